Context: an optimization exercise on an open-source flow, tuned for small area, a short achievable clock period and few clock cycles per item. The choices shown serve that exercise and are no tape-out recipe.
Function was checked by simulation only, so behaviour that the tests miss may differ from the original.
The runs stand in the order in which they began. Some may have run side by side, so a run need not build on the results above it, and the first need not be the original design.
The series may have gaps, and a smaller design here may also do less where the tests do not look.
No activity file was given, so power comes from the tool's default toggle rates.

File: flow/run.sh
#!/bin/bash
# synth_recipe.tcl (not shown) runs the flow's synth.tcl, then flattens the netlist and writes it again
# the make line also repeats each setting of config.mk as NAME=value (left out here)
make -C /OpenROAD-flow-scripts/flow DESIGN_CONFIG=/design/flow/config.mk WORK_HOME=/design/flow/orfs CLKGATE_MAP_FILE= SYNTH_SCRIPT=/design/flow/synth_recipe.tcl finish
File: flow/config.mk
export PLATFORM = sky130hd
export DESIGN_NAME = pcm_voice_engine
export DESIGN_NICKNAME = pcm_voice_engine
export VERILOG_FILES = /design/flow/design.v
export SDC_FILE = /design/flow/constraint.sdc
export NUM_CORES = 4
export LEC_CHECK = 0
export CAP_MARGIN = 20
export CORE_MARGIN = 2
export CORE_UTILIZATION = 40
export SLEW_MARGIN = 20
File: flow/constraint.sdc
create_clock -name core_clock -period 6.5 [get_ports {CLK}]
set_input_delay 1.3000 -clock core_clock [delete_from_list [all_inputs] [get_ports {CLK}]]
set_output_delay 1.3000 -clock core_clock [all_outputs]
set_load 0.01 [all_outputs]
File: flow/design.v
module pcm_voice_engine #(
    parameter int CHANNELS = 8,
    parameter int ADDR_W   = 24,
    parameter int PITCH_W  = 24
) (
    input  logic              CLK,
    input  logic              NRES,
    input  logic              wr_en,
    input  logic [9:0]        wr_addr,
    input  logic [7:0]        wr_data,
    input  logic              frame_start,
    output logic              rom_req,
    output logic [ADDR_W-1:0] rom_addr,
    input  logic              rom_ack,
    input  logic [7:0]        rom_data,
    output logic              smp_valid,
    output logic [2:0]        smp_ch,
    output logic [15:0]       smp_data,
    output logic              frame_done,
    output logic              frame_ovr
);
    typedef enum logic [2:0] {
        IDLE, LOAD, FETCH_LO, FETCH_HI, DECODE, EMIT, ADVANCE
    } state_e;
    state_e state_q, state_d;
    logic [PITCH_W-1:0] pitch_q [CHANNELS];
    logic [ADDR_W-1:0]  start_q [CHANNELS];
    logic [ADDR_W-1:0]  loop_q  [CHANNELS];
    logic [2:0]         mode_q  [CHANNELS];
    logic [CHANNELS-1:0] pend_on_q, pend_off_q;
    logic [ADDR_W:0]     pos_q  [CHANNELS];
    logic [ADDR_W:0]     lpos_q [CHANNELS];
    logic [15:0]         frac_q [CHANNELS];
    logic signed [15:0]  acc_q  [CHANNELS];
    logic [CHANNELS-1:0] active_q, first_q;
    logic [2:0]        ch_q;
    logic [7:0]        lo_q, hi_q;
    logic [15:0]       smp_q;
    logic              looped_q;
    logic              rom_req_q;
    logic [ADDR_W-1:0] rom_addr_q;
    logic              frame_done_q, frame_ovr_q;
    function automatic logic [23:0] put_byte(
        input logic [23:0] old,
        input logic [1:0]  idx,
        input logic [7:0]  d
    );
        logic [23:0] r;
        r = old;
        case (idx)
            2'd0:    r[7:0]   = d;
            2'd1:    r[15:8]  = d;
            2'd2:    r[23:16] = d;
            default: r = old;
        endcase
        put_byte = r;
    endfunction
    function automatic logic signed [7:0] dpcm_delta(input logic [3:0] n);
        logic signed [7:0] r;
        case (n)
            4'd0:    r = 8'sd0;
            4'd1:    r = 8'sd1;
            4'd2:    r = 8'sd4;
            4'd3:    r = 8'sd9;
            4'd4:    r = 8'sd16;
            4'd5:    r = 8'sd25;
            4'd6:    r = 8'sd36;
            4'd7:    r = 8'sd49;
            4'd8:    r = -8'sd64;
            4'd9:    r = -8'sd49;
            4'd10:   r = -8'sd36;
            4'd11:   r = -8'sd25;
            4'd12:   r = -8'sd16;
            4'd13:   r = -8'sd9;
            4'd14:   r = -8'sd4;
            default: r = -8'sd1;
        endcase
        dpcm_delta = r;
    endfunction
    logic       wr_ch_ok, key_on_wr, key_off_wr, accept;
    logic [2:0] wr_ch;
    logic [1:0] wr_idx, wr_fld;
    logic [ADDR_W:0]    cur_pos;
    logic signed [15:0] cur_acc;
    logic               is16, isdp, loop_en, marker, dp_apply, last_ch;
    logic [ADDR_W-1:0]  addr_lo;
    logic [3:0]         nib;
    logic signed [17:0] acc_sum;
    logic signed [15:0] acc_sat;
    logic [ADDR_W+16:0] adv_sum;
    always_comb begin
        wr_ch      = wr_addr[6:4];
        wr_fld     = wr_addr[3:2];
        wr_idx     = wr_addr[1:0];
        wr_ch_ok   = wr_en && (wr_addr[9:7] == 3'd0)
                     && ({29'd0, wr_ch} < 32'(CHANNELS));
        key_on_wr  = wr_en && (wr_addr == 10'h200);
        key_off_wr = wr_en && (wr_addr == 10'h201);
        accept     = (state_q == IDLE) && frame_start;
        cur_pos  = pos_q[ch_q];
        cur_acc  = acc_q[ch_q];
        is16     = (mode_q[ch_q][1:0] == 2'b01);
        isdp     = (mode_q[ch_q][1:0] == 2'b10);
        loop_en  = mode_q[ch_q][2];
        last_ch  = (ch_q == 3'(CHANNELS - 1));
        if (is16) begin
            addr_lo = start_q[ch_q] + ADDR_W'({cur_pos, 1'b0});
        end else if (isdp) begin
            addr_lo = start_q[ch_q] + ADDR_W'(cur_pos >> 1);
        end else begin
            addr_lo = start_q[ch_q] + ADDR_W'(cur_pos);
        end
        if (is16) begin
            marker = ({hi_q, lo_q} == 16'h8000);
        end else if (isdp) begin
            marker = (lo_q == 8'h88);
        end else begin
            marker = (lo_q == 8'h80);
        end
        nib      = cur_pos[0] ? lo_q[7:4] : lo_q[3:0];
        dp_apply = first_q[ch_q] || (cur_pos != lpos_q[ch_q]);
        acc_sum  = 18'(cur_acc) + (18'(dpcm_delta(nib)) <<< 8);
        if (acc_sum > 18'sd32767) begin
            acc_sat = 16'sh7fff;
        end else if (acc_sum < -18'sd32768) begin
            acc_sat = 16'sh8000;
        end else begin
            acc_sat = acc_sum[15:0];
        end
        adv_sum = {cur_pos, frac_q[ch_q]}
                  + (ADDR_W + 17)'(pitch_q[ch_q]);
    end
    always_ff @(posedge CLK or negedge NRES) begin
        if (!NRES) begin
            for (int c = 0; c < CHANNELS; c++) begin
                pitch_q[c] <= '0;
                start_q[c] <= '0;
                loop_q[c]  <= '0;
                mode_q[c]  <= '0;
            end
            pend_on_q  <= '0;
            pend_off_q <= '0;
        end else begin
            for (int c = 0; c < CHANNELS; c++) begin
                if (wr_ch_ok && (wr_ch == 3'(c))) begin
                    case (wr_fld)
                        2'd0: pitch_q[c] <= PITCH_W'(put_byte(
                                  24'(pitch_q[c]), wr_idx, wr_data));
                        2'd1: start_q[c] <= ADDR_W'(put_byte(
                                  24'(start_q[c]), wr_idx, wr_data));
                        2'd2: loop_q[c]  <= ADDR_W'(put_byte(
                                  24'(loop_q[c]), wr_idx, wr_data));
                        default: begin
                            if (wr_idx == 2'd0) mode_q[c] <= wr_data[2:0];
                        end
                    endcase
                end
            end
            pend_on_q  <= (accept ? '0 : pend_on_q)
                          | (key_on_wr ? wr_data[CHANNELS-1:0] : '0);
            pend_off_q <= (accept ? '0 : pend_off_q)
                          | (key_off_wr ? wr_data[CHANNELS-1:0] : '0);
        end
    end
    always_ff @(posedge CLK or negedge NRES) begin
        if (!NRES) state_q <= IDLE;
        else       state_q <= state_d;
    end
    always_comb begin
        state_d = state_q;
        unique case (state_q)
            IDLE:     if (frame_start) state_d = LOAD;
            LOAD:     state_d = active_q[ch_q] ? FETCH_LO : EMIT;
            FETCH_LO: if (rom_req_q && rom_ack) state_d = is16 ? FETCH_HI : DECODE;
            FETCH_HI: if (rom_req_q && rom_ack) state_d = DECODE;
            DECODE:   state_d = (marker && loop_en && !looped_q) ? FETCH_LO : EMIT;
            EMIT:     state_d = ADVANCE;
            ADVANCE:  state_d = last_ch ? IDLE : LOAD;
            default:  state_d = IDLE;
        endcase
    end
    always_ff @(posedge CLK or negedge NRES) begin
        if (!NRES) begin
            for (int c = 0; c < CHANNELS; c++) begin
                pos_q[c]  <= '0;
                lpos_q[c] <= '0;
                frac_q[c] <= '0;
                acc_q[c]  <= '0;
            end
            active_q     <= '0;
            first_q      <= '0;
            ch_q         <= '0;
            lo_q         <= '0;
            hi_q         <= '0;
            smp_q        <= '0;
            looped_q     <= 1'b0;
            rom_req_q    <= 1'b0;
            rom_addr_q   <= '0;
            frame_done_q <= 1'b0;
            frame_ovr_q  <= 1'b0;
        end else begin
            frame_done_q <= 1'b0;
            frame_ovr_q  <= frame_start && (state_q != IDLE);
            unique case (state_q)
                IDLE: begin
                    if (frame_start) begin
                        ch_q <= '0;
                        for (int c = 0; c < CHANNELS; c++) begin
                            if (pend_off_q[c]) begin
                                active_q[c] <= 1'b0;
                            end else if (pend_on_q[c]) begin
                                active_q[c] <= 1'b1;
                                first_q[c]  <= 1'b1;
                                pos_q[c]    <= '0;
                                frac_q[c]   <= '0;
                                acc_q[c]    <= '0;
                            end
                        end
                    end
                end
                LOAD: begin
                    looped_q <= 1'b0;
                    if (!active_q[ch_q]) smp_q <= '0;
                end
                FETCH_LO: begin
                    if (!rom_req_q) begin
                        rom_addr_q <= addr_lo;
                        rom_req_q  <= 1'b1;
                    end else if (rom_ack) begin
                        lo_q      <= rom_data;
                        rom_req_q <= 1'b0;
                    end
                end
                FETCH_HI: begin
                    if (!rom_req_q) begin
                        rom_addr_q <= addr_lo + ADDR_W'(1);
                        rom_req_q  <= 1'b1;
                    end else if (rom_ack) begin
                        hi_q      <= rom_data;
                        rom_req_q <= 1'b0;
                    end
                end
                DECODE: begin
                    if (marker) begin
                        if (loop_en && !looped_q) begin
                            pos_q[ch_q] <= {1'b0, loop_q[ch_q]};
                            looped_q    <= 1'b1;
                        end else begin
                            active_q[ch_q] <= 1'b0;
                            smp_q          <= '0;
                        end
                    end else if (is16) begin
                        smp_q <= {hi_q, lo_q};
                    end else if (isdp) begin
                        lpos_q[ch_q] <= cur_pos;
                        if (dp_apply) begin
                            acc_q[ch_q] <= acc_sat;
                            smp_q       <= acc_sat;
                        end else begin
                            smp_q <= cur_acc;
                        end
                    end else begin
                        smp_q <= {lo_q, 8'h00};
                    end
                end
                ADVANCE: begin
                    if (active_q[ch_q]) begin
                        {pos_q[ch_q], frac_q[ch_q]} <= adv_sum;
                        first_q[ch_q] <= 1'b0;
                    end
                    if (last_ch) frame_done_q <= 1'b1;
                    else         ch_q <= ch_q + 3'd1;
                end
                default: ;
            endcase
        end
    end
    assign rom_req    = rom_req_q;
    assign rom_addr   = rom_addr_q;
    assign smp_valid  = (state_q == EMIT);
    assign smp_ch     = (state_q == EMIT) ? ch_q : 3'd0;
    assign smp_data   = (state_q == EMIT) ? smp_q : 16'd0;
    assign frame_done = frame_done_q;
    assign frame_ovr  = frame_ovr_q;
endmodule
==> results of run 1 <==
==> stage by stage <==
| step | power (uW) | cell area (sq um) | setup slack (ns) | instances |
|---|---|---|---|---|
| floorplan | 21160 | 65920 | 0.01326 | 5556 |
| global placement | 26890 | 69350 | 0.1258 | 7565 |
| detailed placement | 26990 | 69360 | 0.1288 | 7565 |
| CTS | 35830 | 74430 | 0.1186 | 7834 |
| global route | 37970 | 74500 | -0.003002 | 7835 |
| finish | 35990 | 74500 | 0.2623 | 7835 |
==> final timing paths <==
check,slack [ns],cells past startpoint,endpoint,startpoint
max,0.26,19,rom_addr_q[19],ch_q[0]
min reg2reg,0.47,2,rom_addr_q[1],rom_addr_q[1]
min in group asynchronous,0.48,1,loop_q[7][18],NRES
min,0.47,2,rom_addr_q[1],rom_addr_q[1]
max reg2reg,0.26,19,rom_addr_q[19],ch_q[0]
max in group asynchronous,4.41,2,lpos_q[7][17],NRES
==> layer usage <==
metal  vias to the layer above  wire, microns  GRT usage [%]
met1                     25050          94240          35.87
met3                       345          14880          3.675
met5                         -              9              0
met4                         2           5890          7.695
li1                      20740              -              -
met2                      1923          90260          36.20
==> kinds of logic (layout without fill, tap and decap cells) <==
| family | after synthesis | after routing |
|---|---|---|
| XOR/XNOR | 112 | 112 |
| adder cells (fa/ha/maj) | 93 | 93 |
| AND/OR/NAND/NOR | 1084 | 1084 |
| AO/OA/AOI/OAI | 1235 | 1235 |
| buffers and inverters | 471 | 575 |
| flip-flops | 1354 | 1354 |
| multiplexers | 1207 | 1207 |
==> power by group through the flow <==
stage	sequential (uW)	combinational, uW	clock (uW)
2_1_floorplan	10200	11000	0
4_1_cts	10300	16600	8900
5_1_grt	10400	18300	9250
3_3_place_gp	10400	16500	0
3_5_place_dp	10400	16600	0
6_report	10300	16900	8750
==> Yosys cell counts, types with 48 or more instances <==
library cell and n:
nand2_1 488, xor2_1 48, inv_1 50, dfrtp_1 1354, a221oi_1 96, xnor2_1 64
a21oi_1 153, a222oi_1 154, mux2i_1 99, nand3_1 65, a22oi_1 51, ha_1 89
nor2_1 256, a22o_1 202, nor3_1 66, buf_2 60, o21ai_0 169, a31oi_1 87
mux2_2 1077, clkbuf_1 308
==> worst reg2reg max path, stage by stage, from the launching register on <==
cell and delay [ns]:
dfrtp_1 0.46, ha_1 0.28, buf_4 0.18, ha_4 0.26
buf_4 0.30, a222oi_1 0.63, o21ai_0 0.23, a21oi_2 0.26
a21oi_1 0.22, ha_1 0.49, o21ai_0 0.19, o21ai_1 0.40
a211o_1 0.26, nand4_1 0.23, nor4b_1 0.50, o221ai_1 0.38
nor4_4 0.36, nand2_1 0.11, xor2_1 0.15, mux2_2 0.26
==> state kept, by name, indices dropped and copies added (netlist names), 3 cells and up <==
signal / flops
state_q: 3
rom_addr_q: 24
start_q: 192
pend_on_q: 8
pitch_q: 192
lo_q: 8
active_q: 8
frac_q: 128
pend_off_q: 8
lpos_q: 200
first_q: 8
pos_q: 200
acc_q: 128
loop_q: 192
mode_q: 24
hi_q: 8
smp_q: 16
ch_q: 3
==> final cells by class <==
cell class / count / area (sq um) / area share [%]
Inverter: 52 / 195.2 / 0.2620
Multi-Input combinational cell: 3731 / 30300 / 40.67
Clock inverter: 41 / 521.8 / 0.7004
Timing Repair Buffer: 254 / 2322 / 3.117
Sequential cell: 1354 / 33890 / 45.49
Clock buffer: 228 / 4554 / 6.113
Tap cell: 2175 / 2721 / 3.653
==> impl_metrics.toml, run 1 <==
[drt]
wirelength_microns = 205300
drt-initial-drc-count = 5655
drc = 0
ant_nets = 0
vias_per_cell = 6.133
dr.pass1.iters = 9
vias = 48050
wire_per_inst_microns = 26.20

[grt]
grt.total_usage_pct = 24.20
grt-ovfl-total = 0
antenna_found_initial = 1
grt_max_degree = 181
grt_pass1_vias = 48010
grt_first_pass_wirelength_microns = 312900

[yosys]
synth-xor-area-share_pct = 1.489
synth-compound-area-share_pct = 14.32
synth.ff_latch_count = 1354
synth_warnings = 9
synth_cells = 5556
syn-cell-area_sq_um = 65860
synth.area.mux_share_pct = 20.57
synth.yosys.seq_area_share_pct = 51.44
synth_simple_gate_area_share_pct = 7.460
synth_area_leaders = "dfrtp_1, mux2_2, nand2_1, a22o_1, a222oi_1"
ys.flop_type = "dfrtp_1"
synth_cell_types = 97
synth-edff-count = 0
synth_nets = 5680
syn_avg_cell_area_sq_um = 11.85
synth_top_cell_area_share_pct = 51.44
synthAdderAreaFrac_pct = 1.812
yosys.area.top_type = "dfrtp_1"
async_flop_share_pct = 100.0
synth_comb_area_leader = "multiplexers"

[sta]
hold_violations = 0
fin_skew_ns = 0.03473
slew_violations = 0
finalCritPeriodShare_pct = 95.97
fin_setup_tns_ns = 0
fmax_ghz = 0.1603
fin_crit_ns = 6.238
slew_headroom_pct = 24.14
setup_viol = 0
whs_ns = 0.4710
worstMarginPinSlew_ns = 1.138
rsz0062_at_grt = "true"

[cts]
post-cts-setup-buffers = 0
cts_tree = "built"
cts_root_buf = "clkbuf_16"
cts_buffer_depth = 3
cts_resized = 0
clock_latency_ns = 0.79
path_clk_slew_ns = 0.06
htreeDepth = 4
cts_buffers = 151
clkSinkCount = 1354
cts_hold_buf = 0

[placement]
gp_congestion = 0.8736
dp_hpwl_microns = 130200
portBuffers = 77

[worst_setup_path]
crit_required_ns = 7.16
path_cells = "ha_1, buf_4, ha_4, buf_4, a222oi_1, o21ai_0, a21oi_2, a21oi_1, ha_1, o21ai_0, o21ai_1, a211o_1, nand4_1, nor4b_1, o221ai_1, nor4_4, nand2_1, xor2_1, mux2_2"
cp-start-kind = "flop"
critPathKind = "reg -> reg"
end_kind = "flop"
cp_num_buf_inv = 2
crit_arrival_ns = 6.90
critPathTopFamily = "compound AO/OA/AOI/OAI gates"
critPathMaxFanout = 23
cpPeakStageDelay_ns = 0.62
slowest_stage = "a222oi_1"

[layout]
nNetsFinal = 5668
fin_util_pct = 45.66
antenna_cells = 0
nFillCells = 14740
drive_above_1_share_pct = 28.39
syn_to_final_growth_pct = 13.11
final_common_cell = "dfrtp_1"
mostFrequentLayoutCells = "dfrtp_1, mux2_2, nand2_1, nor2_1, a22o_1"

[floorplan]
die_w_microns = 409.8
die_h_microns = 409.8
io_pins = 78
core_area_sq_um = 163100
die_area_sq_um = 167900
num_rows = 148
start_util_pct = 40.37

[power_and_ir_drop]
clockPowerShare_pct = 24.3
ir_drop_mv = 0.3633
sequentialPowerShare_pct = 28.6
switching_power_uw = 15460
leakage_uw = 0.03454
p_comb_share_pct = 47.1
netSwitchingFraction_pct = 42.95
p_int_uw = 20530
p_per_area_nw_per_um2 = 483.0

[hold_path]
min_path_type = "reg -> reg"

[status]
status = "timing/DRC/antenna clean"

[job]
drv_cap = 0
Testbench counts, summed over its fixed seeds: cycles 83,891, frames 1,536.
==> inputs of run 2 (changes only) <==
==> flow/design.v (replaced) <==
module pcm_voice_engine #(
    parameter int CHANNELS = 8,
    parameter int ADDR_W   = 24,
    parameter int PITCH_W  = 24
) (
    input  logic              CLK,
    input  logic              NRES,
    input  logic              wr_en,
    input  logic [9:0]        wr_addr,
    input  logic [7:0]        wr_data,
    input  logic              frame_start,
    output logic              rom_req,
    output logic [ADDR_W-1:0] rom_addr,
    input  logic              rom_ack,
    input  logic [7:0]        rom_data,
    output logic              smp_valid,
    output logic [2:0]        smp_ch,
    output logic [15:0]       smp_data,
    output logic              frame_done,
    output logic              frame_ovr
);
    logic [23:0] pitch_q [8];
    logic [23:0] start_q [8];
    logic [23:0] loop_q  [8];
    logic [2:0]  mode_q  [8];
    logic [7:0]  pend_on_q, pend_off_q;
    logic [24:0] pos_q  [8];    
    logic [15:0] frac_q [8];    
    logic [15:0] acc_q  [8];    
    logic [24:0] lpos_q [8];
    logic [7:0]  active_q, first_q, zr_q;
    logic [15:0] cd_q [8];      
    logic [7:0]  cv_q, kz_q, mk_q;
    logic        run_q, looped_q;
    logic [2:0]  e_q;
    logic        smp_valid_q, frame_done_q, frame_ovr_q;
    logic [2:0]  smp_ch_q;
    logic [15:0] smp_data_q;
    logic        rom_req_q;
    logic [23:0] rom_addr_q;
    logic [2:0]  fv_q;
    logic        f16_q, fdp_q, fhi_q, fkz_q, fst_q, flo0_q;
    logic        nval_q, n16_q, ndp_q, nkz_q;
    logic [2:0]  nv_q;
    logic [23:0] naddr_q;
    function automatic logic signed [7:0] dpcm_delta(input logic [3:0] n);
        logic signed [7:0] r;
        case (n)
            4'd0:    r = 8'sd0;
            4'd1:    r = 8'sd1;
            4'd2:    r = 8'sd4;
            4'd3:    r = 8'sd9;
            4'd4:    r = 8'sd16;
            4'd5:    r = 8'sd25;
            4'd6:    r = 8'sd36;
            4'd7:    r = 8'sd49;
            4'd8:    r = -8'sd64;
            4'd9:    r = -8'sd49;
            4'd10:   r = -8'sd36;
            4'd11:   r = -8'sd25;
            4'd12:   r = -8'sd16;
            4'd13:   r = -8'sd9;
            4'd14:   r = -8'sd4;
            default: r = -8'sd1;
        endcase
        dpcm_delta = r;
    endfunction
    logic       accept, key_on_wr, key_off_wr, wr_set;
    logic [7:0] kon, chg, inv_wr;
    always_comb begin
        accept     = frame_start && !run_q;
        key_on_wr  = wr_en && (wr_addr == 10'h200);
        key_off_wr = wr_en && (wr_addr == 10'h201);
        wr_set     = wr_en && (wr_addr[9:7] == 3'd0);
        kon        = pend_on_q & ~pend_off_q;
        chg        = pend_on_q | pend_off_q;
        for (int v = 0; v < 8; v++) begin
            inv_wr[v] = wr_set && (wr_addr[6:4] == 3'(v))
                        && ((wr_addr[3:2] == 2'd1)
                            || (wr_addr[3:2] == 2'd3 && wr_addr[1:0] == 2'd0));
        end
    end
    logic        x_act, x_cv, x_mk, x_zr, x_first, is16, isdp, lpen;
    logic [24:0] p_eff;
    logic [15:0] f_eff, a_eff, x_data;
    logic [23:0] x_pitch;
    logic [3:0]  nib;
    logic        dp_apply;
    logic signed [17:0] acc_sum;
    logic [15:0] acc_sat, x_acc_new, x_smp;
    logic [16:0] fsum;
    logic [24:0] pos_new;
    logic        same_idx, x_go, x_loop, x_kill, x_exec, x_emit;
    always_comb begin
        x_act   = active_q[e_q];
        x_cv    = cv_q[e_q];
        x_mk    = mk_q[e_q];
        x_zr    = zr_q[e_q];
        x_first = first_q[e_q];
        is16    = (mode_q[e_q][1:0] == 2'b01);
        isdp    = (mode_q[e_q][1:0] == 2'b10);
        lpen    = mode_q[e_q][2];
        x_pitch = pitch_q[e_q];
        x_data  = cd_q[e_q];
        p_eff   = x_zr ? 25'd0 : pos_q[e_q];
        f_eff   = x_zr ? 16'd0 : frac_q[e_q];
        a_eff   = x_zr ? 16'd0 : acc_q[e_q];
        nib      = p_eff[0] ? x_data[7:4] : x_data[3:0];
        dp_apply = x_first || (p_eff != lpos_q[e_q]);
        acc_sum  = 18'(signed'(a_eff)) + (18'(dpcm_delta(nib)) <<< 8);
        if (acc_sum > 18'sd32767)       acc_sat = 16'h7fff;
        else if (acc_sum < -18'sd32768) acc_sat = 16'h8000;
        else                            acc_sat = acc_sum[15:0];
        x_acc_new = (isdp && dp_apply) ? acc_sat : a_eff;
        fsum    = {1'b0, f_eff} + {1'b0, x_pitch[15:0]};
        pos_new = p_eff + {16'd0, x_pitch[23:16]} + {24'd0, fsum[16]};
        same_idx = ((x_pitch[23:16] == 8'd0) && !fsum[16])
                   || (isdp && !p_eff[0]
                       && (((x_pitch[23:16] == 8'd1) && !fsum[16])
                           || ((x_pitch[23:16] == 8'd0) && fsum[16])));
        if (is16)      x_smp = x_data;
        else if (isdp) x_smp = x_acc_new;
        else           x_smp = {x_data[7:0], 8'h00};
        x_go   = run_q && (!x_act || x_cv);
        x_loop = run_q && x_act && x_cv && x_mk && lpen && !looped_q;
        x_kill = run_q && x_act && x_cv && x_mk && !(lpen && !looped_q);
        x_exec = run_q && x_act && x_cv && !x_mk;
        x_emit = x_go && !x_loop;
    end
    logic [7:0]  done_m, want_kz, act_nx, need, need_r;
    logic        busy, port_free, last_b, fill_ok, cont16, issue, s_load;
    logic        s_found, s_kz;
    logic [2:0]  s_off, s_v;
    logic [24:0] s_pos;
    logic [23:0] s_sc, s_addr;
    logic [1:0]  s_mode;
    always_comb begin
        busy      = rom_req_q;
        port_free = !rom_req_q || rom_ack;
        last_b    = !f16_q || fhi_q;
        fill_ok   = rom_req_q && rom_ack && last_b && !fst_q && !inv_wr[fv_q];
        cont16    = rom_req_q && rom_ack && f16_q && !fhi_q && !fst_q
                    && !inv_wr[fv_q] && !(accept && !(fkz_q ? kon[fv_q] : !chg[fv_q]));
        issue     = port_free && !cont16 && nval_q;
        s_load    = !nval_q || (port_free && !cont16);
        for (int v = 0; v < 8; v++) begin
            done_m[v]  = !run_q || (3'(v) < e_q);
            want_kz[v] = done_m[v] && kon[v];
            act_nx[v]  = done_m[v] ? (!pend_off_q[v] && (active_q[v] || pend_on_q[v]))
                                   : active_q[v];
            need[v]    = act_nx[v] && !(cv_q[v] && (kz_q[v] == want_kz[v]))
                         && !(busy && fv_q == 3'(v))
                         && !(nval_q && nv_q == 3'(v));
        end
        for (int i = 0; i < 8; i++) need_r[i] = need[3'(i) + e_q];
        s_found = |need_r;
        s_off   = 3'd0;
        for (int i = 7; i >= 0; i--) if (need_r[i]) s_off = 3'(i);
        s_v    = e_q + s_off;
        s_kz   = want_kz[s_v];
        s_mode = mode_q[s_v][1:0];
        s_pos  = (s_kz || zr_q[s_v]) ? 25'd0 : pos_q[s_v];
        if (s_mode == 2'b01)      s_sc = {s_pos[22:0], 1'b0};
        else if (s_mode == 2'b10) s_sc = s_pos[24:1];
        else                      s_sc = s_pos[23:0];
        s_addr = start_q[s_v] + s_sc;
    end
    always_ff @(posedge CLK or negedge NRES) begin
        if (!NRES) begin
            for (int c = 0; c < 8; c++) begin
                pitch_q[c] <= '0;
                start_q[c] <= '0;
                loop_q[c]  <= '0;
                mode_q[c]  <= '0;
            end
            pend_on_q  <= '0;
            pend_off_q <= '0;
        end else begin
            for (int c = 0; c < 8; c++) begin
                if (wr_set && (wr_addr[6:4] == 3'(c))) begin
                    case (wr_addr[3:0])
                        4'd0:  pitch_q[c][7:0]   <= wr_data;
                        4'd1:  pitch_q[c][15:8]  <= wr_data;
                        4'd2:  pitch_q[c][23:16] <= wr_data;
                        4'd4:  start_q[c][7:0]   <= wr_data;
                        4'd5:  start_q[c][15:8]  <= wr_data;
                        4'd6:  start_q[c][23:16] <= wr_data;
                        4'd8:  loop_q[c][7:0]    <= wr_data;
                        4'd9:  loop_q[c][15:8]   <= wr_data;
                        4'd10: loop_q[c][23:16]  <= wr_data;
                        4'd12: mode_q[c]         <= wr_data[2:0];
                        default: ;
                    endcase
                end
            end
            pend_on_q  <= (accept ? 8'd0 : pend_on_q)
                          | (key_on_wr ? wr_data : 8'd0);
            pend_off_q <= (accept ? 8'd0 : pend_off_q)
                          | (key_off_wr ? wr_data : 8'd0);
        end
    end
    always_ff @(posedge CLK) begin
        for (int c = 0; c < 8; c++) begin
            if (e_q == 3'(c) && (x_exec || x_loop)) begin
                pos_q[c]  <= x_loop ? {1'b0, loop_q[c]} : pos_new;
                frac_q[c] <= x_loop ? f_eff : fsum[15:0];
                acc_q[c]  <= x_loop ? a_eff : x_acc_new;
            end
            if (rom_req_q && rom_ack && fv_q == 3'(c)) begin
                if (fhi_q) cd_q[c][15:8] <= rom_data;
                else       cd_q[c][7:0]  <= rom_data;
            end
        end
    end
    always_ff @(posedge CLK or negedge NRES) begin
        if (!NRES) begin
            for (int c = 0; c < 8; c++) lpos_q[c] <= '0;
            active_q     <= '0;
            first_q      <= '0;
            zr_q         <= '0;
            cv_q         <= '0;
            kz_q         <= '0;
            mk_q         <= '0;
            run_q        <= 1'b0;
            looped_q     <= 1'b0;
            e_q          <= '0;
            smp_valid_q  <= 1'b0;
            smp_ch_q     <= '0;
            smp_data_q   <= '0;
            frame_done_q <= 1'b0;
            frame_ovr_q  <= 1'b0;
            rom_req_q    <= 1'b0;
            rom_addr_q   <= '0;
            fv_q         <= '0;
            f16_q        <= 1'b0;
            fdp_q        <= 1'b0;
            fhi_q        <= 1'b0;
            fkz_q        <= 1'b0;
            fst_q        <= 1'b0;
            flo0_q       <= 1'b0;
            nval_q       <= 1'b0;
            nv_q         <= '0;
            naddr_q      <= '0;
            n16_q        <= 1'b0;
            ndp_q        <= 1'b0;
            nkz_q        <= 1'b0;
        end else begin
            for (int c = 0; c < 8; c++) begin
                logic cv_n, kz_n;
                cv_n = cv_q[c];
                kz_n = kz_q[c];
                if (fill_ok && fv_q == 3'(c)) begin
                    cv_n = 1'b1;
                    kz_n = fkz_q;
                    mk_q[c] <= f16_q ? (flo0_q && rom_data == 8'h80)
                             : fdp_q ? (rom_data == 8'h88)
                                     : (rom_data == 8'h80);
                end
                if (accept) begin
                    cv_n = cv_n && (kz_n ? kon[c] : !chg[c]);
                    kz_n = 1'b0;
                    if (pend_off_q[c]) begin
                        active_q[c] <= 1'b0;
                    end else if (pend_on_q[c]) begin
                        active_q[c] <= 1'b1;
                        first_q[c]  <= 1'b1;
                        zr_q[c]     <= 1'b1;
                    end
                end
                if (inv_wr[c]) cv_n = 1'b0;
                if (e_q == 3'(c)) begin
                    if (x_loop) begin
                        cv_n = 1'b0;
                        zr_q[c] <= 1'b0;
                    end
                    if (x_exec) begin
                        cv_n = same_idx;
                        zr_q[c]    <= 1'b0;
                        first_q[c] <= 1'b0;
                        if (isdp) lpos_q[c] <= p_eff;
                    end
                    if (x_kill) active_q[c] <= 1'b0;
                end
                cv_q[c] <= cv_n;
                kz_q[c] <= kz_n;
            end
            frame_ovr_q  <= frame_start && run_q;
            smp_valid_q  <= x_emit;
            smp_ch_q     <= e_q;
            smp_data_q   <= x_exec ? x_smp : 16'd0;
            frame_done_q <= x_emit && (e_q == 3'd7);
            if (accept) run_q <= 1'b1;
            if (x_loop) looped_q <= 1'b1;
            if (x_emit) begin
                looped_q <= 1'b0;
                e_q      <= e_q + 3'd1;
                if (e_q == 3'd7) run_q <= 1'b0;
            end
            if (rom_req_q && !rom_ack) begin
                fst_q <= fst_q || inv_wr[fv_q]
                         || (accept && !(fkz_q ? kon[fv_q] : !chg[fv_q]));
                if (accept) fkz_q <= 1'b0;
            end
            if (rom_req_q && rom_ack && !fhi_q) flo0_q <= (rom_data == 8'h00);
            if (port_free) begin
                if (cont16) begin
                    rom_addr_q <= rom_addr_q + 24'd1;
                    fhi_q      <= 1'b1;
                    if (accept) fkz_q <= 1'b0;
                end else if (nval_q) begin
                    rom_req_q  <= 1'b1;
                    rom_addr_q <= naddr_q;
                    fv_q       <= nv_q;
                    f16_q      <= n16_q;
                    fdp_q      <= ndp_q;
                    fhi_q      <= 1'b0;
                    fkz_q      <= accept ? 1'b0 : nkz_q;
                    fst_q      <= inv_wr[nv_q]
                                  || (accept && !(nkz_q ? kon[nv_q] : !chg[nv_q]));
                end else begin
                    rom_req_q <= 1'b0;
                end
            end
            if (s_load) begin
                nval_q  <= s_found && !inv_wr[s_v]
                           && !(accept && !(s_kz ? kon[s_v] : !chg[s_v]));
                nv_q    <= s_v;
                naddr_q <= s_addr;
                n16_q   <= (s_mode == 2'b01);
                ndp_q   <= (s_mode == 2'b10);
                nkz_q   <= accept ? 1'b0 : s_kz;
            end else begin
                nval_q  <= !inv_wr[nv_q]
                           && !(accept && !(nkz_q ? kon[nv_q] : !chg[nv_q]));
                if (accept) nkz_q <= 1'b0;
            end
        end
    end
    assign rom_req    = rom_req_q;
    assign rom_addr   = rom_addr_q;
    assign smp_valid  = smp_valid_q;
    assign smp_ch     = smp_ch_q;
    assign smp_data   = smp_data_q;
    assign frame_done = frame_done_q;
    assign frame_ovr  = frame_ovr_q;
endmodule
==> impl_metrics.toml, run 2 <==
[sta]
slew_violations = 0
fin_skew_ns = 0.03713
fin_crit_ns = 8.255
fin_setup_tns_ns = -162.10
fmax_ghz = 0.1211
rsz0062_at_grt = "true"
worst_slack_ns = -1.755
setup_viol = 325
worstMarginPinSlew_ns = 1.201
slew_headroom_pct = 19.93
hold_violations = 0
finalCritPeriodShare_pct = 127.0

[placement]
gp_congestion = 0.9554
dpl_cell_area_sq_um = 80070
dp_hpwl_microns = 162900
portBuffers = 77
dpl_worst_slack_ns = -2.235

[layout]
nNetsFinal = 6675
nFillCells = 15870
mostFrequentLayoutCells = "dfrtp_1, mux2_2, buf_4, edfxtp_1, nor2_1"
drive_above_1_share_pct = 29.92
top_regs = "lpos_q (200), pos_q (200)"
final_area_sq_um = 87590
final_common_cell = "dfrtp_1"
syn_to_final_growth_pct = 21.55

[yosys]
synth.yosys.seq_area_share_pct = 57.54
synth_cells = 6048
async_flop_share_pct = 62.08
syn_avg_cell_area_sq_um = 11.91
yosys.area.top_type = "dfrtp_1"
synth_most_common_cell = "dfrtp_1"
synth.ff_latch_count = 1540
syn-cell-area_sq_um = 72060
synth_nets = 6159
ys.flop_type = "dfrtp_1"
synth_area_leaders = "dfrtp_1, edfxtp_1, mux2_2, a22oi_1, nor2_1"
synth_warnings = 10
synth_cell_types = 87
synth-edff-count = 584
synth_top_cell_area_share_pct = 33.20
synth_common_cells = "dfrtp_1, mux2_2, edfxtp_1, nor2_1, nand2_1"

[floorplan]
die_w_microns = 428.4
num_rows = 155
die_area_sq_um = 183600
core_area_sq_um = 178800
io_pins = 78
die_h_microns = 428.4
start_util_pct = 40.30

[worst_setup_path]
cpPeakStageDelay_ns = 0.75
crit_arrival_ns = 8.94
r2r_cells = 37
crit_required_ns = 7.19
critPathTopFamily = "compound AO/OA/AOI/OAI gates"
critPathMaxFanout = 11
slowest_stage = "fa_4"
critPathKind = "reg -> reg"
end_kind = "flop"
cp_num_buf_inv = 8
crit_cells = 37
crit_path_frequent_cell = "buf_4"
cp-start-kind = "flop"

[drt]
wire_per_inst_microns = 27.50
wirelength_microns = 249200
vias_per_cell = 6.034
drt-initial-drc-count = 6332
drc = 0
dr.pass1.iters = 8
ant_nets = 0
vias = 54680

[grt]
grt_max_degree = 149
grt-ovfl-total = 0
grt_first_pass_wirelength_microns = 366300
met2_usage_pct = 40.90
grt.total_usage_pct = 26.60
grt.busiest_layer = "met2"
met1_usage_pct = 36.97
antenna_found_initial = 16
grt_pass1_vias = 53750
use_met3_pct = 5.224

[cts]
cts_tree = "built"
cts_root_buf = "clkbuf_16"
cts_buffer_depth = 3
path_clk_slew_ns = 0.06
clkSinkCount = 1540
htreeDepth = 4
cts_hold_buf = 0
cts_buffers = 165
clock_latency_ns = 0.83

[job]
drv_cap = 0

[status]
so_faults = "setup timing"
status = "complete, but fails checks"

[hold_path]
min_path_type = "reg -> reg"
min_path_cells = 2
run 2: changes by cell type in the layout (fill, tap and decap cells not counted), moves of 184 or more:
cell,change
nor2_1,+217
dfrtp_1,-400
edfxtp_1,+584
a22o_1,-184
buf_4,+487
a22oi_1,+288
mux2_2,-384
run 2: layer usage:
| metal | up-vias | wire (microns) |
|---|---|---|
| met5 | - | 128 |
| met4 | 16 | 10650 |
| met3 | 541 | 20690 |
| met2 | 2443 | 112200 |
| met1 | 28000 | 105600 |
| li1 | 23680 | - |
run 2: what timing repair did:
| item | 4_1_cts | 5_1_grt |
|---|---|---|
| hold endpoints to repair | 0 | 0 |
| cloned | 5 | 1 |
| setup endpoints to repair | 343 | 359 |
| setup buffers | 42 | 29 |
| pin swaps | 55 | 57 |
| gates resized for setup | 171 | 75 |
run 2: stage by stage:
stage / cells / utilization, % / hold WS [ns]
after floorplan: 6048 / - / 0.4351
after global routing: 9060 / 48.98 / 0.4921
after global placement: 8681 / 44.77 / 0.4482
after CTS: 9034 / 48.66 / 0.4786
final: 9063 / 48.98 / 0.4721
after detailed placement: 8682 / 44.78 / 0.4652
run 2: tightest hold or removal path, cell delays in order, from the launching register on:
cell and delay (ns):
dfrtp_1 0.34, nand2_1 0.04, o21ai_0 0.06
run 2: area by class of cell:
| type | count | area [sq um] | area share [%] |
|---|---|---|---|
| Tap cell | 2355 | 2947 | 3.364 |
| Inverter | 68 | 286.5 | 0.3271 |
| Antenna cell | 4 | 10.01 | 0.01143 |
| Sequential cell | 1540 | 41470 | 47.35 |
| Clock buffer | 227 | 4613 | 5.267 |
| Multi-Input combinational cell | 3976 | 30040 | 34.29 |
| Timing Repair Buffer | 813 | 7233 | 8.258 |
| Clock inverter | 80 | 993.5 | 1.134 |
run 2: worst paths after layout:
path / from / endpoint / slack [ns]
worst max-delay path: e_q[2] / naddr_q[22] / -1.75
worst min-delay path: lpos_q[0][11] / lpos_q[0][11] / 0.47
worst max register to register: e_q[2] / naddr_q[22] / -1.75
worst min register to register: lpos_q[0][11] / lpos_q[0][11] / 0.47
max in group asynchronous: NRES / smp_ch_q[2] / 4.32
min in group asynchronous: NRES / pitch_q[6][6] / 0.57
run 2: cells by family after synthesis:
| group | count (synthesis) | synth area share, % |
|---|---|---|
| flip-flops | 1540 | 57.54 |
| multiplexers | 815 | 13.36 |
| AO/OA/AOI/OAI | 1567 | 14.85 |
| adder cells (fa/ha/maj) | 80 | 1.452 |
| XOR/XNOR | 122 | 1.483 |
| AND/OR/NAND/NOR | 1391 | 8.498 |
| buffers and inverters | 533 | 2.820 |
Testbench counts for the RTL of run 2, summed over its fixed seeds: cycles 18,767, frames 1,536.
Power of run 2 is left out: the tool's default activity adds up to more than one toggle a clock period on the data nets, which glitch-free logic cannot reach.
==> inputs of run 3 (changes only) <==
==> flow/design.v (replaced) <==
module pcm_voice_engine #(
    parameter int CHANNELS = 8,
    parameter int ADDR_W   = 24,
    parameter int PITCH_W  = 24
) (
    input  logic              CLK,
    input  logic              NRES,
    input  logic              wr_en,
    input  logic [9:0]        wr_addr,
    input  logic [7:0]        wr_data,
    input  logic              frame_start,
    output logic              rom_req,
    output logic [ADDR_W-1:0] rom_addr,
    input  logic              rom_ack,
    input  logic [7:0]        rom_data,
    output logic              smp_valid,
    output logic [2:0]        smp_ch,
    output logic [15:0]       smp_data,
    output logic              frame_done,
    output logic              frame_ovr
);
    logic [23:0] pitch_q [8];
    logic [23:0] start_q [8];
    logic [23:0] loop_q  [8];
    logic [2:0]  mode_q  [8];
    logic [7:0]  pend_on_q, pend_off_q;
    logic [24:0] rpos_q  [8];   
    logic [15:0] rfrac_q [8];   
    logic [15:0] racc_q  [8];   
    logic [24:0] rlpos_q [8];
    logic [7:0]  active_q, first_q, zp_q, zf_q;
    logic [15:0] cd_q [8];      
    logic [7:0]  cv_q, kz_q, mk_q;
    logic        run_q, looped_q;
    logic [2:0]  e_q;
    logic [23:0] pcur_q;        
    logic [2:0]  mcur_q;        
    logic        smp_valid_q, frame_done_q, frame_ovr_q;
    logic [2:0]  smp_ch_q;
    logic [15:0] smp_data_q;
    logic        rom_req_q;
    logic [23:0] rom_addr_q;
    logic [2:0]  fv_q;
    logic        f16_q, fdp_q, fhi_q, fkz_q, fst_q, flo0_q;
    logic        nval_q, n16_q, ndp_q, nkz_q;
    logic [2:0]  nv_q, fp_q;       
    logic        fpok_q;
    logic [23:0] nst_q, nsc_q;
    function automatic logic [7:0] dpcm_delta(input logic [3:0] n);
        logic [7:0] r;
        case (n)
            4'd0:    r = 8'd0;
            4'd1:    r = 8'd1;
            4'd2:    r = 8'd4;
            4'd3:    r = 8'd9;
            4'd4:    r = 8'd16;
            4'd5:    r = 8'd25;
            4'd6:    r = 8'd36;
            4'd7:    r = 8'd49;
            4'd8:    r = 8'hc0;    
            4'd9:    r = 8'hcf;    
            4'd10:   r = 8'hdc;    
            4'd11:   r = 8'he7;    
            4'd12:   r = 8'hf0;    
            4'd13:   r = 8'hf7;    
            4'd14:   r = 8'hfc;    
            default: r = 8'hff;    
        endcase
        dpcm_delta = r;
    endfunction
    logic       accept, key_on_wr, key_off_wr, wr_set;
    logic [7:0] kon, chg, inv_wr;
    always_comb begin
        accept     = frame_start && !run_q;
        key_on_wr  = wr_en && (wr_addr == 10'h200);
        key_off_wr = wr_en && (wr_addr == 10'h201);
        wr_set     = wr_en && (wr_addr[9:7] == 3'd0);
        kon        = pend_on_q & ~pend_off_q;
        chg        = pend_on_q | pend_off_q;
        for (int v = 0; v < 8; v++) begin
            inv_wr[v] = wr_set && (wr_addr[6:4] == 3'(v))
                        && ((wr_addr[3:2] == 2'd1)
                            || (wr_addr[3:2] == 2'd3 && wr_addr[1:0] == 2'd0));
        end
    end
    logic        x_act, x_cv, x_mk, x_zp, x_zf, x_first, is16, isdp, lpen;
    logic [24:0] p0, pos_a, pos_b, pos_new;
    logic [15:0] f0, a0, x_data;
    logic [7:0]  ph;
    logic [3:0]  nib;
    logic [7:0]  dlt;
    logic        dp_apply;
    logic [8:0]  s9;
    logic [15:0] acc_sat, acc_new, x_smp;
    logic [16:0] fsum;
    logic        c16, same_idx, x_go, x_loop, x_kill, x_exec, x_emit;
    always_comb begin
        x_act   = active_q[e_q];
        x_cv    = cv_q[e_q];
        x_mk    = mk_q[e_q];
        x_zp    = zp_q[e_q];
        x_zf    = zf_q[e_q];
        x_first = first_q[e_q];
        x_data  = cd_q[e_q];
        is16    = (mcur_q[1:0] == 2'b01);
        isdp    = (mcur_q[1:0] == 2'b10);
        lpen    = mcur_q[2];
        p0      = x_zp ? 25'd0 : rpos_q[0];
        f0      = x_zf ? 16'd0 : rfrac_q[0];
        a0      = x_zf ? 16'd0 : racc_q[0];
        ph      = pcur_q[23:16];
        nib      = p0[0] ? x_data[7:4] : x_data[3:0];
        dlt      = dpcm_delta(nib);
        dp_apply = x_first || (p0 != rlpos_q[0]);
        s9       = {a0[15], a0[15:8]} + {dlt[7], dlt};
        if (!s9[8] && s9[7])      acc_sat = 16'h7fff;
        else if (s9[8] && !s9[7]) acc_sat = 16'h8000;
        else                      acc_sat = {s9[7:0], a0[7:0]};
        acc_new = (isdp && dp_apply) ? acc_sat : a0;
        fsum    = {1'b0, f0} + {1'b0, pcur_q[15:0]};
        c16     = fsum[16];
        pos_a   = p0 + {17'd0, ph};
        pos_b   = p0 + {16'd0, {1'b0, ph} + 9'd1};
        pos_new = c16 ? pos_b : pos_a;
        same_idx = ((ph == 8'd0) && !c16)
                   || (isdp && !p0[0]
                       && (((ph == 8'd1) && !c16) || ((ph == 8'd0) && c16)));
        if (is16)      x_smp = x_data;
        else if (isdp) x_smp = acc_new;
        else           x_smp = {x_data[7:0], 8'h00};
        x_go   = run_q && (!x_act || x_cv);
        x_loop = run_q && x_act && x_cv && x_mk && lpen && !looped_q;
        x_kill = run_q && x_act && x_cv && x_mk && !(lpen && !looped_q);
        x_exec = run_q && x_act && x_cv && !x_mk;
        x_emit = x_go && !x_loop;
    end
    logic [7:0]  done_m, want_kz, act_nx, need;
    logic        busy, port_free, last_b, fill_ok, cont16, issue, s_load;
    logic        need_c, s_kz, okA, okB;
    logic [7:0]  needA, rA, rB;
    logic [2:0]  offA, offB;
    logic [2:0]  rc;
    logic [24:0] s_pos;
    logic [23:0] s_sc;
    logic [1:0]  s_mode;
    always_comb begin
        busy      = rom_req_q;
        port_free = !rom_req_q || rom_ack;
        last_b    = !f16_q || fhi_q;
        fill_ok   = rom_req_q && rom_ack && last_b && !fst_q && !inv_wr[fv_q];
        cont16    = rom_req_q && rom_ack && f16_q && !fhi_q && !fst_q
                    && !inv_wr[fv_q] && !(accept && !(fkz_q ? kon[fv_q] : !chg[fv_q]));
        issue     = port_free && !cont16 && nval_q;
        s_load    = !nval_q || (port_free && !cont16);
        for (int v = 0; v < 8; v++) begin
            done_m[v]  = !run_q || (3'(v) < e_q);
            want_kz[v] = done_m[v] && kon[v];
            act_nx[v]  = done_m[v] ? (!pend_off_q[v] && (active_q[v] || pend_on_q[v]))
                                   : active_q[v];
            need[v]    = act_nx[v] && !(cv_q[v] && (kz_q[v] == want_kz[v]))
                         && !(busy && fv_q == 3'(v))
                         && !(nval_q && nv_q == 3'(v));
        end
        need_c = fpok_q && need[fp_q];
        needA = need;
        if (need_c) needA[fp_q] = 1'b0;
        for (int i = 0; i < 8; i++) begin
            rA[i] = needA[3'(i) + e_q];
            rB[i] = need[3'(i) + e_q];
        end
        okA  = |rA;
        okB  = |rB;
        offA = 3'd0;
        offB = 3'd0;
        for (int i = 7; i >= 0; i--) begin
            if (rA[i]) offA = 3'(i);
            if (rB[i]) offB = 3'(i);
        end
        rc     = fp_q - e_q;
        s_kz   = want_kz[fp_q];
        s_mode = mode_q[fp_q][1:0];
        s_pos  = (s_kz || zp_q[fp_q]) ? 25'd0 : rpos_q[rc];
        if (s_mode == 2'b01)      s_sc = {s_pos[22:0], 1'b0};
        else if (s_mode == 2'b10) s_sc = s_pos[24:1];
        else                      s_sc = s_pos[23:0];
    end
    always_ff @(posedge CLK or negedge NRES) begin
        if (!NRES) begin
            for (int c = 0; c < 8; c++) begin
                pitch_q[c] <= '0;
                start_q[c] <= '0;
                loop_q[c]  <= '0;
                mode_q[c]  <= '0;
            end
            pend_on_q  <= '0;
            pend_off_q <= '0;
        end else begin
            for (int c = 0; c < 8; c++) begin
                if (wr_set && (wr_addr[6:4] == 3'(c))) begin
                    case (wr_addr[3:0])
                        4'd0:  pitch_q[c][7:0]   <= wr_data;
                        4'd1:  pitch_q[c][15:8]  <= wr_data;
                        4'd2:  pitch_q[c][23:16] <= wr_data;
                        4'd4:  start_q[c][7:0]   <= wr_data;
                        4'd5:  start_q[c][15:8]  <= wr_data;
                        4'd6:  start_q[c][23:16] <= wr_data;
                        4'd8:  loop_q[c][7:0]    <= wr_data;
                        4'd9:  loop_q[c][15:8]   <= wr_data;
                        4'd10: loop_q[c][23:16]  <= wr_data;
                        4'd12: mode_q[c]         <= wr_data[2:0];
                        default: ;
                    endcase
                end
            end
            pend_on_q  <= (accept ? 8'd0 : pend_on_q)
                          | (key_on_wr ? wr_data : 8'd0);
            pend_off_q <= (accept ? 8'd0 : pend_off_q)
                          | (key_off_wr ? wr_data : 8'd0);
        end
    end
    always_ff @(posedge CLK) begin
        if (x_emit) begin
            for (int i = 0; i < 7; i++) begin
                rpos_q[i]  <= rpos_q[i+1];
                rfrac_q[i] <= rfrac_q[i+1];
                racc_q[i]  <= racc_q[i+1];
            end
            if (x_exec) begin
                rpos_q[7]  <= pos_new;
                rfrac_q[7] <= fsum[15:0];
                racc_q[7]  <= acc_new;
            end else begin
                rpos_q[7]  <= rpos_q[0];
                rfrac_q[7] <= rfrac_q[0];
                racc_q[7]  <= racc_q[0];
            end
        end else if (x_loop) begin
            rpos_q[0] <= {1'b0, loop_q[e_q]};
        end
        if (!run_q) begin
            pcur_q <= pitch_q[0];
            mcur_q <= mode_q[0];
        end else if (x_emit) begin
            pcur_q <= pitch_q[e_q + 3'd1];
            mcur_q <= mode_q[e_q + 3'd1];
        end
        for (int c = 0; c < 8; c++) begin
            if (rom_req_q && rom_ack && fv_q == 3'(c)) begin
                if (fhi_q) cd_q[c][15:8] <= rom_data;
                else       cd_q[c][7:0]  <= rom_data;
            end
        end
        smp_ch_q   <= e_q;
        smp_data_q <= x_exec ? x_smp : 16'd0;
        if (port_free) begin
            if (cont16)      rom_addr_q <= rom_addr_q + 24'd1;
            else if (nval_q) rom_addr_q <= nst_q + nsc_q;
        end
        if (s_load) begin
            nv_q  <= fp_q;
            nst_q <= start_q[fp_q];
            nsc_q <= s_sc;
            n16_q <= (s_mode == 2'b01);
            ndp_q <= (s_mode == 2'b10);
        end
        if (port_free && !cont16 && nval_q) begin
            fv_q  <= nv_q;
            f16_q <= n16_q;
            fdp_q <= ndp_q;
        end
        if (rom_req_q && rom_ack && !fhi_q) flo0_q <= (rom_data == 8'h00);
    end
    always_ff @(posedge CLK or negedge NRES) begin
        if (!NRES) begin
            for (int c = 0; c < 8; c++) rlpos_q[c] <= '0;
            active_q     <= '0;
            first_q      <= '0;
            zp_q         <= '0;
            zf_q         <= '0;
            cv_q         <= '0;
            kz_q         <= '0;
            mk_q         <= '0;
            run_q        <= 1'b0;
            looped_q     <= 1'b0;
            e_q          <= '0;
            smp_valid_q  <= 1'b0;
            frame_done_q <= 1'b0;
            frame_ovr_q  <= 1'b0;
            rom_req_q    <= 1'b0;
            fhi_q        <= 1'b0;
            fkz_q        <= 1'b0;
            fst_q        <= 1'b0;
            nval_q       <= 1'b0;
            nkz_q        <= 1'b0;
            fp_q         <= '0;
            fpok_q       <= 1'b0;
        end else begin
            if (x_emit) begin
                for (int i = 0; i < 7; i++) rlpos_q[i] <= rlpos_q[i+1];
                rlpos_q[7] <= (x_exec && isdp) ? p0 : rlpos_q[0];
            end
            for (int c = 0; c < 8; c++) begin
                logic cv_n, kz_n;
                cv_n = cv_q[c];
                kz_n = kz_q[c];
                if (fill_ok && fv_q == 3'(c)) begin
                    cv_n = 1'b1;
                    kz_n = fkz_q;
                    mk_q[c] <= f16_q ? (flo0_q && rom_data == 8'h80)
                             : fdp_q ? (rom_data == 8'h88)
                                     : (rom_data == 8'h80);
                end
                if (accept) begin
                    cv_n = cv_n && (kz_n ? kon[c] : !chg[c]);
                    kz_n = 1'b0;
                    if (pend_off_q[c]) begin
                        active_q[c] <= 1'b0;
                    end else if (pend_on_q[c]) begin
                        active_q[c] <= 1'b1;
                        first_q[c]  <= 1'b1;
                        zp_q[c]     <= 1'b1;
                        zf_q[c]     <= 1'b1;
                    end
                end
                if (inv_wr[c]) cv_n = 1'b0;
                if (e_q == 3'(c)) begin
                    if (x_loop) begin
                        cv_n = 1'b0;
                        zp_q[c] <= 1'b0;
                    end
                    if (x_exec) begin
                        cv_n = same_idx;
                        zp_q[c]    <= 1'b0;
                        zf_q[c]    <= 1'b0;
                        first_q[c] <= 1'b0;
                    end
                    if (x_kill) active_q[c] <= 1'b0;
                end
                cv_q[c] <= cv_n;
                kz_q[c] <= kz_n;
            end
            frame_ovr_q  <= frame_start && run_q;
            smp_valid_q  <= x_emit;
            frame_done_q <= x_emit && (e_q == 3'd7);
            if (accept) run_q <= 1'b1;
            if (x_loop) looped_q <= 1'b1;
            if (x_emit) begin
                looped_q <= 1'b0;
                e_q      <= e_q + 3'd1;
                if (e_q == 3'd7) run_q <= 1'b0;
            end
            if (rom_req_q && !rom_ack) begin
                fst_q <= fst_q || inv_wr[fv_q]
                         || (accept && !(fkz_q ? kon[fv_q] : !chg[fv_q]));
                if (accept) fkz_q <= 1'b0;
            end
            if (port_free) begin
                if (cont16) begin
                    fhi_q <= 1'b1;
                    if (accept) fkz_q <= 1'b0;
                end else if (nval_q) begin
                    rom_req_q <= 1'b1;
                    fhi_q     <= 1'b0;
                    fkz_q     <= accept ? 1'b0 : nkz_q;
                    fst_q     <= inv_wr[nv_q]
                                 || (accept && !(nkz_q ? kon[nv_q] : !chg[nv_q]));
                end else begin
                    rom_req_q <= 1'b0;
                end
            end
            if (s_load) begin
                fp_q   <= e_q + offA;
                fpok_q <= okA;
            end else begin
                fp_q   <= e_q + offB;
                fpok_q <= okB;
            end
            if (s_load) begin
                nval_q <= need_c && !inv_wr[fp_q]
                          && !(accept && !(s_kz ? kon[fp_q] : !chg[fp_q]));
                nkz_q  <= accept ? 1'b0 : s_kz;
            end else begin
                nval_q <= !inv_wr[nv_q]
                          && !(accept && !(nkz_q ? kon[nv_q] : !chg[nv_q]));
                if (accept) nkz_q <= 1'b0;
            end
        end
    end
    assign rom_req    = rom_req_q;
    assign rom_addr   = rom_addr_q;
    assign smp_valid  = smp_valid_q;
    assign smp_ch     = smp_ch_q;
    assign smp_data   = smp_data_q;
    assign frame_done = frame_done_q;
    assign frame_ovr  = frame_ovr_q;
endmodule
--- a/flow/config.mk
+++ b/flow/config.mk
@@ -8,4 +8,5 @@
 export CAP_MARGIN = 20
 export CORE_MARGIN = 2
 export CORE_UTILIZATION = 40
+export SETUP_SLACK_MARGIN = 3.0
 export SLEW_MARGIN = 20
==> impl_metrics.toml, run 3 <==
[yosys]
synth_common_cells = "dfrtp_1, mux2_2, edfxtp_1, nand2_1, nor2_1"
synth_area_leaders = "dfrtp_1, edfxtp_1, mux2_2, nand2_1, a21oi_1"
ys.flop_type = "dfrtp_1"
synth.ff_latch_count = 1603
synth_warnings = 10
yosys.area.top_type = "dfrtp_1"
synth.yosys.seq_area_share_pct = 61.09
synth_top_cell_area_share_pct = 31.28
async_flop_share_pct = 55.52
synth_simple_gate_area_share_pct = 7.251
synth-compound-area-share_pct = 9.637
syn_avg_cell_area_sq_um = 13.27
syn-cell-area_sq_um = 71200
synth_comb_area_leader = "multiplexers"
synth_most_common_cell = "dfrtp_1"
synth_cell_types = 96
synth-edff-count = 694
synthAdderAreaFrac_pct = 1.662
synth.area.mux_share_pct = 16.57
synth_cells = 5366
synth-xor-area-share_pct = 1.390
synth_nets = 5485

[cts]
cts_root_buf = "clkbuf_16"
path_clk_slew_ns = 0.06
clkSinkCount = 1603
cts_tree = "built"
htreeDepth = 4
cts_buffer_depth = 3
clock_latency_ns = 0.82
cts_buffers = 169
cts_hold_buf = 0

[drt]
wirelength_microns = 196200
drc = 0
vias_per_cell = 5.823
ant_nets = 0
wire_per_inst_microns = 24.31
dr.pass1.iters = 9
drt-initial-drc-count = 5297
vias = 47000

[floorplan]
start_util_pct = 40.34
core_area_sq_um = 176500
io_pins = 78
die_h_microns = 425.9
num_rows = 154
die_w_microns = 425.9
die_area_sq_um = 181400

[sta]
fmax_ghz = 0.2006
worstMarginPinSlew_ns = 1.097
fin_crit_ns = 4.985
setup_viol = 0
rsz0062_at_grt = "true"
slew_violations = 0
hold_violations = 0
fin_setup_tns_ns = 0
finalCritPeriodShare_pct = 76.69
slew_headroom_pct = 26.85
fin_skew_ns = 0.03780

[placement]
portBuffers = 77
dpl_cell_area_sq_um = 74790
gp_congestion = 0.9041
dp_hpwl_microns = 117900

[worst_setup_path]
end_kind = "flop"
slowest_stage = "dfrtp_2"
regToRegEndpoint = "rpos_q[7][7]"
crit_path_frequent_cell = "buf_6"
critPathMaxFanout = 4
reg2reg_from = "e_q[0]"
critPathKind = "reg -> reg"
cpPeakStageDelay_ns = 0.47
crit_required_ns = 7.03
r2r_cells = 26
cp-start-kind = "flop"
reg2reg_slack_ns = 1.52
crit_arrival_ns = 5.52

[grt]
grt_max_degree = 181
grt_first_pass_wirelength_microns = 291600
antenna_found_initial = 6
grt-ovfl-total = 0
grt.total_usage_pct = 21.04
grt_pass1_vias = 45620

[layout]
final_area_sq_um = 84680
syn_to_final_growth_pct = 18.94
top_regs = "rlpos_q (200), rpos_q (200)"
final_common_cell = "dfrtp_1"
drive_above_1_share_pct = 31.93
nNetsFinal = 5709
mostFrequentLayoutCells = "dfrtp_1, mux2_2, edfxtp_1, nand2_1, nor2_1"

[hold_path]
hold_path_end = "racc_q[5][8]"
hp-start = "racc_q[6][8]"
min_path_type = "reg -> reg"
min_path_cells = 0

[status]
status = "timing/DRC/antenna clean"

[power_and_ir_drop]
leakage_uw = 0.03549
p_per_area_nw_per_um2 = 549.4
ir_drop_mv = 0.4100

[job]
drv_cap = 0
[run 3: cell count changes in the layout (fill, tap and decap cells not counted), sizes merged, moves of 110 or more]
cell	delta
buf	-418
mux2	+133
a22oi	-179
edfxtp	+110
a21o	-162
nor2	-223
[run 3: per-layer routing]
layer	part of all wire, %	routed length, microns	vias up	track usage [%]
met5	0.0092	18	-	0
met2	45	88410	1848	31.78
met3	7.5	14760	346	3.580
li1	-	-	20600	-
met1	45	87960	24210	31.09
met4	2.6	5063	2	6.113
[run 3: worst max-delay path, delay by kind of cell (launching register included)]
kind | cells | cell delay (ns)
AND/OR/NAND/NOR | 4 | 0.53
buffers and inverters | 10 | 1.24
flip-flops | 1 | 0.47
AO/OA/AOI/OAI | 7 | 1.16
adder cells (fa/ha/maj) | 2 | 0.47
multiplexers | 3 | 0.82
[run 3: area by class of cell]
cell class,count,area (sq um)
inverter,79,324.1
clock inverter,74,688.2
multi-input combinational,3334,28040
tap,2340,2928
antenna,1,2.502
timing repair buffer,403,4428
clock buffer,238,4771
sequential,1603,43500
fill,15420,91820
[run 3: worst max-delay path by stage]
stage	start	endpoint	depth (start not counted)
final	e_q[0]	rpos_q[7][7]	26
after global placement	e_q[1]	racc_q[7][7]	18
after CTS	e_q[2]	fp_q[2]	21
after floorplan	e_q[0]	racc_q[7][0]	25
after global routing	e_q[0]	rpos_q[7][17]	27
after detailed placement	e_q[1]	racc_q[7][4]	18
[run 3: kinds of logic (layout without fill, tap and decap cells)]
kind of cell               Yosys count  count (layout)
DFF                               1603            1603
and+or+nand+nor                   1101            1103
AOI/OAI and AO/OA                 1017            1020
muxes                             1007            1007
buffers and inverters              434             794
xor gates and xnor gates           113             113
adders and majority gates           91              91
other                                0               1
[run 3: power breakdown]
group | leakage (uW) | switching, uW | total, uW | internal, uW
clock network | 0.00268 | 4120 | 9540 | 5420
registers | 0.0192 | 1800 | 16000 | 14200
logic | 0.0136 | 11600 | 21000 | 9430
total | 0.0355 | 17500 | 46500 | 29000
[run 3: what timing repair did]
| action | CTS | global route |
|---|---|---|
| hold endpoints to repair | 0 | 0 |
| setup buffers | 133 | 56 |
| resized for setup | 310 | 263 |
| setup endpoints to repair | 1077 | 691 |
| pin swaps | 106 | 151 |
| gates cloned | 17 | 7 |
[run 3: metrics by stage]
stage | utilization [%] | std cells | hold slack (ns) | power (uW) | setup slack, ns
2_1_floorplan | - | 5366 | 0.4003 | 25680 | 1.420
3_3_place_gp | 42.37 | 7546 | 0.4003 | 30330 | 0.5224
3_5_place_dp | 42.37 | 7546 | 0.4045 | 30560 | 0.3890
4_1_cts | 47.02 | 8008 | 0.4144 | 44130 | 1.570
5_1_grt | 47.98 | 8072 | 0.4192 | 48580 | 1.360
6_report | 47.98 | 8072 | 0.4029 | 46530 | 1.515
Testbench counts for the RTL of run 3, summed over its fixed seeds: cycles 18,962, frames 1,536.
==> inputs of run 4 (changes only) <==
--- a/flow/design.v
+++ b/flow/design.v
@@ -24,17 +24,22 @@
     logic [23:0] loop_q  [8];
     logic [2:0]  mode_q  [8];
     logic [7:0]  pend_on_q, pend_off_q;
+    logic [7:0]  wp_q, ws_q, wl_q;
     logic [24:0] rpos_q  [8];   
     logic [15:0] rfrac_q [8];   
     logic [15:0] racc_q  [8];   
-    logic [24:0] rlpos_q [8];
-    logic [7:0]  active_q, first_q, zp_q, zf_q;
+    logic [24:0] rlpos_q [8];   
+    logic [7:0]  active_q;                   
+    logic [7:0]  first_q, zp_q, zf_q, lw_q;  
     logic [15:0] cd_q [8];      
+    logic [15:0] ccd_q;         
     logic [7:0]  cv_q, kz_q, mk_q;
     logic        run_q, looped_q;
     logic [2:0]  e_q;
+    logic [7:0]  lt_q;          
     logic [23:0] pcur_q;        
     logic [2:0]  mcur_q;        
+    logic        wrs_q;         
     logic        smp_valid_q, frame_done_q, frame_ovr_q;
     logic [2:0]  smp_ch_q;
     logic [15:0] smp_data_q;
@@ -46,6 +51,12 @@
     logic [2:0]  nv_q, fp_q;       
     logic        fpok_q;
     logic [23:0] nst_q, nsc_q;
+    function automatic logic [2:0] first_set(input logic [7:0] m);
+        logic [2:0] r;
+        r = 3'd0;
+        for (int i = 7; i >= 0; i--) if (m[i]) r = 3'(i);
+        first_set = r;
+    endfunction
     function automatic logic [7:0] dpcm_delta(input logic [3:0] n);
         logic [7:0] r;
         case (n)
@@ -93,15 +104,15 @@
     logic [8:0]  s9;
     logic [15:0] acc_sat, acc_new, x_smp;
     logic [16:0] fsum;
-    logic        c16, same_idx, x_go, x_loop, x_kill, x_exec, x_emit;
+    logic        c16, same_idx, x_go, x_loop, x_kill, x_exec, x_emit, x_run;
     always_comb begin
         x_act   = active_q[e_q];
         x_cv    = cv_q[e_q];
         x_mk    = mk_q[e_q];
-        x_zp    = zp_q[e_q];
-        x_zf    = zf_q[e_q];
-        x_first = first_q[e_q];
-        x_data  = cd_q[e_q];
+        x_zp    = zp_q[0];
+        x_zf    = zf_q[0];
+        x_first = first_q[0];
+        x_data  = ccd_q;
         is16    = (mcur_q[1:0] == 2'b01);
         isdp    = (mcur_q[1:0] == 2'b10);
         lpen    = mcur_q[2];
@@ -111,7 +122,7 @@
         ph      = pcur_q[23:16];
         nib      = p0[0] ? x_data[7:4] : x_data[3:0];
         dlt      = dpcm_delta(nib);
-        dp_apply = x_first || (p0 != rlpos_q[0]);
+        dp_apply = x_first || (p0 != (lw_q[0] ? rlpos_q[0] : 25'd0));
         s9       = {a0[15], a0[15:8]} + {dlt[7], dlt};
         if (!s9[8] && s9[7])      acc_sat = 16'h7fff;
         else if (s9[8] && !s9[7]) acc_sat = 16'h8000;
@@ -128,17 +139,18 @@
         if (is16)      x_smp = x_data;
         else if (isdp) x_smp = acc_new;
         else           x_smp = {x_data[7:0], 8'h00};
-        x_go   = run_q && (!x_act || x_cv);
-        x_loop = run_q && x_act && x_cv && x_mk && lpen && !looped_q;
-        x_kill = run_q && x_act && x_cv && x_mk && !(lpen && !looped_q);
-        x_exec = run_q && x_act && x_cv && !x_mk;
+        x_run  = run_q || (frame_start && !chg[0] && !wrs_q);
+        x_go   = x_run && (!x_act || x_cv);
+        x_loop = x_run && x_act && x_cv && x_mk && lpen && !looped_q;
+        x_kill = x_run && x_act && x_cv && x_mk && !(lpen && !looped_q);
+        x_exec = x_run && x_act && x_cv && !x_mk;
         x_emit = x_go && !x_loop;
     end
     logic [7:0]  done_m, want_kz, act_nx, need;
     logic        busy, port_free, last_b, fill_ok, cont16, issue, s_load;
     logic        need_c, s_kz, okA, okB;
-    logic [7:0]  needA, rA, rB;
-    logic [2:0]  offA, offB;
+    logic [7:0]  needA;
+    logic [2:0]  candA, candB;
     logic [2:0]  rc;
     logic [24:0] s_pos;
     logic [23:0] s_sc;
@@ -153,7 +165,7 @@
         issue     = port_free && !cont16 && nval_q;
         s_load    = !nval_q || (port_free && !cont16);
         for (int v = 0; v < 8; v++) begin
-            done_m[v]  = !run_q || (3'(v) < e_q);
+            done_m[v]  = !run_q || lt_q[v];
             want_kz[v] = done_m[v] && kon[v];
             act_nx[v]  = done_m[v] ? (!pend_off_q[v] && (active_q[v] || pend_on_q[v]))
                                    : active_q[v];
@@ -164,51 +176,56 @@
         need_c = fpok_q && need[fp_q];
         needA = need;
         if (need_c) needA[fp_q] = 1'b0;
-        for (int i = 0; i < 8; i++) begin
-            rA[i] = needA[3'(i) + e_q];
-            rB[i] = need[3'(i) + e_q];
-        end
-        okA  = |rA;
-        okB  = |rB;
-        offA = 3'd0;
-        offB = 3'd0;
-        for (int i = 7; i >= 0; i--) begin
-            if (rA[i]) offA = 3'(i);
-            if (rB[i]) offB = 3'(i);
-        end
+        okA   = |needA;
+        okB   = |need;
+        candA = (|(needA & ~lt_q)) ? first_set(needA & ~lt_q) : first_set(needA);
+        candB = (|(need & ~lt_q))  ? first_set(need & ~lt_q)  : first_set(need);
         rc     = fp_q - e_q;
         s_kz   = want_kz[fp_q];
         s_mode = mode_q[fp_q][1:0];
-        s_pos  = (s_kz || zp_q[fp_q]) ? 25'd0 : rpos_q[rc];
+        s_pos  = (s_kz || zp_q[rc]) ? 25'd0 : rpos_q[rc];
         if (s_mode == 2'b01)      s_sc = {s_pos[22:0], 1'b0};
         else if (s_mode == 2'b10) s_sc = s_pos[24:1];
         else                      s_sc = s_pos[23:0];
     end
+    logic       wr_byte_ok;
+    logic [23:0] wr_lane;
+    always_comb begin
+        wr_byte_ok = (wr_addr[1:0] != 2'd3);
+        wr_lane    = {(wr_addr[1:0] == 2'd2) ? wr_data : 8'd0,
+                      (wr_addr[1:0] == 2'd1) ? wr_data : 8'd0,
+                      (wr_addr[1:0] == 2'd0) ? wr_data : 8'd0};
+    end
+    always_ff @(posedge CLK) begin
+        for (int c = 0; c < 8; c++) begin
+            if (wr_set && wr_byte_ok && (wr_addr[6:4] == 3'(c))) begin
+                for (int j = 0; j < 3; j++) begin
+                    if (wr_addr[3:2] == 2'd0 && (wr_addr[1:0] == 2'(j) || !wp_q[c]))
+                        pitch_q[c][8*j +: 8] <= wr_lane[8*j +: 8];
+                    if (wr_addr[3:2] == 2'd1 && (wr_addr[1:0] == 2'(j) || !ws_q[c]))
+                        start_q[c][8*j +: 8] <= wr_lane[8*j +: 8];
+                    if (wr_addr[3:2] == 2'd2 && (wr_addr[1:0] == 2'(j) || !wl_q[c]))
+                        loop_q[c][8*j +: 8] <= wr_lane[8*j +: 8];
+                end
+            end
+        end
+    end
     always_ff @(posedge CLK or negedge NRES) begin
         if (!NRES) begin
-            for (int c = 0; c < 8; c++) begin
-                pitch_q[c] <= '0;
-                start_q[c] <= '0;
-                loop_q[c]  <= '0;
-                mode_q[c]  <= '0;
-            end
+            for (int c = 0; c < 8; c++) mode_q[c] <= '0;
+            wp_q       <= '0;
+            ws_q       <= '0;
+            wl_q       <= '0;
             pend_on_q  <= '0;
             pend_off_q <= '0;
         end else begin
             for (int c = 0; c < 8; c++) begin
-                if (wr_set && (wr_addr[6:4] == 3'(c))) begin
-                    case (wr_addr[3:0])
-                        4'd0:  pitch_q[c][7:0]   <= wr_data;
-                        4'd1:  pitch_q[c][15:8]  <= wr_data;
-                        4'd2:  pitch_q[c][23:16] <= wr_data;
-                        4'd4:  start_q[c][7:0]   <= wr_data;
-                        4'd5:  start_q[c][15:8]  <= wr_data;
-                        4'd6:  start_q[c][23:16] <= wr_data;
-                        4'd8:  loop_q[c][7:0]    <= wr_data;
-                        4'd9:  loop_q[c][15:8]   <= wr_data;
-                        4'd10: loop_q[c][23:16]  <= wr_data;
-                        4'd12: mode_q[c]         <= wr_data[2:0];
-                        default: ;
+                if (wr_set && wr_byte_ok && (wr_addr[6:4] == 3'(c))) begin
+                    case (wr_addr[3:2])
+                        2'd0: wp_q[c] <= 1'b1;
+                        2'd1: ws_q[c] <= 1'b1;
+                        2'd2: wl_q[c] <= 1'b1;
+                        default: if (wr_addr[1:0] == 2'd0) mode_q[c] <= wr_data[2:0];
                     endcase
                 end
             end
@@ -220,6 +237,8 @@
     end
     always_ff @(posedge CLK) begin
         if (x_emit) begin
+            for (int i = 0; i < 7; i++) rlpos_q[i] <= rlpos_q[i+1];
+            rlpos_q[7] <= (x_exec && isdp) ? p0 : rlpos_q[0];
             for (int i = 0; i < 7; i++) begin
                 rpos_q[i]  <= rpos_q[i+1];
                 rfrac_q[i] <= rfrac_q[i+1];
@@ -235,14 +254,25 @@
                 racc_q[7]  <= racc_q[0];
             end
         end else if (x_loop) begin
-            rpos_q[0] <= {1'b0, loop_q[e_q]};
+            rpos_q[0] <= {1'b0, wl_q[e_q] ? loop_q[e_q] : 24'd0};
         end
-        if (!run_q) begin
-            pcur_q <= pitch_q[0];
-            mcur_q <= mode_q[0];
-        end else if (x_emit) begin
-            pcur_q <= pitch_q[e_q + 3'd1];
+        if (x_emit) begin
+            pcur_q <= wp_q[e_q + 3'd1] ? pitch_q[e_q + 3'd1] : 24'd0;
             mcur_q <= mode_q[e_q + 3'd1];
+        end else if (!run_q) begin
+            pcur_q <= wp_q[0] ? pitch_q[0] : 24'd0;
+            mcur_q <= mode_q[0];
+        end
+        begin
+            logic [15:0] b;
+            logic [2:0]  ne;
+            ne = x_emit ? e_q + 3'd1 : e_q;
+            b  = x_emit ? cd_q[e_q + 3'd1] : ccd_q;
+            if (rom_req_q && rom_ack && fv_q == ne) begin
+                if (fhi_q) b[15:8] = rom_data;
+                else       b[7:0]  = rom_data;
+            end
+            ccd_q <= b;
         end
         for (int c = 0; c < 8; c++) begin
             if (rom_req_q && rom_ack && fv_q == 3'(c)) begin
@@ -258,7 +288,7 @@
         end
         if (s_load) begin
             nv_q  <= fp_q;
-            nst_q <= start_q[fp_q];
+            nst_q <= ws_q[fp_q] ? start_q[fp_q] : 24'd0;
             nsc_q <= s_sc;
             n16_q <= (s_mode == 2'b01);
             ndp_q <= (s_mode == 2'b10);
@@ -272,17 +302,19 @@
     end
     always_ff @(posedge CLK or negedge NRES) begin
         if (!NRES) begin
-            for (int c = 0; c < 8; c++) rlpos_q[c] <= '0;
             active_q     <= '0;
             first_q      <= '0;
             zp_q         <= '0;
             zf_q         <= '0;
+            lw_q         <= '0;
             cv_q         <= '0;
             kz_q         <= '0;
             mk_q         <= '0;
             run_q        <= 1'b0;
+            wrs_q        <= 1'b0;
             looped_q     <= 1'b0;
             e_q          <= '0;
+            lt_q         <= '0;
             smp_valid_q  <= 1'b0;
             frame_done_q <= 1'b0;
             frame_ovr_q  <= 1'b0;
@@ -295,10 +327,6 @@
             fp_q         <= '0;
             fpok_q       <= 1'b0;
         end else begin
-            if (x_emit) begin
-                for (int i = 0; i < 7; i++) rlpos_q[i] <= rlpos_q[i+1];
-                rlpos_q[7] <= (x_exec && isdp) ? p0 : rlpos_q[0];
-            end
             for (int c = 0; c < 8; c++) begin
                 logic cv_n, kz_n;
                 cv_n = cv_q[c];
@@ -324,22 +352,29 @@
                 end
                 if (inv_wr[c]) cv_n = 1'b0;
                 if (e_q == 3'(c)) begin
-                    if (x_loop) begin
-                        cv_n = 1'b0;
-                        zp_q[c] <= 1'b0;
-                    end
-                    if (x_exec) begin
-                        cv_n = same_idx;
-                        zp_q[c]    <= 1'b0;
-                        zf_q[c]    <= 1'b0;
-                        first_q[c] <= 1'b0;
-                    end
+                    if (x_loop) cv_n = 1'b0;
+                    if (x_exec) cv_n = same_idx;
                     if (x_kill) active_q[c] <= 1'b0;
                 end
                 cv_q[c] <= cv_n;
                 kz_q[c] <= kz_n;
             end
+            if (x_emit) begin
+                for (int i = 0; i < 7; i++) begin
+                    first_q[i] <= first_q[i+1] || (accept && kon[i+1]);
+                    zp_q[i]    <= zp_q[i+1]    || (accept && kon[i+1]);
+                    zf_q[i]    <= zf_q[i+1]    || (accept && kon[i+1]);
+                    lw_q[i]    <= lw_q[i+1];
+                end
+                first_q[7] <= first_q[0] && !x_exec;
+                zp_q[7]    <= zp_q[0] && !x_exec;
+                zf_q[7]    <= zf_q[0] && !x_exec;
+                lw_q[7]    <= lw_q[0] || (x_exec && isdp);
+            end else if (x_loop) begin
+                zp_q[0] <= 1'b0;
+            end
             frame_ovr_q  <= frame_start && run_q;
+            wrs_q        <= wr_set;
             smp_valid_q  <= x_emit;
             frame_done_q <= x_emit && (e_q == 3'd7);
             if (accept) run_q <= 1'b1;
@@ -347,6 +382,7 @@
             if (x_emit) begin
                 looped_q <= 1'b0;
                 e_q      <= e_q + 3'd1;
+                lt_q     <= (e_q == 3'd7) ? 8'd0 : {lt_q[6:0], 1'b1};
                 if (e_q == 3'd7) run_q <= 1'b0;
             end
             if (rom_req_q && !rom_ack) begin
@@ -369,10 +405,10 @@
                 end
             end
             if (s_load) begin
-                fp_q   <= e_q + offA;
+                fp_q   <= candA;
                 fpok_q <= okA;
             end else begin
-                fp_q   <= e_q + offB;
+                fp_q   <= candB;
                 fpok_q <= okB;
             end
             if (s_load) begin
==> impl_metrics.toml, run 4 <==
[sta]
fin_crit_ns = 3.992
fin_setup_tns_ns = 0
slew_violations = 0
hold_violations = 0
finalCritPeriodShare_pct = 61.42
fmax_ghz = 0.2505
slew_headroom_pct = 26.51
worstMarginPinSlew_ns = 1.102
fin_skew_ns = 0.03551
setup_viol = 0
rsz0062_at_grt = "true"

[cts]
cts_tree = "built"
htreeDepth = 4
cts_buffer_depth = 3
cts_root_buf = "clkbuf_16"
clkSinkCount = 1660
cts_buffers = 170
path_clk_slew_ns = 0.07
clock_latency_ns = 0.83

[grt]
grt_max_degree = 214
antenna_found_initial = 10
grt_first_pass_wirelength_microns = 273900
grt-ovfl-total = 0
grt_pass1_vias = 39780
grt.total_usage_pct = 21.49

[layout]
nNetsFinal = 4891
syn_to_final_growth_pct = 17.63
fin_util_pct = 47.24
mostFrequentLayoutCells = "edfxtp_1, nand2_1, a21oi_1, nor2_1"
final_common_cell = "edfxtp_1"
drive_above_1_share_pct = 19.27
final_cells = 7141
top_regs = "rlpos_q (200), rpos_q (200)"

[power_and_ir_drop]
p_per_area_nw_per_um2 = 548.3
leakage_uw = 0.02744
ir_drop_mv = 0.3934

[hold_path]
min_path_type = "reg -> reg"

[yosys]
synth_warnings = 10
synth_top_cell_area_share_pct = 65.01
synth_nets = 4681
synth_area_leaders = "edfxtp_1, dfrtp_1, mux2_2, a21oi_1, nand2_1"
yosys.area.top_type = "edfxtp_1"
synth_most_common_cell = "edfxtp_1"
synth_common_cells = "edfxtp_1, nand2_1, a21oi_1, o21ai_0, nor2_1"
syn-cell-area_sq_um = 67900
synth-edff-count = 1470
synth.ff_latch_count = 1660
ys.flop_type = "edfxtp_1"
synth.yosys.seq_area_share_pct = 71.75
synth_cells = 4569
syn_avg_cell_area_sq_um = 14.86
async_flop_share_pct = 9.337
synth_cell_types = 92

[job]
drv_cap = 0

[floorplan]
core_area_sq_um = 169100
die_h_microns = 416.0
die_area_sq_um = 173100
num_rows = 151
io_pins = 78
start_util_pct = 40.16
die_w_microns = 416.0

[worst_setup_path]
end_kind = "flop"
critPathMaxFanout = 5
cp-start-kind = "flop"
crit_arrival_ns = 4.52
critPathKind = "reg -> reg"
crit_required_ns = 7.03

[drt]
dr.pass1.iters = 12
vias_per_cell = 5.809
vias = 41480
wirelength_microns = 190500
drc = 0
drt-initial-drc-count = 5329
wire_per_inst_microns = 26.68
ant_nets = 0

[placement]
dp_hpwl_microns = 122100
placed_cells = 6700
gp_congestion = 0.9575
portBuffers = 77

[status]
status = "timing/DRC/antenna clean"
==> run 4: cell count changes after synthesis, sizes merged, moves of 52 or more <==
cell | previous run | this run
nor2 | 291 | 200
mux2 | 829 | 136
a22o | 20 | 72
clkbuf | 278 | 193
dfrtp | 890 | 155
a22oi | 160 | 65
mux2i | 125 | 70
edfxtp | 694 | 1470
a221oi | 14 | 66
==> run 4: per-layer routing <==
layer,GRT usage [%],wire (microns),vias to the layer above
met5,0,0,-
met4,9.005,7930,0
met3,4.626,15650,375
met2,31.78,84930,1800
met1,30.74,82010,21080
li1,-,-,18230
==> run 4: cells by family after synthesis <==
logic type | after synthesis | share of synthesized area (%)
buffers and inverters | 355 | 2.055
AO/OA/AOI/OAI | 1068 | 10.68
multiplexers | 266 | 5.277
flip-flops | 1660 | 71.75
XOR/XNOR | 114 | 1.470
AND/OR/NAND/NOR | 1025 | 7.208
adder cells (fa/ha/maj) | 81 | 1.559
==> run 4: final cells by class <==
type | instances | area [sq um]
clock buffer | 206 | 4431
clock inverter | 107 | 1102
timing repair buffer | 293 | 2963
timing repair inverter | 3 | 25.02
tap | 2218 | 2775
antenna | 3 | 7.507
sequential | 1660 | 48750
multi-input combinational | 2557 | 19410
fill | 14360 | 89220
inverter | 94 | 416.7
==> run 4: through the flow <==
stage | cell area, sq um | hold WS, ns | total power, uW | setup WS (ns)
after floorplan | 68320 | 0.3684 | 26100 | 1.626
after detailed placement | 71700 | 0.4045 | 31240 | 1.571
after global routing | 79880 | 0.4075 | 45690 | 2.364
after global placement | 71680 | 0.4001 | 31040 | 1.640
final | 79880 | 0.3979 | 43800 | 2.508
after CTS | 78820 | 0.3887 | 42890 | 2.587
==> run 4: what timing repair did <==
item,in CTS,in global routing
cloned,8,5
endpoints found under the setup margin,1386,566
resized for setup,196,137
setup buffers,73,38
pin swaps,44,59
hold buffers,0,0
==> run 4: report_power, final <==
part           internal [uW]  leakage, uW  switching [uW]
registers              15600       0.0157            1770
logic                   6730      0.00904            9950
clock network           5470      0.00268            4240
==> run 4: critical path, stage by stage (launching register included) <==
cell	delay, ns
edfxtp_1	0.44
buf_12	0.17
nand2_8	0.10
inv_8	0.04
mux2i_4	0.19
ha_1	0.29
mux4_2	0.48
ha_4	0.24
nor2b_4	0.12
o21a_1	0.19
o41a_1	0.47
xnor2_4	0.26
buf_6	0.14
nor3_4	0.06
buf_12	0.13
a221oi_4	0.27
o21ai_1	0.09
==> run 4: worst paths after layout <==
kind                               start       endpoint  slack, ns  cells after the start
max                         rpos_q[0][0]  racc_q[7][12]       2.51                     16
min                        rfrac_q[5][0]  rfrac_q[4][0]       0.40                      0
max reg2reg                 rpos_q[0][0]  racc_q[7][12]       2.51                     16
min reg2reg                rfrac_q[5][0]  rfrac_q[4][0]       0.40                      0
max in group asynchronous           NRES        zp_q[0]       4.81                      2
min in group asynchronous           NRES        fp_q[0]       0.51                      1
Testbench counts for the RTL of run 4, summed over its fixed seeds: cycles 18,735, frames 1,536.
==> inputs of run 5 (changes only) <==
--- a/flow/config.mk
+++ b/flow/config.mk
@@ -7,6 +7,6 @@
 export LEC_CHECK = 0
 export CAP_MARGIN = 20
 export CORE_MARGIN = 2
-export CORE_UTILIZATION = 40
+export CORE_UTILIZATION = 55
 export SETUP_SLACK_MARGIN = 3.0
 export SLEW_MARGIN = 20
==> impl_metrics.toml, run 5 <==
[yosys]
syn-cell-area_sq_um = 67900
synth.ff_latch_count = 1660
synth_top_cell_area_share_pct = 65.01
syn_avg_cell_area_sq_um = 14.86
synth_common_cells = "edfxtp_1, nand2_1, a21oi_1, o21ai_0, nor2_1"
yosys.area.top_type = "edfxtp_1"
synth.yosys.seq_area_share_pct = 71.75
synth-edff-count = 1470
synth_cell_types = 92
async_flop_share_pct = 9.337
synth_warnings = 10
synth_most_common_cell = "edfxtp_1"
synth_cells = 4569
synth_nets = 4681
ys.flop_type = "edfxtp_1"
synth_area_leaders = "edfxtp_1, dfrtp_1, mux2_2, a21oi_1, nand2_1"

[floorplan]
die_h_microns = 355.4
num_rows = 128
io_pins = 78
core_area_sq_um = 122200
die_area_sq_um = 126300
die_w_microns = 355.4
start_util_pct = 55.57

[sta]
fin_skew_ns = 0.03700
fin_crit_ns = 3.884
fin_setup_tns_ns = 0
rsz0062_at_grt = "true"
slew_headroom_pct = 17.30
fmax_ghz = 0.2575
slew_violations = 0
finalCritPeriodShare_pct = 59.75
hold_violations = 0
worstMarginPinSlew_ns = 1.241
worst_slack_ns = 2.616
setup_viol = 0

[power_and_ir_drop]
leakage_uw = 0.02728
p_per_area_nw_per_um2 = 543.1
totalPowerFinal_uw = 42900
ir_drop_mv = 0.3564

[worst_setup_path]
reg2reg_slack_ns = 2.62
crit_required_ns = 7.20
critPathKind = "reg -> reg"
r2r_cells = 15
end_kind = "flop"
cp-start-kind = "flop"
critPathMaxFanout = 6
crit_arrival_ns = 4.59

[drt]
vias = 41300
wire_per_inst_microns = 28.10
vias_per_cell = 6.321
drt-initial-drc-count = 5221
ant_nets = 0
drc = 0
dr.pass1.iters = 9
wirelength_microns = 183600

[status]
status = "timing/DRC/antenna clean"

[layout]
fin_util_pct = 64.64
top_regs = "rlpos_q (200), rpos_q (200)"
mostFrequentLayoutCells = "edfxtp_1, nand2_1, a21oi_1, nor2_1, o21ai_0"
drive_above_1_share_pct = 18.95
nNetsFinal = 4879
syn_to_final_growth_pct = 16.33
final_cells = 6534
final_common_cell = "edfxtp_1"

[hold_path]
min_path_type = "reg -> reg"
min_path_cells = 0

[placement]
gp_congestion = 0.9414
portBuffers = 77
dp_hpwl_microns = 116400
dpl_worst_slack_ns = 1.270
placed_cells = 6106

[grt]
grt_pass1_vias = 39560
grt_max_degree = 184
grt-ovfl-total = 0
antenna_found_initial = 9
grt_first_pass_wirelength_microns = 266200
grt.total_usage_pct = 28.84

[cts]
cts_tree = "built"
clock_latency_ns = 0.79
htreeDepth = 4
path_clk_slew_ns = 0.06
cts_root_buf = "clkbuf_16"
cts_hold_buf = 0
cts_buffers = 169
clkSinkCount = 1660
cts_buffer_depth = 3

[job]
drv_cap = 0
-- run 5: metal layers --
metal / up-vias / track usage [%] / wire length (microns)
li1: 18200 / - / -
met1: 20950 / 43.68 / 80620
met2: 1833 / 41.58 / 80880
met3: 309 / 6.056 / 16210
met4: 8 / 10.18 / 5824
met5: - / 0 / 52
-- run 5: path summary, 6_finish.rpt --
kind                                        to      startpoint
min in group asynchronous              fp_q[0]            NRES
worst max-delay path            smp_data_q[10]    rpos_q[0][0]
worst min register to register  rfrac_q[3][15]  rfrac_q[4][15]
worst min-delay path            rfrac_q[3][15]  rfrac_q[4][15]
max in group asynchronous              zf_q[0]            NRES
worst max register to register  smp_data_q[10]    rpos_q[0][0]
-- run 5: cells by family after synthesis --
logic type               Yosys count  synth area share (%)
adder cells (fa/ha/maj)           81                 1.559
AO/OA/AOI/OAI                   1068                 10.68
AND/OR/NAND/NOR                 1025                 7.208
multiplexers                     266                 5.277
buffers and inverters            355                 2.055
flip-flops                      1660                 71.75
XOR/XNOR                         114                 1.470
-- run 5: worst max-delay path, cell delays in order (launching register included) --
cell      delay [ns]
edfxtp_1        0.41
buf_12          0.16
nand2_8         0.09
inv_8           0.05
mux2i_4         0.19
ha_1            0.30
mux4_2          0.50
ha_4            0.24
nor2b_4         0.12
o21a_1          0.19
o41a_1          0.40
xnor2_4         0.21
nor3_4          0.45
a221oi_4        0.07
a211o_1         0.28
a21oi_1         0.14
-- run 5: where the power goes --
group,leakage [uW],internal [uW],switching [uW]
logic,0.00894,6350,9620
registers,0.0157,15600,1770
clock network,0.00262,5420,4100
total,0.0273,27400,15500
-- run 5: layout make-up --
class                   instances  area, sq um
diodes                          1        2.502
clock buffers                 224         4548
clock inverters                88        868.3
fillers                      8766        43210
inverters                      94        431.7
multi-input cells            2556        19550
flip-flops and latches       1660        48740
well taps                    1625         2033
repair buffers                283         2784
repair inverters                3        28.78
-- run 5: timing repair --
item	4_1_cts	5_1_grt
cloned	6	2
hold endpoints to repair	0	0
pin swaps	43	44
setup buffers	65	42
resized for setup	215	121
endpoints found under the setup margin	1383	597
-- run 5: through the flow --
step / cell area [sq um] / hold WS (ns)
after floorplan: 68320 / 0.3684
after global placement: 70950 / 0.4003
after detailed placement: 70980 / 0.4045
after CTS: 77990 / 0.4126
after global routing: 78990 / 0.4190
final: 78990 / 0.4097
==> inputs of run 6 (changes only) <==
--- a/flow/design.v
+++ b/flow/design.v
@@ -33,6 +33,7 @@
     logic [7:0]  first_q, zp_q, zf_q, lw_q;  
     logic [15:0] cd_q [8];      
     logic [15:0] ccd_q;         
+    logic [7:0]  cdl_q, cdh_q;  
     logic [7:0]  cv_q, kz_q, mk_q;
     logic        run_q, looped_q;
     logic [2:0]  e_q;
@@ -120,8 +121,7 @@
         f0      = x_zf ? 16'd0 : rfrac_q[0];
         a0      = x_zf ? 16'd0 : racc_q[0];
         ph      = pcur_q[23:16];
-        nib      = p0[0] ? x_data[7:4] : x_data[3:0];
-        dlt      = dpcm_delta(nib);
+        dlt      = p0[0] ? cdh_q : cdl_q;
         dp_apply = x_first || (p0 != (lw_q[0] ? rlpos_q[0] : 25'd0));
         s9       = {a0[15], a0[15:8]} + {dlt[7], dlt};
         if (!s9[8] && s9[7])      acc_sat = 16'h7fff;
@@ -273,6 +273,8 @@
                 else       b[7:0]  = rom_data;
             end
             ccd_q <= b;
+            cdl_q <= dpcm_delta(b[3:0]);
+            cdh_q <= dpcm_delta(b[7:4]);
         end
         for (int c = 0; c < 8; c++) begin
             if (rom_req_q && rom_ack && fv_q == 3'(c)) begin
==> impl_metrics.toml, run 6 <==
[floorplan]
io_pins = 78
num_rows = 130
start_util_pct = 55.21
die_area_sq_um = 128400
core_area_sq_um = 125100
die_w_microns = 358.4
die_h_microns = 358.4

[drt]
drc = 0
vias = 43170
vias_per_cell = 6.270
drt-initial-drc-count = 5232
dr_wl_met3_microns = 16030
wire_per_inst_microns = 27.54
route.met2.wl_microns = 86130
highest_layer = "met5"
dr.pass1.iters = 8
m1WireLength_microns = 80990
ant_nets = 0
wirelength_microns = 189600

[cts]
cts_tree = "built"
clock_latency_ns = 0.79
htreeDepth = 4
cts_buffers = 169
cts_root_buf = "clkbuf_16"
clkSinkCount = 1670
cts_hold_buf = 0
cts_buffer_depth = 3
path_clk_slew_ns = 0.07

[layout]
nNetsFinal = 5215
syn_to_final_growth_pct = 18.33
final_cells = 6885
drive_above_1_share_pct = 21.51
final_area_sq_um = 81720
top_regs = "rlpos_q (200), rpos_q (200)"
final_common_cell = "edfxtp_1"
fin_util_pct = 65.33
mostFrequentLayoutCells = "edfxtp_1, nand2_1, a21oi_1, nor2_1, buf_4"

[sta]
slew_violations = 0
rsz0062_at_grt = "true"
fin_crit_ns = 3.635
whs_ns = 0.4113
fin_setup_tns_ns = 0
hold_violations = 0
slew_headroom_pct = 23.00
setup_viol = 0
fin_skew_ns = 0.02787
fmax_ghz = 0.2751
finalCritPeriodShare_pct = 55.93
worstMarginPinSlew_ns = 1.155

[power_and_ir_drop]
p_per_area_nw_per_um2 = 514.7
leakage_uw = 0.02752
ir_drop_mv = 0.3790

[worst_setup_path]
crit_arrival_ns = 4.17
cp-endpoint = "rpos_q[7][24]"
cp-start-kind = "flop"
critPathMaxFanout = 5
cp-startpoint = "zf_q[0]"
regToRegEndpoint = "rpos_q[7][24]"
reg2reg_slack_ns = 2.86
reg2reg_from = "zf_q[0]"
r2r_cells = 17
crit_required_ns = 7.04
critPathKind = "reg -> reg"
end_kind = "flop"

[yosys]
synth.yosys.seq_area_share_pct = 70.84
synth_common_cells = "edfxtp_1, nand2_1, a21oi_1, nor2_1, clkbuf_1"
async_flop_share_pct = 9.281
synth_nets = 4911
synth_cells = 4794
syn-cell-area_sq_um = 69060
synth_most_common_cell = "edfxtp_1"
synth_warnings = 10
synth_cell_types = 101
synth.ff_latch_count = 1670
syn_avg_cell_area_sq_um = 14.41
synth-edff-count = 1470
synth_top_cell_area_share_pct = 63.92
synth_area_leaders = "edfxtp_1, dfrtp_1, mux2_2, nand2_1, a21oi_1"
ys.flop_type = "edfxtp_1"
yosys.area.top_type = "edfxtp_1"

[placement]
portBuffers = 77
dpl_cell_area_sq_um = 72190
placed_cells = 6378
gp_congestion = 0.9531
dp_hpwl_microns = 118300

[grt]
grt_first_pass_wirelength_microns = 273100
antenna_found_initial = 11
grt-ovfl-total = 0
grt.total_usage_pct = 29.01
grt_max_degree = 106
grt_pass1_vias = 41060

[job]
drv_cap = 0

[hold_path]
min_path_cells = 0
hp-start = "racc_q[7][8]"
min_path_type = "reg -> reg"

[status]
status = "timing/DRC/antenna clean"
-- run 6: cell types whose count changed after synthesis, moves of 27 or more --
cell	delta
o21ai_0	-45
mux4_2	-32
nor2_1	+57
a21oi_1	+38
a222oi_1	-35
nor3_1	-27
nand2_1	+67
mux2_2	+47
a31oi_1	+30
-- run 6: report_power, final --
part / internal [uW] / switching, uW
logic: 7540 / 10300
clock network: 5750 / 4070
registers: 13400 / 1080
-- run 6: cell type report --
cell class | instances | area [sq um]
timing repair inverter | 2 | 17.52
antenna | 1 | 2.502
sequential | 1670 | 48940
clock buffer | 214 | 4471
clock inverter | 93 | 1094
timing repair buffer | 401 | 4084
tap | 1650 | 2064
multi-input combinational | 2769 | 20680
inverter | 85 | 355.3
fill | 9005 | 43370
-- run 6: layer usage --
metal  GRT usage [%]  vias to the layer above
li1                -                    19140
met1           42.01                    21870
met2           43.97                     1819
met3           6.178                      342
met4           9.732                        6
met5               0                        -
-- run 6: worst min-delay path by stage --
stage | to | slack, ns
2_1_floorplan | f16_q | 0.40
4_1_cts | rfrac_q[3][4] | 0.41
6_report | racc_q[6][8] | 0.41
3_3_place_gp | racc_q[5][9] | 0.40
3_5_place_dp | racc_q[0][6] | 0.40
5_1_grt | racc_q[6][8] | 0.41
-- run 6: timing repair --
item | 4_1_cts | 5_1_grt
cloned | 12 | 6
gates resized for setup | 248 | 233
pin swaps | 48 | 87
endpoints found under the hold margin | 0 | 0
endpoints found under the setup margin | 1257 | 696
setup buffers | 113 | 67
-- run 6: through the flow --
step                      worst slack, ns  total power, uW
after floorplan                     2.022            22970
after global placement              1.338            27590
after detailed placement            1.244            27670
after CTS                           2.773            40220
after global routing                2.755            43930
final                               2.865            42060
-- run 6: worst max-delay path, cell delays in order (launching register included) --
cell,delay [ns]
dfrtp_2,0.42
buf_12,0.15
nor2b_4,0.12
ha_4,0.14
inv_2,0.04
fa_2,0.39
nor2b_2,0.14
o31a_1,0.22
o311ai_4,0.11
buf_6,0.17
a211o_1,0.34
o311ai_4,0.09
a41oi_2,0.21
a21oi_4,0.19
buf_12,0.14
and2_4,0.17
nand4_1,0.14
xor2_1,0.18
-- run 6: kinds of logic (layout without fill, tap and decap cells) --
logic type,Yosys count,in the layout,synth area share (%)
DFF,1670,1670,70.84
and+or+nand+nor,1176,1177,8.104
AOI/OAI and AO/OA,1114,1115,11.14
buffers and inverters,360,795,2.031
muxes,268,268,4.729
xor gates and xnor gates,120,123,1.533
adders and majority gates,86,86,1.623
other,0,1,0
Testbench counts for the RTL of run 6, summed over its fixed seeds: cycles 18,735, frames 1,536.
==> inputs of run 7 (changes only) <==
--- a/flow/config.mk
+++ b/flow/config.mk
@@ -7,6 +7,6 @@
 export LEC_CHECK = 0
 export CAP_MARGIN = 20
 export CORE_MARGIN = 2
-export CORE_UTILIZATION = 55
-export SETUP_SLACK_MARGIN = 3.0
+export CORE_UTILIZATION = 60
+export SETUP_SLACK_MARGIN = 3.5
 export SLEW_MARGIN = 20
==> impl_metrics.toml, run 7 <==
[status]
status = "timing/DRC/antenna clean"

[cts]
cts_root_buf = "clkbuf_16"
path_clk_slew_ns = 0.07
clkSinkCount = 1670
cts_tree = "built"
cts_buffers = 168
cts_hold_buf = 0
clock_latency_ns = 0.82
cts_buffer_depth = 3
htreeDepth = 4

[sta]
slew_headroom_pct = 7.958
fin_setup_tns_ns = 0
whs_ns = 0.4035
rsz0062_at_grt = "true"
finalCritPeriodShare_pct = 57.52
setup_viol = 0
fin_crit_ns = 3.739
fmax_ghz = 0.2675
fin_skew_ns = 0.05091
worstMarginPinSlew_ns = 1.381
hold_violations = 0
slew_violations = 0

[yosys]
synth.yosys.seq_area_share_pct = 70.84
synth_cell_types = 101
synth_area_leaders = "edfxtp_1, dfrtp_1, mux2_2, nand2_1, a21oi_1"
synth_most_common_cell = "edfxtp_1"
syn-cell-area_sq_um = 69060
synth_nets = 4911
synth.ff_latch_count = 1670
synth-edff-count = 1470
synth_warnings = 10
yosys.area.top_type = "edfxtp_1"
synth_top_cell_area_share_pct = 63.92
ys.flop_type = "edfxtp_1"
synth_common_cells = "edfxtp_1, nand2_1, a21oi_1, nor2_1, clkbuf_1"
synth_cells = 4794
async_flop_share_pct = 9.281
syn_avg_cell_area_sq_um = 14.41

[drt]
dr.pass1.iters = 9
wire_per_inst_microns = 31.75
drc = 0
vias = 48210
ant_nets = 0
drt-initial-drc-count = 6775
wirelength_microns = 224800
vias_per_cell = 6.807

[floorplan]
die_h_microns = 343.3
num_rows = 124
die_area_sq_um = 117800
core_area_sq_um = 114200
die_w_microns = 343.3
io_pins = 78
start_util_pct = 60.48

[grt]
antenna_found_initial = 9
grt-ovfl-total = 0
grt_max_degree = 57
grt_first_pass_wirelength_microns = 292700
grt.total_usage_pct = 34.16
grt_pass1_vias = 43210

[worst_setup_path]
crit_arrival_ns = 4.28
crit_path_frequent_cell = "buf_12"
cpPeakStageDelay_ns = 0.46
critPathKind = "reg -> reg"
path_cells = "buf_12, clkinv_8, ha_4, inv_2, fa_4, xnor2_4, buf_6, xnor2_4, buf_12, buf_12, buf_16, nand3b_1, buf_6, o21ai_0, a21oi_1, a31oi_1, o21ai_0"
end_kind = "flop"
slowest_stage = "fa_4"
crit_required_ns = 7.04
critPathMaxFanout = 6
cp-start-kind = "flop"

[placement]
portBuffers = 77
gp_congestion = 0.9723
placed_cells = 6220
dp_hpwl_microns = 117800

[layout]
syn_to_final_growth_pct = 28.85
final_common_cell = "edfxtp_1"
mostFrequentLayoutCells = "edfxtp_1, nand2_1, buf_4, clkbuf_16, a21oi_1"
drive_above_1_share_pct = 31.03
nNetsFinal = 5549
final_cells = 7082
top_regs = "rlpos_q (200), rpos_q (200)"

[hold_path]
min_path_type = "reg -> reg"

[power_and_ir_drop]
totalPowerFinal_uw = 47470
p_per_area_nw_per_um2 = 533.5
ir_drop_mv = 0.4940
leakage_uw = 0.03085

[job]
drv_cap = 0
-- run 7: cell counts after synthesis --
Identical to the previous run, type by type.
-- run 7: path summary, 6_finish.rpt --
kind	depth (start not counted)	endpoint	start	slack (ns)
max	17	nsc_q[23]	fp_q[0]	2.76
min	0	rlpos_q[0][6]	rlpos_q[1][6]	0.40
max reg2reg	17	nsc_q[23]	fp_q[0]	2.76
min reg2reg	0	rlpos_q[0][6]	rlpos_q[1][6]	0.40
max in group asynchronous	2	e_q[1]	NRES	4.72
min in group asynchronous	1	wp_q[4]	NRES	0.46
-- run 7: through the flow --
| stage | area, sq um | utilization (%) | setup slack, ns |
|---|---|---|---|
| 2_1_floorplan | 69490 | - | 2.022 |
| 3_3_place_gp | 71910 | 62.97 | 1.385 |
| 3_5_place_dp | 71940 | 63.00 | 1.264 |
| 4_1_cts | 83600 | 73.21 | 2.949 |
| 5_1_grt | 88980 | 77.92 | 2.653 |
| 6_report | 88980 | 77.92 | 2.761 |
-- run 7: where the power goes --
group	switching (uW)	internal (uW)
logic	12800	10300
clock network	4300	5380
registers	1270	13400
total	18400	29100
-- run 7: area by class of cell --
class	count	area, sq um
Sequential cell	1670	48960
Fill cell	6297	25210
Multi-Input combinational cell	2767	22630
Timing Repair Buffer	737	9696
Clock buffer	221	4567
Tap cell	1512	1892
Clock inverter	85	828.3
Inverter	85	374.1
Timing Repair inverter	3	33.78
Antenna cell	2	5.005
-- run 7: logic make-up after synthesis --
kind of cell,after synthesis,synth area share (%)
multiplexers,268,4.729
AO/OA/AOI/OAI,1114,11.14
XOR/XNOR,120,1.533
buffers and inverters,360,2.031
AND/OR/NAND/NOR,1176,8.104
adder cells (fa/ha/maj),86,1.623
flip-flops,1670,70.84
-- run 7: repair_timing --
item                       in CTS  in global routing
setup endpoints to repair    1702               1253
setup buffers                 267                145
gates resized for setup       684                523
gates cloned                   54                 87
pin swaps                     167                185
-- run 7: routing by layer --
| layer | part of all wire, % | track usage [%] | vias up |
|---|---|---|---|
| met5 | 0.018 | 0 | - |
| met4 | 5.4 | 14.06 | 6 |
| met3 | 11 | 6.156 | 785 |
| met2 | 45 | 51.12 | 3434 |
| met1 | 38 | 50.12 | 24140 |
| li1 | - | - | 19840 |
-- run 7: worst max-delay path, delay by kind of cell (launching register included) --
kind                       cells  cell delay (ns)
AOI/OAI and AO/OA              4             0.80
xor gates and xnor gates       2             0.35
adders and majority gates      2             0.57
buffers and inverters          8             1.06
DFF                            1             0.39
and+or+nand+nor                1             0.27
==> inputs of run 8 (changes only) <==
--- a/flow/config.mk
+++ b/flow/config.mk
@@ -7,6 +7,8 @@
 export LEC_CHECK = 0
 export CAP_MARGIN = 20
 export CORE_MARGIN = 2
-export CORE_UTILIZATION = 60
-export SETUP_SLACK_MARGIN = 3.5
+export CORE_UTILIZATION = 55
+export CTS_BUF_LIST = sky130_fd_sc_hd__clkbuf_8
+export CTS_CLUSTER_SIZE = 20
+export SETUP_SLACK_MARGIN = 3.0
 export SLEW_MARGIN = 20
==> impl_metrics.toml, run 8 <==
[cts]
clkSinkCount = 1670
clock_latency_ns = 1.00
cts_hold_buf = 0
cts_buffers = 291
path_clk_slew_ns = 0.06
htreeDepth = 5
cts_tree = "built"
cts_buffer_depth = 4
cts_root_buf = "clkbuf_8"

[power_and_ir_drop]
p_int_uw = 25540
clockPowerShare_pct = 20.8
ir_drop_mv = 0.3813
p_comb_share_pct = 44.1
switching_power_uw = 15620
leakage_uw = 0.02782
p_per_area_nw_per_um2 = 506.4
sequentialPowerShare_pct = 35.1
netSwitchingFraction_pct = 37.96

[yosys]
synth_area_leaders = "edfxtp_1, dfrtp_1, mux2_2, nand2_1, a21oi_1"
synth_nets = 4911
synth_most_common_cell = "edfxtp_1"
async_flop_share_pct = 9.281
synth_cell_types = 101
synth_top_cell_area_share_pct = 63.92
syn-cell-area_sq_um = 69060
synth_cells = 4794
syn_avg_cell_area_sq_um = 14.41
ys.flop_type = "edfxtp_1"
synth_warnings = 10
synth.ff_latch_count = 1670
synth.yosys.seq_area_share_pct = 70.84
synth-edff-count = 1470
synth_common_cells = "edfxtp_1, nand2_1, a21oi_1, nor2_1, clkbuf_1"
yosys.area.top_type = "edfxtp_1"

[placement]
portBuffers = 77
dpl_cell_area_sq_um = 72190
dp_hpwl_microns = 118300
dpl_worst_slack_ns = 1.244
gp_congestion = 0.9531

[worst_setup_path]
critPathMaxFanout = 4
crit_arrival_ns = 4.42
critPathKind = "reg -> reg"
crit_required_ns = 7.24
end_kind = "flop"
regToRegEndpoint = "rpos_q[7][16]"
reg2reg_from = "zf_q[0]"
reg2reg_slack_ns = 2.81
cp-start-kind = "flop"
cp-endpoint = "rpos_q[7][16]"
r2r_cells = 17
cp-startpoint = "zf_q[0]"

[sta]
fmax_ghz = 0.2713
rsz0062_at_grt = "true"
setup_viol = 0
worstMarginPinSlew_ns = 1.239
hold_violations = 0
worst_slack_ns = 2.814
slew_violations = 0
fin_crit_ns = 3.687
slew_headroom_pct = 17.38
fin_skew_ns = 0.07399
finalCritPeriodShare_pct = 56.72
fin_setup_tns_ns = 0

[layout]
mostFrequentLayoutCells = "edfxtp_1, nand2_1, clkbuf_8, a21oi_1, buf_4"
final_area_sq_um = 81290
final_common_cell = "edfxtp_1"
drive_above_1_share_pct = 23.16
nNetsFinal = 5349
fin_util_pct = 64.99
top_regs = "rlpos_q (200), rpos_q (200)"
syn_to_final_growth_pct = 17.70

[floorplan]
die_h_microns = 358.4
io_pins = 78
num_rows = 130
start_util_pct = 55.21
core_area_sq_um = 125100
die_area_sq_um = 128400
die_w_microns = 358.4

[drt]
drc = 0
vias = 43800
dr.pass1.iters = 7
vias_per_cell = 6.181
drt-initial-drc-count = 5196
wirelength_microns = 190900
wire_per_inst_microns = 26.94
ant_nets = 0

[grt]
grt_first_pass_wirelength_microns = 275600
grt_pass1_vias = 42010
grt_max_degree = 211
antenna_found_initial = 12
grt-ovfl-total = 0
grt.total_usage_pct = 29.27

[hold_path]
min_path_type = "in -> async"

[status]
status = "timing/DRC/antenna clean"

[job]
drv_cap = 0
run 8: per-layer routing:
layer	share of wire, %	wire, microns	track usage [%]
met1	43	81420	42.06
met2	45	86790	44.21
met3	8.4	16040	6.340
met4	3.5	6603	10.73
met5	0.019	37	0
run 8: logic make-up (layout without fill, tap and decap cells):
family | Yosys count | after routing | share of synthesized area [%]
buffers and inverters | 360 | 995 | 2.031
adders and majority gates | 86 | 86 | 1.623
and+or+nand+nor | 1176 | 1176 | 8.104
xor gates and xnor gates | 120 | 122 | 1.533
DFF | 1670 | 1670 | 70.84
muxes | 268 | 268 | 4.729
AOI/OAI and AO/OA | 1114 | 1115 | 11.14
other | 0 | 5 | 0
run 8: worst min path at each step:
stage                         to  slack (ns)  depth (start not counted)
detailed placement  racc_q[0][6]        0.40                          0
floorplan                  f16_q        0.40                          0
finish                   wp_q[5]        0.34                          1
global placement    racc_q[5][9]        0.40                          0
CTS                      wp_q[5]        0.32                          1
global route             wp_q[5]        0.35                          1
run 8: what timing repair did:
item / in CTS / in global routing
endpoints found under the setup margin: 1072 / 792
cloned: 10 / 4
resized for setup: 221 / 250
setup buffers: 134 / 61
pin swaps: 52 / 83
run 8: area by class of cell:
| type | instances | area [sq um] |
|---|---|---|
| clock inverters | 181 | 784.5 |
| repair inverters | 2 | 17.52 |
| flip-flops and latches | 1670 | 48940 |
| multi-input cells | 2767 | 20660 |
| repair buffers | 415 | 4153 |
| diodes | 5 | 12.51 |
| well taps | 1650 | 2064 |
| fillers | 9158 | 43800 |
| clock buffers | 312 | 4294 |
| inverters | 85 | 362.8 |
run 8: through the flow:
| stage | std cells | hold WS, ns | total power (uW) |
|---|---|---|---|
| 5_1_grt | 7083 | 0.3459 | 43100 |
| 3_5_place_dp | 6378 | 0.4045 | 27670 |
| 2_1_floorplan | 4794 | 0.4003 | 22970 |
| 4_1_cts | 7015 | 0.3184 | 39000 |
| 3_3_place_gp | 6377 | 0.4005 | 27590 |
| 6_report | 7087 | 0.3374 | 41160 |
run 8: power by group through the flow:
stage | Clock, uW | Sequential (uW) | Combinational, uW
after detailed placement | 0 | 14600 | 13100
after CTS | 8780 | 14400 | 15800
after floorplan | 0 | 14000 | 8960
after global placement | 0 | 14600 | 13000
after global routing | 9210 | 14500 | 19400
final | 8580 | 14400 | 18200
run 8: worst max-delay path, stage by stage (launching register included):
cell      delay, ns
dfrtp_2        0.43
buf_12         0.15
nor2b_4        0.10
ha_2           0.19
inv_2          0.04
fa_2           0.39
nor2b_2        0.14
o31a_1         0.21
o311ai_4       0.12
buf_6          0.17
a211o_1        0.30
o311ai_4       0.09
a41oi_2        0.21
a21oi_4        0.21
buf_12         0.14
buf_8          0.11
nand4_1        0.17
xor2_2         0.24
==> inputs of run 9 (changes only) <==
--- a/flow/config.mk
+++ b/flow/config.mk
@@ -8,7 +8,5 @@
 export CAP_MARGIN = 20
 export CORE_MARGIN = 2
 export CORE_UTILIZATION = 55
-export CTS_BUF_LIST = sky130_fd_sc_hd__clkbuf_8
-export CTS_CLUSTER_SIZE = 20
-export SETUP_SLACK_MARGIN = 3.0
+export SETUP_SLACK_MARGIN = 2.7
 export SLEW_MARGIN = 20
==> impl_metrics.toml, run 9 <==
[grt]
grt.total_usage_pct = 29.15
grt_max_degree = 214
grt_first_pass_wirelength_microns = 273000
grt_pass1_vias = 40310
antenna_found_initial = 11
grt-ovfl-total = 0

[yosys]
synth_common_cells = "edfxtp_1, nand2_1, a21oi_1, nor2_1, clkbuf_1"
synth_warnings = 10
synth_cells = 4794
syn-cell-area_sq_um = 69060
yosys.area.top_type = "edfxtp_1"
synth.ff_latch_count = 1670
synth_most_common_cell = "edfxtp_1"
synth-edff-count = 1470
async_flop_share_pct = 9.281
synth_nets = 4911
synth_top_cell_area_share_pct = 63.92
synth.yosys.seq_area_share_pct = 70.84
synth_area_leaders = "edfxtp_1, dfrtp_1, mux2_2, nand2_1, a21oi_1"
synth_cell_types = 101
syn_avg_cell_area_sq_um = 14.41
ys.flop_type = "edfxtp_1"

[cts]
cts_hold_buf = 0
cts_root_buf = "clkbuf_16"
cts_buffers = 172
path_clk_slew_ns = 0.06
htreeDepth = 4
cts_tree = "built"
clkSinkCount = 1670
clock_latency_ns = 0.80
cts_buffer_depth = 3

[sta]
fin_setup_tns_ns = 0
whs_ns = 0.4049
worst_slack_ns = 2.670
slew_violations = 0
fin_skew_ns = 0.03840
fmax_ghz = 0.2611
rsz0062_at_grt = "true"
fin_crit_ns = 3.830
finalCritPeriodShare_pct = 58.92
setup_viol = 0
hold_violations = 0
worstMarginPinSlew_ns = 1.248
slew_headroom_pct = 16.80

[power_and_ir_drop]
p_per_area_nw_per_um2 = 489.1
switching_power_uw = 14130
leakage_uw = 0.02649
p_int_uw = 24640
p_comb_share_pct = 36.4
ir_drop_mv = 0.5084
sequentialPowerShare_pct = 37.3
clockPowerShare_pct = 26.3
netSwitchingFraction_pct = 36.45

[placement]
portBuffers = 77
gp_congestion = 0.9265
dpl_worst_slack_ns = 1.116
placed_cells = 6361
dp_hpwl_microns = 121800

[worst_setup_path]
cp_num_buf_inv = 2
end_kind = "flop"
crit_arrival_ns = 4.51
crit_required_ns = 7.18
reg2reg_slack_ns = 2.77
reg2reg_from = "e_q[1]"
regToRegEndpoint = "rpos_q[0][20]"
cpPeakStageDelay_ns = 0.67
critPathTopFamily = "simple AND/OR/NAND/NOR gates"
path_cells = "clkdlybuf4s50_1, nor4b_4, buf_4, and3_4, a41o_1, a211o_1, nor3_1, mux2i_1, xnor2_1, o21ai_0, a22o_1"
critPathKind = "in -> reg"
critPathMaxFanout = 8
cp-endpoint = "cv_q[4]"
cp-start-kind = "primary input"
r2r_cells = 10
slowest_stage = "clkdlybuf4s50_1"
cp-startpoint = "wr_addr[9]"
crit_cells = 11

[layout]
top_regs = "rlpos_q (200), rpos_q (200)"
nFillCells = 9252
mostFrequentLayoutCells = "edfxtp_1, nand2_1, a21oi_1, nor2_1, mux2_2"
final_cells = 6763
multi_input_area_sq_um = 19500
nNetsFinal = 5074
drive_above_1_share_pct = 16.43
syn_to_final_growth_pct = 14.79
regArea_sq_um = 48930
final_common_cell = "edfxtp_1"

[drt]
wirelength_microns = 188800
dr.pass1.iters = 9
drc = 0
drt-initial-drc-count = 5318
ant_nets = 0
vias_per_cell = 6.277
wire_per_inst_microns = 27.91
vias = 42450

[floorplan]
start_util_pct = 55.21
die_h_microns = 358.4
die_w_microns = 358.4
die_area_sq_um = 128400
io_pins = 78
num_rows = 130
core_area_sq_um = 125100

[job]
drv_cap = 0

[hold_path]
min_path_type = "reg -> reg"

[status]
status = "timing/DRC/antenna clean"
[run 9: cell types whose count changed in the layout (fill, tap and decap cells not counted), moves of 31 or more]
cell / delta
buf_6: -38
buf_4: -89
clkbuf_16: +177
a21oi_2: -31
clkbuf_1: +33
inv_1: -90
a21oi_1: +35
clkbuf_8: -293
[run 9: final cells by class]
cell class,instances,area share (%)
flip-flops and latches,1670,61.73
multi-input cells,2766,24.59
clock buffers,230,6.105
repair buffers,260,3.106
well taps,1650,2.604
clock inverters,93,1.365
inverters,85,0.4530
repair inverters,2,0.02525
diodes,7,0.02210
[run 9: logic make-up after synthesis]
logic type	after synthesis	share of synthesized area (%)
compound gates	1114	11.14
xor+xnor	120	1.533
fa+ha+maj	86	1.623
buf+inv	360	2.031
flops	1670	70.84
mux	268	4.729
simple gates	1176	8.104
[run 9: worst register-to-register path, delay by kind of cell, from the launching register on]
| kind | cells | cell delay (ns) |
|---|---|---|
| AOI/OAI and AO/OA | 4 | 1.57 |
| adders and majority gates | 1 | 0.32 |
| buffers and inverters | 5 | 1.20 |
| DFF | 1 | 0.34 |
[run 9: worst min-delay path by stage]
stage                         from             end  slack (ns)  depth (start not counted)
floorplan                    n16_q           f16_q        0.40                          0
global placement     rlpos_q[5][4]   rlpos_q[4][4]        0.40                          0
detailed placement   racc_q[2][10]   racc_q[1][10]        0.40                          0
CTS                 rfrac_q[2][10]  rfrac_q[1][10]        0.41                          0
global route        rfrac_q[6][11]  rfrac_q[5][11]        0.42                          0
finish              rlpos_q[4][23]  rlpos_q[3][23]        0.40                          0
[run 9: metal layers]
metal  global-route usage (%)  wire length (microns)  up-vias
li1                         -                      -    18860
met1                    43.75                  83260    21480
met2                    42.78                  83650     1761
met3                    5.589                  15560      335
met4                    10.21                   6215       10
met5                        0                     71        -
[run 9: repair_timing]
action	4_1_cts	5_1_grt
gates cloned	4	3
pin swaps	12	13
setup buffers	43	21
endpoints found under the setup margin	1189	244
gates resized for setup	99	58
[run 9: power by group through the flow]
| stage | clock network (uW) | logic, uW | registers, uW |
|---|---|---|---|
| 6_report | 10200 | 14100 | 14500 |
| 5_1_grt | 10800 | 15200 | 14500 |
| 4_1_cts | 10400 | 13600 | 14400 |
| 3_5_place_dp | 0 | 12800 | 14600 |
| 3_3_place_gp | 0 | 12800 | 14600 |
| 2_1_floorplan | 0 | 8850 | 14000 |
[run 9: through the flow]
| step | total power (uW) | cell area [sq um] | util [%] |
|---|---|---|---|
| global route | 40520 | 79260 | 63.37 |
| detailed placement | 27440 | 71980 | 57.55 |
| finish | 38780 | 79270 | 63.38 |
| global placement | 27380 | 71970 | 57.54 |
| floorplan | 22850 | 69160 | - |
| CTS | 38380 | 78750 | 62.96 |
==> inputs of run 10 (changes only) <==
--- a/flow/config.mk
+++ b/flow/config.mk
@@ -7,6 +7,6 @@
 export LEC_CHECK = 0
 export CAP_MARGIN = 20
 export CORE_MARGIN = 2
-export CORE_UTILIZATION = 55
-export SETUP_SLACK_MARGIN = 2.7
+export CORE_UTILIZATION = 50
+export SETUP_SLACK_MARGIN = 3.2
 export SLEW_MARGIN = 20
==> impl_metrics.toml, run 10 <==
[status]
status = "timing/DRC/antenna clean"

[cts]
htreeDepth = 4
clock_latency_ns = 0.80
cts_root_buf = "clkbuf_16"
cts_tree = "built"
path_clk_slew_ns = 0.06
cts_buffers = 172
clkSinkCount = 1670
cts_buffer_depth = 3

[power_and_ir_drop]
ir_drop_mv = 0.4692
leakage_uw = 0.02828
p_per_area_nw_per_um2 = 538.0

[drt]
vias = 44300
dr.pass1.iters = 7
wirelength_microns = 198300
drt-initial-drc-count = 5297
drc = 0
ant_nets = 0
wire_per_inst_microns = 27.84
vias_per_cell = 6.220

[worst_setup_path]
end_kind = "flop"
crit_required_ns = 7.05
crit_arrival_ns = 4.16
reg2reg_slack_ns = 2.88
crit_cells = 15
crit_path_frequent_cell = "o311ai_4"
path_cells = "nor2b_2, ha_2, inv_2, fa_2, nor2b_4, o31a_1, o311ai_4, buf_6, a211o_1, o311ai_4, a41oi_2, a21oi_4, and2_4, nand4_1, xor2_1"
reg2reg_from = "zf_q[0]"
cp-start-kind = "flop"
cp_num_buf_inv = 2
cpPeakStageDelay_ns = 0.50
critPathKind = "reg -> reg"
slowest_stage = "dfrtp_2"
critPathTopFamily = "compound AO/OA/AOI/OAI gates"
regToRegEndpoint = "rpos_q[7][24]"
critPathMaxFanout = 6
r2r_cells = 15

[hold_path]
min_path_type = "reg -> reg"
min_path_cells = 0
hold_path_end = "rfrac_q[2][3]"
hp-start = "rfrac_q[3][3]"

[yosys]
synth-compound-area-share_pct = 11.14
synth_simple_gate_area_share_pct = 8.104
synth-xor-area-share_pct = 1.533
synthAdderAreaFrac_pct = 1.623
syn_avg_cell_area_sq_um = 14.41
synth_nets = 4911
synth_top_cell_area_share_pct = 63.92
synth_comb_area_leader = "compound AO/OA/AOI/OAI gates"
synth.ff_latch_count = 1670
ys.flop_type = "edfxtp_1"
synth_cells = 4794
synth.yosys.seq_area_share_pct = 70.84
syn-cell-area_sq_um = 69060
yosys.area.top_type = "edfxtp_1"
synth.area.mux_share_pct = 4.729
synth_warnings = 10
synth_cell_types = 101
synth_most_common_cell = "edfxtp_1"
synth-edff-count = 1470
async_flop_share_pct = 9.281
synth_area_leaders = "edfxtp_1, dfrtp_1, mux2_2, nand2_1, a21oi_1"
synth_common_cells = "edfxtp_1, nand2_1, a21oi_1, nor2_1, clkbuf_1"

[job]
drv_cap = 0

[placement]
gp_congestion = 0.9463
portBuffers = 77
dp_hpwl_microns = 120200
dpl_worst_slack_ns = 1.209
placed_cells = 6490

[grt]
grt_pass1_vias = 42200
grt_first_pass_wirelength_microns = 284100
antenna_found_initial = 12
grt-ovfl-total = 0
grt_max_degree = 143
grt.total_usage_pct = 27.37

[layout]
final_cells = 7122
drive_above_1_share_pct = 25.43
final_common_cell = "edfxtp_1"
mostFrequentLayoutCells = "edfxtp_1, nand2_1, buf_4, nor2_1, a21oi_1"
syn_to_final_growth_pct = 21.52
nNetsFinal = 5294
fin_util_pct = 61.11
top_regs = "rlpos_q (200), rpos_q (200)"

[floorplan]
die_area_sq_um = 141100
core_area_sq_um = 137300
num_rows = 136
io_pins = 78
die_w_microns = 375.6
start_util_pct = 50.29
die_h_microns = 375.6

[sta]
hold_violations = 0
fin_setup_tns_ns = 0
setup_viol = 0
slew_violations = 0
finalCritPeriodShare_pct = 55.62
slew_headroom_pct = 26.67
fmax_ghz = 0.2766
worstMarginPinSlew_ns = 1.100
fin_crit_ns = 3.616
fin_skew_ns = 0.02223
worst_slack_ns = 2.885
rsz0062_at_grt = "true"
[run 10: changes by cell type in the layout (fill, tap and decap cells not counted), moves of 17 or more]
| cell | change |
|---|---|
| buf_4 | +110 |
| a21oi_1 | -71 |
| a21oi_2 | +63 |
| buf_6 | +53 |
| o21ai_0 | -32 |
| buf_12 | +29 |
| nor2_1 | -28 |
| nand2_1 | -27 |
| nand2_2 | +18 |
| nor2b_1 | -17 |
| o21ai_2 | +17 |
[run 10: cells by family (layout without fill, tap and decap cells)]
kind of cell / Yosys count / in the layout
xor+xnor: 120 / 120
buf+inv: 360 / 888
other cells: 0 / 3
simple gates: 1176 / 1177
compound gates: 1114 / 1116
fa+ha+maj: 86 / 86
mux: 268 / 268
flops: 1670 / 1670
[run 10: timing repair]
item | CTS | global route
gates resized for setup | 449 | 273
cloned | 20 | 10
setup buffers | 167 | 109
hold buffers | 0 | 0
pin swaps | 105 | 113
setup endpoints to repair | 1492 | 809
[run 10: worst max-delay path by stage]
stage                      from             to
floorplan           frame_start   racc_q[0][0]
global placement    frame_start       cdh_q[3]
detailed placement  frame_start       cdh_q[3]
CTS                     zf_q[0]   rpos_q[7][8]
global route            zf_q[0]  rpos_q[7][24]
finish                  zf_q[0]  rpos_q[7][24]
[run 10: report_power, final]
part / switching (uW) / internal [uW] / leakage, uW / total (uW)
clock: 4180 / 5730 / 0.00277 / 9910
sequential: 1060 / 13300 / 0.0146 / 14400
combinational: 11600 / 9260 / 0.0109 / 20800
[run 10: layout make-up]
| cell class | instances | area [sq um] |
|---|---|---|
| repair inverters | 3 | 26.28 |
| inverters | 85 | 370.4 |
| clock inverters | 94 | 944.7 |
| well taps | 1794 | 2245 |
| clock buffers | 228 | 4722 |
| multi-input cells | 2767 | 21480 |
| diodes | 3 | 7.507 |
| fillers | 10310 | 53400 |
| repair buffers | 478 | 5177 |
| flip-flops and latches | 1670 | 48940 |
[run 10: metal layers]
| metal | vias up | GRT usage (%) | share of wire, % | wire length [microns] |
|---|---|---|---|---|
| li1 | 19310 | - | - | - |
| met1 | 22500 | 39.83 | 43 | 84860 |
| met2 | 2088 | 41.07 | 45 | 88950 |
| met3 | 400 | 5.595 | 8.7 | 17280 |
| met4 | 4 | 9.646 | 3.6 | 7168 |
| met5 | - | 0 | 0.014 | 27 |
[run 10: through the flow]
step / total power [uW] / cell area, sq um / hold slack (ns)
2_1_floorplan: 23070 / 69490 / 0.4003
3_3_place_gp: 27660 / 72200 / 0.4001
3_5_place_dp: 27730 / 72220 / 0.4045
4_1_cts: 42720 / 81660 / 0.4023
5_1_grt: 46900 / 83920 / 0.4075
6_report: 45150 / 83920 / 0.4066
==> inputs of run 11 (changes only) <==
--- a/flow/design.v
+++ b/flow/design.v
@@ -39,6 +39,7 @@
     logic [2:0]  e_q;
     logic [7:0]  lt_q;          
     logic [23:0] pcur_q;        
+    logic [23:0] scur_q;        
     logic [2:0]  mcur_q;        
     logic        wrs_q;         
     logic        smp_valid_q, frame_done_q, frame_ovr_q;
@@ -151,6 +152,8 @@
     logic        need_c, s_kz, okA, okB;
     logic [7:0]  needA;
     logic [2:0]  candA, candB;
+    logic        direct;
+    logic [23:0] d_sc;
     logic [2:0]  rc;
     logic [24:0] s_pos;
     logic [23:0] s_sc;
@@ -180,6 +183,11 @@
         okB   = |need;
         candA = (|(needA & ~lt_q)) ? first_set(needA & ~lt_q) : first_set(needA);
         candB = (|(need & ~lt_q))  ? first_set(need & ~lt_q)  : first_set(need);
+        direct = x_exec && !same_idx && s_load && (need == 8'd0)
+                 && !pend_off_q[e_q] && !kon[e_q] && !inv_wr[e_q];
+        if (is16)      d_sc = {pos_new[22:0], 1'b0};
+        else if (isdp) d_sc = pos_new[24:1];
+        else           d_sc = pos_new[23:0];
         rc     = fp_q - e_q;
         s_kz   = want_kz[fp_q];
         s_mode = mode_q[fp_q][1:0];
@@ -258,9 +266,11 @@
         end
         if (x_emit) begin
             pcur_q <= wp_q[e_q + 3'd1] ? pitch_q[e_q + 3'd1] : 24'd0;
+            scur_q <= ws_q[e_q + 3'd1] ? start_q[e_q + 3'd1] : 24'd0;
             mcur_q <= mode_q[e_q + 3'd1];
         end else if (!run_q) begin
             pcur_q <= wp_q[0] ? pitch_q[0] : 24'd0;
+            scur_q <= ws_q[0] ? start_q[0] : 24'd0;
             mcur_q <= mode_q[0];
         end
         begin
@@ -288,7 +298,13 @@
             if (cont16)      rom_addr_q <= rom_addr_q + 24'd1;
             else if (nval_q) rom_addr_q <= nst_q + nsc_q;
         end
-        if (s_load) begin
+        if (direct) begin
+            nv_q  <= e_q;
+            nst_q <= scur_q;
+            nsc_q <= d_sc;
+            n16_q <= is16;
+            ndp_q <= isdp;
+        end else if (s_load) begin
             nv_q  <= fp_q;
             nst_q <= ws_q[fp_q] ? start_q[fp_q] : 24'd0;
             nsc_q <= s_sc;
@@ -406,14 +422,17 @@
                     rom_req_q <= 1'b0;
                 end
             end
-            if (s_load) begin
+            if (s_load && !direct) begin
                 fp_q   <= candA;
                 fpok_q <= okA;
             end else begin
                 fp_q   <= candB;
                 fpok_q <= okB;
             end
-            if (s_load) begin
+            if (direct) begin
+                nval_q <= 1'b1;
+                nkz_q  <= 1'b0;
+            end else if (s_load) begin
                 nval_q <= need_c && !inv_wr[fp_q]
                           && !(accept && !(s_kz ? kon[fp_q] : !chg[fp_q]));
                 nkz_q  <= accept ? 1'b0 : s_kz;
--- a/flow/config.mk
+++ b/flow/config.mk
@@ -7,6 +7,6 @@
 export LEC_CHECK = 0
 export CAP_MARGIN = 20
 export CORE_MARGIN = 2
-export CORE_UTILIZATION = 50
-export SETUP_SLACK_MARGIN = 3.2
+export CORE_UTILIZATION = 55
+export SETUP_SLACK_MARGIN = 3.0
 export SLEW_MARGIN = 20
==> impl_metrics.toml, run 11 <==
[status]
status = "timing/DRC/antenna clean"

[grt]
grt_pass1_vias = 47800
grt-ovfl-total = 0
grt.total_usage_pct = 33.78
grt_max_degree = 122
antenna_found_initial = 7
grt_first_pass_wirelength_microns = 334400

[worst_setup_path]
critPathKind = "reg -> reg"
slowest_stage = "dfrtp_2"
crit_required_ns = 7.06
crit_arrival_ns = 4.48
critPathMaxFanout = 9
crit_path_frequent_cell = "buf_12"
end_kind = "flop"
cp-start-kind = "flop"
cpPeakStageDelay_ns = 0.42
path_cells = "buf_12, nor2b_1, ha_2, fa_2, a211oi_4, o21ai_2, a22oi_2, buf_4, a2111o_1, o311ai_4, buf_12, a31oi_4, nor4_4, mux2i_2, o21a_1, a211oi_2"

[floorplan]
die_w_microns = 371.1
num_rows = 134
die_h_microns = 371.1
start_util_pct = 55.45
io_pins = 78
core_area_sq_um = 133600
die_area_sq_um = 137700

[yosys]
synth.ff_latch_count = 1694
synth_top_cell_area_share_pct = 60.54
synth_common_cells = "edfxtp_1, nand2_1, mux2_2, a21oi_1, nor2_1"
synth-edff-count = 1494
async_flop_share_pct = 9.150
synth_nets = 5500
synth.yosys.seq_area_share_pct = 66.99
yosys.area.top_type = "edfxtp_1"
syn-cell-area_sq_um = 74100
synth_area_leaders = "edfxtp_1, dfrtp_1, mux2_2, nand2_1, a22oi_1"
ys.flop_type = "edfxtp_1"
synth_cell_types = 124
synth_most_common_cell = "edfxtp_1"
syn_avg_cell_area_sq_um = 13.77
synth_warnings = 10
synth_cells = 5383

[sta]
rsz0062_at_grt = "true"
fin_skew_ns = 0.05768
fin_crit_ns = 3.924
slew_violations = 0
worstMarginPinSlew_ns = 1.128
finalCritPeriodShare_pct = 60.37
hold_violations = 0
setup_viol = 0
fmax_ghz = 0.2548
slew_headroom_pct = 24.55
fin_setup_tns_ns = 0

[layout]
drive_above_1_share_pct = 26.22
mostFrequentLayoutCells = "edfxtp_1, nand2_1, buf_4, mux2_2, nor2_1"
syn_to_final_growth_pct = 20.09
final_common_cell = "edfxtp_1"
nNetsFinal = 5900
top_regs = "rlpos_q (200), rpos_q (200)"

[hold_path]
min_path_type = "reg -> reg"

[cts]
cts_hold_buf = 0
path_clk_slew_ns = 0.06
clock_latency_ns = 0.83
clkSinkCount = 1694
cts_buffer_depth = 3
cts_buffers = 173
htreeDepth = 4
cts_root_buf = "clkbuf_16"
cts_tree = "built"

[job]
drv_cap = 0

[placement]
dp_hpwl_microns = 147800
gp_congestion = 0.9872
portBuffers = 77

[drt]
vias_per_cell = 6.533
vias = 50310
drc = 0
wirelength_microns = 236600
ant_nets = 0
dr.pass1.iters = 8
drt-initial-drc-count = 6413
wire_per_inst_microns = 30.72
[run 11: per-stage QoR]
step / hold WS [ns] / setup slack, ns / std cells / instance area, sq um / utilization, %
3_3_place_gp: 0.4004 / 1.157 / 7043 / 77390 / 57.92
3_5_place_dp: 0.4045 / 1.094 / 7044 / 77420 / 57.93
6_report: 0.3916 / 2.576 / 7701 / 88990 / 66.59
2_1_floorplan: 0.3939 / 2.601 / 5383 / 74680 / -
4_1_cts: 0.3897 / 2.560 / 7586 / 86950 / 65.07
5_1_grt: 0.4014 / 2.501 / 7698 / 88980 / 66.59
[run 11: worst max-delay path, delay by kind of cell, from the launching register on]
| family | cells | cell delay [ns] |
|---|---|---|
| and+or+nand+nor | 2 | 0.53 |
| muxes | 1 | 0.38 |
| DFF | 1 | 0.42 |
| adders and majority gates | 2 | 0.43 |
| buffers and inverters | 3 | 0.49 |
| AOI/OAI and AO/OA | 8 | 1.40 |
[run 11: kinds of logic (layout without fill, tap and decap cells)]
| logic type | Yosys count | in the layout | share of synthesized area (%) |
|---|---|---|---|
| fa+ha+maj | 88 | 88 | 1.540 |
| other cells | 0 | 3 | 0 |
| compound gates | 1288 | 1289 | 12.13 |
| xor+xnor | 111 | 112 | 1.361 |
| simple gates | 1350 | 1355 | 8.713 |
| mux | 441 | 441 | 6.974 |
| buf+inv | 411 | 951 | 2.293 |
| flops | 1694 | 1694 | 66.99 |
[run 11: cell type report]
cell class | count | area (sq um)
repair inverters | 1 | 8.758
repair buffers | 544 | 5514
fillers | 9678 | 44640
well taps | 1768 | 2212
clock buffers | 220 | 4618
flip-flops and latches | 1694 | 49660
inverters | 84 | 397.9
multi-input cells | 3285 | 25380
diodes | 3 | 7.507
clock inverters | 102 | 1192
[run 11: worst paths after layout]
kind / from / end / slack, ns / cells after the start
min in group asynchronous: NRES / lt_q[3] / 0.41 / 1
worst min register to register: rlpos_q[4][10] / rlpos_q[3][10] / 0.39 / 0
worst min-delay path: rlpos_q[4][10] / rlpos_q[3][10] / 0.39 / 0
worst max-delay path: zf_q[0] / nsc_q[21] / 2.58 / 16
max in group asynchronous: NRES / rom_req_q / 4.68 / 2
worst max register to register: zf_q[0] / nsc_q[21] / 2.58 / 16
[run 11: metal layers]
metal	vias to the layer above	routed length, microns	share of wire (%)	track usage [%]
li1	21640	-	-	-
met1	25520	96590	41	47.87
met2	2621	106200	45	51.37
met3	521	23090	9.8	7.030
met4	2	10620	4.5	13.38
met5	-	13	0.0055	0
[run 11: repair_timing]
item,in CTS,in global routing
gates resized for setup,377,247
setup endpoints to repair,1421,454
setup buffers,204,106
pin swaps,99,90
hold endpoints to repair,0,0
gates cloned,16,6
Testbench counts for the RTL of run 11, summed over its fixed seeds: cycles 18,406, frames 1,536.
Power of run 11 is not shown: the default activity estimate is doubtful for this run.
==> inputs of run 12 (changes only) <==
--- a/flow/config.mk
+++ b/flow/config.mk
@@ -7,6 +7,6 @@
 export LEC_CHECK = 0
 export CAP_MARGIN = 20
 export CORE_MARGIN = 2
-export CORE_UTILIZATION = 55
-export SETUP_SLACK_MARGIN = 3.0
+export CORE_UTILIZATION = 50
+export SETUP_SLACK_MARGIN = 2.9
 export SLEW_MARGIN = 20
==> impl_metrics.toml, run 12 <==
[layout]
syn_to_final_growth_pct = 20.25
top_regs = "rlpos_q (200), rpos_q (200)"
drive_above_1_share_pct = 25.56
nFillCells = 11230
nNetsFinal = 5854
final_common_cell = "edfxtp_1"
mostFrequentLayoutCells = "edfxtp_1, nand2_1, mux2_2, buf_4, nor2_1"

[yosys]
synth_common_cells = "edfxtp_1, nand2_1, mux2_2, a21oi_1, nor2_1"
yosys.area.top_type = "edfxtp_1"
synth-edff-count = 1494
syn-cell-area_sq_um = 74100
synth.ff_latch_count = 1694
ys.flop_type = "edfxtp_1"
async_flop_share_pct = 9.150
synth_nets = 5500
synth_area_leaders = "edfxtp_1, dfrtp_1, mux2_2, nand2_1, a22oi_1"
syn_avg_cell_area_sq_um = 13.77
synth_cells = 5383
synth_top_cell_area_share_pct = 60.54
synth_warnings = 10
synth_cell_types = 124
synth_most_common_cell = "edfxtp_1"
synth.yosys.seq_area_share_pct = 66.99

[placement]
gp_congestion = 0.9815
portBuffers = 77
dp_hpwl_microns = 159500

[floorplan]
num_rows = 141
io_pins = 78
die_w_microns = 389.0
die_h_microns = 389.0
start_util_pct = 50.24
die_area_sq_um = 151300
core_area_sq_um = 147500

[sta]
setup_viol = 0
fin_crit_ns = 3.851
fin_skew_ns = 0.05707
rsz0062_at_grt = "true"
slew_headroom_pct = 17.51
hold_violations = 0
worstMarginPinSlew_ns = 1.235
fmax_ghz = 0.2596
slew_violations = 0
finalCritPeriodShare_pct = 59.25
fin_setup_tns_ns = 0

[hold_path]
min_path_cells = 0
hp-start = "rfrac_q[6][12]"
min_path_type = "reg -> reg"
hold_path_end = "rfrac_q[5][12]"

[worst_setup_path]
critPathMaxFanout = 5
end_kind = "flop"
cp-startpoint = "rfrac_q[0][0]"
crit_required_ns = 7.04
regToRegEndpoint = "nsc_q[15]"
critPathKind = "reg -> reg"
r2r_cells = 18
cp-start-kind = "flop"
reg2reg_from = "rfrac_q[0][0]"
reg2reg_slack_ns = 2.65
crit_arrival_ns = 4.40

[drt]
dr.pass1.iters = 7
ant_nets = 0
wire_per_inst_microns = 31.18
wirelength_microns = 244000
drc = 0
vias = 50110
drt-initial-drc-count = 6300
vias_per_cell = 6.403

[cts]
cts_root_buf = "clkbuf_16"
cts_buffers = 179
htreeDepth = 4
cts_buffer_depth = 3
cts_tree = "built"
path_clk_slew_ns = 0.06
cts_hold_buf = 0
clkSinkCount = 1694
clock_latency_ns = 0.84

[status]
status = "timing/DRC/antenna clean"

[grt]
grt-ovfl-total = 0
grt_pass1_vias = 47790
antenna_found_initial = 22
grt_first_pass_wirelength_microns = 344400
grt_max_degree = 157
grt.total_usage_pct = 31.73

[job]
drv_cap = 0
## run 12: what timing repair did
item | CTS | global route
setup buffers | 152 | 84
cloned | 21 | 4
gates resized for setup | 388 | 241
setup endpoints to repair | 1010 | 299
pin swaps | 121 | 109
## run 12: layer usage
metal | vias to the layer above | share of wire, % | GRT usage [%]
met2 | 2644 | 45 | 48.18
met4 | 14 | 4.8 | 13.38
met5 | - | 0.042 | 0
met1 | 25350 | 41 | 44.30
li1 | 21560 | - | -
met3 | 544 | 9.8 | 7.121
## run 12: how the worst max path moves through the flow
stage | endpoint | cells past startpoint
after global placement | nst_q[5] | 11
after detailed placement | nst_q[6] | 11
final | nsc_q[15] | 18
after floorplan | racc_q[0][0] | 6
after CTS | nsc_q[6] | 16
after global routing | nsc_q[15] | 18
## run 12: cells by family (layout without fill, tap and decap cells)
kind of cell / count (synthesis) / count (layout) / share of synthesized area [%]
AOI/OAI and AO/OA: 1288 / 1290 / 12.13
xor gates and xnor gates: 111 / 112 / 1.361
adders and majority gates: 88 / 88 / 1.540
buffers and inverters: 411 / 913 / 2.293
DFF: 1694 / 1694 / 66.99
muxes: 441 / 441 / 6.974
other: 0 / 4 / 0
and+or+nand+nor: 1350 / 1354 / 8.713
## run 12: per-stage QoR
stage	setup slack [ns]	instances	util, %	hold WS [ns]	area, sq um
after floorplan	2.601	5383	-	0.3939	74550
after global routing	2.564	7822	60.41	0.4159	89090
after global placement	1.207	7224	52.65	0.4000	77650
after detailed placement	1.060	7224	52.65	0.4045	77650
final	2.649	7826	60.42	0.4128	89100
after CTS	2.602	7733	59.13	0.4062	87210
## run 12: area by class of cell
cell class,instances,area [sq um],share of cell area (%)
antenna,4,10.01,0.01123
clock buffer,242,4848,5.441
clock inverter,94,1276,1.432
inverter,84,381.6,0.4283
multi-input combinational,3285,25390,28.49
sequential,1694,49660,55.73
tap,1930,2415,2.710
timing repair buffer,491,5110,5.735
timing repair inverter,2,17.52,0.01966
## run 12: worst max-delay path, stage by stage (launching register included)
cell,delay (ns)
edfxtp_1,0.42
nor2b_4,0.16
ha_4,0.16
fa_2,0.37
a211oi_4,0.25
o21ai_2,0.12
a22oi_2,0.15
buf_6,0.14
a21oi_4,0.08
o311ai_4,0.32
buf_12,0.16
a31oi_4,0.15
buf_4,0.20
buf_12,0.12
o31ai_4,0.15
buf_4,0.19
nand3_4,0.09
and2_4,0.17
a21o_1,0.17
Power of run 12 is not shown: the default activity estimate is doubtful for this run.
==> inputs of run 13 (changes only) <==
==> flow/design.v: back to that of run 6 <==
--- a/flow/config.mk
+++ b/flow/config.mk
@@ -7,6 +7,6 @@
 export LEC_CHECK = 0
 export CAP_MARGIN = 20
 export CORE_MARGIN = 2
-export CORE_UTILIZATION = 50
-export SETUP_SLACK_MARGIN = 2.9
+export CORE_UTILIZATION = 60
+export SETUP_SLACK_MARGIN = 3.0
 export SLEW_MARGIN = 20
==> impl_metrics.toml, run 13 <==
[cts]
cts_buffer_depth = 3
cts_hold_buf = 0
cts_tree = "built"
htreeDepth = 4
cts_root_buf = "clkbuf_16"
clock_latency_ns = 0.81
cts_buffers = 168
path_clk_slew_ns = 0.07
clkSinkCount = 1670

[yosys]
synth_common_cells = "edfxtp_1, nand2_1, a21oi_1, nor2_1, clkbuf_1"
synth_area_leaders = "edfxtp_1, dfrtp_1, mux2_2, nand2_1, a21oi_1"
synth_nets = 4911
synth.ff_latch_count = 1670
synth.yosys.seq_area_share_pct = 70.84
yosys.area.top_type = "edfxtp_1"
synth_top_cell_area_share_pct = 63.92
async_flop_share_pct = 9.281
synth_warnings = 10
syn-cell-area_sq_um = 69060
synth_cell_types = 101
synth-edff-count = 1470
ys.flop_type = "edfxtp_1"
syn_avg_cell_area_sq_um = 14.41
synth_most_common_cell = "edfxtp_1"
synth_cells = 4794

[hold_path]
hold_path_end = "racc_q[6][4]"
min_path_cells = 0
min_path_type = "reg -> reg"
hp-start = "racc_q[7][4]"

[job]
drv_cap = 0

[grt]
grt_pass1_vias = 41060
antenna_found_initial = 13
grt.total_usage_pct = 31.88
grt_first_pass_wirelength_microns = 273300
grt_max_degree = 104
grt-ovfl-total = 0

[drt]
wirelength_microns = 193500
vias = 44030
drc = 0
wire_per_inst_microns = 28.62
drt-initial-drc-count = 5437
ant_nets = 0
vias_per_cell = 6.512
dr.pass1.iters = 9

[sta]
setup_viol = 0
fin_setup_tns_ns = 0
rsz0062_at_grt = "true"
hold_violations = 0
finalCritPeriodShare_pct = 56.69
worstMarginPinSlew_ns = 1.172
slew_headroom_pct = 21.86
fin_crit_ns = 3.685
fmax_ghz = 0.2714
fin_skew_ns = 0.03610
slew_violations = 0

[layout]
syn_to_final_growth_pct = 18.55
mostFrequentLayoutCells = "edfxtp_1, nand2_1, a21oi_1, nor2_1, buf_4"
nNetsFinal = 5225
nFillCells = 7466
regArea_sq_um = 48950
drive_above_1_share_pct = 21.83
top_regs = "rlpos_q (200), rpos_q (200)"
final_common_cell = "edfxtp_1"
final_area_sq_um = 81870
multi_input_area_sq_um = 20770

[power_and_ir_drop]
netSwitchingFraction_pct = 37.18
p_per_area_nw_per_um2 = 525.1
p_int_uw = 27010
totalPowerFinal_uw = 42990
p_comb_share_pct = 44.0
leakage_uw = 0.02763
sequentialPowerShare_pct = 33.8
ir_drop_mv = 0.5045
switching_power_uw = 15980
clockPowerShare_pct = 22.2

[worst_setup_path]
regToRegEndpoint = "nsc_q[22]"
reg2reg_slack_ns = 2.82
crit_required_ns = 7.05
cp-start-kind = "flop"
end_kind = "flop"
r2r_cells = 16
reg2reg_from = "e_q[0]"
crit_arrival_ns = 4.24
critPathMaxFanout = 6
critPathKind = "reg -> reg"

[placement]
dpl_cell_area_sq_um = 71950
gp_congestion = 1.000
portBuffers = 77
dp_hpwl_microns = 118000

[floorplan]
io_pins = 78
num_rows = 124
die_area_sq_um = 117800
die_h_microns = 343.3
start_util_pct = 60.48
core_area_sq_um = 114200
die_w_microns = 343.3

[status]
status = "timing/DRC/antenna clean"
-- run 13: power by group through the flow --
stage | logic, uW | clock network (uW) | registers (uW)
4_1_cts | 15600 | 9650 | 14500
6_report | 18900 | 9540 | 14500
5_1_grt | 19900 | 10100 | 14600
3_5_place_dp | 12800 | 0 | 14700
3_3_place_gp | 12600 | 0 | 14700
2_1_floorplan | 8960 | 0 | 14000
-- run 13: critical path, cell delays in order (launching register included) --
cell      delay (ns)
dfrtp_4         0.44
buf_6           0.10
buf_6           0.10
ha_4            0.12
inv_2           0.03
fa_4            0.50
xnor2_4         0.18
buf_6           0.14
xnor2_4         0.31
buf_6           0.19
buf_12          0.14
mux2i_4         0.23
o21ai_2         0.08
a221oi_2        0.31
or3_4           0.22
o22ai_4         0.08
mux2_4          0.26
-- run 13: kinds of logic after synthesis --
| logic type | synth area share, % |
|---|---|
| and+or+nand+nor | 8.104 |
| xor gates and xnor gates | 1.533 |
| adders and majority gates | 1.623 |
| muxes | 4.729 |
| DFF | 70.84 |
| buffers and inverters | 2.031 |
| AOI/OAI and AO/OA | 11.14 |
-- run 13: worst max path at each step --
stage	depth (start not counted)	end	startpoint
floorplan	8	racc_q[0][0]	frame_start
global placement	6	start_q[0][6]	wr_addr[9]
detailed placement	10	fp_q[1]	wr_addr[9]
CTS	17	nsc_q[10]	e_q[0]
global route	17	smp_data_q[12]	zf_q[0]
finish	16	nsc_q[22]	e_q[0]
-- run 13: what timing repair did --
item / 4_1_cts / 5_1_grt
hold endpoints to repair: 0 / 0
cloned: 15 / 16
pin swaps: 61 / 95
gates resized for setup: 289 / 248
setup buffers: 110 / 79
endpoints found under the setup margin: 1425 / 454
-- run 13: per-layer routing --
metal,part of all wire [%],GRT usage (%),wire (microns),vias to the layer above
met3,9.5,6.863,18470,450
met1,41,45.96,79200,22070
li1,-,-,-,19170
met5,0.0067,0,13,-
met4,4.2,13.33,8173,2
met2,45,47.63,87610,2334
-- run 13: area by class of cell --
type,instances,area share [%]
Antenna cell,4,0.01223
Clock buffer,213,5.430
Clock inverter,94,1.131
Inverter,85,0.4310
Multi-Input combinational cell,2767,25.37
Sequential cell,1670,59.79
Tap cell,1512,2.311
Timing Repair Buffer,415,5.520
Timing Repair inverter,1,0.01070
-- run 13: metrics by stage --
stage | hold WS, ns | instances | util, % | worst slack (ns)
floorplan | 0.4003 | 4794 | - | 2.022
global placement | 0.4001 | 6228 | 62.99 | 1.506
detailed placement | 0.4045 | 6229 | 63.01 | 1.425
CTS | 0.4066 | 6661 | 69.86 | 2.798
global route | 0.4133 | 6759 | 71.69 | 2.715
finish | 0.4077 | 6761 | 71.70 | 2.815
Testbench counts for the RTL of run 13, summed over its fixed seeds: cycles 18,735, frames 1,536.
==> inputs of run 14 (changes only) <==
--- a/flow/config.mk
+++ b/flow/config.mk
@@ -7,6 +7,7 @@
 export LEC_CHECK = 0
 export CAP_MARGIN = 20
 export CORE_MARGIN = 2
-export CORE_UTILIZATION = 60
+export CORE_UTILIZATION = 55
+export PLACE_DENSITY = 0.7
 export SETUP_SLACK_MARGIN = 3.0
 export SLEW_MARGIN = 20
==> impl_metrics.toml, run 14 <==
[status]
status = "timing/DRC/antenna clean"

[hold_path]
min_path_type = "reg -> reg"

[drt]
wirelength_microns = 189000
ant_nets = 0
dr.pass1.iters = 9
drt-initial-drc-count = 6113
drc = 0
wire_per_inst_microns = 27.54
vias = 43890
vias_per_cell = 6.395

[grt]
grt_first_pass_wirelength_microns = 266700
grt-ovfl-total = 0
antenna_found_initial = 11
grt_max_degree = 198
grt_pass1_vias = 41050
grt.total_usage_pct = 28.25

[worst_setup_path]
end_kind = "flop"
cp-start-kind = "flop"
cpPeakStageDelay_ns = 0.41
critPathMaxFanout = 4
cp_num_buf_inv = 3
path_cells = "buf_6, buf_12, buf_6, nor2b_4, ha_4, o21a_1, o31a_1, o311ai_4, a21oi_2, o311ai_4, a41oi_2, a21oi_4, nand4_1, xor2_1, o21ai_1"
crit_required_ns = 7.04
slowest_stage = "dfrtp_2"
crit_arrival_ns = 4.23
critPathTopFamily = "compound AO/OA/AOI/OAI gates"
critPathKind = "reg -> reg"

[power_and_ir_drop]
leakage_uw = 0.02735
p_per_area_nw_per_um2 = 518.9
ir_drop_mv = 0.4240

[layout]
fin_util_pct = 65.26
nFillCells = 8553
multi_input_area_sq_um = 20910
regArea_sq_um = 48940
drive_above_1_share_pct = 21.69
final_cells = 6863
mostFrequentLayoutCells = "edfxtp_1, nand2_1, nor2_1, a21oi_1, buf_4"
top_regs = "rlpos_q (200), rpos_q (200)"
syn_to_final_growth_pct = 18.21
nNetsFinal = 5185
final_common_cell = "edfxtp_1"

[floorplan]
die_w_microns = 358.4
num_rows = 130
start_util_pct = 55.21
io_pins = 78
die_area_sq_um = 128400
die_h_microns = 358.4
core_area_sq_um = 125100

[yosys]
yosys.area.top_type = "edfxtp_1"
syn_avg_cell_area_sq_um = 14.41
synth-edff-count = 1470
synth_nets = 4911
ys.flop_type = "edfxtp_1"
synth.yosys.seq_area_share_pct = 70.84
async_flop_share_pct = 9.281
synth_warnings = 10
synth.ff_latch_count = 1670
synth_area_leaders = "edfxtp_1, dfrtp_1, mux2_2, nand2_1, a21oi_1"
syn-cell-area_sq_um = 69060
synth_most_common_cell = "edfxtp_1"
synth_top_cell_area_share_pct = 63.92
synth_cell_types = 101
synth_common_cells = "edfxtp_1, nand2_1, a21oi_1, nor2_1, clkbuf_1"
synth_cells = 4794

[cts]
path_clk_slew_ns = 0.06
htreeDepth = 4
cts_tree = "built"
clock_latency_ns = 0.83
cts_buffers = 167
clkSinkCount = 1670
cts_root_buf = "clkbuf_16"
cts_buffer_depth = 3
cts_hold_buf = 0

[sta]
fin_crit_ns = 3.688
rsz0062_at_grt = "true"
fmax_ghz = 0.2712
hold_violations = 0
fin_skew_ns = 0.04780
worstMarginPinSlew_ns = 1.440
slew_violations = 0
worst_slack_ns = 2.812
setup_viol = 0
fin_setup_tns_ns = 0
finalCritPeriodShare_pct = 56.74
whs_ns = 0.4086
slew_headroom_pct = 4.022

[placement]
dp_hpwl_microns = 115800
gp_congestion = 0.9614
portBuffers = 77
dpl_worst_slack_ns = 1.354
placed_cells = 6335

[job]
drv_cap = 0
==> run 14: cells by family (layout without fill, tap and decap cells) <==
group / after synthesis / count (layout) / synth area share, %
adder cells (fa/ha/maj): 86 / 86 / 1.623
other: 0 / 4 / 0
flip-flops: 1670 / 1670 / 70.84
AND/OR/NAND/NOR: 1176 / 1179 / 8.104
buffers and inverters: 360 / 771 / 2.031
AO/OA/AOI/OAI: 1114 / 1114 / 11.14
multiplexers: 268 / 268 / 4.729
XOR/XNOR: 120 / 121 / 1.533
==> run 14: what timing repair did <==
action                     in CTS  in global routing
setup endpoints to repair    1431                903
setup buffers                 110                 78
resized for setup             219                304
pin swaps                      54                121
cloned                          8                 15
==> run 14: per-layer routing <==
layer  up-vias  routed length, microns  track usage [%]
met4         6                    7698            11.03
met3       462                   19280            6.635
li1      19090                       -                -
met2      2433                   84890            41.60
met5         -                      46                0
met1     21900                   77110            40.99
==> run 14: path summary, 6_finish.rpt <==
| check | slack [ns] | startpoint | to | cells after the start |
|---|---|---|---|---|
| setup / recovery | 2.81 | zf_q[0] | rpos_q[7][14] | 15 |
| hold / removal | 0.41 | rfrac_q[2][8] | rfrac_q[1][8] | 0 |
| setup reg to reg | 2.81 | zf_q[0] | rpos_q[7][14] | 15 |
| hold reg to reg | 0.41 | rfrac_q[2][8] | rfrac_q[1][8] | 0 |
| max in group asynchronous | 4.69 | NRES | fp_q[1] | 2 |
| min in group asynchronous | 0.43 | NRES | wp_q[3] | 1 |
==> run 14: per-stage QoR <==
stage,total power [uW],area (sq um)
2_1_floorplan,22970,69380
3_3_place_gp,27180,71860
3_5_place_dp,27350,71860
4_1_cts,38940,79250
5_1_grt,43980,81630
6_report,42360,81630
==> run 14: report_power, final <==
group / internal [uW] / switching [uW]
Clock: 5260 / 4110
Combinational: 7810 / 10600
Sequential: 13400 / 1180
Total: 26400 / 15900
==> run 14: area by class of cell <==
cell class	count	area share, %
Tap cell	1650	2.529
Sequential cell	1670	59.95
Inverter	85	0.4322
Clock buffer	221	5.495
Multi-Input combinational cell	2768	25.61
Timing Repair inverter	2	0.02146
Clock inverter	89	0.9886
Antenna cell	4	0.01226
Timing Repair Buffer	374	4.957

==> static timing again, ports no longer ideal <==
The flow's constraints put no driver on any port. The routed layouts listed below were extracted and timed again, unchanged, in two steps.
Step 1 assumes that a clkbuf_16 drives the clock port and a buf_2 every other input.
Step 2 also shifts input and output timing later by t, the mid clock arrival at the registers, as if the neighbouring blocks saw the same clock.
a / b / c = ideal ports / drivers / drivers and shift; a / b = the first two.
run | t (ns) | setup slack, ns | worst setup path at the end | worst register clock-pin slew, ns
run 1 | 0.851 | 0.262 / 0.262 / 0.262 | register to register | 0.06 / 0.06
run 2 | 0.897 | -1.755 / -1.755 / -1.755 | register to register | 0.06 / 0.06
run 3 | 0.881 | 1.515 / 1.515 / 1.272 | input to register | 0.07 / 0.07
run 4 | 0.891 | 2.508 / 2.508 / 2.160 | input to register | 0.07 / 0.07
run 5 | 0.853 | 2.616 / 2.616 / 2.157 | input to register | 0.07 / 0.07
run 6 | 0.849 | 2.865 / 2.863 / 2.014 | input to register | 0.07 / 0.07
run 7 | 0.881 | 2.761 / 2.761 / 1.880 | input to register | 0.08 / 0.08
run 8 | 1.038 | 2.813 / 2.813 / 1.835 | input to register | 0.07 / 0.07
run 9 | 0.865 | 2.670 / 2.727 / 1.862 | input to register | 0.07 / 0.07
run 10 | 0.862 | 2.885 / 2.885 / 2.050 | input to register | 0.07 / 0.07
run 11 | 0.883 | 2.576 / 2.576 / 1.855 | input to register | 0.07 / 0.07
run 12 | 0.897 | 2.649 / 2.649 / 1.825 | input to register | 0.07 / 0.07
run 13 | 0.869 | 2.815 / 2.815 / 2.040 | input to register | 0.07 / 0.07
run 14 | 0.879 | 2.812 / 2.812 / 2.081 | input to register | 0.07 / 0.07
For run 8, which loses most, drivers alone change the setup slack by 0.000 ns; drivers and shift together by -0.978 ns.
